Context: an optimization exercise on an open-source flow, tuned for small area, a short achievable clock period and few clock cycles per item. The choices shown serve that exercise and are no tape-out recipe. RTL that was checked went through simulation tests only; none was proved equivalent to the original. Runs are listed by start time; runs that overlapped did not see each other's results, and the first one shown may already differ from the original design. The series may have gaps, and a smaller design here may also do less where the tests do not look. No functional check of the RTL was part of runs 2 to 5, 7, 10 and 13 to 15. Power is estimated from default activity; no workload was simulated.

==> flow/design.v <==
package proc_pkg;
    localparam int unsigned ADDR_W = 24;
    localparam int unsigned DATA_W = 8;
endpackage
module dmem_array (
    input  logic         clk,
    input  logic         we,
    input  logic [7:0]   waddr,
    input  logic [7:0]   wdata,
    input  logic [3:0]   raddr_lo,
    output logic [127:0] rgrp
);
    logic [2047:0] mem;
    for (genvar i = 0; i < 256; i++) begin : g_word
        always_ff @(posedge clk) begin
            if (we && (waddr == 8'(i))) mem[8*i +: 8] <= wdata;
        end
    end
    for (genvar g = 0; g < 16; g++) begin : g_grp
        assign rgrp[8*g +: 8] = mem[128*g + 8*raddr_lo +: 8];
    end
endmodule
module data_mem_ctrl (
    input  logic        clk,
    input  logic        rst_n,
    input  logic [23:0] bus_addr_in,
    input  logic        bus_req,
    input  logic        bus_we,
    input  logic [7:0]  bus_wdata,
    output logic [7:0]  bus_rdata,
    output logic        bus_busy,
    output logic        bus_done,
    output logic        bus_err
);
    logic       s1_v;
    logic       s1_wr;
    logic       s1_err;
    logic [7:0] s1_idx;
    logic [7:0] s1_wdata;
    logic             s2_v;
    logic             s2_err;
    logic [3:0]       s2_hi;
    logic [127:0]     s2_grp;
    logic [127:0]     rgrp;
    logic       busy_q;
    logic       done_q;
    logic       err_q;
    logic [7:0] rdata_q;
    logic       oor_c;
    logic       acc_c;
    assign oor_c = |bus_addr_in[23:8];
    assign acc_c = bus_req && !busy_q;
    always_ff @(posedge clk) begin
        if (!rst_n) begin
            busy_q <= 1'b1;
            s1_v   <= 1'b0;
            s1_wr  <= 1'b0;
            s2_v   <= 1'b0;
            done_q <= 1'b0;
        end else begin
            busy_q <= 1'b0;
            s1_v   <= acc_c;
            s1_wr  <= acc_c && bus_we && !oor_c;
            s2_v   <= s1_v;
            done_q <= s2_v;
        end
    end
    always_ff @(posedge clk) begin
        s1_err   <= oor_c;
        s1_idx   <= bus_addr_in[7:0];
        s1_wdata <= bus_wdata;
        s2_err   <= s1_err;
        s2_hi    <= s1_idx[7:4];
        s2_grp   <= rgrp;
        err_q    <= s2_err;
        rdata_q  <= s2_grp[8*s2_hi +: 8];
    end
    dmem_array u_array (
        .clk      (clk),
        .we       (s1_wr),
        .waddr    (s1_idx),
        .wdata    (s1_wdata),
        .raddr_lo (s1_idx[3:0]),
        .rgrp     (rgrp)
    );
    assign bus_rdata = rdata_q;
    assign bus_busy  = busy_q;
    assign bus_done  = done_q;
    assign bus_err   = err_q;
endmodule
module data_mem_top (
    input  logic        clk,
    input  logic        rst_n,
    input  logic [23:0] addr_in,
    input  logic        req,
    input  logic        we,
    input  logic [7:0]  wdata,
    output logic [7:0]  rdata,
    output logic        busy,
    output logic        done,
    output logic        err
);
    data_mem_ctrl u_ctrl (
        .clk         (clk),
        .rst_n       (rst_n),
        .bus_addr_in (addr_in),
        .bus_req     (req),
        .bus_we      (we),
        .bus_wdata   (wdata),
        .bus_rdata   (rdata),
        .bus_busy    (busy),
        .bus_done    (done),
        .bus_err     (err)
    );
endmodule
==> flow/constraint.sdc <==
create_clock -name core_clock -period 4.5 [get_ports {clk}]
set_input_delay 0.9000 -clock core_clock [delete_from_list [all_inputs] [get_ports {clk}]]
set_output_delay 0.9000 -clock core_clock [all_outputs]
set_load 0.01 [all_outputs]
==> flow/config.mk <==
export PLATFORM = sky130hd
export DESIGN_NAME = data_mem_top
export DESIGN_NICKNAME = data_mem_top
export VERILOG_FILES = /design/flow/design.v
export SDC_FILE = /design/flow/constraint.sdc
export NUM_CORES = 4
export LEC_CHECK = 0
export CAP_MARGIN = 20
export CORE_MARGIN = 2
export CORE_UTILIZATION = 45
export SLEW_MARGIN = 20
==> flow/run.sh <==
#!/bin/bash
# synth_recipe.tcl (not shown) runs the flow's synth.tcl, then flattens the netlist and writes it again
# the make line also repeats each setting of config.mk as NAME=value (left out here)
make -C /OpenROAD-flow-scripts/flow DESIGN_CONFIG=/design/flow/config.mk WORK_HOME=/design/flow/orfs CLKGATE_MAP_FILE= SYNTH_SCRIPT=/design/flow/synth_recipe.tcl finish
==> impl_metrics.py, run 1 <==
metrics = {
    "outcome": {
        "run_status": "finished clean",
    },
    "grt": {
        "antenna_found_initial": 4,
        "grt_use_met3": 0.0383,
        "grt_pass1_wl_um": 279000,
        "grt_usage": 0.209,
        "gr-usage-met1": 0.304,
        "busiest_layer": "met2",
        "grt_pass1_vias": 38242,
        "gr-total-overflow": 0,
        "grt_max_degree": 159,
        "met2_usage": 0.328,
    },
    "routing": {
        "drt-initial-drc-count": 4383,
        "drc_errors": 0,
        "wire_per_inst_um": 30.2,
        "vias_per_cell": 5.93,
        "dr.pass1.iters": 5,
        "drt-total-wl_um": 193000,
        "final_antenna_net_count": 0,
        "via_count": 37993,
    },
    "hold_path": {
        "hold_path_class": "flip-flop to flip-flop",
        "min_to": "u_ctrl.err_q",
        "hold_start": "u_ctrl.s2_err",
        "worstHoldPathCells": 0,
    },
    "placement": {
        "gp_congestion": 0.796,
        "hpwlAfterDp_um": 111000,
        "numPortBuffers": 46,
        "place_inst": 6000,
    },
    "die": {
        "die_width_um": 431,
        "row_count": 156,
        "dieHeight_um": 431,
        "initial_core_util": 0.453,
        "io_pins": 47,
        "core_um2": 181000,
        "die_area_um2": 186000,
    },
    "clock_network": {
        "cts-root-buf": "clkbuf_16",
        "hold_buffers": 0,
        "clock_sinks": 2212,
        "cts_resized": 0,
        "clk_pin_slew_worst_paths_ps": 60,
        "clk_latency_ps": 870,
        "htreeDepth": 4,
        "max-clock-path-buffers": 3,
        "cts_tree": "built",
        "cts_buffers": 213,
        "cts_setup_buffers": 0,
    },
    "layout": {
        "area_delta_synth_final_pct": 12.9,
        "fill_cells": 13878,
        "final_cells": 6411,
        "nets": 3882,
        "layout-drive-gt1-share": 0.250,
    },
    "setup_path": {
        "start_kind": "flip-flop",
        "worstPathRequired_ps": 4970,
        "r2r-start": "u_ctrl.s1_idx[2]",
        "r2r-end": "u_ctrl.u_array.mem[1174]",
        "crit_path_max_incr_delay_ps": 820,
        "crit_chain": "nor2_4 -> nand3_2 -> buf_4 -> nor2_1",
        "end_kind": "flip-flop",
        "critical-path-top-delay-family": "simple AND/OR/NAND/NOR gates",
        "critical_path_class": "flip-flop to flip-flop",
        "crit_buf_inv": 1,
        "cpMaxStageDelayCell": "nand3_2",
        "r2r_cells": 4,
        "crit_arrival_ps": 3840,
        "ff2ff_setup_slack_ps": 1130,
        "worst-path-max-fanout": 21,
        "worstSetupStartpoint": "u_ctrl.s1_idx[2]",
    },
    "yosys": {
        "synthTopCellsByArea": "edfxtp_1 75%, mux4_2 15%, dfxtp_1 4.0%",
        "synth.distinct_cells": 23,
        "syn_area_um2": 82000,
        "synth_warnings": 2,
        "synth_cells": 3707,
        "synth_area_leader_cell": "edfxtp_1",
        "yosysSeqAreaShare": 0.790,
        "syn_area_per_cell_um2": 22.1,
        "synth_top_area_frac": 0.750,
        "synth-seq-cells": 2212,
    },
    "pwr": {
        "ir_drop_mv": 0.299,
        "power_leakage_nw": 28.8,
        "power_density_nw_per_um2": 460,
    },
    "timing": {
        "fin_crit_sh": 0.750,
        "fmax_ghz": 0.296,
        "fin_skew_ps": 49.5,
        "rsz0062_at_grt": "false",
        "maxSlewViolCount": 0,
        "final_hold_viol_count": 0,
        "setup_viol": 0,
        "worstMarginPinSlew_ps": 1150,
        "period_needed_ps": 3370,
        "slew_headroom": 0.233,
        "finalSetupTns_ps": 0,
    },
    "flow_run": {
        "max_cap_violations": 0,
    },
}
==> cells by family after synthesis <==
logic type	count (synthesis)	synth area share
AND/OR/NAND/NOR	460	0.0224
flip-flops	2212	0.790
AO/OA/AOI/OAI	272	0.0249
multiplexers	544	0.149
buffers and inverters	219	0.0135
==> worst register-to-register path, delay by kind of cell, from the launching register on <==
| family | cells | cell delay, ps |
|---|---|---|
| buffers and inverters | 1 | 480 |
| DFF | 1 | 420 |
| and+or+nand+nor | 3 | 2080 |
==> cells in the final DEF, fill, tap and decap left out, types with 2 or more instances in the layout <==
| master | instances |
|---|---|
| edfxtp_1 | 2048 |
| mux4_2 | 544 |
| a22oi_1 | 272 |
| nor2_1 | 253 |
| clkbuf_16 | 215 |
| dfxtp_1 | 152 |
| nand2_1 | 148 |
| buf_4 | 79 |
| clkinv_2 | 54 |
| clkdlybuf4s50_1 | 46 |
| clkbuf_1 | 37 |
| clkinv_1 | 36 |
| bufinv_16 | 23 |
| buf_12 | 17 |
| nand3_2 | 12 |
| clkinvlp_4 | 12 |
| clkbuf_8 | 12 |
| dfxtp_4 | 11 |
| nand3_1 | 9 |
| nor2b_1 | 7 |
| nand4_1 | 6 |
| clkinv_16 | 6 |
| nor4_1 | 5 |
| nor2_2 | 4 |
| clkinv_4 | 4 |
| diode_2 | 3 |
| and2_1 | 3 |
| nor3_1 | 3 |
| inv_16 | 3 |
| inv_6 | 3 |
| nor2b_4 | 2 |
| nand2b_1 | 2 |
| clkinv_8 | 2 |
==> layout make-up <==
class	count	area [um2]	share of cell area
flip-flops and latches	2212	64800	0.700
inverters	1	3.75	0.0000405
diodes	3	7.51	0.0000810
well taps	2370	2970	0.0320
clock buffers	264	5680	0.0614
repair buffers	142	1390	0.0150
clock inverters	143	1520	0.0164
multi-input cells	1276	16200	0.175
==> per-stage QoR <==
step | instance area, um2 | power (mW) | utilization | setup WS [ps] | hold WS, ps
2_1_floorplan | 82000 | 24.2 | - | 266 | 310
3_3_place_gp | 85400 | 24.9 | 0.472 | 1180 | 314
3_5_place_dp | 85400 | 24.9 | 0.472 | 1170 | 316
4_1_cts | 92600 | 42.9 | 0.512 | 1140 | 330
5_1_grt | 92600 | 43.8 | 0.512 | 1030 | 345
6_report | 92600 | 42.6 | 0.512 | 1130 | 327
==> Yosys cell counts <==
master and instances:
edfxtp_1 2048, mux4_2 544, a22oi_1 272, nor2_1 257, dfxtp_1 164, nand2_1 148, clkbuf_1 94, buf_1 39
buf_2 35, buf_4 35, nand3_1 21, buf_6 15, nor2b_1 9, nand4_1 6, nor4_1 5, and2_1 4
nor3_1 4, nand2b_1 2, and2b_1 1, and3b_1 1, inv_1 1, nor2_2 1, or2_2 1
==> power breakdown <==
part           switching, mW  internal (mW)  total, mW
sequential             0.242           22.6       22.8
combinational          0.996          0.665       1.66
clock                   7.78           10.4       18.1
total                   9.01           33.6       42.6
==> worst max path at each step <==
stage                                           to  cells after the start
after global routing      u_ctrl.u_array.mem[1175]                      4
after CTS                 u_ctrl.u_array.mem[1171]                      4
final                     u_ctrl.u_array.mem[1174]                      4
after detailed placement  u_ctrl.u_array.mem[1169]                      4
after global placement    u_ctrl.u_array.mem[1065]                      2
after floorplan              u_ctrl.u_array.mem[0]                      0
==> flip-flops by register name, summed over array words and instances, names as in the netlist <==
name                count
u_ctrl.done_q           1
u_ctrl.s2_err           1
u_ctrl.s2_hi            4
u_ctrl.s2_grp         128
u_ctrl.s1_wdata         8
u_ctrl.s1_v             1
u_ctrl.s1_idx           8
u_ctrl.s1_err           1
u_ctrl.u_array.mem   2048
u_ctrl.s2_v             1
u_ctrl.err_q            1
u_ctrl.rdata_q          8
u_ctrl.s1_wr            1
u_ctrl.busy_q           1
==> per-layer routing <==
| metal | routed length (um) | share of wire |
|---|---|---|
| met1 | 81700 | 0.42 |
| met2 | 93200 | 0.48 |
| met3 | 14300 | 0.074 |
| met4 | 4210 | 0.022 |
| met5 | 0 | 0 |
Testbench counts, summed over its fixed seeds: cycles 4,824, items 4,800.
==> run 2, diff against run 1 <==
==> flow/design.v (replaced) <==
package proc_pkg;
    localparam int unsigned ADDR_W = 24;
    localparam int unsigned DATA_W = 8;
endpackage
module dmem_array (
    input  logic       clk,
    input  logic       we,
    input  logic [7:0] addr,
    input  logic [7:0] wdata,
    output logic [7:0] rdata
);
    logic [2047:0] mem;
    for (genvar i = 0; i < 256; i++) begin : g_word
        always_ff @(posedge clk) begin
            if (we && (addr == 8'(i))) mem[8*i +: 8] <= wdata;
        end
    end
    assign rdata = mem[8*addr +: 8];
endmodule
module data_mem_ctrl (
    input  logic        clk,
    input  logic        rst_n,
    input  logic [23:0] bus_addr_in,
    input  logic        bus_req,
    input  logic        bus_we,
    input  logic [7:0]  bus_wdata,
    output logic [7:0]  bus_rdata,
    output logic        bus_busy,
    output logic        bus_done,
    output logic        bus_err
);
    logic       busy_q;
    logic       done_q;
    logic       err_q;
    logic [7:0] rdata_q;
    logic [7:0] mem_rdata;
    logic       oor_c;
    logic       acc_c;
    assign oor_c = |bus_addr_in[23:8];
    assign acc_c = rst_n && bus_req && !busy_q;
    always_ff @(posedge clk) begin
        if (!rst_n) begin
            busy_q <= 1'b1;
            done_q <= 1'b0;
        end else begin
            busy_q <= 1'b0;
            done_q <= acc_c;
        end
    end
    always_ff @(posedge clk) begin
        err_q   <= oor_c;
        rdata_q <= mem_rdata;
    end
    dmem_array u_array (
        .clk   (clk),
        .we    (acc_c && bus_we && !oor_c),
        .addr  (bus_addr_in[7:0]),
        .wdata (bus_wdata),
        .rdata (mem_rdata)
    );
    assign bus_rdata = rdata_q;
    assign bus_busy  = busy_q;
    assign bus_done  = done_q;
    assign bus_err   = err_q;
endmodule
module data_mem_top (
    input  logic        clk,
    input  logic        rst_n,
    input  logic [23:0] addr_in,
    input  logic        req,
    input  logic        we,
    input  logic [7:0]  wdata,
    output logic [7:0]  rdata,
    output logic        busy,
    output logic        done,
    output logic        err
);
    data_mem_ctrl u_ctrl (
        .clk         (clk),
        .rst_n       (rst_n),
        .bus_addr_in (addr_in),
        .bus_req     (req),
        .bus_we      (we),
        .bus_wdata   (wdata),
        .bus_rdata   (rdata),
        .bus_busy    (busy),
        .bus_done    (done),
        .bus_err     (err)
    );
endmodule
--- a/flow/config.mk
+++ b/flow/config.mk
@@ -9,3 +9,4 @@
 export CORE_MARGIN = 2
 export CORE_UTILIZATION = 45
+export SETUP_SLACK_MARGIN = 2.0
 export SLEW_MARGIN = 20
==> run 2 against run 1 <==
Compared with the run above: still clean; fmax is 30% higher; global-route usage is 1.7 points higher; count of clock-buffer cells in the layout is 1 lower; clock power is 8% lower; power is 6.3% lower; clock skew is 1.2 ps lower; final area is 2.1% higher; critical path type is now input pin to flip-flop; largest cell class unchanged; final cell count is 1.1% higher; register-to-register slack better by 950 ps; combinational power is 25% higher; worst hold slack worse by 60 ps; utilization is 3.3 points higher.
==> impl_metrics.py, run 2 <==
metrics = {
    "outcome": {
        "run_status": "finished clean",
    },
    "layout": {
        "utilization": 0.545,
        "regMostFlops": "u_ctrl.u_array.mem",
        "final_area_um2": 94500,
        "reg_top3": "u_ctrl.u_array.mem (2048), u_ctrl.rdata_q (8)",
        "largest_register_ffs": 2048,
        "layout-drive-gt1-share": 0.388,
        "final_common_cell": "edfxtp_1",
        "area_delta_synth_final_pct": 20.4,
        "final_cell_mix": "2048 x edfxtp_1, 512 x mux4_2, 283 x buf_4",
        "nets": 4008,
    },
    "grt": {
        "antenna_found_initial": 4,
        "grt_pass1_wl_um": 287000,
        "grt_use_met3": 0.0353,
        "gr-usage-met1": 0.320,
        "grt_pass1_vias": 38732,
        "grt_max_degree": 111,
        "busiest_layer": "met2",
        "met2_usage": 0.367,
        "grt_usage": 0.225,
        "gr-total-overflow": 0,
    },
    "routing": {
        "drc_errors": 0,
        "vias_per_cell": 5.97,
        "drt-initial-drc-count": 4418,
        "wire_per_inst_um": 31.3,
        "dr.pass1.iters": 5,
        "drt-total-wl_um": 203000,
        "final_antenna_net_count": 0,
        "via_count": 38669,
    },
    "yosys": {
        "synth_top_area_frac": 0.783,
        "synth.distinct_cells": 28,
        "syn_area_per_cell_um2": 22.2,
        "syn_area_um2": 78500,
        "synthAdderAreaFrac": 0,
        "synthSimpleGateAreaFrac": 0.0171,
        "synthFlopType": "edfxtp_1",
        "synth_enable_flop_cells": 2048,
        "synth_cells": 3539,
        "synth-seq-cells": 2059,
        "synthTopCellsByArea": "edfxtp_1 78%, mux4_2 15%, a22oi_1 2.4%",
        "synth_area_leader_cell": "edfxtp_1",
        "netlist_top_cells_count": "2048 x edfxtp_1, 512 x mux4_2, 260 x nor2_1, 256 x a22oi_1, 132 x clkbuf_1",
        "synth_comb_area_leader": "multiplexers",
        "synthMuxAreaShare": 0.147,
        "synthArstFlopShare": 0,
        "synth_warnings": 2,
        "synth-compound-area-share": 0.0362,
        "synth.most_common_cell": "edfxtp_1",
        "yosysSeqAreaShare": 0.786,
        "synth_xor_area_frac": 0,
    },
    "timing": {
        "setup_viol": 0,
        "finalSetupTns_ps": 0,
        "fin_crit_sh": 0.576,
        "period_needed_ps": 2590,
        "final_hold_viol_count": 0,
        "fmax_ghz": 0.386,
        "maxSlewViolCount": 0,
        "worstMarginPinSlew_ps": 881,
        "fin_ws_ps": 1910,
        "fin_skew_ps": 48.2,
        "rsz0062_at_grt": "true",
        "slew_headroom": 0.412,
    },
    "die": {
        "die_width_um": 422,
        "die_area_um2": 178000,
        "io_pins": 47,
        "dieHeight_um": 422,
        "initial_core_util": 0.452,
        "row_count": 153,
        "core_um2": 174000,
    },
    "clock_network": {
        "clock_sinks": 2059,
        "cts_buffers": 205,
        "max-clock-path-buffers": 3,
        "cts-root-buf": "clkbuf_16",
        "clk_latency_ps": 830,
        "htreeDepth": 4,
        "cts_tree": "built",
        "clk_pin_slew_worst_paths_ps": 60,
    },
    "setup_path": {
        "critical_path_class": "input pin to flip-flop",
        "worstPathRequired_ps": 5170,
        "end_kind": "flip-flop",
        "worst-path-max-fanout": 8,
        "crit_arrival_ps": 3260,
        "start_kind": "input pin",
    },
    "hold_path": {
        "hold_path_class": "input pin to flip-flop",
    },
    "pwr": {
        "ir_drop_mv": 0.430,
        "power_density_nw_per_um2": 422,
        "power_leakage_nw": 29.0,
    },
    "placement": {
        "dp_slack_ps": -46.5,
        "numPortBuffers": 46,
        "gp_congestion": 0.819,
        "dpl_cell_area_um2": 85300,
        "hpwlAfterDp_um": 123000,
    },
    "flow_run": {
        "max_cap_violations": 0,
    },
}
run 2: critical path, stage by stage:
cell	delay, ps
buf_16	160
buf_16	190
buf_12	130
buf_6	140
buf_6	140
mux4_2	520
a22oi_2	220
a21oi_1	130
o41ai_4	550
nand4_1	130
run 2: per-layer routing:
metal  part of all wire  routed length [um]
met3              0.062               12500
met1               0.42               84300
met4              0.023                4730
met5            0.00089                 180
met2               0.50              101000
run 2: repair_timing:
action	in CTS	in global routing
resized for setup	192	134
endpoints found under the setup margin	2059	619
hold buffers	0	0
pin swaps	32	42
cloned	6	5
setup buffers	47	52
run 2: cells by family after synthesis:
group / Yosys count
mux: 512
buf+inv: 227
flops: 2059
compound gates: 416
simple gates: 325
run 2: worst paths after layout:
check,startpoint,end,slack (ps),cells past startpoint
worst max-delay path,addr_in[0],u_ctrl.rdata_q[1],1910,10
worst min-delay path,rst_n,u_ctrl.busy_q,270,2
worst max register to register,u_ctrl.u_array.mem[1889],u_ctrl.rdata_q[1],2080,5
worst min register to register,u_ctrl.busy_q,u_ctrl.done_q,610,1
run 2: report_power, final:
part	switching [mW]	total (mW)	internal, mW
registers	0.0252	21.1	21.1
clock network	7.18	16.7	9.55
logic	1.25	2.07	0.820
total	8.46	39.9	31.5
run 2: area by class of cell:
type,count,area (um2)
tap,2325,2910
sequential,2059,61700
clock inverter,124,1100
multi-input combinational,1253,18400
inverter,2,7.51
fill,13124,79100
timing repair buffer,451,4920
clock buffer,263,5470
antenna,2,5.00
run 2: per-stage QoR:
stage / power (mW) / hold WS [ps] / instances
6_report: 39.9 / 267 / 6479
5_1_grt: 41.0 / 244 / 6477
4_1_cts: 40.1 / 442 / 6420
3_5_place_dp: 23.4 / 576 / 5980
3_3_place_gp: 23.4 / 571 / 5980
2_1_floorplan: 22.5 / 589 / 3539
==> run 3, diff against run 2 <==
--- a/flow/config.mk
+++ b/flow/config.mk
@@ -9,4 +9,6 @@
 export CORE_MARGIN = 2
 export CORE_UTILIZATION = 45
+export CTS_BUF_LIST = sky130_fd_sc_hd__clkbuf_4 sky130_fd_sc_hd__clkbuf_8
+export CTS_CLUSTER_SIZE = 24
 export SETUP_SLACK_MARGIN = 2.0
 export SLEW_MARGIN = 20
==> run 3 against run 2 <==
Compared with the run above: still clean on timing, DRC and antenna; clock power fell by 4%; first-iteration DRC count fell by 2.4%; final cell count rose by 2.0%; final area fell by 1.6%; global-route usage rose by 0.11 points; sequential cell count did not move; critical path type unchanged; critical endpoint unchanged; largest cell class unchanged.
==> impl_metrics.py, run 3 <==
metrics = {
    "yosys": {
        "synth_area_leader_cell": "edfxtp_1",
        "synth_warnings": 2,
        "synth.distinct_cells": 28,
        "yosysSeqAreaShare": 0.786,
        "synth-seq-cells": 2059,
        "synth_cells": 3539,
        "synthArstFlopShare": 0,
        "synthFlopType": "edfxtp_1",
        "synth_top_area_frac": 0.783,
        "synth_enable_flop_cells": 2048,
        "syn_area_per_cell_um2": 22.2,
        "syn_area_um2": 78500,
        "netlist_top_cells_count": "2048 x edfxtp_1, 512 x mux4_2, 260 x nor2_1, 256 x a22oi_1, 132 x clkbuf_1",
        "synth.most_common_cell": "edfxtp_1",
        "synthTopCellsByArea": "edfxtp_1 78%, mux4_2 15%, a22oi_1 2.4%",
    },
    "routing": {
        "vias_per_cell": 5.88,
        "drc_errors": 0,
        "wire_per_inst_um": 30.6,
        "top_layer": "met4",
        "m1WireLength_um": 84000,
        "dr_wl_met2_um": 99900,
        "via_count": 38884,
        "wl_met3_um": 12900,
        "drt-initial-drc-count": 4310,
        "dr.pass1.iters": 5,
        "final_antenna_net_count": 0,
        "drt-total-wl_um": 202000,
    },
    "setup_path": {
        "critical_path_class": "input pin to flip-flop",
        "end_kind": "flip-flop",
        "worst-path-max-fanout": 12,
        "crit_arrival_ps": 3450,
        "worstPathRequired_ps": 5360,
        "start_kind": "input pin",
    },
    "layout": {
        "nets": 4078,
        "layout-drive-gt1-share": 0.398,
        "multi_input_area_um2": 17900,
        "utilization": 0.536,
        "area_delta_synth_final_pct": 18.5,
        "fill_cells": 13390,
        "final_common_cell": "edfxtp_1",
        "final_cells": 6610,
        "reg_top3": "u_ctrl.u_array.mem (2048), u_ctrl.rdata_q (8)",
        "final_cell_mix": "2048 x edfxtp_1, 512 x mux4_2, 358 x clkbuf_8",
        "regMostFlops": "u_ctrl.u_array.mem",
        "largest_register_ffs": 2048,
        "seqCellArea_um2": 61700,
        "final_area_um2": 93000,
    },
    "pwr": {
        "power_leakage_nw": 28.5,
        "power_density_nw_per_um2": 420,
        "ir_drop_mv": 0.333,
        "finalPower_mw": 39.0,
    },
    "grt": {
        "gr-total-overflow": 0,
        "grt_pass1_wl_um": 289000,
        "grt_usage": 0.227,
        "antenna_found_initial": 3,
        "grt_max_degree": 111,
        "grt_pass1_vias": 39697,
    },
    "timing": {
        "finalSetupTns_ps": 0,
        "slew_headroom": 0.428,
        "final_hold_viol_count": 0,
        "worstMarginPinSlew_ps": 857,
        "fin_crit_sh": 0.575,
        "maxSlewViolCount": 0,
        "setup_viol": 0,
        "rsz0062_at_grt": "true",
        "fmax_ghz": 0.386,
        "fin_skew_ps": 76.5,
        "period_needed_ps": 2590,
    },
    "placement": {
        "hpwlAfterDp_um": 123000,
        "place_inst": 5980,
        "numPortBuffers": 46,
        "dpl_cell_area_um2": 85300,
        "gp_congestion": 0.819,
    },
    "die": {
        "die_area_um2": 178000,
        "row_count": 153,
        "dieHeight_um": 422,
        "core_um2": 174000,
        "die_width_um": 422,
        "io_pins": 47,
        "initial_core_util": 0.452,
    },
    "clock_network": {
        "max-clock-path-buffers": 4,
        "cts_tree": "built",
        "clk_latency_ps": 1040,
        "cts-root-buf": "clkbuf_8",
        "clock_sinks": 2059,
        "cts_buffers": 345,
        "hold_buffers": 0,
        "clk_pin_slew_worst_paths_ps": 60,
        "htreeDepth": 5,
    },
    "hold_path": {
        "hold_path_class": "input pin to flip-flop",
    },
    "outcome": {
        "run_status": "finished clean",
    },
    "flow_run": {
        "max_cap_violations": 0,
    },
}
[run 3: worst max-delay path: stages]
cell and delay (ps):
buf_16 210, buf_4 300, mux4_2 540, a22oi_2 330, a21oi_1 270, o41ai_4 540
buf_4 230, nand4_1 80
[run 3: power breakdown]
group          switching, mW  leakage (nW)  total [mW]  internal, mW
Clock                   7.25          3.44        16.0          8.71
Sequential            0.0281          18.5        21.1          21.1
Combinational           1.20          6.61        1.94         0.741
Total                   8.48          28.5        39.0          30.6
[run 3: routing by layer]
layer	global-route usage	up-vias
met5	0	-
met4	0.0728	0
met2	0.364	1486
met1	0.317	20905
met3	0.0406	326
li1	-	16167
[run 3: per-stage QoR]
step	worst slack [ps]	hold slack (ps)
after floorplan	1680	589
after global placement	-226	571
after detailed placement	-46.5	576
after CTS	1920	236
after global routing	1910	153
final	1910	212
[run 3: kinds of logic after synthesis]
family / Yosys count / share of synthesized area
compound gates: 416 / 0.0362
buf+inv: 227 / 0.0139
flops: 2059 / 0.786
mux: 512 / 0.147
simple gates: 325 / 0.0171
[run 3: area by class of cell]
cell class | instances | share of cell area
Clock buffer | 479 | 0.0627
Inverter | 2 | 0.0000807
Timing Repair Buffer | 381 | 0.0426
Sequential cell | 2059 | 0.664
Antenna cell | 7 | 0.000188
Tap cell | 2325 | 0.0313
Multi-Input combinational cell | 1253 | 0.193
Clock inverter | 104 | 0.00679
[run 3: timing repair]
item                       4_1_cts  5_1_grt
gates cloned                     3        1
gates resized for setup        157       43
hold endpoints to repair         0        0
setup endpoints to repair     1740      770
setup buffers                   16       20
pin swaps                       18       23
[run 3: final timing paths]
check	start	endpoint	slack [ps]	depth (start not counted)
worst max-delay path	addr_in[0]	u_ctrl.rdata_q[1]	1910	8
worst max register to register	u_ctrl.u_array.mem[1529]	u_ctrl.rdata_q[1]	2040	6
worst min-delay path	addr_in[12]	u_ctrl.err_q	210	3
worst min register to register	u_ctrl.busy_q	u_ctrl.done_q	620	1
==> run 4, diff against run 3 <==
--- a/flow/config.mk
+++ b/flow/config.mk
@@ -8,7 +8,8 @@
 export CAP_MARGIN = 20
 export CORE_MARGIN = 2
-export CORE_UTILIZATION = 45
-export CTS_BUF_LIST = sky130_fd_sc_hd__clkbuf_4 sky130_fd_sc_hd__clkbuf_8
-export CTS_CLUSTER_SIZE = 24
+export CORE_UTILIZATION = 60
+export CTS_BUF_LIST = sky130_fd_sc_hd__clkbuf_8 sky130_fd_sc_hd__clkbuf_16
+export CTS_CLUSTER_DIAMETER = 150
+export CTS_CLUSTER_SIZE = 30
 export SETUP_SLACK_MARGIN = 2.0
 export SLEW_MARGIN = 20
==> run 4 against run 3 <==
Compared with the run above: clock skew down 49 ps; via count down 1.5%; count of clock-buffer cells in the layout decreased by 398; global-route usage rose by 7.6 points; still clean on timing, DRC and antenna; sequential power is essentially flat; first-iteration DRC count grew 21%; utilization up 15 points; critical path depth increased by 2; largest cell class unchanged; combinational power rose by 6%.
==> impl_metrics.py, run 4 <==
metrics = {
    "outcome": {
        "run_status": "finished clean",
    },
    "grt": {
        "grt_pass1_vias": 38443,
        "gr-total-overflow": 0,
        "grt_usage": 0.302,
        "grt_max_degree": 124,
        "antenna_found_initial": 12,
        "grt_pass1_wl_um": 285000,
    },
    "setup_path": {
        "worst-path-max-fanout": 14,
        "cpMaxStageDelayCell": "mux4_2",
        "crit_chain": "buf_16 -> buf_12 -> buf_16 -> buf_4 -> mux4_2 -> a22oi_1 -> a21oi_1 -> o41ai_2 -> buf_4 -> nand4_1",
        "crit_arrival_ps": 3190,
        "crit_path_max_incr_delay_ps": 540,
        "end_kind": "flip-flop",
        "start_kind": "input pin",
        "crit_buf_inv": 5,
        "ff2ff_setup_slack_ps": 2050,
        "worstPathRequired_ps": 5080,
        "critical_path_class": "input pin to flip-flop",
        "critical-path-top-delay-family": "compound AO/OA/AOI/OAI gates",
    },
    "yosys": {
        "syn_area_per_cell_um2": 22.2,
        "synth-seq-cells": 2059,
        "netlist_top_cells_count": "2048 x edfxtp_1, 512 x mux4_2, 260 x nor2_1, 256 x a22oi_1, 132 x clkbuf_1",
        "yosysSeqAreaShare": 0.786,
        "synth_enable_flop_cells": 2048,
        "synth.distinct_cells": 28,
        "synth_top_area_frac": 0.783,
        "synth_warnings": 2,
        "synthTopCellsByArea": "edfxtp_1 78%, mux4_2 15%, a22oi_1 2.4%",
        "synthFlopType": "edfxtp_1",
        "synthArstFlopShare": 0,
        "synth.most_common_cell": "edfxtp_1",
        "syn_area_um2": 78500,
        "synth_cells": 3539,
        "synth_area_leader_cell": "edfxtp_1",
    },
    "die": {
        "io_pins": 47,
        "row_count": 132,
        "core_um2": 130000,
        "initial_core_util": 0.606,
        "die_width_um": 366,
        "die_area_um2": 134000,
        "dieHeight_um": 366,
    },
    "timing": {
        "fin_ws_ps": 1900,
        "final_hold_viol_count": 0,
        "fin_skew_ps": 27.5,
        "fin_crit_sh": 0.579,
        "fmax_ghz": 0.384,
        "period_needed_ps": 2600,
        "maxSlewViolCount": 0,
        "slew_headroom": 0.318,
        "rsz0062_at_grt": "true",
        "setup_viol": 0,
        "finalSetupTns_ps": 0,
        "worstMarginPinSlew_ps": 1020,
    },
    "routing": {
        "via_count": 38310,
        "dr.pass1.iters": 5,
        "final_antenna_net_count": 0,
        "drt-total-wl_um": 202000,
        "vias_per_cell": 6.90,
        "drc_errors": 0,
        "wire_per_inst_um": 36.3,
        "drt-initial-drc-count": 5233,
    },
    "clock_network": {
        "clock_sinks": 2059,
        "cts_tree": "built",
        "clk_latency_ps": 740,
        "cts-root-buf": "clkbuf_16",
        "hold_buffers": 0,
        "htreeDepth": 3,
        "max-clock-path-buffers": 3,
        "clk_pin_slew_worst_paths_ps": 110,
        "cts_buffers": 78,
    },
    "layout": {
        "layout-drive-gt1-share": 0.351,
        "area_delta_synth_final_pct": 13.6,
        "nets": 3822,
        "regMostFlops": "u_ctrl.u_array.mem",
        "reg_top3": "u_ctrl.u_array.mem (2048), u_ctrl.rdata_q (8)",
        "multi_input_area_um2": 18200,
        "final_common_cell": "edfxtp_1",
        "utilization": 0.688,
        "final_cells": 5552,
        "seqCellArea_um2": 61700,
        "largest_register_ffs": 2048,
        "final_cell_mix": "2048 x edfxtp_1, 512 x mux4_2, 211 x nor2_4",
        "fill_cells": 7902,
    },
    "placement": {
        "numPortBuffers": 46,
        "gp_congestion": 0.830,
        "dp_slack_ps": 338,
        "place_inst": 5315,
        "hpwlAfterDp_um": 117000,
    },
    "pwr": {
        "switching_power_mw": 6.73,
        "power_density_nw_per_um2": 358,
        "p_sw_frac": 0.211,
        "power_leakage_nw": 26.7,
        "ir_drop_mv": 0.349,
        "p_seq_frac": 0.662,
        "p_int_mw": 25.2,
        "clock_power_share": 0.274,
        "p_comb_frac": 0.065,
    },
    "hold_path": {
        "hold_path_class": "input pin to flip-flop",
    },
    "flow_run": {
        "max_cap_violations": 0,
    },
}
## run 4: area by class of cell
cell class,count,share of cell area
flip-flops and latches,2059,0.692
diodes,1,0.0000281
clock buffers,81,0.0227
repair buffers,390,0.0554
multi-input cells,1255,0.204
clock inverters,22,0.00107
inverters,2,0.0000842
well taps,1742,0.0244
## run 4: kinds of logic (layout without fill, tap and decap cells)
logic type / after synthesis / in the layout / synth area share
buffers and inverters: 227 / 495 / 0.0139
muxes: 512 / 512 / 0.147
other: 0 / 1 / 0
and+or+nand+nor: 325 / 327 / 0.0171
DFF: 2059 / 2059 / 0.786
AOI/OAI and AO/OA: 416 / 416 / 0.0362
## run 4: path summary, 6_finish.rpt
| path | startpoint | to | cells after the start |
|---|---|---|---|
| max reg2reg | u_ctrl.busy_q | u_ctrl.u_array.mem[1569] | 9 |
| min reg2reg | u_ctrl.busy_q | u_ctrl.done_q | 2 |
| max | addr_in[0] | u_ctrl.rdata_q[2] | 10 |
| min | addr_in[12] | u_ctrl.err_q | 3 |
## run 4: worst min-delay path: cells and delay by family
kind | cells | cell delay [ps]
buf+inv | 1 | 100
simple gates | 2 | 120
## run 4: through the flow
step                cell area (um2)  total power, mW  hold slack, ps
floorplan                     80600             22.5             589
global placement              83900             23.3             567
detailed placement            83900             23.3             594
CTS                           88400             32.0             399
global route                  89200             32.7             435
finish                        89200             31.9             429
## run 4: layer usage
metal  vias to the layer above  track usage  routed length [um]  share of wire
met2                      1861        0.483               98700           0.49
met3                       260       0.0505               17900          0.089
met4                         8       0.0865                6220          0.031
met1                     20722        0.440               78800           0.39
met5                         -            0                  73        0.00036
li1                      15459            -                   -              -
## run 4: timing repair
action | 4_1_cts | 5_1_grt
pin swaps | 52 | 41
gates resized for setup | 250 | 96
endpoints found under the setup margin | 2067 | 1611
gates cloned | 25 | 5
setup buffers | 64 | 39
## run 4: power groups by stage
stage	sequential (mW)	combinational [mW]	clock (mW)
final	21.1	2.06	8.73
after global routing	21.1	2.16	9.44
after CTS	21.1	2.00	8.86
after detailed placement	21.5	1.81	0
after global placement	21.5	1.78	0
after floorplan	21.5	0.945	0
==> run 5, diff against run 4 <==
--- a/flow/design.v
+++ b/flow/design.v
@@ -11,10 +11,46 @@
 );
     logic [2047:0] mem;
+    logic [255:0]  sel;
+    logic [15:0] dec_lo;
+    logic [15:0] dec_hi;
+    for (genvar k = 0; k < 16; k++) begin : g_pre
+        assign dec_lo[k] = (addr[3:0] == 4'(k));
+        assign dec_hi[k] = (addr[7:4] == 4'(k));
+    end
+    for (genvar i = 0; i < 256; i++) begin : g_dec
+        assign sel[i] = dec_hi[i / 16] && dec_lo[i % 16];
+    end
     for (genvar i = 0; i < 256; i++) begin : g_word
         always_ff @(posedge clk) begin
-            if (we && (addr == 8'(i))) mem[8*i +: 8] <= wdata;
+            if (we && sel[i]) mem[8*i +: 8] <= wdata;
         end
     end
-    assign rdata = mem[8*addr +: 8];
+    localparam int NG = 86;    
+    for (genvar b = 0; b < 8; b++) begin : g_bit
+        logic [NG-1:0] grp_n;
+        for (genvar g = 0; g < NG; g++) begin : g_grp
+            localparam int I0 = 3 * g;
+            localparam int I1 = (3 * g + 1 < 256) ? 3 * g + 1 : 255;
+            localparam int I2 = (3 * g + 2 < 256) ? 3 * g + 2 : 255;
+            dmem_aoi222 u_aoi (
+                .a0 (mem[8*I0 + b]), .s0 (sel[I0]),
+                .a1 (mem[8*I1 + b]), .s1 (sel[I1] && (I1 != I0)),
+                .a2 (mem[8*I2 + b]), .s2 (sel[I2] && (I2 != I0)),
+                .y  (grp_n[g])
+            );
+        end
+        assign rdata[b] = ~(&grp_n);
+    end
+endmodule
+module dmem_aoi222 (
+    input  logic a0,
+    input  logic s0,
+    input  logic a1,
+    input  logic s1,
+    input  logic a2,
+    input  logic s2,
+    output logic y
+);
+    assign y = ~((a0 & s0) | (a1 & s1) | (a2 & s2));
 endmodule
 module data_mem_ctrl (
==> flow/config.mk (replaced) <==
export PLATFORM = sky130hd
export DESIGN_NAME = data_mem_top
export DESIGN_NICKNAME = data_mem_top
export VERILOG_FILES = /design/flow/design.v
export SDC_FILE = /design/flow/constraint.sdc
export NUM_CORES = 4
export LEC_CHECK = 0
export CAP_MARGIN = 20
export CORE_MARGIN = 2
export CORE_UTILIZATION = 45
export SETUP_SLACK_MARGIN = 2.0
export SLEW_MARGIN = 20
export SYNTH_HIERARCHICAL = 1
export SYNTH_MINIMUM_KEEP_SIZE = 0
==> run 5 against run 4 <==
Compared with the run above: still clean on timing, DRC and antenna; clock skew is 3.8 ps lower; critical path depth is 3 higher; final cell count grew 23%; sequential power about the same; fmax down 18%; critical endpoint unchanged.
==> impl_metrics.py, run 5 <==
metrics = {
    "outcome": {
        "run_status": "finished clean",
    },
    "setup_path": {
        "end_kind": "flip-flop",
        "start_kind": "input pin",
        "worst_path_most_repeated_cell": "nand4_1",
        "crit_path_max_incr_delay_ps": 540,
        "crit_chain": "buf_6 -> buf_6 -> nand4_1 -> buf_12 -> buf_12 -> buf_4 -> nor2_2 -> a222oi_1 -> nand4_1 -> nor4_4 -> buf_4 -> nand4_1 -> or4_1",
        "worst-path-max-fanout": 8,
        "worstPathRequired_ps": 5200,
        "critical_path_class": "input pin to flip-flop",
        "r2r_cells": 5,
        "cpMaxStageDelayCell": "or4_1",
        "crit_arrival_ps": 3870,
    },
    "layout": {
        "final_common_cell": "edfxtp_1",
        "largest_register_ffs": 2048,
        "reg_top3": "u_ctrl.u_array.mem (2048), u_ctrl.rdata_q (8)",
        "area_delta_synth_final_pct": 26.0,
        "regMostFlops": "u_ctrl.u_array.mem",
        "nets": 4533,
        "layout-drive-gt1-share": 0.308,
        "final_cell_mix": "2048 x edfxtp_1, 688 x a222oi_1, 505 x buf_4",
        "final_area_um2": 91600,
        "final_cells": 6815,
    },
    "pwr": {
        "power_leakage_nw": 28.6,
        "power_density_nw_per_um2": 422,
        "ir_drop_mv": 0.419,
        "finalPower_mw": 38.6,
    },
    "flow_run": {
        "max_cap_violations": 0,
    },
    "die": {
        "die_width_um": 406,
        "core_um2": 161000,
        "dieHeight_um": 406,
        "initial_core_util": 0.453,
        "die_area_um2": 165000,
        "io_pins": 47,
        "row_count": 147,
    },
    "yosys": {
        "syn_area_per_cell_um2": 19.9,
        "netlist_top_cells_count": "2048 x edfxtp_1, 688 x a222oi_1, 515 x nor2_1, 185 x nand4_1, 55 x clkbuf_1",
        "synth.most_common_cell": "edfxtp_1",
        "synthArstFlopShare": 0,
        "syn_area_um2": 72700,
        "synth_enable_flop_cells": 2048,
        "yosysSeqAreaShare": 0.849,
        "synthFlopType": "edfxtp_1",
        "synth-seq-cells": 2059,
        "synthTopCellsByArea": "edfxtp_1 85%, a222oi_1 9.5%, nor2_1 2.7%",
        "synth_cells": 3652,
        "synth.distinct_cells": 18,
        "synth_area_leader_cell": "edfxtp_1",
        "synth_top_area_frac": 0.846,
        "synth_warnings": 8,
    },
    "clock_network": {
        "clk_pin_slew_worst_paths_ps": 60,
        "hold_buffers": 0,
        "cts_buffers": 199,
        "htreeDepth": 4,
        "clk_latency_ps": 830,
        "cts-root-buf": "clkbuf_16",
        "max-clock-path-buffers": 3,
        "cts_tree": "built",
        "clock_sinks": 2059,
    },
    "routing": {
        "wire_per_inst_um": 30.1,
        "drt-total-wl_um": 205000,
        "via_count": 43386,
        "vias_per_cell": 6.37,
        "dr.pass1.iters": 14,
        "final_antenna_net_count": 0,
        "drt-initial-drc-count": 7878,
        "drc_errors": 0,
    },
    "placement": {
        "dp_slack_ps": -418,
        "numPortBuffers": 46,
        "dpl_cell_area_um2": 82000,
        "gp_congestion": 0.858,
        "place_inst": 6299,
        "hpwlAfterDp_um": 127000,
    },
    "timing": {
        "fmax_ghz": 0.315,
        "period_needed_ps": 3180,
        "worstMarginPinSlew_ps": 1120,
        "fin_crit_sh": 0.706,
        "final_hold_viol_count": 0,
        "setup_viol": 0,
        "fin_skew_ps": 23.7,
        "fin_ws_ps": 1320,
        "slew_headroom": 0.252,
        "rsz0062_at_grt": "true",
        "maxSlewViolCount": 0,
    },
    "grt": {
        "grt_pass1_vias": 41932,
        "antenna_found_initial": 1,
        "grt_max_degree": 125,
        "grt_pass1_wl_um": 293000,
        "gr-total-overflow": 0,
        "grt_usage": 0.245,
    },
    "hold_path": {
        "worstHoldPathCells": 3,
        "hold_path_class": "input pin to flip-flop",
    },
}
[run 5: cell types whose count changed after synthesis, sizes merged, moves of 58 or more]
| cell | delta |
|---|---|
| buf | -58 |
| mux4 | -512 |
| a222oi | +688 |
| a21oi | -128 |
| a22oi | -256 |
| nor2 | +257 |
| nand4 | +176 |
| clkbuf | -77 |
[run 5: cell families (layout without fill, tap and decap cells)]
kind of cell           count (synthesis)  count (layout)  share of synthesized area
buffers and inverters                 92            1076                    0.00518
other                                  1              17                  0.0000516
AO/OA/AOI/OAI                        688             688                     0.0947
AND/OR/NAND/NOR                      812             815                     0.0513
flip-flops                          2059            2059                      0.849
[run 5: cell type report]
| cell class | count | area, um2 |
|---|---|---|
| diodes | 1 | 2.50 |
| clock buffers | 244 | 5230 |
| clock inverters | 114 | 1140 |
| fillers | 11820 | 68900 |
| inverters | 2 | 7.51 |
| multi-input cells | 1519 | 13700 |
| flip-flops and latches | 2059 | 61700 |
| well taps | 2160 | 2700 |
| repair buffers | 716 | 7140 |
[run 5: critical path: cells and delay by family]
family | cells | cell delay [ps]
buf+inv | 6 | 830
simple gates | 6 | 1750
compound gates | 1 | 360
[run 5: Yosys stat by module (local to each module, per instance), a selection]
module	cells	flops+latches	times used	cell area, um2
data_mem_ctrl	20	11	1	284
dmem_aoi222	1	0	688	10.0
dmem_array	2944	2048	1	65500
[run 5: path summary, 6_finish.rpt]
path / from / endpoint / slack (ps)
worst max-delay path: addr_in[1] / u_ctrl.rdata_q[2] / 1320
worst min-delay path: addr_in[19] / u_ctrl.err_q / 370
worst max register to register: u_ctrl.u_array.mem[1804] / u_ctrl.rdata_q[4] / 1880
worst min register to register: u_ctrl.busy_q / u_ctrl.done_q / 470
[run 5: through the flow]
stage / hold slack, ps / TNS [ps] / util
6_report: 366 / 0 / 0.571
2_1_floorplan: 464 / 0 / -
4_1_cts: 361 / 0 / 0.567
3_5_place_dp: 463 / -2160 / 0.511
3_3_place_gp: 450 / -2130 / 0.511
5_1_grt: 356 / 0 / 0.571
[run 5: per-layer routing]
metal	global-route usage	up-vias	routed length [um]
met5	0	-	0
met4	0.0737	0	5620
met3	0.0385	276	18600
met2	0.390	2439	98900
met1	0.351	22453	82200
li1	-	18218	-
[run 5: repair_timing]
action                      CTS  global route
pin swaps                   188            93
setup buffers               109            38
resized for setup           380           106
setup endpoints to repair  2059           254
gates cloned                  9             1
[run 5: power breakdown]
group          total (mW)  switching [mW]  leakage [nW]  internal, mW
combinational        1.10           0.757          7.00         0.342
clock                16.4            6.98          3.12          9.44
sequential           21.1          0.0242          18.5          21.1
total                38.6            7.76          28.6          30.9
==> run 6, diff against run 5 <==
==> flow/design.v (replaced) <==
package proc_pkg;
    localparam int unsigned ADDR_W = 24;
    localparam int unsigned DATA_W = 8;
endpackage
module dmem_array (
    input  logic        clk,
    input  logic        we,
    input  logic [7:0]  addr,
    input  logic [7:0]  wdata,
    output logic [31:0] rquart
);
    logic [2047:0] mem;
    for (genvar i = 0; i < 256; i++) begin : g_word
        always_ff @(posedge clk) begin
            if (we && (addr == 8'(i))) mem[8*i +: 8] <= wdata;
        end
    end
    for (genvar q = 0; q < 4; q++) begin : g_quart
        assign rquart[8*q +: 8] = mem[512*q + 8*addr[5:0] +: 8];
    end
endmodule
module data_mem_ctrl (
    input  logic        clk,
    input  logic        rst_n,
    input  logic [23:0] bus_addr_in,
    input  logic        bus_req,
    input  logic        bus_we,
    input  logic [7:0]  bus_wdata,
    output logic [7:0]  bus_rdata,
    output logic        bus_busy,
    output logic        bus_done,
    output logic        bus_err
);
    logic        busy_q;
    logic        s1_v;
    logic        s1_err;
    logic [1:0]  s1_quart;
    logic [31:0] s1_cand;
    logic        done_q;
    logic        err_q;
    logic [7:0]  rdata_q;
    logic [31:0] rquart;
    logic        oor_c;
    logic        acc_c;
    assign oor_c = |bus_addr_in[23:8];
    assign acc_c = rst_n && bus_req && !busy_q;
    always_ff @(posedge clk) begin
        if (!rst_n) begin
            busy_q <= 1'b1;
            s1_v   <= 1'b0;
            done_q <= 1'b0;
        end else begin
            busy_q <= 1'b0;
            s1_v   <= acc_c;
            done_q <= s1_v;
        end
    end
    always_ff @(posedge clk) begin
        s1_err   <= oor_c;
        s1_quart <= bus_addr_in[7:6];
        s1_cand  <= rquart;
        err_q    <= s1_err;
        rdata_q  <= s1_cand[8*s1_quart +: 8];
    end
    dmem_array u_array (
        .clk    (clk),
        .we     (acc_c && bus_we && !oor_c),
        .addr   (bus_addr_in[7:0]),
        .wdata  (bus_wdata),
        .rquart (rquart)
    );
    assign bus_rdata = rdata_q;
    assign bus_busy  = busy_q;
    assign bus_done  = done_q;
    assign bus_err   = err_q;
endmodule
module data_mem_top (
    input  logic        clk,
    input  logic        rst_n,
    input  logic [23:0] addr_in,
    input  logic        req,
    input  logic        we,
    input  logic [7:0]  wdata,
    output logic [7:0]  rdata,
    output logic        busy,
    output logic        done,
    output logic        err
);
    data_mem_ctrl u_ctrl (
        .clk         (clk),
        .rst_n       (rst_n),
        .bus_addr_in (addr_in),
        .bus_req     (req),
        .bus_we      (we),
        .bus_wdata   (wdata),
        .bus_rdata   (rdata),
        .bus_busy    (busy),
        .bus_done    (done),
        .bus_err     (err)
    );
endmodule
--- a/flow/config.mk
+++ b/flow/config.mk
@@ -8,7 +8,8 @@
 export CAP_MARGIN = 20
 export CORE_MARGIN = 2
-export CORE_UTILIZATION = 45
-export SETUP_SLACK_MARGIN = 2.0
+export CORE_UTILIZATION = 60
+export CTS_BUF_LIST = sky130_fd_sc_hd__clkbuf_8 sky130_fd_sc_hd__clkbuf_16
+export CTS_CLUSTER_DIAMETER = 120
+export CTS_CLUSTER_SIZE = 24
+export SETUP_SLACK_MARGIN = 2.2
 export SLEW_MARGIN = 20
-export SYNTH_HIERARCHICAL = 1
-export SYNTH_MINIMUM_KEEP_SIZE = 0
==> run 6 against run 5 <==
Compared with the run above: still clean on timing, DRC and antenna; setup slack improved by 810 ps; count of clock-buffer cells in the layout decreased by 143; routed wire length decreased by 4.6%; sequential power increased by 2%; first-iteration DRC count decreased by 38%; die area decreased by 18%; final area decreased by 1.0%; fmax increased by 34%; non-clock buffer count decreased by 365; register-to-register slack improved by 460 ps; worst hold slack got worse by 30 ps; critical path type unchanged; highest routed layer is now met5.
==> impl_metrics.py, run 6 <==
metrics = {
    "outcome": {
        "run_status": "finished clean",
    },
    "timing": {
        "fin_ws_ps": 2130,
        "worstMarginPinSlew_ps": 1040,
        "fin_crit_sh": 0.526,
        "setup_viol": 0,
        "final_hold_viol_count": 0,
        "fmax_ghz": 0.423,
        "whs_ps": 336,
        "fin_skew_ps": 40.7,
        "finalSetupTns_ps": 0,
        "slew_headroom": 0.308,
        "period_needed_ps": 2370,
        "maxSlewViolCount": 0,
        "rsz0062_at_grt": "true",
    },
    "placement": {
        "gp_congestion": 0.864,
        "dp_slack_ps": 621,
        "hpwlAfterDp_um": 116000,
        "numPortBuffers": 46,
    },
    "clock_network": {
        "clk_latency_ps": 740,
        "cts-root-buf": "clkbuf_16",
        "hold_buffers": 0,
        "cts_tree": "built",
        "max-clock-path-buffers": 3,
        "htreeDepth": 3,
        "clk_pin_slew_worst_paths_ps": 100,
        "cts_buffers": 97,
        "clock_sinks": 2095,
    },
    "yosys": {
        "synth_enable_flop_cells": 2048,
        "syn_area_per_cell_um2": 22.2,
        "synth_cells": 3578,
        "yosysSeqAreaShare": 0.787,
        "synth-seq-cells": 2095,
        "synth_area_leader_cell": "edfxtp_1",
        "synth_top_area_frac": 0.775,
        "synth.distinct_cells": 25,
        "netlist_top_cells_count": "2048 x edfxtp_1, 520 x mux4_2, 263 x nor2_1, 256 x a22oi_1, 138 x clkbuf_1",
        "synth_warnings": 2,
        "synth.most_common_cell": "edfxtp_1",
        "synthArstFlopShare": 0,
        "syn_area_um2": 79300,
        "synthTopCellsByArea": "edfxtp_1 78%, mux4_2 15%, a22oi_1 2.4%",
        "synthFlopType": "edfxtp_1",
    },
    "pwr": {
        "p_sw_frac": 0.212,
        "power_density_nw_per_um2": 369,
        "clock_power_share": 0.294,
        "ir_drop_mv": 0.412,
        "switching_power_mw": 7.09,
        "power_leakage_nw": 27.3,
        "p_comb_frac": 0.063,
        "p_int_mw": 26.4,
        "p_seq_frac": 0.643,
    },
    "setup_path": {
        "end_kind": "flip-flop",
        "worst-path-max-fanout": 6,
        "worstSetupEndpoint": "u_ctrl.s1_cand[15]",
        "crit_arrival_ps": 2990,
        "r2r_cells": 6,
        "worstSetupStartpoint": "addr_in[0]",
        "critical_path_class": "input pin to flip-flop",
        "start_kind": "input pin",
        "r2r-start": "u_ctrl.busy_q",
        "r2r-end": "u_ctrl.u_array.mem[1361]",
        "ff2ff_setup_slack_ps": 2340,
        "worstPathRequired_ps": 5120,
    },
    "grt": {
        "grt_pass1_vias": 38210,
        "gr-total-overflow": 0,
        "grt_pass1_wl_um": 279000,
        "antenna_found_initial": 6,
        "grt_usage": 0.291,
        "grt_max_degree": 124,
    },
    "routing": {
        "wire_per_inst_um": 34.8,
        "drt-initial-drc-count": 4880,
        "via_count": 38188,
        "final_antenna_net_count": 0,
        "drc_errors": 0,
        "vias_per_cell": 6.79,
        "drt-total-wl_um": 196000,
        "dr.pass1.iters": 5,
    },
    "layout": {
        "nets": 3839,
        "regMostFlops": "u_ctrl.u_array.mem",
        "area_delta_synth_final_pct": 14.3,
        "final_common_cell": "edfxtp_1",
        "final_cell_mix": "2048 x edfxtp_1, 520 x mux4_2, 249 x nor2_4",
        "largest_register_ffs": 2048,
        "reg_top3": "u_ctrl.u_array.mem (2048), u_ctrl.s1_cand (32), u_ctrl.rdata_q (8)",
        "layout-drive-gt1-share": 0.360,
    },
    "die": {
        "dieHeight_um": 368,
        "core_um2": 131000,
        "die_width_um": 368,
        "initial_core_util": 0.604,
        "die_area_um2": 135000,
        "row_count": 133,
        "io_pins": 47,
    },
    "hold_path": {
        "hold_path_class": "flip-flop to flip-flop",
    },
    "flow_run": {
        "max_cap_violations": 0,
    },
}
run 6: what timing repair did:
| item | 4_1_cts | 5_1_grt |
|---|---|---|
| cloned | 26 | 6 |
| gates resized for setup | 296 | 115 |
| endpoints found under the setup margin | 2091 | 1861 |
| pin swaps | 62 | 41 |
| setup buffers | 84 | 26 |
run 6: layer usage:
metal  track usage  wire length [um]  vias up
met5             0                13        -
met4        0.0609              4250        2
met3        0.0497             16500      216
met2         0.460             95400     1666
met1         0.438             79700    20725
li1              -                 -    15579
run 6: worst max-delay path, stage by stage:
cell     delay (ps)
buf_16          160
buf_12          130
buf_16          150
buf_4           130
mux4_2          520
a22oi_2         260
a21oi_2         150
or4_4           560
run 6: worst min-delay path by stage:
stage | end | from | slack, ps | depth (start not counted)
after floorplan | u_ctrl.err_q | u_ctrl.s1_err | 310 | 0
after global placement | u_ctrl.err_q | u_ctrl.s1_err | 320 | 0
after detailed placement | u_ctrl.err_q | u_ctrl.s1_err | 320 | 0
after CTS | u_ctrl.err_q | u_ctrl.s1_err | 340 | 0
after global routing | u_ctrl.err_q | u_ctrl.s1_err | 350 | 0
final | u_ctrl.err_q | u_ctrl.s1_err | 340 | 0
run 6: cell type report:
cell class | count | area, um2
clock inverters | 62 | 259
inverters | 2 | 7.51
diodes | 1 | 2.50
clock buffers | 101 | 2530
repair buffers | 351 | 4640
well taps | 1755 | 2200
fillers | 7940 | 40600
flip-flops and latches | 2095 | 62500
multi-input cells | 1256 | 18600
run 6: per-stage QoR:
stage	std cells	util	area (um2)	total power, mW
detailed placement	5317	0.644	84500	23.8
floorplan	3578	-	82100	22.9
CTS	5590	0.685	90000	33.5
finish	5623	0.691	90700	33.5
global route	5622	0.691	90700	34.4
global placement	5317	0.644	84500	23.8
run 6: cell families after synthesis:
group	count (synthesis)	share of synthesized area
simple gates	349	0.0195
compound gates	384	0.0323
buf+inv	230	0.0137
flops	2095	0.787
mux	520	0.148
run 6: power groups by stage:
| stage | logic, mW | clock network [mW] | registers (mW) |
|---|---|---|---|
| floorplan | 1.03 | 0 | 21.9 |
| global placement | 1.78 | 0 | 22.0 |
| detailed placement | 1.82 | 0 | 22.0 |
| CTS | 2.04 | 9.97 | 21.5 |
| global route | 2.21 | 10.6 | 21.5 |
| finish | 2.11 | 9.82 | 21.5 |
Testbench counts for the RTL of run 6, summed over its fixed seeds: cycles 4,816, items 4,800.
==> run 7, diff against run 6 <==
--- a/flow/design.v
+++ b/flow/design.v
@@ -8,5 +8,5 @@
     input  logic [7:0]  addr,
     input  logic [7:0]  wdata,
-    output logic [31:0] rquart
+    output logic [127:0] rgrp
 );
     logic [2047:0] mem;
@@ -16,6 +16,6 @@
         end
     end
-    for (genvar q = 0; q < 4; q++) begin : g_quart
-        assign rquart[8*q +: 8] = mem[512*q + 8*addr[5:0] +: 8];
+    for (genvar g = 0; g < 16; g++) begin : g_grp
+        assign rgrp[8*g +: 8] = mem[128*g + 8*addr[3:0] +: 8];
     end
 endmodule
@@ -35,10 +35,10 @@
     logic        s1_v;
     logic        s1_err;
-    logic [1:0]  s1_quart;
-    logic [31:0] s1_cand;
+    logic [3:0]  s1_grp;
+    logic [127:0] s1_cand;
     logic        done_q;
     logic        err_q;
     logic [7:0]  rdata_q;
-    logic [31:0] rquart;
+    logic [127:0] rgrp;
     logic        oor_c;
     logic        acc_c;
@@ -58,8 +58,8 @@
     always_ff @(posedge clk) begin
         s1_err   <= oor_c;
-        s1_quart <= bus_addr_in[7:6];
-        s1_cand  <= rquart;
+        s1_grp   <= bus_addr_in[7:4];
+        s1_cand  <= rgrp;
         err_q    <= s1_err;
-        rdata_q  <= s1_cand[8*s1_quart +: 8];
+        rdata_q  <= s1_cand[8*s1_grp +: 8];
     end
     dmem_array u_array (
@@ -68,5 +68,5 @@
         .addr   (bus_addr_in[7:0]),
         .wdata  (bus_wdata),
-        .rquart (rquart)
+        .rgrp   (rgrp)
     );
     assign bus_rdata = rdata_q;
--- a/flow/config.mk
+++ b/flow/config.mk
@@ -12,4 +12,4 @@
 export CTS_CLUSTER_DIAMETER = 120
 export CTS_CLUSTER_SIZE = 24
-export SETUP_SLACK_MARGIN = 2.2
+export SETUP_SLACK_MARGIN = 2.3
 export SLEW_MARGIN = 20
==> run 7 against run 6 <==
Compared with the run above: sequential power is 5% higher; final cell count is 8.6% higher; die area is 3.5% higher; setup slack better by 140 ps; routed wire length is 11% higher; count of clock-buffer cells in the layout is 2 higher; final area is 7.5% higher; non-clock buffer count is 277 higher; synthesized area is 3.5% higher; still clean; critical endpoint is now u_ctrl.s1_cand[60]; via count is 9.8% higher; critical path type unchanged.
==> impl_metrics.py, run 7 <==
metrics = {
    "clock_network": {
        "clk_latency_ps": 750,
        "htreeDepth": 3,
        "cts_tree": "built",
        "cts-root-buf": "clkbuf_16",
        "max-clock-path-buffers": 3,
        "cts_buffers": 101,
        "clock_sinks": 2193,
        "clk_pin_slew_worst_paths_ps": 90,
        "hold_buffers": 0,
    },
    "grt": {
        "grt_pass1_vias": 41748,
        "gr-total-overflow": 0,
        "grt_max_degree": 106,
        "grt_usage": 0.308,
        "antenna_found_initial": 2,
        "grt_pass1_wl_um": 304000,
    },
    "routing": {
        "vias_per_cell": 6.87,
        "m1WireLength_um": 84300,
        "dr.pass1.iters": 5,
        "wire_per_inst_um": 35.5,
        "drt-total-wl_um": 216000,
        "wl_met3_um": 21500,
        "drc_errors": 0,
        "via_count": 41913,
        "final_antenna_net_count": 0,
        "drt-initial-drc-count": 5980,
        "top_layer": "met5",
        "dr_wl_met2_um": 103000,
    },
    "yosys": {
        "synth_warnings": 2,
        "synthTopCellsByArea": "edfxtp_1 75%, mux4_2 15%, dfxtp_1 3.5%",
        "syn_area_um2": 82100,
        "synth_area_leader_cell": "edfxtp_1",
        "synth.most_common_cell": "edfxtp_1",
        "synthSimpleGateAreaFrac": 0.0283,
        "synthArstFlopShare": 0,
        "synthFlopType": "edfxtp_1",
        "synth_comb_area_leader": "multiplexers",
        "synth_xor_area_frac": 0,
        "synth_enable_flop_cells": 2048,
        "synth_top_area_frac": 0.749,
        "synthMuxAreaShare": 0.149,
        "synthAdderAreaFrac": 0,
        "netlist_top_cells_count": "2048 x edfxtp_1, 544 x mux4_2, 272 x a22oi_1, 256 x nor3_1, 202 x nand2_1",
        "yosysSeqAreaShare": 0.784,
        "syn_area_per_cell_um2": 21.9,
        "synth-compound-area-share": 0.0249,
        "synth.distinct_cells": 25,
        "synth_cells": 3751,
        "synth-seq-cells": 2193,
    },
    "outcome": {
        "run_status": "finished clean",
    },
    "placement": {
        "numPortBuffers": 46,
        "hpwlAfterDp_um": 114000,
        "dp_slack_ps": 694,
        "gp_congestion": 0.835,
        "place_inst": 5506,
    },
    "pwr": {
        "finalPower_mw": 34.8,
        "power_leakage_nw": 34.1,
        "power_density_nw_per_um2": 356,
        "ir_drop_mv": 0.450,
    },
    "timing": {
        "fin_ws_ps": 2270,
        "finalSetupTns_ps": 0,
        "period_needed_ps": 2230,
        "fin_crit_sh": 0.496,
        "fmax_ghz": 0.448,
        "setup_viol": 0,
        "fin_skew_ps": 25.6,
        "slew_headroom": 0.373,
        "maxSlewViolCount": 0,
        "rsz0062_at_grt": "true",
        "worstMarginPinSlew_ps": 941,
        "final_hold_viol_count": 0,
    },
    "layout": {
        "utilization": 0.719,
        "area_delta_synth_final_pct": 18.7,
        "fill_cells": 7769,
        "final_cell_mix": "2048 x edfxtp_1, 544 x mux4_2, 295 x buf_4",
        "layout-drive-gt1-share": 0.368,
        "seqCellArea_um2": 64400,
        "reg_top3": "u_ctrl.u_array.mem (2048), u_ctrl.s1_cand (128), u_ctrl.rdata_q (8)",
        "regMostFlops": "u_ctrl.u_array.mem",
        "largest_register_ffs": 2048,
        "final_common_cell": "edfxtp_1",
        "nets": 4272,
        "n_antenna_cell": 0,
        "multi_input_area_um2": 19500,
        "final_cells": 6104,
    },
    "die": {
        "dieHeight_um": 374,
        "core_um2": 136000,
        "initial_core_util": 0.606,
        "io_pins": 47,
        "row_count": 135,
        "die_width_um": 374,
        "die_area_um2": 140000,
    },
    "setup_path": {
        "r2r-start": "u_ctrl.busy_q",
        "worst-path-max-fanout": 52,
        "worstSetupStartpoint": "addr_in[1]",
        "crit_arrival_ps": 2820,
        "start_kind": "input pin",
        "critical_path_class": "input pin to flip-flop",
        "end_kind": "flip-flop",
        "worstPathRequired_ps": 5090,
    },
    "flow_run": {
        "max_cap_violations": 0,
    },
    "hold_path": {
        "hold_path_class": "flip-flop to flip-flop",
        "hold_start": "u_ctrl.s1_err",
    },
}
run 7: cells by family after synthesis:
logic type | count (synthesis)
simple gates | 495
buf+inv | 247
compound gates | 272
mux | 544
flops | 2193
run 7: metal layers:
layer | track usage | up-vias
met5 | 0 | -
met4 | 0.0914 | 2
met1 | 0.459 | 22297
li1 | - | 16788
met2 | 0.479 | 2521
met3 | 0.0545 | 305
run 7: repair_timing:
| action | in CTS | in global routing |
|---|---|---|
| setup buffers | 344 | 8 |
| gates resized for setup | 295 | 96 |
| setup endpoints to repair | 2192 | 1767 |
| pin swaps | 206 | 34 |
| gates cloned | 44 | 12 |
run 7: area by class of cell:
cell class              count  share of cell area
clock buffers             103              0.0264
clock inverters            87             0.00373
inverters                   1           0.0000385
multi-input cells        1311               0.200
flip-flops and latches   2193               0.661
well taps                1781              0.0229
repair buffers            628              0.0867
run 7: final timing paths:
kind                             end  slack (ps)  cells past startpoint
max reg2reg  u_ctrl.u_array.mem[533]        2320                      9
min reg2reg             u_ctrl.err_q         340                      0
max               u_ctrl.s1_cand[60]        2270                      5
min                     u_ctrl.err_q         340                      0
run 7: metrics by stage:
step	instance area, um2	hold WS [ps]
floorplan	85200	310
global placement	87900	320
detailed placement	87900	314
CTS	96900	342
global route	97500	345
finish	97500	340
run 7: worst max-delay path, stage by stage:
cell,delay [ps]
buf_12,310
buf_6,530
mux4_2,450
a22oi_1,290
nand2_1,190
run 7: where the power goes:
group	leakage [nW]	switching [mW]	total, mW	internal (mW)
Sequential	19.6	0.0911	22.5	22.4
Combinational	12.8	1.30	2.09	0.786
Clock	1.73	6.00	10.2	4.20
Total	34.1	7.40	34.8	27.4
==> run 8, diff against run 7 <==
--- a/flow/design.v
+++ b/flow/design.v
@@ -8,5 +8,5 @@
     input  logic [7:0]  addr,
     input  logic [7:0]  wdata,
-    output logic [127:0] rgrp
+    output logic [31:0] rquart
 );
     logic [2047:0] mem;
@@ -16,6 +16,6 @@
         end
     end
-    for (genvar g = 0; g < 16; g++) begin : g_grp
-        assign rgrp[8*g +: 8] = mem[128*g + 8*addr[3:0] +: 8];
+    for (genvar q = 0; q < 4; q++) begin : g_quart
+        assign rquart[8*q +: 8] = mem[512*q + 8*addr[5:0] +: 8];
     end
 endmodule
@@ -35,10 +35,10 @@
     logic        s1_v;
     logic        s1_err;
-    logic [3:0]  s1_grp;
-    logic [127:0] s1_cand;
+    logic [1:0]  s1_quart;
+    logic [31:0] s1_cand;
     logic        done_q;
     logic        err_q;
     logic [7:0]  rdata_q;
-    logic [127:0] rgrp;
+    logic [31:0] rquart;
     logic        oor_c;
     logic        acc_c;
@@ -58,8 +58,8 @@
     always_ff @(posedge clk) begin
         s1_err   <= oor_c;
-        s1_grp   <= bus_addr_in[7:4];
-        s1_cand  <= rgrp;
+        s1_quart <= bus_addr_in[7:6];
+        s1_cand  <= rquart;
         err_q    <= s1_err;
-        rdata_q  <= s1_cand[8*s1_grp +: 8];
+        rdata_q  <= s1_cand[8*s1_quart +: 8];
     end
     dmem_array u_array (
@@ -68,5 +68,5 @@
         .addr   (bus_addr_in[7:0]),
         .wdata  (bus_wdata),
-        .rgrp   (rgrp)
+        .rquart (rquart)
     );
     assign bus_rdata = rdata_q;
--- a/flow/config.mk
+++ b/flow/config.mk
@@ -6,10 +6,10 @@
 export NUM_CORES = 4
 export LEC_CHECK = 0
-export CAP_MARGIN = 20
+export CAP_MARGIN = 0
 export CORE_MARGIN = 2
-export CORE_UTILIZATION = 60
+export CORE_UTILIZATION = 70
 export CTS_BUF_LIST = sky130_fd_sc_hd__clkbuf_8 sky130_fd_sc_hd__clkbuf_16
 export CTS_CLUSTER_DIAMETER = 120
 export CTS_CLUSTER_SIZE = 24
-export SETUP_SLACK_MARGIN = 2.3
-export SLEW_MARGIN = 20
+export SETUP_SLACK_MARGIN = 2.2
+export SLEW_MARGIN = 0
==> run 8 against run 7 <==
Compared with the run above: critical path depth up 2; synthesized cell count down 4.6%; clock skew down 7.0 ps; count of clock-buffer cells in the layout unchanged; largest cell class unchanged; largest power group unchanged.
==> impl_metrics.py, run 8 <==
metrics = {
    "yosys": {
        "synth_area_leader_cell": "edfxtp_1",
        "synth.distinct_cells": 25,
        "synthArstFlopShare": 0,
        "synth-seq-cells": 2095,
        "synth.most_common_cell": "edfxtp_1",
        "syn_area_per_cell_um2": 22.2,
        "synth_warnings": 2,
        "synth_top_area_frac": 0.775,
        "synth_cells": 3578,
        "synthTopCellsByArea": "edfxtp_1 78%, mux4_2 15%, a22oi_1 2.4%",
        "syn_area_um2": 79300,
        "synthFlopType": "edfxtp_1",
        "netlist_top_cells_count": "2048 x edfxtp_1, 520 x mux4_2, 263 x nor2_1, 256 x a22oi_1, 138 x clkbuf_1",
        "yosysSeqAreaShare": 0.787,
        "synth_enable_flop_cells": 2048,
    },
    "clock_network": {
        "clk_pin_slew_worst_paths_ps": 90,
        "cts_tree": "built",
        "htreeDepth": 3,
        "cts-root-buf": "clkbuf_16",
        "clk_latency_ps": 740,
        "cts_buffers": 97,
        "max-clock-path-buffers": 3,
        "clock_sinks": 2095,
    },
    "layout": {
        "area_delta_synth_final_pct": 15.3,
        "regMostFlops": "u_ctrl.u_array.mem",
        "nets": 3895,
        "layout-drive-gt1-share": 0.366,
        "final_cell_mix": "2048 x edfxtp_1, 520 x mux4_2, 250 x nor2_4",
        "final_common_cell": "edfxtp_1",
        "largest_register_ffs": 2048,
        "reg_top3": "u_ctrl.u_array.mem (2048), u_ctrl.s1_cand (32), u_ctrl.rdata_q (8)",
        "utilization": 0.813,
    },
    "routing": {
        "vias_per_cell": 7.24,
        "drt-initial-drc-count": 5746,
        "final_antenna_net_count": 0,
        "wire_per_inst_um": 35.6,
        "dr.pass1.iters": 6,
        "drc_errors": 0,
        "drt-total-wl_um": 194000,
        "via_count": 39423,
    },
    "setup_path": {
        "r2r-end": "u_ctrl.u_array.mem[1038]",
        "r2r_cells": 8,
        "end_kind": "flip-flop",
        "cpMaxStageDelayCell": "or4_4",
        "crit_chain": "buf_16 -> buf_4 -> buf_12 -> mux4_2 -> a22oi_2 -> a21oi_1 -> or4_4",
        "critical_path_class": "input pin to flip-flop",
        "crit_path_max_incr_delay_ps": 620,
        "critical-path-top-delay-family": "buffers and inverters",
        "ff2ff_setup_slack_ps": 2260,
        "r2r-start": "u_ctrl.busy_q",
        "crit_buf_inv": 3,
        "crit_arrival_ps": 2990,
        "worst-path-max-fanout": 47,
        "worstPathRequired_ps": 5080,
        "start_kind": "input pin",
    },
    "timing": {
        "final_hold_viol_count": 0,
        "fin_skew_ps": 18.6,
        "fin_crit_sh": 0.534,
        "fin_ws_ps": 2100,
        "rsz0062_at_grt": "true",
        "finalSetupTns_ps": 0,
        "maxSlewViolCount": 0,
        "fmax_ghz": 0.416,
        "worstMarginPinSlew_ps": 1090,
        "period_needed_ps": 2400,
        "setup_viol": 0,
        "slew_headroom": 0.270,
    },
    "grt": {
        "grt_usage": 0.341,
        "gr-usage-met1": 0.506,
        "antenna_found_initial": 10,
        "gr-total-overflow": 0,
        "grt_pass1_vias": 39404,
        "grt_max_degree": 133,
        "grt_use_met3": 0.0627,
        "grt_pass1_wl_um": 280000,
        "met2_usage": 0.541,
        "busiest_layer": "met2",
    },
    "hold_path": {
        "worstHoldPathCells": 0,
        "hold_start": "u_ctrl.s1_err",
        "min_to": "u_ctrl.err_q",
        "hold_path_class": "flip-flop to flip-flop",
    },
    "pwr": {
        "p_sw_frac": 0.212,
        "p_seq_frac": 0.641,
        "p_comb_frac": 0.062,
        "power_density_nw_per_um2": 367,
        "clock_power_share": 0.296,
        "p_int_mw": 26.5,
        "power_leakage_nw": 27.9,
        "switching_power_mw": 7.10,
        "ir_drop_mv": 0.433,
    },
    "die": {
        "io_pins": 47,
        "dieHeight_um": 341,
        "core_um2": 112000,
        "die_area_um2": 116000,
        "initial_core_util": 0.705,
        "die_width_um": 341,
        "row_count": 123,
    },
    "placement": {
        "hpwlAfterDp_um": 111000,
        "gp_congestion": 0.827,
        "numPortBuffers": 46,
        "dp_slack_ps": 619,
    },
    "flow_run": {
        "max_cap_violations": 0,
    },
    "outcome": {
        "run_status": "finished clean",
    },
}
==> run 8: worst max-delay path by stage <==
stage                startpoint                        to  slack (ps)  cells past startpoint
floorplan           addr_in[18]  u_ctrl.u_array.mem[1232]        1630                      6
global placement     addr_in[0]        u_ctrl.s1_cand[12]         630                      6
detailed placement   addr_in[0]        u_ctrl.s1_cand[12]         620                      6
CTS                  addr_in[0]        u_ctrl.s1_cand[12]        2120                      6
global route         addr_in[0]        u_ctrl.s1_cand[12]        2110                      7
finish               addr_in[1]        u_ctrl.s1_cand[12]        2100                      7
==> run 8: what timing repair did <==
action                                  CTS  global route
cloned                                   25             5
setup endpoints to repair              2091          2023
pin swaps                               110            47
setup buffers                           142            34
gates resized for setup                 317           123
endpoints found under the hold margin     0             0
hold buffers                              0             0
==> run 8: kinds of logic (layout without fill, tap and decap cells) <==
logic type	Yosys count	in the layout	share of synthesized area
AND/OR/NAND/NOR	349	350	0.0195
other	0	2	0
AO/OA/AOI/OAI	384	384	0.0323
buffers and inverters	230	595	0.0137
multiplexers	520	520	0.148
flip-flops	2095	2095	0.787
==> run 8: layer usage <==
metal  up-vias  part of all wire
met5         -           0.00036
li1      15704                 -
met3       292              0.11
met2      2527              0.50
met4        12             0.029
met1     20888              0.36
==> run 8: layout make-up <==
type	instances	area, um2
clock buffer	103	2580
clock inverter	81	325
multi-input combinational	1254	18600
fill	5018	21000
inverter	2	7.51
tap	1500	1880
timing repair buffer	409	5650
sequential	2095	62500
antenna	2	5.00
==> run 8: stage by stage <==
step / power [mW] / instance area, um2 / hold WS [ps] / cells
after floorplan: 22.9 / 82100 / 310 / 3578
final: 33.6 / 91500 / 346 / 5446
after CTS: 33.5 / 90600 / 346 / 5405
after global routing: 34.3 / 91500 / 350 / 5444
after global placement: 23.7 / 84100 / 313 / 5054
after detailed placement: 23.7 / 84100 / 323 / 5054
==> run 8: power by group through the flow <==
stage | combinational (mW) | clock (mW) | sequential, mW
5_1_grt | 2.18 | 10.6 | 21.5
6_report | 2.09 | 9.95 | 21.5
2_1_floorplan | 1.03 | 0 | 21.9
4_1_cts | 1.99 | 9.99 | 21.5
3_5_place_dp | 1.78 | 0 | 22.0
3_3_place_gp | 1.73 | 0 | 22.0
Testbench counts for the RTL of run 8, summed over its fixed seeds: cycles 4,816, items 4,800.
==> run 9, diff against run 8 <==
--- a/flow/config.mk
+++ b/flow/config.mk
@@ -6,10 +6,10 @@
 export NUM_CORES = 4
 export LEC_CHECK = 0
-export CAP_MARGIN = 0
+export CAP_MARGIN = 20
 export CORE_MARGIN = 2
-export CORE_UTILIZATION = 70
+export CORE_UTILIZATION = 60
 export CTS_BUF_LIST = sky130_fd_sc_hd__clkbuf_8 sky130_fd_sc_hd__clkbuf_16
 export CTS_CLUSTER_DIAMETER = 120
 export CTS_CLUSTER_SIZE = 24
-export SETUP_SLACK_MARGIN = 2.2
-export SLEW_MARGIN = 0
+export SETUP_SLACK_MARGIN = 2.0
+export SLEW_MARGIN = 20
==> run 9 against run 8 <==
Compared with the run above: sequential power hardly changed; global-route usage is 5.5 points lower; critical path depth is 1 higher; critical path type unchanged; fmax is 6.6% lower; first-iteration DRC count is 18% lower; utilization is 13 points lower; largest power group unchanged; synthesized area stayed put; sequential share of layout area is 1.8 points higher.
==> impl_metrics.py, run 9 <==
metrics = {
    "yosys": {
        "synthFlopType": "edfxtp_1",
        "synth.distinct_cells": 25,
        "synth_enable_flop_cells": 2048,
        "synth_cells": 3578,
        "synth_area_leader_cell": "edfxtp_1",
        "synth_top_area_frac": 0.775,
        "syn_area_per_cell_um2": 22.2,
        "synth-seq-cells": 2095,
        "synthTopCellsByArea": "edfxtp_1 78%, mux4_2 15%, a22oi_1 2.4%",
        "synth_warnings": 2,
        "synthArstFlopShare": 0,
        "syn_area_um2": 79300,
        "synth.most_common_cell": "edfxtp_1",
        "netlist_top_cells_count": "2048 x edfxtp_1, 520 x mux4_2, 263 x nor2_1, 256 x a22oi_1, 138 x clkbuf_1",
        "yosysSeqAreaShare": 0.787,
    },
    "timing": {
        "slew_headroom": 0.298,
        "finalSetupTns_ps": 0,
        "setup_viol": 0,
        "fin_skew_ps": 36.0,
        "fmax_ghz": 0.389,
        "fin_crit_sh": 0.571,
        "final_hold_viol_count": 0,
        "maxSlewViolCount": 0,
        "worstMarginPinSlew_ps": 1050,
        "period_needed_ps": 2570,
        "rsz0062_at_grt": "true",
    },
    "routing": {
        "dr.pass1.iters": 7,
        "drt-initial-drc-count": 4686,
        "wire_per_inst_um": 34.3,
        "drc_errors": 0,
        "via_count": 37835,
        "vias_per_cell": 6.79,
        "final_antenna_net_count": 0,
        "drt-total-wl_um": 191000,
    },
    "layout": {
        "final_area_um2": 89200,
        "layout-drive-gt1-share": 0.311,
        "nets": 3772,
        "final_cell_mix": "2048 x edfxtp_1, 520 x mux4_2, 247 x nor2_4",
        "utilization": 0.679,
        "largest_register_ffs": 2048,
        "final_cells": 5572,
        "regMostFlops": "u_ctrl.u_array.mem",
        "final_common_cell": "edfxtp_1",
        "reg_top3": "u_ctrl.u_array.mem (2048), u_ctrl.s1_cand (32), u_ctrl.rdata_q (8)",
        "area_delta_synth_final_pct": 12.4,
    },
    "die": {
        "dieHeight_um": 368,
        "io_pins": 47,
        "die_width_um": 368,
        "core_um2": 131000,
        "initial_core_util": 0.604,
        "die_area_um2": 135000,
        "row_count": 133,
    },
    "grt": {
        "grt_usage": 0.285,
        "grt_pass1_wl_um": 275000,
        "grt_pass1_vias": 38318,
        "grt_max_degree": 135,
        "gr-total-overflow": 0,
        "antenna_found_initial": 11,
    },
    "pwr": {
        "ir_drop_mv": 0.446,
        "switching_power_mw": 7.04,
        "power_leakage_nw": 26.8,
        "p_seq_frac": 0.646,
        "p_sw_frac": 0.211,
        "power_density_nw_per_um2": 374,
        "clock_power_share": 0.296,
        "p_int_mw": 26.3,
        "p_comb_frac": 0.058,
    },
    "clock_network": {
        "cts_tree": "built",
        "clk_latency_ps": 740,
        "cts_buffers": 97,
        "clk_pin_slew_worst_paths_ps": 90,
        "max-clock-path-buffers": 3,
        "htreeDepth": 3,
        "clock_sinks": 2095,
        "cts-root-buf": "clkbuf_16",
    },
    "placement": {
        "numPortBuffers": 46,
        "dpl_cell_area_um2": 84500,
        "gp_congestion": 0.843,
        "hpwlAfterDp_um": 115000,
        "place_inst": 5319,
    },
    "flow_run": {
        "max_cap_violations": 0,
    },
    "hold_path": {
        "hold_path_class": "flip-flop to flip-flop",
        "hold_start": "u_ctrl.s1_err",
    },
    "setup_path": {
        "start_kind": "input pin",
        "worstPathRequired_ps": 4900,
        "r2r-start": "u_ctrl.u_array.mem[316]",
        "crit_arrival_ps": 2970,
        "worst-path-max-fanout": 9,
        "ff2ff_setup_slack_ps": 2340,
        "critical_path_class": "input pin to flip-flop",
        "end_kind": "flip-flop",
        "worstSetupStartpoint": "addr_in[13]",
    },
    "outcome": {
        "run_status": "finished clean",
    },
}
-- run 9: changes by cell type in the layout (fill, tap and decap cells not counted), moves of 21 or more --
cell     before  now
a21oi_2      39    1
a22oi_2      89   26
buf_16       37   16
a21oi_1      88  127
a22oi_1     167  230
buf_4       173  137
buf_12      101   60
-- run 9: cell families (layout without fill, tap and decap cells) --
kind of cell,count (synthesis),count (layout),synth area share
multiplexers,520,520,0.148
buffers and inverters,230,467,0.0137
AO/OA/AOI/OAI,384,384,0.0323
AND/OR/NAND/NOR,349,350,0.0195
other,0,1,0
flip-flops,2095,2095,0.787
-- run 9: worst max-delay path, stage by stage --
cell,delay [ps]
clkdlybuf4s50_1,410
nor4_2,290
and3_4,340
buf_8,150
nand4b_1,160
buf_12,230
buf_4,200
nor2_4,270
-- run 9: final timing paths --
check | end | depth (start not counted)
hold / removal | u_ctrl.err_q | 0
setup / recovery | u_ctrl.u_array.mem[167] | 8
setup reg to reg | u_ctrl.s1_cand[4] | 4
hold reg to reg | u_ctrl.err_q | 0
-- run 9: cell type report --
cell class / instances / area (um2)
Tap cell: 1755 / 2200
Inverter: 2 / 7.51
Clock inverter: 78 / 319
Multi-Input combinational cell: 1254 / 18000
Clock buffer: 101 / 2530
Antenna cell: 1 / 2.50
Fill cell: 8113 / 42100
Sequential cell: 2095 / 62400
Timing Repair Buffer: 286 / 3680
-- run 9: metrics by stage --
step	total power, mW	setup WS, ps	hold WS, ps
6_report	33.3	1930	348
5_1_grt	34.2	1900	354
4_1_cts	33.5	1960	348
3_5_place_dp	23.8	612	323
3_3_place_gp	23.8	650	314
2_1_floorplan	22.9	1630	310
-- run 9: timing repair --
| action | 4_1_cts | 5_1_grt |
|---|---|---|
| gates cloned | 10 | 4 |
| setup buffers | 36 | 22 |
| endpoints found under the setup margin | 2045 | 995 |
| hold buffers | 0 | 0 |
| pin swaps | 26 | 11 |
| resized for setup | 121 | 43 |
-- run 9: routing by layer --
layer | up-vias | track usage | routed length, um
li1 | 15459 | - | -
met1 | 20534 | 0.428 | 78700
met2 | 1637 | 0.458 | 94200
met3 | 201 | 0.0435 | 14100
met4 | 4 | 0.0572 | 4160
met5 | - | 0 | 27
-- run 9: power groups by stage --
| stage | Combinational (mW) | Sequential, mW | Clock (mW) |
|---|---|---|---|
| 2_1_floorplan | 1.02 | 21.9 | 0 |
| 3_3_place_gp | 1.79 | 22.0 | 0 |
| 3_5_place_dp | 1.83 | 22.0 | 0 |
| 4_1_cts | 1.91 | 21.5 | 10.0 |
| 5_1_grt | 2.03 | 21.5 | 10.7 |
| 6_report | 1.93 | 21.5 | 9.87 |
==> run 10, diff against run 9 <==
--- a/flow/design.v
+++ b/flow/design.v
@@ -6,6 +6,7 @@
     input  logic        clk,
     input  logic        we,
-    input  logic [7:0]  addr,
+    input  logic [7:0]  waddr,
     input  logic [7:0]  wdata,
+    input  logic [5:0]  raddr,
     output logic [31:0] rquart
 );
@@ -13,9 +14,9 @@
     for (genvar i = 0; i < 256; i++) begin : g_word
         always_ff @(posedge clk) begin
-            if (we && (addr == 8'(i))) mem[8*i +: 8] <= wdata;
+            if (we && (waddr == 8'(i))) mem[8*i +: 8] <= wdata;
         end
     end
     for (genvar q = 0; q < 4; q++) begin : g_quart
-        assign rquart[8*q +: 8] = mem[512*q + 8*addr[5:0] +: 8];
+        assign rquart[8*q +: 8] = mem[512*q + 8*raddr +: 8];
     end
 endmodule
@@ -33,8 +34,13 @@
 );
     logic        busy_q;
+    logic        w_v;
+    logic [7:0]  w_addr;
+    logic [7:0]  w_data;
     logic        s1_v;
     logic        s1_err;
     logic [1:0]  s1_quart;
     logic [31:0] s1_cand;
+    logic        s1_fwd;
+    logic [7:0]  s1_fwd_data;
     logic        done_q;
     logic        err_q;
@@ -48,8 +54,10 @@
         if (!rst_n) begin
             busy_q <= 1'b1;
+            w_v    <= 1'b0;
             s1_v   <= 1'b0;
             done_q <= 1'b0;
         end else begin
             busy_q <= 1'b0;
+            w_v    <= acc_c && bus_we && !oor_c;
             s1_v   <= acc_c;
             done_q <= s1_v;
@@ -57,15 +65,20 @@
     end
     always_ff @(posedge clk) begin
-        s1_err   <= oor_c;
-        s1_quart <= bus_addr_in[7:6];
-        s1_cand  <= rquart;
-        err_q    <= s1_err;
-        rdata_q  <= s1_cand[8*s1_quart +: 8];
+        w_addr      <= bus_addr_in[7:0];
+        w_data      <= bus_wdata;
+        s1_err      <= oor_c;
+        s1_quart    <= bus_addr_in[7:6];
+        s1_cand     <= rquart;
+        s1_fwd      <= w_v && (w_addr == bus_addr_in[7:0]);
+        s1_fwd_data <= w_data;
+        err_q       <= s1_err;
+        rdata_q     <= s1_fwd ? s1_fwd_data : s1_cand[8*s1_quart +: 8];
     end
     dmem_array u_array (
         .clk    (clk),
-        .we     (acc_c && bus_we && !oor_c),
-        .addr   (bus_addr_in[7:0]),
-        .wdata  (bus_wdata),
+        .we     (w_v),
+        .waddr  (w_addr),
+        .wdata  (w_data),
+        .raddr  (bus_addr_in[5:0]),
         .rquart (rquart)
     );
--- a/flow/config.mk
+++ b/flow/config.mk
@@ -12,4 +12,4 @@
 export CTS_CLUSTER_DIAMETER = 120
 export CTS_CLUSTER_SIZE = 24
-export SETUP_SLACK_MARGIN = 2.0
+export SETUP_SLACK_MARGIN = 2.2
 export SLEW_MARGIN = 20
==> run 10 against run 9 <==
Compared with the run above: still clean; sequential power is essentially flat; sequential cell count grew 24; count of clock-buffer cells in the layout is the same; clock skew shrank 6.3 ps; clock power grew 0.8%; sequential share of layout area shrank 0.68 points; die area grew 1.2%; final area grew 1.9%; first-iteration DRC count grew 12%; via count grew 4.5%; critical path type unchanged.
==> impl_metrics.py, run 10 <==
metrics = {
    "die": {
        "initial_core_util": 0.603,
        "io_pins": 47,
        "core_um2": 133000,
        "die_width_um": 370,
        "row_count": 134,
        "die_area_um2": 137000,
        "dieHeight_um": 370,
    },
    "yosys": {
        "synth_warnings": 2,
        "synth_top_area_frac": 0.766,
        "synth.distinct_cells": 36,
        "synthArstFlopShare": 0,
        "synth-compound-area-share": 0.0289,
        "synth_enable_flop_cells": 2048,
        "synthFlopType": "edfxtp_1",
        "synthTopCellsByArea": "edfxtp_1 77%, mux4_2 15%, dfxtp_1 1.8%",
        "netlist_top_cells_count": "2048 x edfxtp_1, 520 x mux4_2, 263 x nor2_1, 168 x a22oi_1, 112 x clkbuf_1",
        "synthSimpleGateAreaFrac": 0.0224,
        "synthAdderAreaFrac": 0,
        "syn_area_um2": 80300,
        "synthMuxAreaShare": 0.151,
        "synth_cells": 3650,
        "synth.most_common_cell": "edfxtp_1",
        "syn_area_per_cell_um2": 22.0,
        "yosysSeqAreaShare": 0.783,
        "synth_comb_area_leader": "multiplexers",
        "synth-seq-cells": 2119,
        "synth_area_leader_cell": "edfxtp_1",
        "synth_xor_area_frac": 0.000872,
    },
    "timing": {
        "fin_skew_ps": 29.7,
        "worstMarginPinSlew_ps": 1170,
        "final_hold_viol_count": 0,
        "rsz0062_at_grt": "true",
        "finalSetupTns_ps": 0,
        "period_needed_ps": 2390,
        "setup_viol": 0,
        "maxSlewViolCount": 0,
        "slew_headroom": 0.220,
        "fin_crit_sh": 0.532,
        "fmax_ghz": 0.418,
    },
    "hold_path": {
        "hold_path_class": "flip-flop to flip-flop",
        "hold_start": "u_ctrl.s1_err",
        "min_to": "u_ctrl.err_q",
        "worstHoldPathCells": 0,
    },
    "setup_path": {
        "worstPathRequired_ps": 5080,
        "worst-path-max-fanout": 8,
        "ff2ff_setup_slack_ps": 2130,
        "crit_arrival_ps": 2980,
        "end_kind": "flip-flop",
        "r2r-end": "u_ctrl.u_array.mem[237]",
        "start_kind": "input pin",
        "critical_path_class": "input pin to flip-flop",
        "r2r_cells": 4,
        "r2r-start": "u_ctrl.w_addr[0]",
    },
    "layout": {
        "utilization": 0.682,
        "regMostFlops": "u_ctrl.u_array.mem",
        "reg_top3": "u_ctrl.u_array.mem (2048), u_ctrl.s1_cand (32)",
        "final_area_um2": 90800,
        "final_cells": 5712,
        "final_common_cell": "edfxtp_1",
        "layout-drive-gt1-share": 0.337,
        "final_cell_mix": "2048 x edfxtp_1, 520 x mux4_2, 200 x nor2_4",
        "area_delta_synth_final_pct": 13.0,
        "nets": 3905,
        "largest_register_ffs": 2048,
    },
    "grt": {
        "grt_use_met3": 0.0560,
        "grt_usage": 0.315,
        "gr-usage-met1": 0.463,
        "antenna_found_initial": 5,
        "gr-total-overflow": 0,
        "grt_pass1_vias": 38945,
        "met2_usage": 0.497,
        "busiest_layer": "met2",
        "grt_max_degree": 150,
        "grt_pass1_wl_um": 299000,
    },
    "pwr": {
        "power_leakage_nw": 27.7,
        "ir_drop_mv": 0.393,
        "power_density_nw_per_um2": 373,
    },
    "clock_network": {
        "htreeDepth": 3,
        "clock_sinks": 2119,
        "clk_latency_ps": 750,
        "cts-root-buf": "clkbuf_16",
        "clk_pin_slew_worst_paths_ps": 100,
        "max-clock-path-buffers": 3,
        "cts_tree": "built",
        "cts_buffers": 98,
    },
    "routing": {
        "final_antenna_net_count": 0,
        "drt-initial-drc-count": 5266,
        "drc_errors": 0,
        "vias_per_cell": 6.92,
        "dr.pass1.iters": 7,
        "via_count": 39534,
        "wire_per_inst_um": 37.1,
        "drt-total-wl_um": 212000,
    },
    "outcome": {
        "run_status": "finished clean",
    },
    "placement": {
        "gp_congestion": 0.883,
        "dpl_cell_area_um2": 83900,
        "numPortBuffers": 46,
        "hpwlAfterDp_um": 133000,
        "place_inst": 5444,
    },
    "flow_run": {
        "max_cap_violations": 0,
    },
}
[run 10: cell types whose count changed after synthesis, sizes merged, moves of 24 or more]
| cell | change |
|---|---|
| a211oi | +26 |
| a21oi | -102 |
| a221oi | +27 |
| a22oi | -88 |
| a32oi | +24 |
| clkbuf | -25 |
| dfxtp | +24 |
| mux2i | +31 |
| nand2 | +79 |
| o22a | +26 |
| or4 | -32 |
[run 10: worst max path at each step]
stage | end | cells after the start | slack [ps] | start
2_1_floorplan | u_ctrl.s1_cand[29] | 8 | 2080 | addr_in[0]
4_1_cts | u_ctrl.s1_cand[17] | 10 | 2150 | addr_in[0]
3_5_place_dp | u_ctrl.s1_cand[28] | 7 | 610 | addr_in[3]
6_report | u_ctrl.s1_cand[19] | 9 | 2110 | addr_in[0]
3_3_place_gp | u_ctrl.s1_cand[28] | 4 | 600 | addr_in[3]
5_1_grt | u_ctrl.u_array.mem[237] | 4 | 2070 | u_ctrl.w_addr[0]
[run 10: power breakdown]
group / internal (mW) / switching (mW)
Clock: 4.10 / 5.85
Sequential: 21.6 / 0.153
Combinational: 0.844 / 1.29
[run 10: cell type report]
type | count | area (um2)
flip-flops and latches | 2119 | 63000
clock inverters | 73 | 300
multi-input cells | 1309 | 18800
repair buffers | 339 | 3950
clock buffers | 101 | 2530
well taps | 1768 | 2210
diodes | 1 | 2.50
fillers | 8332 | 42300
inverters | 2 | 11.3
[run 10: timing repair]
action | CTS | global route
hold endpoints to repair | 0 | 0
gates cloned | 8 | 2
pin swaps | 20 | 28
endpoints found under the setup margin | 2075 | 626
hold buffers | 0 | 0
gates resized for setup | 614 | 103
setup buffers | 50 | 33
[run 10: logic make-up after synthesis]
group,count (synthesis)
xor+xnor,8
flops,2119
simple gates,434
buf+inv,223
compound gates,305
mux,561
[run 10: worst max-delay path, stage by stage]
cell      delay, ps
buf_16          140
buf_12          140
buf_16          150
buf_12          140
buf_12          140
buf_4           140
mux4_2          570
a221oi_4        400
o211ai_1        220
[run 10: layer usage]
layer,routed length [um],vias up
li1,-,15743
met1,84000,21499
met2,103000,1995
met3,18500,291
met4,6740,6
met5,35,-
[run 10: stage by stage]
| step | power, mW | worst slack, ps | hold WS (ps) |
|---|---|---|---|
| after detailed placement | 24.1 | 613 | 316 |
| after CTS | 33.9 | 2150 | 342 |
| after floorplan | 23.3 | 2080 | 310 |
| after global routing | 34.7 | 2070 | 356 |
| final | 33.9 | 2110 | 341 |
| after global placement | 24.1 | 596 | 317 |
==> run 11, diff against run 10 <==
--- a/flow/design.v
+++ b/flow/design.v
@@ -6,7 +6,6 @@
     input  logic        clk,
     input  logic        we,
-    input  logic [7:0]  waddr,
+    input  logic [7:0]  addr,
     input  logic [7:0]  wdata,
-    input  logic [5:0]  raddr,
     output logic [31:0] rquart
 );
@@ -14,9 +13,9 @@
     for (genvar i = 0; i < 256; i++) begin : g_word
         always_ff @(posedge clk) begin
-            if (we && (waddr == 8'(i))) mem[8*i +: 8] <= wdata;
+            if (we && (addr == 8'(i))) mem[8*i +: 8] <= wdata;
         end
     end
     for (genvar q = 0; q < 4; q++) begin : g_quart
-        assign rquart[8*q +: 8] = mem[512*q + 8*raddr +: 8];
+        assign rquart[8*q +: 8] = mem[512*q + 8*addr[5:0] +: 8];
     end
 endmodule
@@ -34,13 +33,8 @@
 );
     logic        busy_q;
-    logic        w_v;
-    logic [7:0]  w_addr;
-    logic [7:0]  w_data;
     logic        s1_v;
     logic        s1_err;
     logic [1:0]  s1_quart;
     logic [31:0] s1_cand;
-    logic        s1_fwd;
-    logic [7:0]  s1_fwd_data;
     logic        done_q;
     logic        err_q;
@@ -54,10 +48,8 @@
         if (!rst_n) begin
             busy_q <= 1'b1;
-            w_v    <= 1'b0;
             s1_v   <= 1'b0;
             done_q <= 1'b0;
         end else begin
             busy_q <= 1'b0;
-            w_v    <= acc_c && bus_we && !oor_c;
             s1_v   <= acc_c;
             done_q <= s1_v;
@@ -65,20 +57,15 @@
     end
     always_ff @(posedge clk) begin
-        w_addr      <= bus_addr_in[7:0];
-        w_data      <= bus_wdata;
-        s1_err      <= oor_c;
-        s1_quart    <= bus_addr_in[7:6];
-        s1_cand     <= rquart;
-        s1_fwd      <= w_v && (w_addr == bus_addr_in[7:0]);
-        s1_fwd_data <= w_data;
-        err_q       <= s1_err;
-        rdata_q     <= s1_fwd ? s1_fwd_data : s1_cand[8*s1_quart +: 8];
+        s1_err   <= oor_c;
+        s1_quart <= bus_addr_in[7:6];
+        s1_cand  <= rquart;
+        err_q    <= s1_err;
+        rdata_q  <= s1_cand[8*s1_quart +: 8];
     end
     dmem_array u_array (
         .clk    (clk),
-        .we     (w_v),
-        .waddr  (w_addr),
-        .wdata  (w_data),
-        .raddr  (bus_addr_in[5:0]),
+        .we     (acc_c && bus_we && !oor_c),
+        .addr   (bus_addr_in[7:0]),
+        .wdata  (bus_wdata),
         .rquart (rquart)
     );
--- a/flow/config.mk
+++ b/flow/config.mk
@@ -12,4 +12,4 @@
 export CTS_CLUSTER_DIAMETER = 120
 export CTS_CLUSTER_SIZE = 24
-export SETUP_SLACK_MARGIN = 2.2
+export SETUP_SLACK_MARGIN = 2.35
 export SLEW_MARGIN = 20
==> run 11 against run 10 <==
Compared with the run above: utilization grew 3.0 points; final area grew 2.9%; final cell count grew 0.37%; synthesized cell count shrank 2.0%; worst hold slack lost 5.0 ps; fmax shrank 2.6%; sequential share of layout area shrank 2.5 points; register-to-register slack gained 150 ps; non-clock buffer count grew 123; sequential cell count shrank 24; critical endpoint is now u_ctrl.s1_cand[11]; highest routed layer unchanged.
==> impl_metrics.py, run 11 <==
metrics = {
    "outcome": {
        "run_status": "finished clean",
    },
    "yosys": {
        "synth_enable_flop_cells": 2048,
        "synth_area_leader_cell": "edfxtp_1",
        "synth.most_common_cell": "edfxtp_1",
        "synthTopCellsByArea": "edfxtp_1 78%, mux4_2 15%, a22oi_1 2.4%",
        "synthArstFlopShare": 0,
        "synthFlopType": "edfxtp_1",
        "synth_top_area_frac": 0.775,
        "synth-seq-cells": 2095,
        "syn_area_um2": 79300,
        "synth_cells": 3578,
        "syn_area_per_cell_um2": 22.2,
        "yosysSeqAreaShare": 0.787,
        "synth.distinct_cells": 25,
        "netlist_top_cells_count": "2048 x edfxtp_1, 520 x mux4_2, 263 x nor2_1, 256 x a22oi_1, 138 x clkbuf_1",
        "synth_warnings": 2,
    },
    "timing": {
        "fmax_ghz": 0.407,
        "finalSetupTns_ps": 0,
        "worstMarginPinSlew_ps": 1040,
        "setup_viol": 0,
        "slew_headroom": 0.306,
        "maxSlewViolCount": 0,
        "fin_crit_sh": 0.546,
        "rsz0062_at_grt": "true",
        "fin_skew_ps": 44.9,
        "whs_ps": 336,
        "final_hold_viol_count": 0,
        "period_needed_ps": 2460,
    },
    "setup_path": {
        "crit_arrival_ps": 3070,
        "worst-path-max-fanout": 6,
        "cp.depth": 10,
        "cpMaxStageDelayCell": "mux4_2",
        "worstSetupStartpoint": "addr_in[0]",
        "crit_path_max_incr_delay_ps": 490,
        "end_kind": "flip-flop",
        "critical-path-top-delay-family": "buffers and inverters",
        "r2r_cells": 8,
        "crit_buf_inv": 6,
        "start_kind": "input pin",
        "critical_path_class": "input pin to flip-flop",
        "r2r-start": "u_ctrl.busy_q",
        "crit_chain": "buf_16 -> buf_12 -> buf_12 -> buf_16 -> buf_6 -> buf_6 -> mux4_2 -> a22oi_2 -> a21oi_4 -> or4_4",
        "worstPathRequired_ps": 5120,
    },
    "die": {
        "row_count": 133,
        "initial_core_util": 0.604,
        "die_width_um": 368,
        "die_area_um2": 135000,
        "io_pins": 47,
        "core_um2": 131000,
        "dieHeight_um": 368,
    },
    "layout": {
        "nets": 3949,
        "largest_register_ffs": 2048,
        "final_area_um2": 93500,
        "final_cell_mix": "2048 x edfxtp_1, 520 x mux4_2, 256 x nor2_4",
        "utilization": 0.712,
        "final_common_cell": "edfxtp_1",
        "regMostFlops": "u_ctrl.u_array.mem",
        "seqCellArea_um2": 62500,
        "area_delta_synth_final_pct": 17.8,
        "reg_top3": "u_ctrl.u_array.mem (2048), u_ctrl.s1_cand (32), u_ctrl.rdata_q (8)",
        "layout-drive-gt1-share": 0.394,
        "multi_input_area_um2": 18900,
        "fill_cells": 7612,
    },
    "grt": {
        "grt_use_met3": 0.0539,
        "grt_pass1_vias": 38850,
        "antenna_found_initial": 9,
        "grt_max_degree": 124,
        "met2_usage": 0.470,
        "grt_pass1_wl_um": 285000,
        "gr-total-overflow": 0,
        "grt_usage": 0.298,
        "gr-usage-met1": 0.446,
        "busiest_layer": "met2",
    },
    "clock_network": {
        "cts-root-buf": "clkbuf_16",
        "hold_buffers": 0,
        "cts_tree": "built",
        "clk_latency_ps": 750,
        "cts_buffers": 97,
        "max-clock-path-buffers": 3,
        "clk_pin_slew_worst_paths_ps": 100,
        "htreeDepth": 3,
        "clock_sinks": 2095,
    },
    "flow_run": {
        "max_cap_violations": 0,
    },
    "placement": {
        "dpl_cell_area_um2": 84500,
        "gp_congestion": 0.864,
        "hpwlAfterDp_um": 116000,
        "numPortBuffers": 46,
    },
    "routing": {
        "drc_errors": 0,
        "vias_per_cell": 6.79,
        "final_antenna_net_count": 0,
        "wire_per_inst_um": 35.1,
        "via_count": 38952,
        "drt-total-wl_um": 201000,
        "dr.pass1.iters": 7,
        "drt-initial-drc-count": 5166,
    },
    "hold_path": {
        "hold_path_class": "flip-flop to flip-flop",
        "hold_start": "u_ctrl.s1_err",
        "worstHoldPathCells": 0,
    },
    "pwr": {
        "power_density_nw_per_um2": 360,
        "power_leakage_nw": 28.4,
        "finalPower_mw": 33.6,
        "ir_drop_mv": 0.412,
    },
}
## run 11: cell count changes after synthesis, sizes merged, moves of 25 or more
cell	delta
a221oi	-27
a21oi	+102
o22a	-26
mux2i	-31
clkbuf	+25
a22oi	+88
a211oi	-26
or4	+32
nand2	-79
## run 11: worst paths after layout
| kind | endpoint | slack (ps) |
|---|---|---|
| setup reg to reg | u_ctrl.u_array.mem[304] | 2280 |
| hold reg to reg | u_ctrl.err_q | 340 |
| setup / recovery | u_ctrl.s1_cand[11] | 2040 |
| hold / removal | u_ctrl.err_q | 340 |
## run 11: worst reg2reg max path, cell delays in order (launching register included)
cell and delay, ps:
dfxtp_2 330, and3b_1 220, and3_4 210, buf_12 130, buf_12 110, buf_6 100
nand4_1 210, buf_6 290, nor2_4 270
## run 11: report_power, final
group	internal, mW	switching, mW
logic	0.964	1.29
registers	21.4	0.115
clock network	4.08	5.76
## run 11: final cells by class
| type | count | share of cell area |
|---|---|---|
| flip-flops and latches | 2095 | 0.668 |
| clock inverters | 62 | 0.00277 |
| clock buffers | 101 | 0.0270 |
| repair buffers | 462 | 0.0759 |
| multi-input cells | 1255 | 0.202 |
| inverters | 2 | 0.000107 |
| diodes | 1 | 0.0000268 |
| well taps | 1755 | 0.0235 |
## run 11: layer usage
metal / wire [um] / up-vias
li1: - / 15814
met1: 80500 / 21124
met2: 98300 / 1773
met3: 17600 / 235
met5: 35 / -
met4: 4740 / 6
## run 11: metrics by stage
stage,setup slack [ps],cells
2_1_floorplan,1630,3578
3_3_place_gp,651,5317
3_5_place_dp,621,5317
4_1_cts,2100,5686
5_1_grt,2030,5732
6_report,2040,5733
## run 11: cell families after synthesis
kind of cell	after synthesis	share of synthesized area
AO/OA/AOI/OAI	384	0.0323
buffers and inverters	230	0.0137
flip-flops	2095	0.787
multiplexers	520	0.148
AND/OR/NAND/NOR	349	0.0195
## run 11: what timing repair did
item,CTS,global route
resized for setup,481,130
gates cloned,37,7
endpoints found under the hold margin,0,0
endpoints found under the setup margin,2091,1997
setup buffers,169,39
pin swaps,171,127
Testbench counts for the RTL of run 11, summed over its fixed seeds: cycles 4,816, items 4,800.
==> run 12, diff against run 11 <==
--- a/flow/config.mk
+++ b/flow/config.mk
@@ -9,7 +9,7 @@
 export CORE_MARGIN = 2
 export CORE_UTILIZATION = 60
-export CTS_BUF_LIST = sky130_fd_sc_hd__clkbuf_8 sky130_fd_sc_hd__clkbuf_16
-export CTS_CLUSTER_DIAMETER = 120
-export CTS_CLUSTER_SIZE = 24
-export SETUP_SLACK_MARGIN = 2.35
+export CTS_BUF_LIST = sky130_fd_sc_hd__clkbuf_16
+export CTS_CLUSTER_DIAMETER = 100
+export CTS_CLUSTER_SIZE = 32
+export SETUP_SLACK_MARGIN = 2.2
 export SLEW_MARGIN = 20
==> run 12 against run 11 <==
Compared with the run above: critical path type unchanged; via count fell by 1.8%; synthesized cell count did not move; power fell by 3.7%; fmax fell by 1.5%.
==> impl_metrics.py, run 12 <==
metrics = {
    "timing": {
        "finalSetupTns_ps": 0,
        "fin_skew_ps": 33.2,
        "fin_crit_sh": 0.554,
        "fmax_ghz": 0.401,
        "period_needed_ps": 2490,
        "worstMarginPinSlew_ps": 1070,
        "setup_viol": 0,
        "slew_headroom": 0.286,
        "rsz0062_at_grt": "true",
        "final_hold_viol_count": 0,
        "fin_ws_ps": 2010,
        "maxSlewViolCount": 0,
    },
    "clock_network": {
        "clk_latency_ps": 730,
        "clock_sinks": 2095,
        "hold_buffers": 0,
        "cts_tree": "built",
        "max-clock-path-buffers": 3,
        "cts-root-buf": "clkbuf_16",
        "clk_pin_slew_worst_paths_ps": 120,
        "htreeDepth": 3,
        "cts_buffers": 75,
    },
    "routing": {
        "wire_per_inst_um": 34.7,
        "drt-total-wl_um": 195000,
        "via_count": 38255,
        "final_antenna_net_count": 0,
        "drt-initial-drc-count": 4713,
        "vias_per_cell": 6.82,
        "dr.pass1.iters": 6,
        "drc_errors": 0,
    },
    "setup_path": {
        "worstPathRequired_ps": 5090,
        "worstSetupEndpoint": "u_ctrl.s1_cand[15]",
        "r2r-end": "u_ctrl.u_array.mem[1755]",
        "end_kind": "flip-flop",
        "worstSetupStartpoint": "addr_in[0]",
        "crit_arrival_ps": 3080,
        "start_kind": "input pin",
        "r2r-start": "u_ctrl.busy_q",
        "worst-path-max-fanout": 8,
        "r2r_cells": 7,
        "critical_path_class": "input pin to flip-flop",
        "ff2ff_setup_slack_ps": 2380,
    },
    "grt": {
        "grt_max_degree": 124,
        "gr-total-overflow": 0,
        "met2_usage": 0.454,
        "grt_pass1_wl_um": 276000,
        "grt_pass1_vias": 38129,
        "grt_usage": 0.288,
        "busiest_layer": "met2",
        "gr-usage-met1": 0.433,
        "antenna_found_initial": 9,
        "grt_use_met3": 0.0514,
    },
    "yosys": {
        "synth_top_area_frac": 0.775,
        "synth_enable_flop_cells": 2048,
        "synth-seq-cells": 2095,
        "synth_warnings": 2,
        "synth.most_common_cell": "edfxtp_1",
        "syn_area_per_cell_um2": 22.2,
        "synthFlopType": "edfxtp_1",
        "netlist_top_cells_count": "2048 x edfxtp_1, 520 x mux4_2, 263 x nor2_1, 256 x a22oi_1, 138 x clkbuf_1",
        "syn_area_um2": 79300,
        "synthArstFlopShare": 0,
        "synth_area_leader_cell": "edfxtp_1",
        "yosysSeqAreaShare": 0.787,
        "synth.distinct_cells": 25,
        "synth_cells": 3578,
        "synthTopCellsByArea": "edfxtp_1 78%, mux4_2 15%, a22oi_1 2.4%",
    },
    "die": {
        "core_um2": 131000,
        "die_width_um": 368,
        "dieHeight_um": 368,
        "die_area_um2": 135000,
        "initial_core_util": 0.604,
        "io_pins": 47,
        "row_count": 133,
    },
    "layout": {
        "final_common_cell": "edfxtp_1",
        "n_antenna_cell": 0,
        "final_area_um2": 90900,
        "area_delta_synth_final_pct": 14.5,
        "utilization": 0.692,
        "layout-drive-gt1-share": 0.370,
        "regMostFlops": "u_ctrl.u_array.mem",
        "seqCellArea_um2": 62500,
        "nets": 3854,
        "fill_cells": 7903,
        "largest_register_ffs": 2048,
        "reg_top3": "u_ctrl.u_array.mem (2048), u_ctrl.s1_cand (32), u_ctrl.rdata_q (8)",
        "final_cell_mix": "2048 x edfxtp_1, 520 x mux4_2, 252 x nor2_4",
        "multi_input_area_um2": 18700,
    },
    "pwr": {
        "ir_drop_mv": 0.369,
        "power_density_nw_per_um2": 357,
        "power_leakage_nw": 27.2,
        "finalPower_mw": 32.4,
    },
    "hold_path": {
        "hold_start": "u_ctrl.s1_err",
        "hold_path_class": "flip-flop to flip-flop",
        "worstHoldPathCells": 0,
    },
    "flow_run": {
        "max_cap_violations": 0,
    },
    "placement": {
        "dp_slack_ps": 621,
        "numPortBuffers": 46,
        "gp_congestion": 0.864,
        "dpl_cell_area_um2": 84500,
        "hpwlAfterDp_um": 116000,
    },
    "outcome": {
        "run_status": "finished clean",
    },
}
[run 12: cell count changes in the layout (fill, tap and decap cells not counted), sizes merged]
| cell | previous run | this run |
|---|---|---|
| dlymetal6s2s | 0 | 6 |
| inv | 64 | 37 |
| clkbuf | 125 | 100 |
| diode | 1 | 0 |
| dlygate4sd2 | 4 | 10 |
| buf | 413 | 336 |
| bufbuf | 12 | 7 |
[run 12: worst min-delay path by stage]
stage	to	slack, ps
after global routing	u_ctrl.err_q	350
final	u_ctrl.err_q	340
after detailed placement	u_ctrl.err_q	320
after floorplan	u_ctrl.err_q	310
after CTS	u_ctrl.err_q	350
after global placement	u_ctrl.err_q	320
[run 12: worst max-delay path, cell delays in order]
cell,delay [ps]
buf_16,160
buf_12,140
buf_16,170
buf_4,130
mux4_2,520
a22oi_2,280
a21oi_2,150
or4_4,560
[run 12: kinds of logic (layout without fill, tap and decap cells)]
kind of cell / Yosys count / after routing / share of synthesized area
compound gates: 384 / 384 / 0.0323
buf+inv: 230 / 505 / 0.0137
flops: 2095 / 2095 / 0.787
mux: 520 / 520 / 0.148
simple gates: 349 / 351 / 0.0195
[run 12: power breakdown]
group | internal [mW] | switching [mW]
logic | 0.884 | 1.25
clock network | 3.24 | 5.48
registers | 21.4 | 0.109
[run 12: metrics by stage]
step,hold WS (ps),instances
2_1_floorplan,310,3578
4_1_cts,346,5554
6_report,345,5610
5_1_grt,355,5610
3_3_place_gp,316,5317
3_5_place_dp,318,5317
[run 12: layer usage]
layer  wire length, um  up-vias
met3             15000      186
met2             95900     1667
met5                59        -
li1                  -    15565
met4              3980        4
met1             79800    20833
[run 12: what timing repair did]
action	in CTS	in global routing
setup buffers	99	49
pin swaps	93	73
endpoints found under the hold margin	0	0
setup endpoints to repair	2091	1901
resized for setup	358	111
cloned	24	7
[run 12: final cells by class]
cell class / instances / area share
clock buffer: 79 / 0.0218
timing repair buffer: 389 / 0.0590
inverter: 2 / 0.0000826
clock inverter: 35 / 0.00168
multi-input combinational: 1255 / 0.206
sequential: 2095 / 0.688
tap: 1755 / 0.0242
==> run 13, diff against run 12 <==
==> flow/design.v (replaced) <==
package proc_pkg;
    localparam int unsigned ADDR_W = 24;
    localparam int unsigned DATA_W = 8;
endpackage
module dmem_array (
    input  logic        clk,
    output logic [1:0]  ph,           
    input  logic [1:0]  bus_v,        
    input  logic [9:0]  bus_ring,     
    input  logic [15:0] bus_data,     
    input  logic [5:0]  raddr,        
    output logic [31:0] rquart        
);
    logic [2047:0] st;
    logic [1:0]    ph_q;
    always_ff @(posedge clk) begin
        ph_q <= ph_q + 2'd1;
    end
    assign ph = ph_q;
    for (genvar r = 0; r < 64; r++) begin : g_ring
        localparam int B = r % 2;
        logic inj;
        assign inj = bus_v[B] && (bus_ring[5*B +: 5] == 5'(r / 2));
        always_ff @(posedge clk) begin
            st[32*r +  8 +: 8] <= st[32*r      +: 8];
            st[32*r + 16 +: 8] <= st[32*r +  8 +: 8];
            st[32*r + 24 +: 8] <= st[32*r + 16 +: 8];
            st[32*r      +: 8] <= inj ? bus_data[8*B +: 8] : st[32*r + 24 +: 8];
        end
    end
    logic [1:0]   rpos;
    assign rpos = raddr[1:0] + ph_q;
    for (genvar q = 0; q < 4; q++) begin : g_quart
        logic [31:0] rring;
        assign rring = st[512*q + 32*raddr[5:2] +: 32];
        always_comb begin
            case (rpos)
                2'd0:    rquart[8*q +: 8] = rring[ 7: 0];
                2'd1:    rquart[8*q +: 8] = rring[15: 8];
                2'd2:    rquart[8*q +: 8] = rring[23:16];
                default: rquart[8*q +: 8] = rring[31:24];
            endcase
        end
    end
endmodule
module data_mem_ctrl #(
    parameter int unsigned NPEND = 10
) (
    input  logic        clk,
    input  logic        rst_n,
    input  logic [23:0] bus_addr_in,
    input  logic        bus_req,
    input  logic        bus_we,
    input  logic [7:0]  bus_wdata,
    output logic [7:0]  bus_rdata,
    output logic        bus_busy,
    output logic        bus_done,
    output logic        bus_err
);
    logic       busy_q;
    logic       done_q;
    logic       err_q;
    logic [7:0] rdata_q;
    logic       oor_c;
    logic       acc_c;
    logic       wr_c;
    logic [7:0] addr_c;
    assign oor_c  = |bus_addr_in[23:8];
    assign acc_c  = rst_n && bus_req && !busy_q;
    assign wr_c   = acc_c && bus_we && !oor_c;
    assign addr_c = bus_addr_in[7:0];
    logic [NPEND-1:0] pv;
    logic [7:0]       pa [NPEND];
    logic [7:0]       pd [NPEND];
    logic [1:0]       bv;
    logic [7:0]       ba [2];
    logic [7:0]       bd [2];
    logic [1:0]       ph;
    logic [NPEND-1:0] hit;       
    logic [NPEND-1:0] nxt;       
    logic [NPEND-1:0] sel0;      
    logic [NPEND-1:0] sel1;      
    logic [NPEND-1:0] mv;
    logic [NPEND-1:0] ins;       
    logic [NPEND-1:0] upd;       
    logic [NPEND-1:0] pv_d;
    logic [1:0]       bhit;      
    logic [1:0] nxt_k;
    always_ff @(posedge clk) begin
        nxt_k <= 2'd1 - ph;
    end
    for (genvar i = 0; i < NPEND; i++) begin : g_cmp
        assign hit[i] = pv[i] && (pa[i] == addr_c);
        assign nxt[i] = pv[i] && (pa[i][1:0] == nxt_k);
    end
    for (genvar b = 0; b < 2; b++) begin : g_bcmp
        assign bhit[b] = bv[b] && (ba[b] == addr_c);
    end
    always_comb begin
        logic f0, f1;
        sel0 = '0;
        sel1 = '0;
        f0   = 1'b0;
        f1   = 1'b0;
        for (int i = 0; i < NPEND; i++) begin
            if (nxt[i] && !pa[i][2] && !f0) begin
                sel0[i] = 1'b1;
                f0      = 1'b1;
            end
            if (nxt[i] && pa[i][2] && !f1) begin
                sel1[i] = 1'b1;
                f1      = 1'b1;
            end
        end
    end
    assign mv  = sel0 | sel1;
    assign upd = hit & {NPEND{wr_c}};
    always_comb begin
        logic fi;
        ins = '0;
        fi  = 1'b0;
        for (int i = 0; i < NPEND; i++) begin
            if (!pv[i] && !fi) begin
                ins[i] = wr_c && !(|upd);
                fi     = 1'b1;
            end
        end
    end
    assign pv_d = ins | (pv & ~mv) | upd;
    always_ff @(posedge clk) begin
        pv <= pv_d;
        for (int i = 0; i < NPEND; i++) begin
            if (ins[i]) pa[i] <= addr_c;
            if (ins[i] || upd[i]) pd[i] <= bus_wdata;
        end
    end
    always_ff @(posedge clk) begin
        logic [7:0] a0, a1, d0, d1;
        a0 = '0;
        a1 = '0;
        d0 = '0;
        d1 = '0;
        for (int i = 0; i < NPEND; i++) begin
            a0 = a0 | ({8{sel0[i]}} & pa[i]);
            a1 = a1 | ({8{sel1[i]}} & pa[i]);
            d0 = d0 | ({8{sel0[i]}} & pd[i]);
            d1 = d1 | ({8{sel1[i]}} & pd[i]);
        end
        bv    <= {|sel1, |sel0};
        ba[0] <= a0;
        ba[1] <= a1;
        bd[0] <= d0;
        bd[1] <= d1;
    end
    logic [7:0] fwd;
    always_comb begin
        fwd = '0;
        if (|hit) begin
            for (int i = 0; i < NPEND; i++) begin
                fwd = fwd | ({8{hit[i]}} & pd[i]);
            end
        end else begin
            fwd = ({8{bhit[0]}} & bd[0]) | ({8{bhit[1]}} & bd[1]);
        end
    end
    logic        s1_v;
    logic        s1_err;
    logic [1:0]  s1_quart;
    logic [31:0] s1_cand;
    logic        s1_hit;
    logic [7:0]  s1_fwd;
    logic [31:0] rquart;
    always_ff @(posedge clk) begin
        if (!rst_n) begin
            s1_v   <= 1'b0;
            done_q <= 1'b0;
        end else begin
            s1_v   <= acc_c;
            done_q <= s1_v;
        end
        busy_q   <= !rst_n || (&pv_d);
        s1_err   <= oor_c;
        s1_quart <= addr_c[7:6];
        s1_cand  <= rquart;
        s1_hit   <= (|hit) || (|bhit);
        s1_fwd   <= fwd;
        err_q    <= s1_err;
        rdata_q  <= s1_hit ? s1_fwd : s1_cand[8*s1_quart +: 8];
    end
    dmem_array u_array (
        .clk      (clk),
        .ph       (ph),
        .bus_v    (bv),
        .bus_ring ({ba[1][7:3], ba[0][7:3]}),
        .bus_data ({bd[1], bd[0]}),
        .raddr    (addr_c[5:0]),
        .rquart   (rquart)
    );
    assign bus_rdata = rdata_q;
    assign bus_busy  = busy_q;
    assign bus_done  = done_q;
    assign bus_err   = err_q;
endmodule
module data_mem_top (
    input  logic        clk,
    input  logic        rst_n,
    input  logic [23:0] addr_in,
    input  logic        req,
    input  logic        we,
    input  logic [7:0]  wdata,
    output logic [7:0]  rdata,
    output logic        busy,
    output logic        done,
    output logic        err
);
    data_mem_ctrl u_ctrl (
        .clk         (clk),
        .rst_n       (rst_n),
        .bus_addr_in (addr_in),
        .bus_req     (req),
        .bus_we      (we),
        .bus_wdata   (wdata),
        .bus_rdata   (rdata),
        .bus_busy    (busy),
        .bus_done    (done),
        .bus_err     (err)
    );
endmodule
--- a/flow/config.mk
+++ b/flow/config.mk
@@ -9,7 +9,7 @@
 export CORE_MARGIN = 2
 export CORE_UTILIZATION = 60
-export CTS_BUF_LIST = sky130_fd_sc_hd__clkbuf_16
-export CTS_CLUSTER_DIAMETER = 100
-export CTS_CLUSTER_SIZE = 32
+export CTS_BUF_LIST = sky130_fd_sc_hd__clkbuf_8 sky130_fd_sc_hd__clkbuf_16
+export CTS_CLUSTER_DIAMETER = 120
+export CTS_CLUSTER_SIZE = 24
 export SETUP_SLACK_MARGIN = 2.2
 export SLEW_MARGIN = 20
==> run 13 against run 12 <==
Compared with the run above: still clean; global-route usage is 1.4 points higher; non-clock buffer count is 10 lower; routed wire length is 1.8% higher; utilization is 0.43 points lower; setup slack worse by 240 ps; worst hold slack worse by 6.2 ps; clock skew is 7.7 ps lower; critical path type is now flip-flop to flip-flop; critical endpoint is now u_ctrl.busy_q; largest cell class unchanged; largest power group unchanged; highest routed layer is now met4.
==> impl_metrics.py, run 13 <==
metrics = {
    "outcome": {
        "run_status": "finished clean",
    },
    "timing": {
        "setup_viol": 0,
        "period_needed_ps": 2730,
        "fin_skew_ps": 25.4,
        "fmax_ghz": 0.366,
        "finalSetupTns_ps": 0,
        "worstMarginPinSlew_ps": 1180,
        "maxSlewViolCount": 0,
        "slew_headroom": 0.210,
        "rsz0062_at_grt": "true",
        "final_hold_viol_count": 0,
        "fin_crit_sh": 0.607,
    },
    "die": {
        "die_width_um": 358,
        "die_area_um2": 128000,
        "core_um2": 125000,
        "dieHeight_um": 358,
        "row_count": 130,
        "initial_core_util": 0.602,
        "io_pins": 47,
    },
    "grt": {
        "grt_max_degree": 85,
        "grt_pass1_wl_um": 281000,
        "antenna_found_initial": 8,
        "gr-total-overflow": 0,
        "grt_usage": 0.302,
        "grt_pass1_vias": 41169,
    },
    "yosys": {
        "netlist_top_cells_count": "2151 x dfxtp_1, 676 x mux4_2, 520 x mux2_2, 188 x clkbuf_1, 160 x edfxtp_1",
        "syn_area_per_cell_um2": 16.6,
        "synth_area_leader_cell": "dfxtp_1",
        "synthArstFlopShare": 0,
        "synthTopCellsByArea": "dfxtp_1 57%, mux4_2 20%, mux2_2 7.8%",
        "synth-seq-cells": 2311,
        "synth_top_area_frac": 0.571,
        "yosysSeqAreaShare": 0.635,
        "synth.distinct_cells": 64,
        "syn_area_um2": 75400,
        "synth_enable_flop_cells": 160,
        "synth_warnings": 6,
        "synth.most_common_cell": "dfxtp_1",
        "synth_cells": 4543,
        "synthFlopType": "dfxtp_1",
    },
    "setup_path": {
        "worstSetupStartpoint": "u_ctrl.nxt_k[1]",
        "r2r-start": "u_ctrl.nxt_k[1]",
        "start_kind": "flip-flop",
        "worstPathRequired_ps": 5170,
        "worst-path-max-fanout": 8,
        "critical_path_class": "flip-flop to flip-flop",
        "end_kind": "flip-flop",
        "crit_arrival_ps": 3390,
    },
    "layout": {
        "seqCellArea_um2": 47900,
        "reg_top3": "u_ctrl.u_array.st (2048), u_ctrl.pa (80), u_ctrl.pd (80)",
        "area_delta_synth_final_pct": 14.2,
        "largest_register_ffs": 2048,
        "layout-drive-gt1-share": 0.395,
        "multi_input_area_um2": 27500,
        "regMostFlops": "u_ctrl.u_array.st",
        "nets": 4788,
        "final_cell_mix": "2124 x dfxtp_1, 676 x mux4_2, 520 x mux2_2",
        "final_common_cell": "dfxtp_1",
        "fill_cells": 8226,
    },
    "clock_network": {
        "clock_sinks": 2311,
        "max-clock-path-buffers": 3,
        "clk_latency_ps": 760,
        "cts_buffers": 106,
        "cts_tree": "built",
        "htreeDepth": 3,
        "clk_pin_slew_worst_paths_ps": 110,
        "cts-root-buf": "clkbuf_16",
    },
    "routing": {
        "wire_per_inst_um": 30.9,
        "drc_errors": 0,
        "drt-initial-drc-count": 4670,
        "vias_per_cell": 6.35,
        "final_antenna_net_count": 0,
        "dr.pass1.iters": 7,
        "drt-total-wl_um": 198000,
        "via_count": 40772,
    },
    "pwr": {
        "finalPower_mw": 32.4,
        "power_density_nw_per_um2": 377,
        "power_leakage_nw": 32.6,
        "ir_drop_mv": 0.331,
    },
    "hold_path": {
        "hold_start": "u_ctrl.s1_err",
        "hold_path_class": "flip-flop to flip-flop",
    },
    "placement": {
        "hpwlAfterDp_um": 119000,
        "gp_congestion": 0.905,
        "numPortBuffers": 46,
    },
    "flow_run": {
        "max_cap_violations": 0,
    },
}
run 13: worst paths after layout:
kind	to	slack, ps	cells past startpoint
worst max-delay path	u_ctrl.busy_q	1770	8
worst min-delay path	u_ctrl.err_q	340	0
worst max register to register	u_ctrl.busy_q	1770	8
worst min register to register	u_ctrl.err_q	340	0
run 13: routing by layer:
metal | track usage | share of wire
met5 | 0 | 0
met4 | 0.0771 | 0.026
met3 | 0.0480 | 0.065
met2 | 0.475 | 0.47
met1 | 0.444 | 0.44
run 13: worst max-delay path, cell delays in order, from the launching register on:
cell and delay [ps]:
dfxtp_4 410, buf_12 140, xor2_4 190, or4b_2 820, a22oi_1 270, nand2_1 90, o211ai_1 170, nand4_1 200
o41ai_2 320
run 13: metrics by stage:
| stage | cell area, um2 | worst slack [ps] | utilization | cells | hold WS [ps] |
|---|---|---|---|---|---|
| after floorplan | 76700 | 1320 | - | 4543 | 310 |
| after global placement | 78400 | 589 | 0.627 | 6090 | 312 |
| after detailed placement | 78400 | 511 | 0.627 | 6090 | 315 |
| after CTS | 84600 | 1860 | 0.676 | 6350 | 331 |
| after global routing | 86000 | 1740 | 0.688 | 6419 | 343 |
| final | 86000 | 1770 | 0.688 | 6421 | 339 |
run 13: cell families (layout without fill, tap and decap cells):
family | after synthesis | in the layout | share of synthesized area
AO/OA/AOI/OAI | 238 | 238 | 0.0251
multiplexers | 1200 | 1200 | 0.280
buffers and inverters | 287 | 512 | 0.0168
flip-flops | 2311 | 2311 | 0.635
AND/OR/NAND/NOR | 386 | 387 | 0.0286
other | 1 | 3 | 0.0000498
adder cells (fa/ha/maj) | 1 | 1 | 0.000166
XOR/XNOR | 119 | 119 | 0.0138
run 13: power breakdown:
| part | switching (mW) | leakage (nW) | internal, mW | total, mW |
|---|---|---|---|---|
| logic | 0.569 | 12.4 | 0.598 | 1.17 |
| clock network | 6.24 | 1.44 | 4.36 | 10.6 |
| registers | 0.00986 | 18.8 | 20.7 | 20.7 |
run 13: final cells by class:
cell class / count / share of cell area
flip-flops and latches: 2311 / 0.557
multi-input cells: 1946 / 0.320
repair buffers: 379 / 0.0656
clock buffers: 109 / 0.0317
well taps: 1650 / 0.0240
clock inverters: 17 / 0.00150
inverters: 7 / 0.000335
diodes: 2 / 0.0000582
run 13: what timing repair did:
item | 4_1_cts | 5_1_grt
hold buffers | 0 | 0
endpoints found under the setup margin | 458 | 358
cloned | 46 | 29
pin swaps | 50 | 38
gates resized for setup | 305 | 114
setup buffers | 88 | 40
==> run 14, diff against run 13 <==
--- a/flow/design.v
+++ b/flow/design.v
@@ -179,5 +179,5 @@
             done_q <= s1_v;
         end
-        busy_q   <= !rst_n || (&pv_d);
+        busy_q   <= !rst_n || (&(pv | ins));
         s1_err   <= oor_c;
         s1_quart <= addr_c[7:6];
==> run 14 against run 13 <==
Compared with the run above: still clean on timing, DRC and antenna; routed wire length grew 3.6%; clock skew grew 3.7 ps; via count grew 2.7%; sequential cell count is the same; final area grew 0.58%; die area grew 0.13%; critical path type unchanged; critical endpoint is now u_ctrl.ba[1][4]; largest power group unchanged.
==> impl_metrics.py, run 14 <==
metrics = {
    "setup_path": {
        "worst-path-max-fanout": 6,
        "critical_path_class": "flip-flop to flip-flop",
        "start_kind": "flip-flop",
        "end_kind": "flip-flop",
        "crit_arrival_ps": 3320,
        "worstPathRequired_ps": 5150,
    },
    "clock_network": {
        "clk_latency_ps": 770,
        "cts-root-buf": "clkbuf_16",
        "htreeDepth": 3,
        "hold_buffers": 0,
        "clk_pin_slew_worst_paths_ps": 100,
        "max-clock-path-buffers": 3,
        "clock_sinks": 2311,
        "cts_buffers": 106,
        "cts_tree": "built",
    },
    "yosys": {
        "netlist_top_cells_count": "2151 x dfxtp_1, 676 x mux4_2, 520 x mux2_2, 171 x clkbuf_1, 160 x edfxtp_1",
        "synth.most_common_cell": "dfxtp_1",
        "synthFlopType": "dfxtp_1",
        "syn_area_um2": 75500,
        "yosysSeqAreaShare": 0.634,
        "synth_warnings": 6,
        "synth_enable_flop_cells": 160,
        "synth.distinct_cells": 64,
        "synthArstFlopShare": 0,
        "synth-seq-cells": 2311,
        "synth_area_leader_cell": "dfxtp_1",
        "syn_area_per_cell_um2": 16.4,
        "synthTopCellsByArea": "dfxtp_1 57%, mux4_2 20%, mux2_2 7.8%",
        "synth_cells": 4610,
        "synth_top_area_frac": 0.571,
    },
    "layout": {
        "regMostFlops": "u_ctrl.u_array.st",
        "layout-drive-gt1-share": 0.388,
        "final_cells": 6521,
        "fill_cells": 8374,
        "largest_register_ffs": 2048,
        "final_cell_mix": "2120 x dfxtp_1, 676 x mux4_2, 520 x mux2_2",
        "seqCellArea_um2": 47900,
        "nets": 4889,
        "reg_top3": "u_ctrl.u_array.st (2048), u_ctrl.pa (80), u_ctrl.pd (80)",
        "multi_input_area_um2": 27400,
        "final_common_cell": "dfxtp_1",
        "area_delta_synth_final_pct": 14.7,
    },
    "grt": {
        "antenna_found_initial": 7,
        "gr-total-overflow": 0,
        "grt_pass1_wl_um": 294000,
        "grt_usage": 0.316,
        "grt_pass1_vias": 42687,
        "grt_max_degree": 71,
    },
    "outcome": {
        "run_status": "finished clean",
    },
    "routing": {
        "dr.pass1.iters": 8,
        "drc_errors": 0,
        "wire_per_inst_um": 31.5,
        "final_antenna_net_count": 0,
        "vias_per_cell": 6.42,
        "via_count": 41874,
        "drt-initial-drc-count": 4715,
        "drt-total-wl_um": 205000,
    },
    "timing": {
        "final_hold_viol_count": 0,
        "slew_headroom": 0.235,
        "setup_viol": 0,
        "fin_crit_sh": 0.594,
        "fmax_ghz": 0.374,
        "fin_skew_ps": 29.1,
        "worstMarginPinSlew_ps": 1150,
        "rsz0062_at_grt": "true",
        "period_needed_ps": 2670,
        "finalSetupTns_ps": 0,
        "maxSlewViolCount": 0,
    },
    "die": {
        "io_pins": 47,
        "row_count": 130,
        "initial_core_util": 0.602,
        "die_width_um": 359,
        "dieHeight_um": 359,
        "die_area_um2": 129000,
        "core_um2": 125000,
    },
    "pwr": {
        "ir_drop_mv": 0.436,
        "finalPower_mw": 32.5,
        "power_density_nw_per_um2": 376,
        "power_leakage_nw": 32.6,
    },
    "placement": {
        "gp_congestion": 0.921,
        "numPortBuffers": 46,
        "place_inst": 6138,
        "hpwlAfterDp_um": 119000,
    },
    "hold_path": {
        "hold_path_class": "flip-flop to flip-flop",
    },
    "flow_run": {
        "max_cap_violations": 0,
    },
}
-- run 14: changes by cell type after synthesis, moves of 15 or more --
cell | before | now
nand3_1 | 36 | 107
a22oi_1 | 64 | 24
a32oi_1 | 0 | 30
buf_1 | 11 | 36
a221oi_1 | 39 | 17
a31oi_1 | 15 | 37
nor2_1 | 52 | 73
nand2_1 | 118 | 137
clkbuf_1 | 188 | 171
a211oi_1 | 4 | 20
a221o_1 | 30 | 15
xnor2_1 | 86 | 101
-- run 14: metrics by stage --
step / instance area, um2 / setup slack, ps / hold WS (ps) / utilization
floorplan: 76600 / 1350 / 310 / -
global route: 86500 / 1740 / 342 / 0.691
CTS: 85500 / 1890 / 325 / 0.682
global placement: 78300 / 482 / 317 / 0.625
finish: 86500 / 1830 / 330 / 0.691
detailed placement: 78300 / 420 / 314 / 0.625
-- run 14: timing repair --
| item | 4_1_cts | 5_1_grt |
|---|---|---|
| setup buffers | 125 | 34 |
| gates resized for setup | 321 | 66 |
| endpoints found under the hold margin | 0 | 0 |
| cloned | 76 | 21 |
| setup endpoints to repair | 607 | 269 |
| pin swaps | 80 | 40 |
-- run 14: cells by family after synthesis --
kind of cell | count (synthesis) | synth area share
compound gates | 217 | 0.0223
fa+ha+maj | 1 | 0.000166
mux | 1200 | 0.280
xor+xnor | 120 | 0.0139
other cells | 1 | 0.0000497
simple gates | 468 | 0.0327
buf+inv | 292 | 0.0165
flops | 2311 | 0.634
-- run 14: where the power goes --
| group | leakage, nW | switching, mW | total, mW | internal, mW |
|---|---|---|---|---|
| sequential | 18.8 | 0.00857 | 20.7 | 20.7 |
| combinational | 12.4 | 0.587 | 1.21 | 0.625 |
| clock | 1.44 | 6.26 | 10.6 | 4.36 |
| total | 32.6 | 6.86 | 32.5 | 25.6 |
-- run 14: path summary, 6_finish.rpt --
kind | start | endpoint | slack, ps | cells after the start
hold / removal | u_ctrl.u_array.st[579] | u_ctrl.u_array.st[587] | 330 | 0
setup / recovery | u_ctrl.pa[2][0] | u_ctrl.ba[1][4] | 1830 | 8
hold reg to reg | u_ctrl.u_array.st[579] | u_ctrl.u_array.st[587] | 330 | 0
setup reg to reg | u_ctrl.pa[2][0] | u_ctrl.ba[1][4] | 1830 | 8
-- run 14: worst max-delay path, stage by stage, from the launching register on --
cell and delay [ps]:
edfxtp_1 460, xor2_2 220, nor4bb_4 410, nand4b_1 280
nor3b_4 100, buf_6 140, a222oi_1 410, nand3_1 230
a221o_1 320
-- run 14: layer usage --
layer	up-vias	routed length, um	track usage
li1	17865	-	-
met1	21822	88600	0.459
met2	1780	96500	0.504
met3	407	13400	0.0413
met4	0	6780	0.0913
met5	-	0	0
-- run 14: cell type report --
cell class / instances / share of cell area
diodes: 1 / 0.0000289
clock buffers: 109 / 0.0315
clock inverters: 17 / 0.00137
inverters: 4 / 0.000174
multi-input cells: 2008 / 0.317
flip-flops and latches: 2311 / 0.554
well taps: 1650 / 0.0239
repair buffers: 421 / 0.0725
==> run 15, diff against run 14 <==
--- a/flow/design.v
+++ b/flow/design.v
@@ -45,5 +45,5 @@
 endmodule
 module data_mem_ctrl #(
-    parameter int unsigned NPEND = 10
+    parameter int unsigned NPEND = 11
 ) (
     input  logic        clk,
@@ -88,5 +88,5 @@
     logic [1:0] nxt_k;
     always_ff @(posedge clk) begin
-        nxt_k <= 2'd1 - ph;
+        nxt_k <= 2'd0 - ph;
     end
     for (genvar i = 0; i < NPEND; i++) begin : g_cmp
@@ -97,4 +97,6 @@
         assign bhit[b] = bv[b] && (ba[b] == addr_c);
     end
+    logic [NPEND-1:0] sel0_q;
+    logic [NPEND-1:0] sel1_q;
     always_comb begin
         logic f0, f1;
@@ -114,5 +116,9 @@
         end
     end
-    assign mv  = sel0 | sel1;
+    always_ff @(posedge clk) begin
+        sel0_q <= sel0;
+        sel1_q <= sel1;
+    end
+    assign mv  = sel0_q | sel1_q;
     assign upd = hit & {NPEND{wr_c}};
     always_comb begin
@@ -142,10 +148,10 @@
         d1 = '0;
         for (int i = 0; i < NPEND; i++) begin
-            a0 = a0 | ({8{sel0[i]}} & pa[i]);
-            a1 = a1 | ({8{sel1[i]}} & pa[i]);
-            d0 = d0 | ({8{sel0[i]}} & pd[i]);
-            d1 = d1 | ({8{sel1[i]}} & pd[i]);
-        end
-        bv    <= {|sel1, |sel0};
+            a0 = a0 | ({8{sel0_q[i]}} & pa[i]);
+            a1 = a1 | ({8{sel1_q[i]}} & pa[i]);
+            d0 = d0 | ({8{sel0_q[i]}} & pd[i]);
+            d1 = d1 | ({8{sel1_q[i]}} & pd[i]);
+        end
+        bv    <= {|sel1_q, |sel0_q};
         ba[0] <= a0;
         ba[1] <= a1;
==> run 15 against run 14 <==
Compared with the run above: worst hold slack gained 7.0 ps; fmax increased by 1.4%; via count grew 0.56%.
==> impl_metrics.py, run 15 <==
metrics = {
    "outcome": {
        "run_status": "finished clean",
    },
    "die": {
        "core_um2": 127000,
        "io_pins": 47,
        "dieHeight_um": 361,
        "die_width_um": 361,
        "initial_core_util": 0.602,
        "row_count": 131,
        "die_area_um2": 130000,
    },
    "pwr": {
        "power_density_nw_per_um2": 379,
        "ir_drop_mv": 0.346,
        "power_leakage_nw": 32.7,
    },
    "placement": {
        "hpwlAfterDp_um": 121000,
        "gp_congestion": 0.893,
        "dpl_cell_area_um2": 79300,
        "numPortBuffers": 46,
    },
    "layout": {
        "reg_top3": "u_ctrl.u_array.st (2048), u_ctrl.pa (88), u_ctrl.pd (88)",
        "regMostFlops": "u_ctrl.u_array.st",
        "area_delta_synth_final_pct": 13.8,
        "final_common_cell": "dfxtp_1",
        "nets": 4852,
        "multi_input_area_um2": 27300,
        "final_cell_mix": "2138 x dfxtp_1, 666 x mux4_2, 520 x mux2_2",
        "final_area_um2": 87100,
        "fill_cells": 8468,
        "seqCellArea_um2": 48900,
        "layout-drive-gt1-share": 0.385,
        "largest_register_ffs": 2048,
    },
    "routing": {
        "drt-initial-drc-count": 5023,
        "vias_per_cell": 6.48,
        "drt-total-wl_um": 206000,
        "dr.pass1.iters": 12,
        "via_count": 42108,
        "wire_per_inst_um": 31.7,
        "final_antenna_net_count": 0,
        "drc_errors": 0,
    },
    "clock_network": {
        "cts_tree": "built",
        "cts-root-buf": "clkbuf_16",
        "hold_buffers": 0,
        "clock_sinks": 2350,
        "cts_buffers": 107,
        "clk_latency_ps": 760,
        "htreeDepth": 3,
        "max-clock-path-buffers": 3,
        "clk_pin_slew_worst_paths_ps": 90,
    },
    "grt": {
        "gr-total-overflow": 0,
        "grt_max_degree": 92,
        "grt_pass1_wl_um": 296000,
        "antenna_found_initial": 11,
        "grt_pass1_vias": 43274,
        "grt_usage": 0.313,
    },
    "timing": {
        "fin_crit_sh": 0.585,
        "maxSlewViolCount": 0,
        "finalSetupTns_ps": 0,
        "setup_viol": 0,
        "period_needed_ps": 2630,
        "worstMarginPinSlew_ps": 1420,
        "final_hold_viol_count": 0,
        "slew_headroom": 0.0543,
        "fin_skew_ps": 30.3,
        "rsz0062_at_grt": "true",
        "fmax_ghz": 0.380,
    },
    "setup_path": {
        "worst-path-max-fanout": 7,
        "critical-path-top-delay-family": "multiplexers",
        "worstPathRequired_ps": 5110,
        "critical_path_class": "input pin to flip-flop",
        "cpMaxStageDelayCell": "mux4_2",
        "crit_buf_inv": 7,
        "end_kind": "flip-flop",
        "start_kind": "input pin",
        "crit_arrival_ps": 3240,
        "ff2ff_setup_slack_ps": 1910,
        "r2r-start": "u_ctrl.pa[8][3]",
        "crit_path_max_incr_delay_ps": 490,
        "crit_chain": "buf_16 -> buf_6 -> buf_12 -> buf_16 -> buf_12 -> buf_12 -> buf_16 -> mux4_2 -> mux4_2 -> mux4_2",
        "r2r-end": "u_ctrl.pd[4][0]",
        "r2r_cells": 10,
    },
    "yosys": {
        "synthTopCellsByArea": "dfxtp_1 57%, mux4_2 20%, mux2_2 7.7%",
        "syn_area_per_cell_um2": 16.6,
        "netlist_top_cells_count": "2174 x dfxtp_1, 666 x mux4_2, 520 x mux2_2, 190 x clkbuf_1, 176 x edfxtp_1",
        "synth_top_area_frac": 0.569,
        "yosysSeqAreaShare": 0.638,
        "synth_warnings": 6,
        "synth_area_leader_cell": "dfxtp_1",
        "syn_area_um2": 76500,
        "synth_cells": 4612,
        "synth.distinct_cells": 56,
        "synthArstFlopShare": 0,
        "synthFlopType": "dfxtp_1",
        "synth_enable_flop_cells": 176,
        "synth.most_common_cell": "dfxtp_1",
        "synth-seq-cells": 2350,
    },
    "hold_path": {
        "worstHoldPathCells": 0,
        "hold_path_class": "flip-flop to flip-flop",
        "hold_start": "u_ctrl.u_array.st[873]",
        "min_to": "u_ctrl.u_array.st[881]",
    },
    "flow_run": {
        "max_cap_violations": 0,
    },
}
run 15: cell count changes in the layout (fill, tap and decap cells not counted), sizes merged, moves of 11 or more:
cell	change
nand2	-95
a22o	+64
a221oi	+62
nand3	-43
a31oi	-30
a32oi	-30
a222oi	+23
dfxtp	+23
edfxtp	+16
a221o	-15
bufbuf	-11
clkbuf	-11
inv	+11
run 15: timing repair:
| action | 4_1_cts | 5_1_grt |
|---|---|---|
| gates resized for setup | 277 | 74 |
| setup buffers | 130 | 36 |
| pin swaps | 53 | 37 |
| endpoints found under the setup margin | 572 | 363 |
| gates cloned | 62 | 8 |
run 15: metrics by stage:
stage	cells	hold WS, ps	power (mW)	util	setup slack (ps)
after floorplan	4612	310	22.2	-	1530
after global placement	6131	312	22.3	0.624	579
after detailed placement	6131	317	22.3	0.624	559
after CTS	6453	334	33.1	0.679	1840
after global routing	6498	341	34.0	0.686	1820
final	6501	337	33.0	0.686	1870
run 15: cell families after synthesis:
logic type / count (synthesis) / synth area share
compound gates: 277 / 0.0300
xor+xnor: 129 / 0.0148
fa+ha+maj: 2 / 0.000311
buf+inv: 320 / 0.0189
flops: 2350 / 0.638
mux: 1200 / 0.274
simple gates: 334 / 0.0240
run 15: layer usage:
metal  vias to the layer above  global-route usage  routed length (um)
met4                         0              0.0870                6240
met3                       443              0.0612               16000
met2                      1943               0.488               94700
met5                         -                   0                   0
met1                     21835               0.452               89000
li1                      17887                   -                   -
run 15: final cells by class:
class | instances | share of cell area
flip-flops and latches | 2350 | 0.561
repair buffers | 398 | 0.0680
diodes | 3 | 0.0000862
inverters | 15 | 0.000689
clock inverters | 18 | 0.00121
multi-input cells | 1943 | 0.313
well taps | 1662 | 0.0239
clock buffers | 112 | 0.0320
run 15: worst max-delay path by stage:
stage	startpoint	end	slack, ps	depth (start not counted)
after floorplan	addr_in[2]	u_ctrl.s1_cand[10]	1530	7
after global placement	addr_in[6]	u_ctrl.pd[8][5]	580	10
after detailed placement	addr_in[6]	u_ctrl.pd[8][4]	560	11
after CTS	u_ctrl.pa[5][5]	u_ctrl.pd[4][3]	1840	10
after global routing	u_ctrl.pa[8][3]	u_ctrl.pd[2][1]	1820	11
final	addr_in[2]	u_ctrl.s1_cand[26]	1870	10
run 15: power by group:
part	internal, mW	total, mW	switching (mW)
sequential	21.0	21.0	0.0132
clock	4.45	10.8	6.33
combinational	0.629	1.21	0.577
run 15: worst register-to-register path, delay by kind of cell, from the launching register on:
kind	cells	cell delay, ps
DFF	1	450
and+or+nand+nor	5	1110
xor gates and xnor gates	1	180
buffers and inverters	3	420
AOI/OAI and AO/OA	1	160
==> run 16, diff against run 15 <==
--- a/flow/design.v
+++ b/flow/design.v
@@ -128,15 +128,17 @@
         for (int i = 0; i < NPEND; i++) begin
             if (!pv[i] && !fi) begin
-                ins[i] = wr_c && !(|upd);
+                ins[i] = wr_c;
                 fi     = 1'b1;
             end
         end
     end
-    assign pv_d = ins | (pv & ~mv) | upd;
+    assign pv_d = ins | (pv & ~mv & ~upd);
     always_ff @(posedge clk) begin
         pv <= pv_d;
         for (int i = 0; i < NPEND; i++) begin
-            if (ins[i]) pa[i] <= addr_c;
-            if (ins[i] || upd[i]) pd[i] <= bus_wdata;
+            if (ins[i]) begin
+                pa[i] <= addr_c;
+                pd[i] <= bus_wdata;
+            end
         end
     end
==> run 16 against run 15 <==
Compared with the run above: still clean on timing, DRC and antenna; routed wire length about the same; critical path depth decreased by 2; first-iteration DRC count decreased by 2.1%; power decreased by 0.42%; fmax increased by 8.2%; critical endpoint is now u_ctrl.s1_fwd[1]; largest cell class unchanged; largest power group unchanged.
==> impl_metrics.py, run 16 <==
metrics = {
    "yosys": {
        "synthTopCellsByArea": "dfxtp_1 57%, mux4_2 20%, mux2_2 7.7%",
        "synthAdderAreaFrac": 0.000295,
        "synth-seq-cells": 2350,
        "synth_cells": 4611,
        "synthMuxAreaShare": 0.276,
        "synthSimpleGateAreaFrac": 0.0251,
        "synth_enable_flop_cells": 176,
        "synth_comb_area_leader": "multiplexers",
        "synth_xor_area_frac": 0.0148,
        "synth_top_area_frac": 0.569,
        "netlist_top_cells_count": "2174 x dfxtp_1, 671 x mux4_2, 521 x mux2_2, 186 x clkbuf_1, 176 x edfxtp_1",
        "syn_area_um2": 76400,
        "yosysSeqAreaShare": 0.639,
        "synth-compound-area-share": 0.0274,
        "synth.most_common_cell": "dfxtp_1",
        "synthFlopType": "dfxtp_1",
        "synth_warnings": 6,
        "synth_area_leader_cell": "dfxtp_1",
        "syn_area_per_cell_um2": 16.6,
        "synthArstFlopShare": 0,
        "synth.distinct_cells": 55,
    },
    "clock_network": {
        "cts_tree": "built",
        "hold_buffers": 0,
        "max-clock-path-buffers": 3,
        "cts_buffers": 107,
        "clk_latency_ps": 770,
        "htreeDepth": 3,
        "cts-root-buf": "clkbuf_16",
        "clk_pin_slew_worst_paths_ps": 100,
        "clock_sinks": 2350,
    },
    "grt": {
        "grt_usage": 0.313,
        "gr-total-overflow": 0,
        "grt_max_degree": 57,
        "grt_pass1_wl_um": 295000,
        "grt_pass1_vias": 42708,
        "antenna_found_initial": 4,
    },
    "timing": {
        "slew_headroom": 0.131,
        "fmax_ghz": 0.411,
        "setup_viol": 0,
        "worstMarginPinSlew_ps": 1300,
        "final_hold_viol_count": 0,
        "period_needed_ps": 2430,
        "fin_crit_sh": 0.541,
        "finalSetupTns_ps": 0,
        "fin_skew_ps": 40.9,
        "rsz0062_at_grt": "true",
        "maxSlewViolCount": 0,
    },
    "routing": {
        "vias_per_cell": 6.43,
        "dr_wl_met2_um": 94900,
        "m1WireLength_um": 90100,
        "wire_per_inst_um": 32.2,
        "drc_errors": 0,
        "wl_met3_um": 14400,
        "via_count": 41167,
        "dr.pass1.iters": 7,
        "drt-total-wl_um": 206000,
        "final_antenna_net_count": 0,
        "top_layer": "met4",
        "drt-initial-drc-count": 4919,
    },
    "setup_path": {
        "crit_chain": "clkdlybuf4s15_1 -> buf_12 -> xor2_1 -> nor4_1 -> and3_1 -> buf_4 -> a222oi_1 -> a31oi_1",
        "worstPathRequired_ps": 5090,
        "crit_arrival_ps": 3030,
        "cpMaxStageDelayCell": "a222oi_1",
        "crit_path_max_incr_delay_ps": 840,
        "critical-path-top-delay-family": "compound AO/OA/AOI/OAI gates",
        "crit_buf_inv": 3,
        "start_kind": "input pin",
        "worst-path-max-fanout": 12,
        "critical_path_class": "input pin to flip-flop",
        "end_kind": "flip-flop",
    },
    "pwr": {
        "ir_drop_mv": 0.378,
        "power_density_nw_per_um2": 386,
        "power_leakage_nw": 31.9,
    },
    "die": {
        "die_area_um2": 130000,
        "die_width_um": 361,
        "row_count": 130,
        "initial_core_util": 0.606,
        "core_um2": 126000,
        "dieHeight_um": 361,
        "io_pins": 47,
    },
    "layout": {
        "layout-drive-gt1-share": 0.366,
        "area_delta_synth_final_pct": 11.5,
        "final_common_cell": "dfxtp_1",
        "reg_top3": "u_ctrl.u_array.st (2048), u_ctrl.pa (88), u_ctrl.pd (88)",
        "multi_input_area_um2": 26800,
        "seqCellArea_um2": 48900,
        "final_area_um2": 85200,
        "regMostFlops": "u_ctrl.u_array.st",
        "largest_register_ffs": 2048,
        "fill_cells": 8579,
        "nets": 4766,
        "final_cell_mix": "2140 x dfxtp_1, 671 x mux4_2, 520 x mux2_2",
    },
    "placement": {
        "numPortBuffers": 46,
        "dpl_cell_area_um2": 79100,
        "gp_congestion": 0.899,
        "hpwlAfterDp_um": 121000,
    },
    "flow_run": {
        "max_cap_violations": 0,
    },
    "hold_path": {
        "hold_path_class": "flip-flop to flip-flop",
    },
    "outcome": {
        "run_status": "finished clean",
    },
}
[run 16: cell count changes after synthesis, moves of 9 or more]
cell | before | now
nand2_1 | 42 | 77
a22o_1 | 73 | 61
nand3_1 | 64 | 47
buf_6 | 13 | 4
xnor2_1 | 111 | 99
and3_1 | 9 | 27
nor4_1 | 14 | 28
a22oi_1 | 18 | 52
nor2_1 | 67 | 56
a221oi_1 | 79 | 54
xor2_1 | 18 | 30
[run 16: area by class of cell]
class,count,area share
diodes,1,0.0000294
flip-flops and latches,2350,0.573
clock inverters,18,0.00125
inverters,10,0.000440
well taps,1650,0.0242
multi-input cells,1945,0.314
repair buffers,315,0.0538
clock buffers,111,0.0325
[run 16: layer usage]
metal	global-route usage	up-vias
li1	-	17675
met4	0.0907	0
met1	0.450	21381
met3	0.0575	397
met2	0.491	1714
met5	0	-
[run 16: path summary, 6_finish.rpt]
check	start	slack [ps]	to	cells past startpoint
hold reg to reg	u_ctrl.s1_err	340	u_ctrl.err_q	0
setup reg to reg	u_ctrl.pa[10][0]	2080	u_ctrl.s1_fwd[1]	6
hold / removal	u_ctrl.s1_err	340	u_ctrl.err_q	0
setup / recovery	addr_in[0]	2070	u_ctrl.s1_fwd[1]	8
[run 16: what timing repair did]
action / CTS / global route
pin swaps: 22 / 11
setup buffers: 66 / 23
setup endpoints to repair: 587 / 262
resized for setup: 258 / 77
cloned: 44 / 15
[run 16: cell families (layout without fill, tap and decap cells)]
family                   after synthesis  after routing
AO/OA/AOI/OAI                        252            252
XOR/XNOR                             129            129
adder cells (fa/ha/maj)                2              2
buffers and inverters                316            454
flip-flops                          2350           2350
multiplexers                        1203           1203
other                                  0              1
AND/OR/NAND/NOR                      359            359
[run 16: through the flow]
step           std cells  total power [mW]  hold WS, ps  setup slack, ps  utilization
2_1_floorplan       4611              22.2          310             1430            -
6_report            6400              32.9          335             2070        0.676
3_5_place_dp        6122              22.3          324              719        0.628
5_1_grt             6399              33.8          343             2080        0.676
3_3_place_gp        6122              22.3          323              740        0.628
4_1_cts             6361              33.0          339             1830        0.670
[run 16: power breakdown]
part	switching (mW)	leakage (nW)	total, mW	internal, mW
Clock	6.33	1.46	10.7	4.41
Combinational	0.553	11.3	1.11	0.557
Sequential	0.0114	19.1	21.0	21.0
Total	6.89	31.9	32.9	26.0
Testbench counts for the RTL of run 16, summed over its fixed seeds: cycles 4,816, items 4,800.
==> run 17, diff against run 16 <==
--- a/flow/config.mk
+++ b/flow/config.mk
@@ -8,8 +8,8 @@
 export CAP_MARGIN = 20
 export CORE_MARGIN = 2
-export CORE_UTILIZATION = 60
+export CORE_UTILIZATION = 65
 export CTS_BUF_LIST = sky130_fd_sc_hd__clkbuf_8 sky130_fd_sc_hd__clkbuf_16
 export CTS_CLUSTER_DIAMETER = 120
 export CTS_CLUSTER_SIZE = 24
-export SETUP_SLACK_MARGIN = 2.2
+export SETUP_SLACK_MARGIN = 2.25
 export SLEW_MARGIN = 20
==> run 17 against run 16 <==
Compared with the run above: still clean on timing, DRC and antenna; setup slack worse by 170 ps; clock power hardly changed; non-clock buffer count is 60 higher; global-route usage is 2.3 points higher; synthesized area stayed put; worst hold slack worse by 3.3 ps; register-to-register slack better by 80 ps; sequential power hardly changed; combinational power is 9% higher; sequential share of layout area is 0.68 points lower.
==> impl_metrics.py, run 17 <==
metrics = {
    "outcome": {
        "run_status": "finished clean",
    },
    "pwr": {
        "p_int_mw": 26.1,
        "finalPower_mw": 33.0,
        "p_seq_frac": 0.637,
        "p_sw_frac": 0.209,
        "clock_power_share": 0.326,
        "power_density_nw_per_um2": 383,
        "power_leakage_nw": 32.5,
        "switching_power_mw": 6.89,
        "ir_drop_mv": 0.332,
        "p_comb_frac": 0.037,
    },
    "routing": {
        "wire_per_inst_um": 32.1,
        "drc_errors": 0,
        "dr.pass1.iters": 8,
        "vias_per_cell": 6.68,
        "final_antenna_net_count": 0,
        "via_count": 42310,
        "drt-total-wl_um": 203000,
        "drt-initial-drc-count": 5419,
    },
    "setup_path": {
        "crit_path_max_incr_delay_ps": 300,
        "worstPathRequired_ps": 5130,
        "ff2ff_setup_slack_ps": 2160,
        "end_kind": "flip-flop",
        "worst-path-max-fanout": 7,
        "critical_path_class": "input pin to flip-flop",
        "crit_chain": "buf_16 -> buf_16 -> buf_4 -> buf_6 -> buf_12 -> buf_12 -> xor2_2 -> nor3_2 -> and3_4 -> nor4_4 -> nand2_2 -> or2_4 -> or3_1",
        "start_kind": "input pin",
        "crit_arrival_ps": 3230,
        "r2r-start": "u_ctrl.pv[7]",
        "cpMaxStageDelayCell": "or2_4",
        "r2r_cells": 6,
        "r2r-end": "u_ctrl.pd[10][1]",
    },
    "timing": {
        "rsz0062_at_grt": "true",
        "fmax_ghz": 0.385,
        "worstMarginPinSlew_ps": 1330,
        "maxSlewViolCount": 0,
        "final_hold_viol_count": 0,
        "finalSetupTns_ps": 0,
        "period_needed_ps": 2600,
        "fin_skew_ps": 40.6,
        "fin_crit_sh": 0.578,
        "slew_headroom": 0.113,
        "setup_viol": 0,
        "fin_ws_ps": 1900,
    },
    "grt": {
        "gr-total-overflow": 0,
        "grt_max_degree": 75,
        "grt_pass1_wl_um": 292000,
        "antenna_found_initial": 5,
        "grt_usage": 0.336,
        "grt_pass1_vias": 42998,
    },
    "clock_network": {
        "hold_buffers": 0,
        "clock_sinks": 2350,
        "htreeDepth": 3,
        "cts-root-buf": "clkbuf_16",
        "cts_buffers": 107,
        "clk_latency_ps": 760,
        "max-clock-path-buffers": 3,
        "cts_tree": "built",
        "clk_pin_slew_worst_paths_ps": 90,
    },
    "hold_path": {
        "worstHoldPathCells": 0,
        "min_to": "u_ctrl.u_array.st[1918]",
        "hold_start": "u_ctrl.u_array.st[1910]",
        "hold_path_class": "flip-flop to flip-flop",
    },
    "layout": {
        "largest_register_ffs": 2048,
        "layout-drive-gt1-share": 0.380,
        "nets": 4826,
        "area_delta_synth_final_pct": 12.9,
        "reg_top3": "u_ctrl.u_array.st (2048), u_ctrl.pa (88), u_ctrl.pd (88)",
        "multi_input_area_um2": 27000,
        "final_cell_mix": "2136 x dfxtp_1, 671 x mux4_2, 520 x mux2_2",
        "seqCellArea_um2": 48900,
        "fill_cells": 7140,
        "regMostFlops": "u_ctrl.u_array.st",
        "utilization": 0.741,
        "final_common_cell": "dfxtp_1",
    },
    "die": {
        "io_pins": 47,
        "dieHeight_um": 347,
        "die_area_um2": 120000,
        "row_count": 125,
        "die_width_um": 347,
        "core_um2": 116000,
        "initial_core_util": 0.657,
    },
    "yosys": {
        "synth.most_common_cell": "dfxtp_1",
        "yosysSeqAreaShare": 0.639,
        "synth_warnings": 6,
        "synthArstFlopShare": 0,
        "synth-seq-cells": 2350,
        "synth.distinct_cells": 55,
        "synth_cells": 4611,
        "synth_top_area_frac": 0.569,
        "synth_area_leader_cell": "dfxtp_1",
        "synth_enable_flop_cells": 176,
        "synthTopCellsByArea": "dfxtp_1 57%, mux4_2 20%, mux2_2 7.7%",
        "syn_area_per_cell_um2": 16.6,
        "syn_area_um2": 76400,
        "netlist_top_cells_count": "2174 x dfxtp_1, 671 x mux4_2, 521 x mux2_2, 186 x clkbuf_1, 176 x edfxtp_1",
        "synthFlopType": "dfxtp_1",
    },
    "flow_run": {
        "max_cap_violations": 0,
    },
    "placement": {
        "gp_congestion": 0.944,
        "hpwlAfterDp_um": 119000,
        "dp_slack_ps": 539,
        "numPortBuffers": 46,
    },
}
-- run 17: cell counts after synthesis --
No cell type changed its count.
-- run 17: metal layers --
layer / global-route usage / vias up / wire length (um)
li1: - / 17802 / -
met1: 0.499 / 21908 / 87100
met2: 0.505 / 2125 / 91000
met3: 0.0646 / 475 / 17200
met4: 0.110 / 0 / 8040
met5: 0.00160 / - / 0
-- run 17: logic make-up after synthesis --
kind of cell | synth area share
xor gates and xnor gates | 0.0148
AOI/OAI and AO/OA | 0.0274
muxes | 0.276
adders and majority gates | 0.000295
buffers and inverters | 0.0179
DFF | 0.639
and+or+nand+nor | 0.0251
-- run 17: how the worst max path moves through the flow --
stage	cells past startpoint	start	end	slack, ps
after global placement	9	addr_in[6]	u_ctrl.s1_fwd[2]	570
after CTS	12	addr_in[2]	u_ctrl.s1_hit	1980
after global routing	13	addr_in[2]	u_ctrl.s1_hit	1880
final	13	addr_in[2]	u_ctrl.s1_hit	1900
after floorplan	6	addr_in[10]	u_ctrl.pa[10][0]	1430
after detailed placement	9	addr_in[6]	u_ctrl.s1_fwd[2]	540
-- run 17: cell type report --
cell class,instances,area share
Tap cell,1524,0.0221
Sequential cell,2350,0.566
Inverter,10,0.000435
Timing Repair Buffer,375,0.0648
Antenna cell,2,0.0000580
Multi-Input combinational cell,1945,0.312
Clock buffer,112,0.0324
Clock inverter,18,0.00129
-- run 17: through the flow --
stage	cell area [um2]	hold slack, ps	std cells
floorplan	77300	310	4611
global route	86300	346	6334
finish	86300	332	6336
CTS	85500	325	6297
global placement	79200	325	6006
detailed placement	79200	331	6007
-- run 17: power groups by stage --
stage	registers, mW	logic, mW	clock network [mW]
finish	21.0	1.21	10.7
global placement	21.5	0.817	0
CTS	21.0	1.18	10.8
floorplan	21.5	0.642	0
global route	21.0	1.27	11.6
detailed placement	21.5	0.820	0
-- run 17: repair_timing --
item | CTS | global route
endpoints found under the setup margin | 603 | 256
gates cloned | 57 | 8
gates resized for setup | 312 | 81
pin swaps | 24 | 19
setup buffers | 103 | 29
-- run 17: worst max-delay path: cells and delay by family --
family        cells  cell delay [ps]
xor+xnor          1              180
buf+inv           6              840
simple gates      6             1290
==> run 18, diff against run 17 <==
--- a/flow/config.mk
+++ b/flow/config.mk
@@ -8,8 +8,8 @@
 export CAP_MARGIN = 20
 export CORE_MARGIN = 2
-export CORE_UTILIZATION = 65
+export CORE_UTILIZATION = 60
 export CTS_BUF_LIST = sky130_fd_sc_hd__clkbuf_8 sky130_fd_sc_hd__clkbuf_16
 export CTS_CLUSTER_DIAMETER = 120
 export CTS_CLUSTER_SIZE = 24
-export SETUP_SLACK_MARGIN = 2.25
+export SETUP_SLACK_MARGIN = 2.35
 export SLEW_MARGIN = 20
==> run 18 against run 17 <==
Compared with the run above: still clean; clock power hardly changed; via count fell by 0.98%; power about the same; final area barely moved; routed wire length grew 2.7%; non-clock buffer count up 2; combinational power is 3% lower; sequential share of layout area about the same; die area rose by 8.2%; utilization decreased by 5.7 points; global-route usage shrank 1.9 points; critical path depth fell by 6.
==> impl_metrics.py, run 18 <==
metrics = {
    "outcome": {
        "run_status": "finished clean",
    },
    "layout": {
        "final_cell_mix": "2135 x dfxtp_1, 671 x mux4_2, 520 x mux2_2",
        "area_delta_synth_final_pct": 12.9,
        "nets": 4828,
        "layout-drive-gt1-share": 0.383,
        "final_common_cell": "dfxtp_1",
        "largest_register_ffs": 2048,
        "fill_cells": 8493,
        "reg_top3": "u_ctrl.u_array.st (2048), u_ctrl.pa (88), u_ctrl.pd (88)",
        "regMostFlops": "u_ctrl.u_array.st",
    },
    "die": {
        "row_count": 130,
        "die_area_um2": 130000,
        "core_um2": 126000,
        "die_width_um": 361,
        "dieHeight_um": 361,
        "initial_core_util": 0.606,
        "io_pins": 47,
    },
    "pwr": {
        "power_leakage_nw": 32.4,
        "ir_drop_mv": 0.398,
        "switching_power_mw": 6.93,
        "p_int_mw": 26.1,
        "p_seq_frac": 0.638,
        "p_sw_frac": 0.210,
        "clock_power_share": 0.327,
        "power_density_nw_per_um2": 382,
        "p_comb_frac": 0.036,
    },
    "routing": {
        "dr.pass1.iters": 12,
        "wire_per_inst_um": 32.3,
        "drc_errors": 0,
        "vias_per_cell": 6.48,
        "final_antenna_net_count": 0,
        "drt-initial-drc-count": 5025,
        "via_count": 41897,
        "drt-total-wl_um": 209000,
    },
    "clock_network": {
        "cts_tree": "built",
        "clk_pin_slew_worst_paths_ps": 90,
        "max-clock-path-buffers": 3,
        "clock_sinks": 2350,
        "htreeDepth": 3,
        "cts_buffers": 107,
        "cts-root-buf": "clkbuf_16",
        "clk_latency_ps": 770,
    },
    "yosys": {
        "synth.most_common_cell": "dfxtp_1",
        "synth_enable_flop_cells": 176,
        "synth.distinct_cells": 55,
        "synthTopCellsByArea": "dfxtp_1 57%, mux4_2 20%, mux2_2 7.7%",
        "netlist_top_cells_count": "2174 x dfxtp_1, 671 x mux4_2, 521 x mux2_2, 186 x clkbuf_1, 176 x edfxtp_1",
        "synth-seq-cells": 2350,
        "synthFlopType": "dfxtp_1",
        "synth_top_area_frac": 0.569,
        "synth_cells": 4611,
        "syn_area_um2": 76400,
        "yosysSeqAreaShare": 0.639,
        "synth_area_leader_cell": "dfxtp_1",
        "syn_area_per_cell_um2": 16.6,
        "synth_warnings": 6,
        "synthArstFlopShare": 0,
    },
    "setup_path": {
        "crit_buf_inv": 4,
        "r2r_cells": 6,
        "crit_chain": "buf_16 -> buf_12 -> buf_12 -> clkbuf_16 -> mux4_2 -> mux4_2 -> mux4_2",
        "cp.depth": 7,
        "end_kind": "flip-flop",
        "start_kind": "input pin",
        "crit_path_max_incr_delay_ps": 510,
        "worst_path_most_repeated_cell": "mux4_2",
        "worst-path-max-fanout": 7,
        "cpMaxStageDelayCell": "mux4_2",
        "critical_path_class": "input pin to flip-flop",
        "crit_arrival_ps": 2990,
        "critical-path-top-delay-family": "multiplexers",
        "worstPathRequired_ps": 5140,
    },
    "grt": {
        "grt_pass1_vias": 43038,
        "antenna_found_initial": 8,
        "grt_max_degree": 59,
        "grt_pass1_wl_um": 298000,
        "gr-total-overflow": 0,
        "grt_usage": 0.317,
    },
    "hold_path": {
        "hold_path_class": "flip-flop to flip-flop",
        "worstHoldPathCells": 0,
    },
    "timing": {
        "fin_skew_ps": 32.7,
        "final_hold_viol_count": 0,
        "rsz0062_at_grt": "true",
        "finalSetupTns_ps": 0,
        "fin_crit_sh": 0.523,
        "period_needed_ps": 2350,
        "worstMarginPinSlew_ps": 1430,
        "fin_ws_ps": 2150,
        "setup_viol": 0,
        "slew_headroom": 0.0450,
        "fmax_ghz": 0.425,
        "maxSlewViolCount": 0,
    },
    "flow_run": {
        "max_cap_violations": 0,
    },
    "placement": {
        "numPortBuffers": 46,
        "dp_slack_ps": 687,
        "gp_congestion": 0.930,
        "hpwlAfterDp_um": 123000,
    },
}
-- run 18: cell counts after synthesis --
Identical to the previous run, type by type.
-- run 18: cells by family after synthesis --
family	count (synthesis)	synth area share
multiplexers	1203	0.276
AO/OA/AOI/OAI	252	0.0274
AND/OR/NAND/NOR	359	0.0251
adder cells (fa/ha/maj)	2	0.000295
flip-flops	2350	0.639
buffers and inverters	316	0.0179
XOR/XNOR	129	0.0148
-- run 18: worst register-to-register path: stages, from the launching register on --
cell     delay, ps
dfxtp_2        540
nand3_2        280
or4_4          580
nor3b_4        260
buf_6          160
buf_6          100
buf_12         110
-- run 18: layout make-up --
| type | instances | area [um2] | area share |
|---|---|---|---|
| clock buffer | 112 | 2790 | 0.0324 |
| antenna | 2 | 5.00 | 0.0000580 |
| clock inverter | 17 | 108 | 0.00125 |
| multi-input combinational | 1945 | 27000 | 0.314 |
| tap | 1650 | 2060 | 0.0239 |
| timing repair buffer | 377 | 5340 | 0.0618 |
| inverter | 10 | 37.5 | 0.000435 |
| sequential | 2350 | 48900 | 0.567 |
-- run 18: power by group through the flow --
stage | combinational, mW | clock, mW | sequential, mW
after floorplan | 0.642 | 0 | 21.5
after global placement | 0.828 | 0 | 21.5
after detailed placement | 0.831 | 0 | 21.5
after CTS | 1.12 | 10.9 | 21.0
after global routing | 1.23 | 11.6 | 21.0
final | 1.17 | 10.8 | 21.0
-- run 18: worst paths after layout --
path,end,slack [ps],start
setup / recovery,u_ctrl.s1_cand[31],2150,addr_in[2]
hold / removal,u_ctrl.u_array.st[616],330,u_ctrl.u_array.st[608]
setup reg to reg,u_ctrl.pa[10][6],2190,u_ctrl.pv[3]
hold reg to reg,u_ctrl.u_array.st[616],330,u_ctrl.u_array.st[608]
-- run 18: metal layers --
layer  up-vias  global-route usage  share of wire  wire [um]
li1      17780                   -              -          -
met1     21803               0.463           0.43      89500
met2      1888               0.492           0.46      95700
met3       424              0.0540          0.081      16900
met4         2              0.0943          0.033       6820
met5         -                   0        0.00021         43
-- run 18: timing repair --
item,in CTS,in global routing
gates resized for setup,353,103
hold buffers,0,0
gates cloned,47,15
setup buffers,81,35
pin swaps,17,28
setup endpoints to repair,643,313
-- run 18: through the flow --
stage,total power [mW],hold WS [ps],utilization,cells,cell area [um2]
final,33.0,332,0.684,6463,86300
after global routing,33.9,344,0.684,6461,86300
after CTS,33.1,331,0.676,6410,85200
after detailed placement,22.4,328,0.630,6153,79400
after global placement,22.4,327,0.630,6153,79400
after floorplan,22.2,310,-,4611,77300
==> run 19, diff against run 18 <==
--- a/flow/config.mk
+++ b/flow/config.mk
@@ -12,4 +12,4 @@
 export CTS_CLUSTER_DIAMETER = 120
 export CTS_CLUSTER_SIZE = 24
-export SETUP_SLACK_MARGIN = 2.35
+export SETUP_SLACK_MARGIN = 2.45
 export SLEW_MARGIN = 20
==> run 19 against run 18 <==
Compared with the run above: utilization increased by 0.66 points; sequential share of layout area shrank 0.52 points; synthesized cell count unchanged; critical path type unchanged; critical endpoint is now u_ctrl.s1_cand[3]; largest power group unchanged; highest routed layer unchanged.
==> impl_metrics.py, run 19 <==
metrics = {
    "die": {
        "io_pins": 47,
        "dieHeight_um": 361,
        "die_area_um2": 130000,
        "initial_core_util": 0.606,
        "row_count": 130,
        "die_width_um": 361,
        "core_um2": 126000,
    },
    "timing": {
        "setup_viol": 0,
        "fin_crit_sh": 0.555,
        "fin_skew_ps": 41.3,
        "slew_headroom": 0.0980,
        "period_needed_ps": 2500,
        "worstMarginPinSlew_ps": 1350,
        "fmax_ghz": 0.400,
        "whs_ps": 339,
        "finalSetupTns_ps": 0,
        "rsz0062_at_grt": "true",
        "final_hold_viol_count": 0,
        "maxSlewViolCount": 0,
    },
    "grt": {
        "gr-total-overflow": 0,
        "grt_pass1_vias": 42903,
        "grt_pass1_wl_um": 298000,
        "grt_max_degree": 52,
        "grt_usage": 0.316,
        "antenna_found_initial": 8,
    },
    "pwr": {
        "power_leakage_nw": 32.9,
        "power_density_nw_per_um2": 379,
        "ir_drop_mv": 0.337,
    },
    "clock_network": {
        "htreeDepth": 3,
        "clk_pin_slew_worst_paths_ps": 100,
        "clk_latency_ps": 770,
        "cts_tree": "built",
        "hold_buffers": 0,
        "max-clock-path-buffers": 3,
        "cts-root-buf": "clkbuf_16",
        "cts_buffers": 107,
        "clock_sinks": 2350,
    },
    "routing": {
        "wire_per_inst_um": 32.3,
        "final_antenna_net_count": 0,
        "via_count": 41803,
        "drt-initial-drc-count": 4925,
        "dr.pass1.iters": 9,
        "drc_errors": 0,
        "drt-total-wl_um": 210000,
        "vias_per_cell": 6.44,
    },
    "placement": {
        "numPortBuffers": 46,
        "hpwlAfterDp_um": 121000,
        "gp_congestion": 0.886,
    },
    "setup_path": {
        "cpMaxStageDelayCell": "mux4_2",
        "crit_path_max_incr_delay_ps": 510,
        "crit_buf_inv": 5,
        "end_kind": "flip-flop",
        "start_kind": "input pin",
        "worstPathRequired_ps": 5120,
        "critical-path-top-delay-family": "multiplexers",
        "crit_chain": "buf_16 -> buf_16 -> buf_12 -> buf_12 -> buf_16 -> mux4_2 -> mux4_2 -> mux4_2",
        "critical_path_class": "input pin to flip-flop",
        "crit_arrival_ps": 3120,
        "worst-path-max-fanout": 8,
    },
    "layout": {
        "nets": 4858,
        "final_common_cell": "dfxtp_1",
        "layout-drive-gt1-share": 0.391,
        "final_cell_mix": "2125 x dfxtp_1, 671 x mux4_2, 520 x mux2_2",
        "reg_top3": "u_ctrl.u_array.st (2048), u_ctrl.pa (88), u_ctrl.pd (88)",
        "area_delta_synth_final_pct": 14.0,
        "regMostFlops": "u_ctrl.u_array.st",
        "largest_register_ffs": 2048,
    },
    "flow_run": {
        "max_cap_violations": 0,
    },
    "yosys": {
        "netlist_top_cells_count": "2174 x dfxtp_1, 671 x mux4_2, 521 x mux2_2, 186 x clkbuf_1, 176 x edfxtp_1",
        "synth_area_leader_cell": "dfxtp_1",
        "synthArstFlopShare": 0,
        "synth.most_common_cell": "dfxtp_1",
        "yosysSeqAreaShare": 0.639,
        "syn_area_per_cell_um2": 16.6,
        "synth.distinct_cells": 55,
        "synth_top_area_frac": 0.569,
        "syn_area_um2": 76400,
        "synth-seq-cells": 2350,
        "synth_enable_flop_cells": 176,
        "synthFlopType": "dfxtp_1",
        "synth_warnings": 6,
        "synth_cells": 4611,
        "synthTopCellsByArea": "dfxtp_1 57%, mux4_2 20%, mux2_2 7.7%",
    },
    "hold_path": {
        "hold_path_class": "flip-flop to flip-flop",
    },
    "outcome": {
        "run_status": "finished clean",
    },
}
run 19: logic make-up (layout without fill, tap and decap cells):
family                     Yosys count  after routing  share of synthesized area
AOI/OAI and AO/OA                  252            252                     0.0274
xor gates and xnor gates           129            129                     0.0148
adders and majority gates            2              2                   0.000295
buffers and inverters              316            547                     0.0179
DFF                               2350           2350                      0.639
muxes                             1203           1203                      0.276
other                                0              1                          0
and+or+nand+nor                    359            359                     0.0251
run 19: what timing repair did:
| action | CTS | global route |
|---|---|---|
| resized for setup | 390 | 105 |
| setup buffers | 114 | 45 |
| gates cloned | 53 | 18 |
| pin swaps | 44 | 29 |
| setup endpoints to repair | 760 | 458 |
run 19: power by group:
group | switching [mW] | total [mW] | internal [mW]
clock network | 6.36 | 10.8 | 4.41
registers | 0.0114 | 21.0 | 21.0
logic | 0.593 | 1.24 | 0.651
run 19: stage by stage:
| step | utilization | cells | cell area (um2) | total power, mW | setup WS, ps |
|---|---|---|---|---|---|
| 5_1_grt | 0.691 | 6492 | 87100 | 34.0 | 2020 |
| 3_3_place_gp | 0.629 | 6132 | 79300 | 22.3 | 617 |
| 4_1_cts | 0.681 | 6429 | 85900 | 33.1 | 2060 |
| 2_1_floorplan | - | 4611 | 77300 | 22.2 | 1430 |
| 3_5_place_dp | 0.629 | 6132 | 79300 | 22.3 | 529 |
| 6_report | 0.691 | 6493 | 87100 | 33.0 | 2000 |
run 19: metal layers:
layer  part of all wire  GRT usage  up-vias
li1                   -          -    17858
met1               0.42      0.453    21665
met2               0.46      0.490     1858
met3              0.076     0.0578      418
met4              0.038      0.110        4
met5            0.00010          0        -
run 19: layout make-up:
class	instances	area (um2)
antenna	1	2.50
clock buffer	111	2770
clock inverter	19	110
fill	8356	39000
inverter	10	37.5
multi-input combinational	1945	27200
sequential	2350	48900
tap	1650	2060
timing repair buffer	407	6040
run 19: path summary, 6_finish.rpt:
kind | from | endpoint | slack (ps) | cells past startpoint
setup / recovery | addr_in[2] | u_ctrl.s1_cand[3] | 2000 | 8
hold / removal | u_ctrl.u_array.st[1463] | u_ctrl.u_array.st[1471] | 340 | 0
setup reg to reg | u_ctrl.pa[6][2] | u_ctrl.s1_fwd[2] | 2290 | 9
hold reg to reg | u_ctrl.u_array.st[1463] | u_ctrl.u_array.st[1471] | 340 | 0

-- separate check: timing with driven ports --
In the flow no input, the clock included, has a driving cell. The finished layouts below were timed again as built, in two steps.
Step 1 sets driving cells, clkbuf_16 on the clock port and buf_2 on the other inputs (assumed; they add their load-dependent delay and slew).
Step 2, shift: input delay + t, output delay - t, t = (earliest + latest rising clock arrival at the registers) / 2. This alone moves slack from input paths to output paths.
a / b / c = ideal ports / drivers / drivers and shift; a / b = the first two.
run	t (ns)	slack for setup (ns)	worst setup path at the end	worst slew at a driven data input, ns	pins driven straight from the clock port
run 1	0.924	1.126 / 1.126 / 1.126	register to register	0.11	1
run 2	0.893	1.909 / 1.720 / 0.827	input to register	0.28	1
run 3	1.077	1.912 / 1.793 / 0.716	input to register	0.20	1
run 4	0.805	1.896 / 1.648 / 0.842	input to register	0.38	1
run 5	0.906	1.322 / 1.368 / 0.462	input to register	0.07	1
run 6	0.808	2.133 / 1.883 / 1.075	input to register	0.37	1
run 7	0.815	2.270 / 2.034 / 1.219	input to register	0.43	1
run 8	0.805	2.098 / 1.821 / 1.016	input to register	0.41	1
run 9	0.791	1.929 / 1.800 / 1.008	input to register	0.30	1
run 10	0.814	2.107 / 2.036 / 1.222	input to register	0.20	1
run 11	0.802	2.044 / 1.864 / 1.062	input to register	0.31	1
run 12	0.795	2.005 / 1.862 / 1.066	input to register	0.28	1
run 13	0.821	1.770 / 1.738 / 0.917	input to register	0.38	1
run 14	0.826	1.828 / 1.807 / 0.982	input to register	0.17	1
run 15	0.822	1.866 / 1.778 / 0.956	input to register	0.17	1
run 16	0.835	2.066 / 1.900 / 1.065	input to register	0.29	1
run 17	0.816	1.900 / 1.829 / 1.013	input to register	0.24	1
run 18	0.830	2.145 / 1.824 / 0.995	input to register	0.46	1
run 19	0.828	2.000 / 1.865 / 1.037	input to register	0.26	1
After both steps setup and hold are still met in every run listed. For run 3, which loses most, drivers alone change the setup slack by -0.119 ns; drivers and shift together by -1.196 ns.
